From an optimization exercise on the open Yosys and OpenROAD flow, aimed at small area; shortcuts taken in it are not production practice. RTL that was checked went through simulation tests only; none was proved equivalent to the original. Order is by start time. A run may have started before the one above it ended, and the first run may already hold edits. Not every run is shown, and edits may drop behaviour that the tests do not exercise. Only the layout flow was run in runs 4 to 6 and 17; the RTL was not checked for function there. No driver is modelled on the clock port, so clocking that relies on it looks cheaper here than on a real chip. Power figures rest on the tool's default switching activity, not on a simulated workload.

$ cat config.mk
export PLATFORM = sky130hd
export DESIGN_NAME = poker_table
export DESIGN_NICKNAME = poker_table
export VERILOG_FILES = /design/flow/design.v
export SDC_FILE = /design/flow/constraint.sdc
export NUM_CORES = 4
export LEC_CHECK = 0
export CAP_MARGIN = 20
export CORE_MARGIN = 2
export CORE_UTILIZATION = 40
export SLEW_MARGIN = 20
$ cat constraint.sdc
create_clock -name core_clock -period 15.0 [get_ports {clock}]
set_input_delay 3.0000 -clock core_clock [delete_from_list [all_inputs] [get_ports {clock}]]
set_output_delay 3.0000 -clock core_clock [all_outputs]
set_load 0.01 [all_outputs]
$ cat design.v
`default_nettype none
package poker_money_pkg;
	typedef logic [14:0] chip_t;	 
	typedef logic seat_t;	 
	localparam chip_t SMALL_BLIND = 15'd100;
	localparam chip_t BIG_BLIND = 15'd200;
endpackage
`default_nettype wire
`default_nettype none
package poker_flow_pkg;
	typedef enum logic [2:0] {
		ACT_CHECK = 3'd0,
		ACT_CALL = 3'd1,
		ACT_RAISE_2BB = 3'd2,
		ACT_RAISE_4BB = 3'd3,
		ACT_RAISE_6BB = 3'd4,
		ACT_ALL_IN = 3'd5,
		ACT_FOLD = 3'd6
	} action_t;
	typedef enum logic [2:0] {
		ST_PREFLOP = 3'd0,
		ST_FLOP = 3'd1,
		ST_TURN = 3'd2,
		ST_RIVER = 3'd3,
		ST_SHOWDOWN = 3'd4
	} street_t;
	typedef enum logic [1:0] {
		WIN_TIE = 2'd0,
		WIN_SEAT0 = 2'd1,
		WIN_SEAT1 = 2'd2
	} winner_t;
	typedef enum logic [3:0] {
		CS_IDLE,
		CS_RESET,
		CS_NEW_HAND,
		CS_BLINDS,
		CS_WAIT_ACTION,
		CS_APPLY,
		CS_STREET_END,
		CS_SHOWDOWN,
		CS_AWARD,
		CS_HAND_DONE,
		CS_MATCH_OVER
	} ctrl_state_t;
endpackage
`default_nettype wire
`timescale 1ns/1ps
`default_nettype none
module chip_bank
#(
	parameter poker_money_pkg::chip_t START_CHIPS = 15'd2000
)
(
	input logic clock,
	input logic resetn,
	input logic reset_chips,	 
	input logic post_blinds,
	input poker_money_pkg::seat_t big_blind_seat,
	input logic add_bet,
	input poker_money_pkg::seat_t bet_seat,
	input poker_money_pkg::chip_t bet_amount,
	input logic collect,	 
	input logic award,
	input poker_flow_pkg::winner_t award_result,
	output poker_money_pkg::chip_t stack0,
	output poker_money_pkg::chip_t stack1,
	output poker_money_pkg::chip_t bet0,
	output poker_money_pkg::chip_t bet1,
	output poker_money_pkg::chip_t pot
);
	poker_money_pkg::chip_t big_stack, small_stack;	 
	poker_money_pkg::chip_t big_post, small_post;	 
	poker_money_pkg::chip_t blind0, blind1;	 
	poker_money_pkg::chip_t total;	 
	poker_money_pkg::chip_t half;	 
	assign big_stack = big_blind_seat ? stack1 : stack0;
	assign small_stack = big_blind_seat ? stack0 : stack1;
	assign big_post = (big_stack < poker_money_pkg::BIG_BLIND) ? big_stack : poker_money_pkg::BIG_BLIND;
	assign small_post = (small_stack < poker_money_pkg::SMALL_BLIND) ? small_stack : poker_money_pkg::SMALL_BLIND;
	assign blind0 = big_blind_seat ? small_post : big_post;
	assign blind1 = big_blind_seat ? big_post : small_post;
	assign total = pot + bet0 + bet1;
	assign half = total >> 1;	 
	always_ff @(posedge clock)
	begin
		if (!resetn)	 
		begin
			stack0 <= '0;
			stack1 <= '0;
			bet0 <= '0;
			bet1 <= '0;
			pot <= '0;
		end
		else if (reset_chips)
		begin
			stack0 <= START_CHIPS;
			stack1 <= START_CHIPS;
			bet0 <= '0;
			bet1 <= '0;
			pot <= '0;
		end
		else if (post_blinds)	 
		begin
			stack0 <= stack0 - blind0;
			stack1 <= stack1 - blind1;
			bet0 <= bet0 + blind0;
			bet1 <= bet1 + blind1;
		end
		else if (add_bet)	 
		begin
			if (bet_seat)
			begin
				stack1 <= stack1 - bet_amount;
				bet1 <= bet1 + bet_amount;
			end
			else
			begin
				stack0 <= stack0 - bet_amount;
				bet0 <= bet0 + bet_amount;
			end
		end
		else if (collect)
		begin
			pot <= total;
			bet0 <= '0;
			bet1 <= '0;
		end
		else if (award)	 
		begin
			pot <= '0;
			bet0 <= '0;
			bet1 <= '0;
			case (award_result)
				poker_flow_pkg::WIN_SEAT0: stack0 <= stack0 + total;
				poker_flow_pkg::WIN_SEAT1: stack1 <= stack1 + total;
				default:	 
				begin
					stack0 <= stack0 + (total - half);
					stack1 <= stack1 + half;
				end
			endcase
		end
	end
endmodule
`default_nettype wire
`timescale 1ns/1ps
`default_nettype none
module bet_sizer
(
	input poker_flow_pkg::action_t action,
	input poker_money_pkg::seat_t to_act,
	input poker_money_pkg::chip_t stack0,
	input poker_money_pkg::chip_t stack1,
	input poker_money_pkg::chip_t bet0,
	input poker_money_pkg::chip_t bet1,
	output poker_money_pkg::chip_t bet_amount,	 
	output logic raised	 
);
	poker_money_pkg::chip_t own_stack, own_bet, opp_stack, opp_bet;
	poker_money_pkg::chip_t own_total, opp_total, cap;	 
	poker_money_pkg::chip_t call_amount;
	poker_money_pkg::chip_t target;	 
	logic raise_ok;
	assign own_stack = to_act ? stack1 : stack0;
	assign own_bet = to_act ? bet1 : bet0;
	assign opp_stack = to_act ? stack0 : stack1;
	assign opp_bet = to_act ? bet0 : bet1;
	assign own_total = own_bet + own_stack;
	assign opp_total = opp_bet + opp_stack;
	assign cap = (own_total < opp_total) ? own_total : opp_total;
	assign call_amount = (opp_bet <= own_bet) ? '0 :
		((opp_bet - own_bet) < own_stack) ? (opp_bet - own_bet) : own_stack;
	always_comb
	begin
		case (action)
			poker_flow_pkg::ACT_RAISE_2BB: target = poker_money_pkg::chip_t'(2 * poker_money_pkg::BIG_BLIND);
			poker_flow_pkg::ACT_RAISE_4BB: target = poker_money_pkg::chip_t'(4 * poker_money_pkg::BIG_BLIND);
			poker_flow_pkg::ACT_RAISE_6BB: target = poker_money_pkg::chip_t'(6 * poker_money_pkg::BIG_BLIND);
			default: target = '0;
		endcase
	end
	assign raise_ok = (target > own_bet) && (target > opp_bet) &&
		(own_total >= target) && (opp_total >= target);
	always_comb
	begin
		bet_amount = call_amount;	 
		raised = 1'b0;
		case (action)
			poker_flow_pkg::ACT_RAISE_2BB, poker_flow_pkg::ACT_RAISE_4BB, poker_flow_pkg::ACT_RAISE_6BB:
				if (raise_ok)	 
				begin
					bet_amount = target - own_bet;
					raised = 1'b1;
				end
			poker_flow_pkg::ACT_ALL_IN:
			begin
				bet_amount = (cap > own_bet) ? (cap - own_bet) : '0;
				raised = (cap > opp_bet);
			end
			poker_flow_pkg::ACT_FOLD: bet_amount = '0;
			default: ;
		endcase
	end
endmodule
`default_nettype wire
`timescale 1ns/1ps
`default_nettype none
module turn_tracker
(
	input logic clock,
	input logic resetn,
	input logic new_hand,	 
	input logic new_street,
	input logic acted,
	input logic raised,
	output poker_money_pkg::seat_t big_blind_seat,
	output poker_flow_pkg::street_t street,
	output poker_money_pkg::seat_t to_act,
	output logic round_done	 
);
	logic [1:0] to_play;	 
	poker_money_pkg::seat_t other;
	assign other = ~to_act;
	assign round_done = ~to_play[other];
	always_ff @(posedge clock)
	begin
		if (!resetn)
		begin
			to_play <= 2'b00;
			street <= poker_flow_pkg::ST_PREFLOP;
			big_blind_seat <= 1'b0;	 
			to_act <= 1'b0;
		end
		else if (new_hand)
		begin
			big_blind_seat <= new_street ? 1'b0 : ~big_blind_seat;
			to_act <= big_blind_seat;	 
			to_play <= 2'b11;
			street <= poker_flow_pkg::ST_PREFLOP;
		end
		else if (new_street)	 
		begin
			to_act <= big_blind_seat;
			to_play <= 2'b11;
			if (street != poker_flow_pkg::ST_SHOWDOWN)
				street <= poker_flow_pkg::street_t'(street + 3'd1);
		end
		else if (acted)
		begin
			to_play[to_act] <= 1'b0;
			if (raised)
				to_play[other] <= 1'b1;
			if (raised || to_play[other])	 
				to_act <= other;
		end
	end
endmodule
`default_nettype wire
`timescale 1ns/1ps
`default_nettype none
module betting_control
(
	input logic clock,
	input logic resetn,
	input logic start,
	input logic action_valid,
	input poker_flow_pkg::action_t action,
	input logic showdown_valid,
	input poker_flow_pkg::winner_t showdown_winner,
	input logic raised,
	input logic round_done,
	input poker_flow_pkg::street_t street,
	input poker_money_pkg::seat_t to_act,
	input poker_money_pkg::chip_t stack0,
	input poker_money_pkg::chip_t stack1,
	output logic action_ready,
	output logic showdown_ready,
	output logic reset_chips,
	output logic post_blinds,
	output logic add_bet,
	output logic collect,
	output logic award,
	output poker_flow_pkg::winner_t award_result,
	output logic new_hand,
	output logic new_street,
	output logic acted,
	output logic hand_over,
	output logic match_over,
	output poker_money_pkg::seat_t match_winner
);
	poker_flow_pkg::ctrl_state_t state, next_state;
	poker_flow_pkg::winner_t result_q;	 
	logic empty_stack;
	logic take_action;	 
	logic take_result;	 
	logic is_fold;
	assign empty_stack = (stack0 == '0) || (stack1 == '0);
	assign take_action = action_ready && action_valid;
	assign take_result = showdown_ready && showdown_valid;
	assign is_fold = (action == poker_flow_pkg::ACT_FOLD);
	always_comb
	begin
		next_state = state;
		case (state)
			poker_flow_pkg::CS_IDLE, poker_flow_pkg::CS_MATCH_OVER:
				if (start)
					next_state = poker_flow_pkg::CS_RESET;
			poker_flow_pkg::CS_RESET: next_state = poker_flow_pkg::CS_NEW_HAND;
			poker_flow_pkg::CS_NEW_HAND: next_state = empty_stack ? poker_flow_pkg::CS_MATCH_OVER : poker_flow_pkg::CS_BLINDS;
			poker_flow_pkg::CS_BLINDS: next_state = poker_flow_pkg::CS_WAIT_ACTION;
			poker_flow_pkg::CS_WAIT_ACTION:
				if (take_action)
				begin
					if (is_fold)
						next_state = poker_flow_pkg::CS_AWARD;
					else if (round_done && !raised)	 
						next_state = poker_flow_pkg::CS_STREET_END;
					else
						next_state = poker_flow_pkg::CS_APPLY;
				end
			poker_flow_pkg::CS_APPLY: next_state = poker_flow_pkg::CS_WAIT_ACTION;	 
			poker_flow_pkg::CS_STREET_END: next_state = (street == poker_flow_pkg::ST_RIVER) ? poker_flow_pkg::CS_SHOWDOWN : poker_flow_pkg::CS_WAIT_ACTION;
			poker_flow_pkg::CS_SHOWDOWN:
				if (take_result)
					next_state = poker_flow_pkg::CS_AWARD;
			poker_flow_pkg::CS_AWARD: next_state = poker_flow_pkg::CS_HAND_DONE;
			poker_flow_pkg::CS_HAND_DONE: next_state = poker_flow_pkg::CS_NEW_HAND;
			default: next_state = poker_flow_pkg::CS_IDLE;
		endcase
	end
	always_ff @(posedge clock)
	begin
		if (!resetn)
		begin
			state <= poker_flow_pkg::CS_IDLE;
			result_q <= poker_flow_pkg::WIN_TIE;
			match_winner <= 1'b0;
		end
		else
		begin
			state <= next_state;
			if (take_action && is_fold)	 
				result_q <= to_act ? poker_flow_pkg::WIN_SEAT0 : poker_flow_pkg::WIN_SEAT1;
			else if (take_result)
				result_q <= showdown_winner;
			if (state == poker_flow_pkg::CS_NEW_HAND && empty_stack)
				match_winner <= poker_money_pkg::seat_t'(stack0 == '0);	 
		end
	end
	assign action_ready = (state == poker_flow_pkg::CS_WAIT_ACTION);
	assign showdown_ready = (state == poker_flow_pkg::CS_SHOWDOWN);
	assign reset_chips = (state == poker_flow_pkg::CS_RESET);
	assign post_blinds = (state == poker_flow_pkg::CS_BLINDS);
	assign add_bet = take_action && !is_fold;
	assign collect = (state == poker_flow_pkg::CS_STREET_END);
	assign award = (state == poker_flow_pkg::CS_AWARD);
	assign award_result = result_q;
	assign new_hand = (state == poker_flow_pkg::CS_RESET) || (state == poker_flow_pkg::CS_NEW_HAND && !empty_stack);
	assign new_street = (state == poker_flow_pkg::CS_RESET) || (state == poker_flow_pkg::CS_STREET_END);
	assign acted = take_action && !is_fold;
	assign hand_over = (state == poker_flow_pkg::CS_HAND_DONE);
	assign match_over = (state == poker_flow_pkg::CS_MATCH_OVER);
endmodule
`default_nettype wire
`timescale 1ns/1ps
`default_nettype none
module poker_table
#(
	parameter poker_money_pkg::chip_t START_CHIPS = 15'd2000
)
(
	input logic clock,
	input logic resetn,
	input logic start,
	input logic action_valid,
	input poker_flow_pkg::action_t action,
	input logic showdown_valid,
	input poker_flow_pkg::winner_t showdown_winner,
	output logic action_ready,
	output logic showdown_ready,
	output poker_money_pkg::seat_t to_act,
	output poker_flow_pkg::street_t street,
	output poker_money_pkg::chip_t stack0,
	output poker_money_pkg::chip_t stack1,
	output poker_money_pkg::chip_t bet0,
	output poker_money_pkg::chip_t bet1,
	output poker_money_pkg::chip_t pot,
	output logic hand_over,
	output logic match_over,
	output poker_money_pkg::seat_t match_winner
);
	logic reset_chips, post_blinds, add_bet, collect, award;	 
	logic new_hand, new_street, acted;	 
	logic raised, round_done;
	poker_flow_pkg::winner_t award_result;
	poker_money_pkg::chip_t bet_amount;
	poker_money_pkg::seat_t big_blind_seat;
	betting_control u_control (
		.clock(clock), .resetn(resetn), .start(start),
		.action_valid(action_valid), .action(action),
		.showdown_valid(showdown_valid), .showdown_winner(showdown_winner),
		.raised(raised), .round_done(round_done), .street(street), .to_act(to_act),
		.stack0(stack0), .stack1(stack1),
		.action_ready(action_ready), .showdown_ready(showdown_ready),
		.reset_chips(reset_chips), .post_blinds(post_blinds), .add_bet(add_bet),
		.collect(collect), .award(award), .award_result(award_result),
		.new_hand(new_hand), .new_street(new_street), .acted(acted),
		.hand_over(hand_over), .match_over(match_over), .match_winner(match_winner)
	);
	chip_bank #(.START_CHIPS(START_CHIPS)) u_bank (
		.clock(clock), .resetn(resetn), .reset_chips(reset_chips),
		.post_blinds(post_blinds), .big_blind_seat(big_blind_seat),
		.add_bet(add_bet), .bet_seat(to_act), .bet_amount(bet_amount),	 
		.collect(collect), .award(award), .award_result(award_result),
		.stack0(stack0), .stack1(stack1), .bet0(bet0), .bet1(bet1), .pot(pot)
	);
	bet_sizer u_sizer (
		.action(action), .to_act(to_act),
		.stack0(stack0), .stack1(stack1), .bet0(bet0), .bet1(bet1),
		.bet_amount(bet_amount), .raised(raised)
	);
	turn_tracker u_turn (
		.clock(clock), .resetn(resetn),
		.new_hand(new_hand), .new_street(new_street), .acted(acted), .raised(raised),
		.big_blind_seat(big_blind_seat), .street(street), .to_act(to_act),
		.round_done(round_done)
	);
endmodule
`default_nettype wire
$ cat run.sh
#!/bin/bash
# synth_recipe.tcl (not shown) runs the flow's synth.tcl, then flattens the netlist and writes it again
# the make line also repeats each setting of config.mk as NAME=value (left out here)
make -C /OpenROAD-flow-scripts/flow DESIGN_CONFIG=/design/flow/config.mk WORK_HOME=/design/flow/orfs CLKGATE_MAP_FILE= SYNTH_SCRIPT=/design/flow/synth_recipe.tcl finish
==> results.toml, run 1 <==
[yosys]
synthAdderAreaFrac_pct = 22.9
ys_seq_area_share_pct = 10.1
synth-edff-count = 0
synth-seq-cells = 89
synthSimpleGateAreaFrac_pct = 18.8
synth_area_um2 = 17700
synthCells = 2397
ys_types = 91
ys_async_sr_fraction_pct = 0
synth.largest_area_cell = "ha_1"
synth.most_common_cell = "ha_1"
synth_comb_area_leader = "compound AO/OA/AOI/OAI gates"
synth-compound-area-share_pct = 28.8
syn_avg_cell_area_um2 = 7.36
synth_top_area_share_pct = 18.2
netlist_top_cells_count = "257 x ha_1, 228 x nor2_1, 213 x inv_1"
yosys.area_share.xor_xnor_pct = 8.77
ys_warn_count = 4
muxShareOfSynthArea_pct = 4.07
synth_flop_cell = "dfxtp_1"
synthTopCellsByArea = "ha_1 18%, dfxtp_1 10%, xnor2_1 5.9%"

[clocking]
cts_sinks = 89
cts_max_level = 3
cts_resized = 0
cts-buffers-inserted = 9
tritoncts = "done"
insertion_delay_ps = 390
postCtsSetupBuffers = 0
cts_hold_buffers = 0
ctsLongestPathBuffers = 2
ctsRootBufferMaster = "clkbuf_16"
path_clk_slew_ps = 70

[min_path]
whs_path_depth = 2
worstHoldPathType = "flip-flop to flip-flop"
worstHoldStart = "u_control.match_winner"
hold_end = "u_control.match_winner"

[placement]
dp_cells = 3043
routabilityCongestion = 1.01
hpwl_um = 56800
io_buffer_count = 93
post-place-ws_ps = 3410
placed_area_um2 = 19300

[sta]
tightest_slew_ps = 1080
slew_violations = 0
hold_viol = 0
fin_setup_tns_ps = 0
setup_slack_ps = 3210
rsz0062_at_grt = "false"
fin_worst_skew_ps = 11.4
setup_violations = 0
relSlewSlack_pct = 27.6
max_freq_mhz = 84.8
fin_crit_ps = 11790
period_share_pct = 78.6

[drt]
vias = 18531
wl_per_cell_um = 23.0
ant_nets = 0
drc = 0
wl_um = 70200
avgViaCountPerCell = 6.06
drt_iter0_markers = 1760
drt_first_pass_iters = 8

[floorplanning]
fp-row-count = 76
die-area_um2 = 45800
initial_core_util_pct = 40.7
fp.dieW_um = 214
ioPinCount = 94
coreArea_um2 = 43400
die_h_um = 214

[global_routing]
gr-total-overflow = 0
grt_antenna_before_repair = 0
grt_first_pass_wirelength_um = 107000
grt_pass1_vias = 18014
grt_max_degree = 70
grt_usage_pct = 29.9

[worst_setup_path]
critPathSlowestCell = "dfxtp_4"
reg2reg_depth = 43
cp.required_ps = 15310
rrSetupSlack_ps = 3210
cp.arrival_ps = 12110
worstReg2RegStart = "u_turn.to_act"
start_kind = "flip-flop"
cp_slowest_stage_delay_ps = 810
worstPathMaxFanout = 69
rr_endpoint = "u_bank.stack1[14]"
crit_path_end_kind = "flip-flop"
critPathKind = "flip-flop to flip-flop"

[finish]
diodes = 0
num-nets-final = 2776
layout.cells.non_filler = 3059
drive_gt1_share_pct = 5.13
area_delta_synth_final_pct = 11.4
n_fill_cell = 4493
design_area_um2 = 19700

[run_status]
status = "timing/DRC/antenna clean"

[flow_run]
drv_cap = 0
==> final cells by class <==
cell class / count / area, um2 / area share, %
clock buffers: 12 / 256 / 1.30
clock inverters: 4 / 75.1 / 0.382
inverters: 217 / 815 / 4.14
multi-input cells: 2024 / 14800 / 75.3
flip-flops and latches: 89 / 1790 / 9.08
well taps: 585 / 732 / 3.72
repair buffers: 128 / 1190 / 6.07
==> flip-flops by register name, indices dropped and copies added (netlist names) <==
register	flops
u_control.state	4
u_control.match_winner	1
u_turn.to_play	2
u_bank.stack0	15
u_turn.big_blind_seat	1
u_bank.bet0	15
u_control.result_q	2
u_bank.bet1	15
u_bank.stack1	15
u_turn.to_act	1
u_turn.street	3
u_bank.pot	15
==> cell usage in the layout (no fill, tap or decap), types with 77 or more instances in the layout <==
cell type,Yosys,layout
a21oi_1,206,203
nor2_1,228,228
ha_1,257,257
nor3_1,80,77
inv_1,213,213
dfxtp_1,89,88
clkdlybuf4s50_1,0,93
xnor2_1,119,119
o21ai_0,135,135
nand2_1,167,167
==> worst max path at each step <==
stage / end / depth (start not counted) / slack (ps) / start
2_1_floorplan: u_bank.stack1[14] / 48 / 4740 / u_turn.to_act
3_3_place_gp: u_bank.stack1[14] / 43 / 3590 / u_turn.to_act
3_5_place_dp: u_bank.stack1[14] / 43 / 3410 / u_turn.to_act
4_1_cts: u_bank.stack1[14] / 43 / 3360 / u_turn.to_act
5_1_grt: u_bank.stack1[14] / 43 / 2450 / u_turn.to_act
6_report: u_bank.stack1[14] / 43 / 3210 / u_turn.to_act
==> worst max-delay path, delay by kind of cell (launching register included) <==
family	cells	cell delay (ps)
AO/OA/AOI/OAI	17	3370
adder cells (fa/ha/maj)	5	1780
buffers and inverters	5	1230
flip-flops	1	810
multiplexers	3	1330
AND/OR/NAND/NOR	13	3100
==> per-layer routing <==
metal | up-vias | routed length (um) | global-route usage (%)
li1 | 8839 | - | -
met1 | 8848 | 30500 | 38.6
met2 | 692 | 32900 | 50.5
met3 | 152 | 3860 | 3.18
met4 | 0 | 2940 | 12.8
met5 | - | 0 | 0
==> per-stage QoR <==
step	util, %	hold WS, ps
after global routing	45.3	504
after floorplan	-	473
after CTS	45.3	470
final	45.3	467
after global placement	44.6	456
after detailed placement	44.6	460
==> cells by family (layout without fill, tap and decap cells) <==
family,after synthesis,after routing
buf+inv,300,361
simple gates,704,704
compound gates,760,760
mux,68,68
xor+xnor,175,175
other cells,2,18
fa+ha+maj,299,299
flops,89,89
Power of run 1 is not shown: default switching activity piles up to over one toggle a cycle in this logic, so the estimate is an artifact.
==> run 2, diff against run 1 <==
==> design.v (replaced) <==
`default_nettype none
package poker_money_pkg;
	typedef logic [14:0] chip_t;	 
	typedef logic seat_t;	 
	localparam chip_t SMALL_BLIND = 15'd100;
	localparam chip_t BIG_BLIND = 15'd200;
endpackage
`default_nettype wire
`default_nettype none
package poker_flow_pkg;
	typedef enum logic [2:0] {
		ACT_CHECK = 3'd0,
		ACT_CALL = 3'd1,
		ACT_RAISE_2BB = 3'd2,
		ACT_RAISE_4BB = 3'd3,
		ACT_RAISE_6BB = 3'd4,
		ACT_ALL_IN = 3'd5,
		ACT_FOLD = 3'd6
	} action_t;
	typedef enum logic [2:0] {
		ST_PREFLOP = 3'd0,
		ST_FLOP = 3'd1,
		ST_TURN = 3'd2,
		ST_RIVER = 3'd3,
		ST_SHOWDOWN = 3'd4
	} street_t;
	typedef enum logic [1:0] {
		WIN_TIE = 2'd0,
		WIN_SEAT0 = 2'd1,
		WIN_SEAT1 = 2'd2
	} winner_t;
	typedef enum logic [3:0] {
		CS_IDLE,
		CS_RESET,
		CS_NEW_HAND,
		CS_BLINDS,
		CS_WAIT_ACTION,
		CS_APPLY,
		CS_STREET_END,
		CS_SHOWDOWN,
		CS_AWARD,
		CS_HAND_DONE,
		CS_MATCH_OVER
	} ctrl_state_t;
endpackage
`default_nettype wire
`timescale 1ns/1ps
`default_nettype none
module poker_table
#(
	parameter poker_money_pkg::chip_t START_CHIPS = 15'd2000
)
(
	input logic clock,
	input logic resetn,
	input logic start,
	input logic action_valid,
	input poker_flow_pkg::action_t action,
	input logic showdown_valid,
	input poker_flow_pkg::winner_t showdown_winner,
	output logic action_ready,
	output logic showdown_ready,
	output poker_money_pkg::seat_t to_act,
	output poker_flow_pkg::street_t street,
	output poker_money_pkg::chip_t stack0,
	output poker_money_pkg::chip_t stack1,
	output poker_money_pkg::chip_t bet0,
	output poker_money_pkg::chip_t bet1,
	output poker_money_pkg::chip_t pot,
	output logic hand_over,
	output logic match_over,
	output poker_money_pkg::seat_t match_winner
);
	typedef logic [11:0] amt_t;	 
	localparam amt_t START = amt_t'(START_CHIPS);
	localparam amt_t ALL = amt_t'(2 * START_CHIPS);
	localparam amt_t SB = amt_t'(poker_money_pkg::SMALL_BLIND);
	localparam amt_t BB = amt_t'(poker_money_pkg::BIG_BLIND);
	localparam logic [3:0] S_IDLE = 4'd0;
	localparam logic [3:0] S_RESET = 4'd1;
	localparam logic [3:0] S_NEW_HAND = 4'd2;
	localparam logic [3:0] S_BLINDS = 4'd3;
	localparam logic [3:0] S_WAIT = 4'd4;
	localparam logic [3:0] S_APPLY = 4'd5;
	localparam logic [3:0] S_STREET_END = 4'd6;
	localparam logic [3:0] S_SHOWDOWN = 4'd7;
	localparam logic [3:0] S_AWARD = 4'd8;
	localparam logic [3:0] S_HAND_DONE = 4'd9;
	localparam logic [3:0] S_MATCH_OVER = 4'd10;
	logic [3:0] state, next_state;
	amt_t t0, t1, b0, b1;	 
	logic loaded;	 
	logic r_s1, r_split;	 
	logic first;	 
	logic bbs;	 
	logic [2:0] street_q;
	logic to_act_q, mw;
	amt_t s0, s1, p;
	logic z0, z1;
	assign s0 = t0 - b0;
	assign s1 = t1 - b1;
	assign p = (loaded ? ALL : amt_t'(0)) - t0 - t1;
	assign z0 = (s0 == '0);
	assign z1 = (s1 == '0);
	logic bb, tt, l0, l1;
	assign bb = (b1 > b0);
	assign tt = (t0 <= t1);
	assign l0 = (b1 < t0);
	assign l1 = (b0 < t1);
	logic is_raise, is_allin, is_fold;
	amt_t target;
	logic raise_ok;
	assign is_raise = (action == 3'd2) || (action == 3'd3) || (action == 3'd4);
	assign is_allin = (action == 3'd5);
	assign is_fold = (action == 3'd6);
	always_comb
	begin
		case (action)
			3'd2: target = amt_t'(2 * poker_money_pkg::BIG_BLIND);
			3'd3: target = amt_t'(4 * poker_money_pkg::BIG_BLIND);
			default: target = amt_t'(6 * poker_money_pkg::BIG_BLIND);
		endcase
	end
	assign raise_ok = is_raise && (b0 < target) && (b1 < target) && (t0 >= target) && (t1 >= target);
	logic raised;
	assign raised = raise_ok || (is_allin && (to_act_q ? (tt ? !z0 : l1) : (tt ? l0 : !z1)));
	logic nb_load;
	amt_t nb;
	always_comb
	begin
		nb_load = 1'b0;
		nb = '0;
		if (raise_ok)
		begin
			nb_load = 1'b1;
			nb = target;
		end
		else if (is_allin)
		begin
			if (!to_act_q)
			begin
				nb_load = tt || l1;
				nb = tt ? t0 : t1;
			end
			else
			begin
				nb_load = !tt || l0;
				nb = !tt ? t1 : t0;
			end
		end
		else if (!is_fold)
		begin
			if (!to_act_q)
			begin
				nb_load = bb;
				nb = l0 ? b1 : t0;
			end
			else
			begin
				nb_load = !bb;
				nb = l1 ? b0 : t1;
			end
		end
	end
	logic take_action, empty;
	assign take_action = (state == S_WAIT) && action_valid;
	assign empty = z0 || z1;
	amt_t v, kv;
	assign v = r_s1 ? s0 : (r_split ? amt_t'(t1 + (p >> 1)) : s1);
	assign kv = ALL - v;
	always_comb
	begin
		next_state = state;
		case (state)
			S_IDLE, S_MATCH_OVER: if (start) next_state = S_RESET;
			S_RESET: next_state = S_NEW_HAND;
			S_NEW_HAND: next_state = empty ? S_MATCH_OVER : S_BLINDS;
			S_BLINDS: next_state = S_WAIT;
			S_WAIT:
				if (action_valid)
				begin
					if (is_fold)
						next_state = S_AWARD;
					else if (!first && !raised)
						next_state = S_STREET_END;
					else
						next_state = S_APPLY;
				end
			S_APPLY: next_state = S_WAIT;
			S_STREET_END: next_state = (street_q == 3'd3) ? S_SHOWDOWN : S_WAIT;
			S_SHOWDOWN: if (showdown_valid) next_state = S_AWARD;
			S_AWARD: next_state = S_HAND_DONE;
			S_HAND_DONE: next_state = S_NEW_HAND;
			default: next_state = S_IDLE;
		endcase
	end
	always_ff @(posedge clock)
	begin
		r_s1 <= (state == S_WAIT) ? !to_act_q : (showdown_winner == 2'd2);
		r_split <= (state == S_WAIT) ? 1'b0 : (showdown_winner[0] == showdown_winner[1]);
		first <= (state == S_WAIT) ? first : (state != S_APPLY);
		if (!resetn)
		begin
			state <= S_IDLE;
			t0 <= '0;
			t1 <= '0;
			b0 <= '0;
			b1 <= '0;
			loaded <= 1'b0;
			bbs <= 1'b0;
			street_q <= 3'd0;
			to_act_q <= 1'b0;
			mw <= 1'b0;
		end
		else
		begin
			state <= next_state;
			case (state)
				S_RESET:
				begin
					t0 <= START;
					t1 <= START;
					b0 <= '0;
					b1 <= '0;
					loaded <= 1'b1;
					bbs <= 1'b0;
					to_act_q <= bbs;
					street_q <= 3'd0;
				end
				S_NEW_HAND:
					if (empty)
						mw <= z0;
					else
					begin
						bbs <= !bbs;
						to_act_q <= bbs;
						street_q <= 3'd0;
					end
				S_BLINDS:
				begin
					b0 <= (t0 < (bbs ? SB : BB)) ? t0 : (bbs ? SB : BB);
					b1 <= (t1 < (bbs ? BB : SB)) ? t1 : (bbs ? BB : SB);
				end
				S_WAIT:
					if (action_valid && !is_fold)
					begin
						if (nb_load)
						begin
							if (to_act_q)
								b1 <= nb;
							else
								b0 <= nb;
						end
						if (raised || first)
							to_act_q <= !to_act_q;
					end
				S_STREET_END:
				begin
					t0 <= s0;
					t1 <= s1;
					b0 <= '0;
					b1 <= '0;
					to_act_q <= bbs;
					street_q <= street_q + 3'd1;
				end
				S_AWARD:
				begin
					t0 <= r_s1 ? v : kv;
					t1 <= r_s1 ? kv : v;
					b0 <= '0;
					b1 <= '0;
				end
				default: ;
			endcase
		end
	end
	assign action_ready = (state == S_WAIT);
	assign showdown_ready = (state == S_SHOWDOWN);
	assign hand_over = (state == S_HAND_DONE);
	assign match_over = (state == S_MATCH_OVER);
	assign to_act = to_act_q;
	assign street = poker_flow_pkg::street_t'(street_q);
	assign stack0 = poker_money_pkg::chip_t'(s0);
	assign stack1 = poker_money_pkg::chip_t'(s1);
	assign bet0 = poker_money_pkg::chip_t'(b0);
	assign bet1 = poker_money_pkg::chip_t'(b1);
	assign pot = poker_money_pkg::chip_t'(p);
	assign match_winner = mw;
endmodule
`default_nettype wire
==> results.toml, run 2 <==
[sta]
fin_setup_tns_ps = 0
slew_violations = 0
hold_viol = 0
tightest_slew_ps = 1090
rsz0062_at_grt = "false"
relSlewSlack_pct = 27.0
setup_violations = 0
period_share_pct = 51.5
max_freq_mhz = 129
fin_crit_ps = 7720
fin_worst_skew_ps = 12.9

[clocking]
postCtsSetupBuffers = 0
path_clk_slew_ps = 60
ctsLongestPathBuffers = 2
cts_sinks = 62
cts-buffers-inserted = 9
cts_hold_buffers = 0
ctsRootBufferMaster = "clkbuf_16"
cts_resized = 0
tritoncts = "done"
insertion_delay_ps = 350
cts_max_level = 3

[floorplanning]
die-area_um2 = 22900
fp.dieW_um = 151
die_h_um = 151
ioPinCount = 94
initial_core_util_pct = 41.1
coreArea_um2 = 21200
fp-row-count = 53

[yosys]
synth_top_area_share_pct = 19.0
synth_flop_cell = "dfxtp_1"
synth_area_um2 = 8690
ys_warn_count = 1
synth.largest_area_cell = "ha_1"
netlist_top_cells_count = "132 x ha_1, 100 x nor2_1, 96 x inv_1"
ys_types = 86
synth.most_common_cell = "ha_1"
synthCells = 1174
synth-seq-cells = 62
synth-edff-count = 1
synthTopCellsByArea = "ha_1 19%, dfxtp_1 14%, a21oi_1 5.3%"
ys_seq_area_share_pct = 14.4
syn_avg_cell_area_um2 = 7.41
ys_async_sr_fraction_pct = 0

[finish]
diodes = 0
finalCoreUtilization_pct = 47.4
final_cell_mix = "132 x ha_1, 100 x nor2_1, 96 x inv_1"
drive_gt1_share_pct = 5.00
area_delta_synth_final_pct = 15.4
n_fill_cell = 2152
final_common_cell = "ha_1"
multi_input_area_um2 = 6860
num-nets-final = 1385
regArea_um2 = 1250

[flow_run]
drv_cap = 0

[drt]
highest_layer = "met4"
vias = 9498
drt_iter0_markers = 986
drt_first_pass_iters = 7
wl_um = 32800
drc = 0
dr_wl_met2_um = 14600
dr_wl_met3_um = 2440
avgViaCountPerCell = 6.27
m1WireLength_um = 14600
ant_nets = 0
wl_per_cell_um = 21.7

[run_status]
status = "timing/DRC/antenna clean"

[global_routing]
grt_max_degree = 35
grt_antenna_before_repair = 0
grt_pass1_vias = 8897
grt_first_pass_wirelength_um = 50700
gr-total-overflow = 0
grt_usage_pct = 29.0

[worst_setup_path]
worstPathMaxFanout = 7
critPathSlowestCell = "clkdlybuf4s50_1"
cp.required_ps = 12000
start_kind = "flip-flop"
path_delay_family = "compound AO/OA/AOI/OAI gates"
cp.arrival_ps = 4720
crit_path_cell_trace = "inv_1 > ha_1 > ha_1 > inv_1 > fa_1 > nor2b_1 > o21ai_0 > a21boi_0 > o21ai_0 > a21boi_0 > o21ai_0 > a21boi_0 > nor4_1 > a311oi_1 > clkdlybuf4s50_1"
cp_num_buf_inv = 3
critPathKind = "flip-flop to output port"
cp_slowest_stage_delay_ps = 650
reg2reg_depth = 23
crit_path_end_kind = "output port"
cp.depth = 15

[min_path]
worstHoldPathType = "flip-flop to flip-flop"
whs_path_depth = 2

[pwr]
p_leak_nw = 4.23
power_density_nw_per_um2 = 176
ir_drop_v = 0.000154

[placement]
hpwl_um = 26300
io_buffer_count = 78
routabilityCongestion = 0.990
==> run 2: kinds of logic (layout without fill, tap and decap cells) <==
family	count (synthesis)	after routing	share of synthesized area [%]
XOR/XNOR	36	36	3.63
AO/OA/AOI/OAI	402	402	31.3
multiplexers	16	16	1.84
AND/OR/NAND/NOR	359	359	20.3
flip-flops	62	62	14.4
buffers and inverters	157	208	7.43
other	1	15	0.0431
adder cells (fa/ha/maj)	141	141	21.1
==> run 2: through the flow <==
| stage | setup slack (ps) | hold WS (ps) | instances | total power [mW] | instance area [um2] |
|---|---|---|---|---|---|
| 2_1_floorplan | 8890 | 488 | 1188 | 1.06 | 8750 |
| 3_3_place_gp | 7670 | 477 | 1498 | 1.51 | 9730 |
| 3_5_place_dp | 7510 | 473 | 1498 | 1.51 | 9730 |
| 4_1_cts | 7310 | 486 | 1514 | 1.74 | 10000 |
| 5_1_grt | 6870 | 510 | 1514 | 1.89 | 10000 |
| 6_report | 7280 | 482 | 1514 | 1.76 | 10000 |
==> run 2: routing by layer <==
layer	track usage, %	vias to the layer above
met1	40.2	4491
met4	11.0	0
met5	0	-
met2	45.9	441
met3	3.73	82
li1	-	4484
==> run 2: worst register-to-register path: stages (launching register included) <==
cell	delay, ps
dfxtp_1	500
inv_1	250
ha_1	380
ha_1	170
inv_1	50
fa_1	390
nor2b_1	120
o21ai_0	100
a21boi_0	250
o21ai_0	160
a21boi_0	250
o21ai_0	140
a21boi_0	340
nor2_1	180
ha_1	350
inv_1	80
o31ai_1	240
a21boi_0	390
mux2i_1	290
a21o_1	130
o21ai_0	180
o31a_1	330
nor3_1	180
o221a_2	230
==> run 2: cell type report <==
class | count | area share [%]
clock buffer | 12 | 2.56
timing repair buffer | 94 | 8.98
sequential | 62 | 12.5
inverter | 98 | 3.67
tap | 275 | 3.43
multi-input combinational | 969 | 68.4
clock inverter | 4 | 0.449
==> run 2: report_power, final <==
group	leakage, nW	internal (mW)	total (mW)	switching [mW]
registers	0.507	0.185	0.232	0.0471
logic	3.57	0.540	1.31	0.771
clock network	0.152	0.137	0.218	0.0811
total	4.23	0.862	1.76	0.899
==> run 2: path summary, 6_finish.rpt <==
| check | startpoint | endpoint | slack [ps] |
|---|---|---|---|
| setup / recovery | t1[1] | pot[11] | 7280 |
| hold reg to reg | mw | mw | 480 |
| hold / removal | mw | mw | 480 |
| setup reg to reg | t1[1] | t1[10] | 9260 |
==> run 3, diff against run 2 <==
--- a/design.v
+++ b/design.v
@@ -87,6 +87,27 @@
 	localparam logic [3:0] S_AWARD = 4'd8;
 	localparam logic [3:0] S_HAND_DONE = 4'd9;
 	localparam logic [3:0] S_MATCH_OVER = 4'd10;
+	function automatic amt_t f_add(input amt_t a, input amt_t b, input logic ci);
+		logic c;
+		amt_t s;
+		c = ci;
+		for (int i = 0; i < 12; i++)
+		begin
+			s[i] = a[i] ^ b[i] ^ c;
+			c = (a[i] & b[i]) | (c & (a[i] ^ b[i]));
+		end
+		f_add = s;
+	endfunction
+	function automatic amt_t f_sub(input amt_t a, input amt_t b);
+		f_sub = f_add(a, ~b, 1'b1);
+	endfunction
+	function automatic logic f_ge(input amt_t a, input amt_t b);
+		logic c;
+		c = 1'b1;
+		for (int i = 0; i < 12; i++)
+			c = (a[i] & !b[i]) | (c & (a[i] | !b[i]));
+		f_ge = c;
+	endfunction
 	logic [3:0] state, next_state;
 	amt_t t0, t1, b0, b1;	 
 	logic loaded;	 
@@ -97,16 +118,17 @@
 	logic to_act_q, mw;
 	amt_t s0, s1, p;
 	logic z0, z1;
-	assign s0 = t0 - b0;
-	assign s1 = t1 - b1;
-	assign p = (loaded ? ALL : amt_t'(0)) - t0 - t1;
+	assign s0 = f_sub(t0, b0);
+	assign s1 = f_sub(t1, b1);
+	assign p = f_sub(f_sub(loaded ? ALL : amt_t'(0), t0), t1);
 	assign z0 = (s0 == '0);
 	assign z1 = (s1 == '0);
-	logic bb, tt, l0, l1;
-	assign bb = (b1 > b0);
-	assign tt = (t0 <= t1);
-	assign l0 = (b1 < t0);
-	assign l1 = (b0 < t1);
+	logic tt, l0, l1;
+	amt_t mt;	 
+	assign tt = f_ge(t1, t0);
+	assign l0 = !f_ge(b1, t0);
+	assign l1 = !f_ge(b0, t1);
+	assign mt = tt ? t0 : t1;
 	logic is_raise, is_allin, is_fold;
 	amt_t target;
 	logic raise_ok;
@@ -121,53 +143,37 @@
 			default: target = amt_t'(6 * poker_money_pkg::BIG_BLIND);
 		endcase
 	end
-	assign raise_ok = is_raise && (b0 < target) && (b1 < target) && (t0 >= target) && (t1 >= target);
+	logic [2:0] ge_b0, ge_b1, ge_mt;	 
+	assign ge_b0 = {f_ge(b0, 12'd1200), f_ge(b0, 12'd800), f_ge(b0, 12'd400)};
+	assign ge_b1 = {f_ge(b1, 12'd1200), f_ge(b1, 12'd800), f_ge(b1, 12'd400)};
+	assign ge_mt = {f_ge(mt, 12'd1200), f_ge(mt, 12'd800), f_ge(mt, 12'd400)};
+	logic [2:0] lvl;	 
+	assign lvl = {action == 3'd4, action == 3'd3, action == 3'd2};
+	assign raise_ok = |(lvl & ~(to_act_q ? ge_b0 : ge_b1) & ge_mt);
 	logic raised;
 	assign raised = raise_ok || (is_allin && (to_act_q ? (tt ? !z0 : l1) : (tt ? l0 : !z1)));
 	logic nb_load;
-	amt_t nb;
+	logic n_tg, n_t0, n_t1, n_b0, n_b1;
 	always_comb
 	begin
-		nb_load = 1'b0;
-		nb = '0;
+		n_tg = raise_ok;
+		n_t0 = !raise_ok && (is_allin ? tt : (!to_act_q && !l0));
+		n_t1 = !raise_ok && (is_allin ? !tt : (to_act_q && !l1));
+		n_b0 = !raise_ok && !is_allin && to_act_q && l1;
+		n_b1 = !raise_ok && !is_allin && !to_act_q && l0;
 		if (raise_ok)
-		begin
 			nb_load = 1'b1;
-			nb = target;
-		end
 		else if (is_allin)
-		begin
-			if (!to_act_q)
-			begin
-				nb_load = tt || l1;
-				nb = tt ? t0 : t1;
-			end
-			else
-			begin
-				nb_load = !tt || l0;
-				nb = !tt ? t1 : t0;
-			end
-		end
-		else if (!is_fold)
-		begin
-			if (!to_act_q)
-			begin
-				nb_load = bb;
-				nb = l0 ? b1 : t0;
-			end
-			else
-			begin
-				nb_load = !bb;
-				nb = l1 ? b0 : t1;
-			end
-		end
+			nb_load = to_act_q ? (!tt || l0) : (tt || l1);
+		else
+			nb_load = !is_fold && (to_act_q ? (!z0 || l0) : (!z1 || l1));
 	end
 	logic take_action, empty;
 	assign take_action = (state == S_WAIT) && action_valid;
 	assign empty = z0 || z1;
 	amt_t v, kv;
-	assign v = r_s1 ? s0 : (r_split ? amt_t'(t1 + (p >> 1)) : s1);
-	assign kv = ALL - v;
+	assign v = r_s1 ? s0 : (r_split ? f_add(t1, p >> 1, 1'b0) : s1);
+	assign kv = f_sub(ALL, v);
 	always_comb
 	begin
 		next_state = state;
@@ -194,6 +200,29 @@
 			default: next_state = S_IDLE;
 		endcase
 	end
+	logic ld0, ld1, bl, bl0t, bl1t, hold_b;
+	logic ld_t, col, aw, rst_c, hold_t;
+	amt_t bl0c, bl1c;
+	assign bl = (state == S_BLINDS);
+	assign ld0 = take_action && !to_act_q && nb_load;
+	assign ld1 = take_action && to_act_q && nb_load;
+	assign bl0t = !f_ge(t0, bbs ? SB : BB);	 
+	assign bl1t = !f_ge(t1, bbs ? BB : SB);
+	assign bl0c = (bl && !bl0t) ? (bbs ? SB : BB) : '0;
+	assign bl1c = (bl && !bl1t) ? (bbs ? BB : SB) : '0;
+	assign hold_b = (state != S_RESET) && (state != S_STREET_END) && (state != S_AWARD) && !bl;
+	assign col = (state == S_STREET_END);
+	assign aw = (state == S_AWARD);
+	assign rst_c = (state == S_RESET);
+	assign hold_t = !col && !aw && !rst_c;
+	amt_t b0_n, b1_n, t0_n, t1_n, tg_c;
+	assign tg_c = n_tg ? target : '0;
+	assign b0_n = ({12{hold_b && !ld0}} & b0) | ({12{ld0 && n_b1}} & b1) | ({12{(ld0 && n_t0) || (bl && bl0t)}} & t0)
+		| ({12{ld0 && n_t1}} & t1) | (ld0 ? tg_c : '0) | bl0c;
+	assign b1_n = ({12{hold_b && !ld1}} & b1) | ({12{ld1 && n_b0}} & b0) | ({12{(ld1 && n_t1) || (bl && bl1t)}} & t1)
+		| ({12{ld1 && n_t0}} & t0) | (ld1 ? tg_c : '0) | bl1c;
+	assign t0_n = ({12{hold_t}} & t0) | ({12{col || (aw && r_s1)}} & s0) | ({12{aw && !r_s1}} & kv) | (rst_c ? START : '0);
+	assign t1_n = ({12{hold_t}} & t1) | ({12{col}} & s1) | ({12{aw && r_s1}} & kv) | ({12{aw && !r_s1}} & v) | (rst_c ? START : '0);
 	always_ff @(posedge clock)
 	begin
 		r_s1 <= (state == S_WAIT) ? !to_act_q : (showdown_winner == 2'd2);
@@ -215,13 +244,13 @@
 		else
 		begin
 			state <= next_state;
+			t0 <= t0_n;
+			t1 <= t1_n;
+			b0 <= b0_n;
+			b1 <= b1_n;
 			case (state)
 				S_RESET:
 				begin
-					t0 <= START;
-					t1 <= START;
-					b0 <= '0;
-					b1 <= '0;
 					loaded <= 1'b1;
 					bbs <= 1'b0;
 					to_act_q <= bbs;
@@ -236,39 +265,13 @@
 						to_act_q <= bbs;
 						street_q <= 3'd0;
 					end
-				S_BLINDS:
-				begin
-					b0 <= (t0 < (bbs ? SB : BB)) ? t0 : (bbs ? SB : BB);
-					b1 <= (t1 < (bbs ? BB : SB)) ? t1 : (bbs ? BB : SB);
-				end
 				S_WAIT:
-					if (action_valid && !is_fold)
-					begin
-						if (nb_load)
-						begin
-							if (to_act_q)
-								b1 <= nb;
-							else
-								b0 <= nb;
-						end
-						if (raised || first)
-							to_act_q <= !to_act_q;
-					end
+					if (action_valid && !is_fold && (raised || first))
+						to_act_q <= !to_act_q;
 				S_STREET_END:
 				begin
-					t0 <= s0;
-					t1 <= s1;
-					b0 <= '0;
-					b1 <= '0;
 					to_act_q <= bbs;
 					street_q <= street_q + 3'd1;
-				end
-				S_AWARD:
-				begin
-					t0 <= r_s1 ? v : kv;
-					t1 <= r_s1 ? kv : v;
-					b0 <= '0;
-					b1 <= '0;
 				end
 				default: ;
 			endcase
==> results.toml, run 3 <==
[run_status]
status = "timing/DRC/antenna clean"

[worst_setup_path]
rr_endpoint = "b0[10]"
worstPathMaxFanout = 6
critPathKind = "flip-flop to output port"
cp.arrival_ps = 5710
start_kind = "flip-flop"
cp.required_ps = 12000
worstReg2RegStart = "t1[0]"
reg2reg_depth = 24
crit_path_end_kind = "output port"
rrSetupSlack_ps = 7680

[drt]
vias = 6807
ant_nets = 0
wl_um = 24300
drt_first_pass_iters = 5
avgViaCountPerCell = 6.12
wl_per_cell_um = 21.8
drt_iter0_markers = 877
drc = 0

[yosys]
netlist_top_cells_count = "100 x inv_1, 69 x nand2_1, 68 x nor2_1"
ys_warn_count = 1
synthTopCellsByArea = "dfxtp_1 19%, fa_1 14%, inv_1 5.7%"
synth-seq-cells = 62
ys_async_sr_fraction_pct = 0
ys_seq_area_share_pct = 19.0
ys_types = 77
synth.largest_area_cell = "dfxtp_1"
synth_area_um2 = 6590
synthCells = 847
synth-edff-count = 1
synth.most_common_cell = "inv_1"
synth_flop_cell = "dfxtp_1"
synth_top_area_share_pct = 18.5
syn_avg_cell_area_um2 = 7.78

[sta]
max_freq_mhz = 115
setup_violations = 0
hold_viol = 0
tightest_slew_ps = 1120
fin_setup_tns_ps = 0
slew_violations = 0
rsz0062_at_grt = "false"
fin_worst_skew_ps = 8.47
relSlewSlack_pct = 24.5
fin_crit_ps = 8710
period_share_pct = 58.1

[floorplanning]
fp-row-count = 46
coreArea_um2 = 16000
die-area_um2 = 17500
fp.dieW_um = 132
die_h_um = 132
initial_core_util_pct = 41.2
ioPinCount = 94

[global_routing]
gr-total-overflow = 0
grt_max_degree = 47
grt_first_pass_wirelength_um = 37900
grt_pass1_vias = 6377
grt_usage_pct = 27.8
grt_antenna_before_repair = 0

[clocking]
cts_max_level = 3
cts_hold_buffers = 0
ctsRootBufferMaster = "clkbuf_16"
cts_resized = 0
cts-buffers-inserted = 9
path_clk_slew_ps = 60
insertion_delay_ps = 360
cts_sinks = 62
postCtsSetupBuffers = 0
ctsLongestPathBuffers = 2
tritoncts = "done"

[finish]
final_cell_mix = "100 x inv_1, 78 x clkdlybuf4s50_1, 69 x nand2_1"
n_fill_cell = 1646
num-nets-final = 968
finalCoreUtilization_pct = 48.3
area_delta_synth_final_pct = 17.1
final_common_cell = "inv_1"
drive_gt1_share_pct = 4.69

[pwr]
ir_drop_v = 0.000175
power_density_nw_per_um2 = 250
p_leak_nw = 3.10

[placement]
io_buffer_count = 78
routabilityCongestion = 1.01
hpwl_um = 18500

[min_path]
worstHoldPathType = "flip-flop to flip-flop"
worstHoldStart = "mw"
whs_path_depth = 2
hold_end = "mw"

[flow_run]
drv_cap = 0
## run 3: kinds of logic after synthesis
group | after synthesis | synth area share (%)
adders and majority gates | 77 | 19.4
AOI/OAI and AO/OA | 267 | 28.5
DFF | 62 | 19.0
muxes | 7 | 1.08
buffers and inverters | 169 | 10.9
and+or+nand+nor | 252 | 19.5
other | 1 | 0.0569
xor gates and xnor gates | 12 | 1.59
## run 3: layer usage
layer  global-route usage [%]  vias up  share of wire, %
met4                     10.8        0               3.5
met5                        0        -                 0
met1                     37.7     3232                42
li1                         -     3098                 -
met2                     43.0      402                45
met3                     6.31       75               9.1
## run 3: worst max path at each step
stage                from  endpoint  slack, ps  depth (start not counted)
floorplan           t0[1]   pot[11]       7380                         20
global placement    t0[1]   pot[11]       6680                         21
detailed placement  t0[1]   pot[11]       6630                         21
CTS                 t0[1]   pot[11]       6250                         21
global route        t0[1]   pot[11]       6000                         21
finish              t0[1]   pot[11]       6290                         21
## run 3: where the power goes
group          switching (mW)  total (mW)  internal, mW  leakage (nW)
Combinational           0.785        1.40         0.620          2.46
Clock                  0.0879       0.217         0.129         0.142
Sequential              0.113       0.306         0.194         0.503
Total                   0.986        1.93         0.943          3.10
## run 3: layout make-up
class	instances	area (um2)	share of cell area (%)
inverters	101	379	4.91
clock inverters	7	72.6	0.940
multi-input cells	630	4680	60.6
well taps	216	270	3.50
clock buffers	9	225	2.92
diodes	1	2.50	0.0324
flip-flops and latches	62	1250	16.2
repair buffers	86	841	10.9
## run 3: through the flow
| stage | instances | worst slack (ps) | hold WS, ps | power [mW] | instance area (um2) |
|---|---|---|---|---|---|
| after floorplan | 861 | 7380 | 494 | 1.19 | 6650 |
| after global placement | 1095 | 6680 | 482 | 1.69 | 7420 |
| after detailed placement | 1095 | 6630 | 489 | 1.69 | 7420 |
| after CTS | 1111 | 6250 | 506 | 1.92 | 7720 |
| after global routing | 1111 | 6000 | 521 | 2.10 | 7720 |
| final | 1112 | 6290 | 506 | 1.93 | 7720 |
## run 3: worst max-delay path: stages (launching register included)
cell and delay [ps]:
dfxtp_1 410, inv_1 110, ha_1 280, inv_1 50, fa_1 390, fa_1 390, fa_1 390, fa_1 360
inv_1 70, fa_1 170, fa_1 170, inv_1 60, fa_1 390, fa_1 370, inv_1 70, fa_1 150
inv_1 50, fa_1 370, xnor2_1 150, xnor2_1 220, xnor2_1 160, clkdlybuf4s50_1 570
==> run 4, diff against run 3 <==
--- a/design.v
+++ b/design.v
@@ -120,15 +120,13 @@
 	logic z0, z1;
 	assign s0 = f_sub(t0, b0);
 	assign s1 = f_sub(t1, b1);
-	assign p = f_sub(f_sub(loaded ? ALL : amt_t'(0), t0), t1);
+	assign p = f_sub(f_sub(ALL, t0), t1) & {12{loaded}};
 	assign z0 = (s0 == '0);
 	assign z1 = (s1 == '0);
 	logic tt, l0, l1;
-	amt_t mt;	 
 	assign tt = f_ge(t1, t0);
 	assign l0 = !f_ge(b1, t0);
 	assign l1 = !f_ge(b0, t1);
-	assign mt = tt ? t0 : t1;
 	logic is_raise, is_allin, is_fold;
 	amt_t target;
 	logic raise_ok;
@@ -146,7 +144,7 @@
 	logic [2:0] ge_b0, ge_b1, ge_mt;	 
 	assign ge_b0 = {f_ge(b0, 12'd1200), f_ge(b0, 12'd800), f_ge(b0, 12'd400)};
 	assign ge_b1 = {f_ge(b1, 12'd1200), f_ge(b1, 12'd800), f_ge(b1, 12'd400)};
-	assign ge_mt = {f_ge(mt, 12'd1200), f_ge(mt, 12'd800), f_ge(mt, 12'd400)};
+	assign ge_mt = {f_ge(t0, 12'd1200), f_ge(t0, 12'd800), f_ge(t0, 12'd400)} & {f_ge(t1, 12'd1200), f_ge(t1, 12'd800), f_ge(t1, 12'd400)};
 	logic [2:0] lvl;	 
 	assign lvl = {action == 3'd4, action == 3'd3, action == 3'd2};
 	assign raise_ok = |(lvl & ~(to_act_q ? ge_b0 : ge_b1) & ge_mt);
==> flow/run.sh (new file) <==
#!/bin/bash
# Standard layout (standard.sh, standard synthesis unchanged) with smaller buffers:
# synthesis buffers removed at floorplan, port buffers of the smallest buffer cell.
set -uo pipefail
export REMOVE_ABC_BUFFERS=1
export BUFFER_PORTS_ARGS="-buffer_cell sky130_fd_sc_hd__buf_1"
bash standard.sh > standard_flow.log 2>&1
==> standard.sh (new file) <==
#!/bin/bash
# synth_recipe.tcl (not shown) runs the flow's synth.tcl, then flattens the netlist and writes it again
# the make line also repeats each setting of config.mk as NAME=value (left out here)
make -C /OpenROAD-flow-scripts/flow DESIGN_CONFIG=/design/flow/config.mk WORK_HOME=/design/flow/orfs CLKGATE_MAP_FILE= SYNTH_SCRIPT=/design/flow/synth_recipe.tcl "${@:-finish}"
--- a/config.mk
+++ b/config.mk
@@ -8,4 +8,6 @@
 export CAP_MARGIN = 20
 export CORE_MARGIN = 2
 export CORE_UTILIZATION = 40
+export CTS_BUF_LIST = sky130_fd_sc_hd__clkbuf_4
+export GPL_TIMING_DRIVEN = 0
 export SLEW_MARGIN = 20
removed: run.sh
==> results.toml, run 4 <==
[run_status]
status = "timing/DRC/antenna clean"

[yosys]
synth_top_area_share_pct = 18.9
synth_flop_cell = "dfxtp_1"
netlist_top_cells_count = "91 x inv_1, 74 x nor2_1, 66 x nand2_1"
synth_area_um2 = 6450
synth-seq-cells = 62
ys_warn_count = 1
synthTopCellsByArea = "dfxtp_1 19%, fa_1 12%, ha_1 5.4%"
synth.most_common_cell = "inv_1"
syn_avg_cell_area_um2 = 7.94
ys_async_sr_fraction_pct = 0
synth-edff-count = 1
ys_seq_area_share_pct = 19.4
synth.largest_area_cell = "dfxtp_1"
ys_types = 88
synthCells = 813

[placement]
io_buffer_count = 78
routabilityCongestion = 0.961
dp_cells = 1059
placed_area_um2 = 6720
hpwl_um = 17100

[drt]
ant_nets = 0
avgViaCountPerCell = 6.02
wl_um = 21900
drt_iter0_markers = 728
vias = 6476
drc = 0
wl_per_cell_um = 20.4
drt_first_pass_iters = 7

[floorplanning]
die-area_um2 = 17200
ioPinCount = 94
coreArea_um2 = 15800
fp.dieW_um = 131
initial_core_util_pct = 40.8
fp-row-count = 46
die_h_um = 131

[pwr]
p_leak_nw = 2.53
power_density_nw_per_um2 = 182
p_total_mw = 1.25
ir_drop_v = 0.0000922

[global_routing]
met2_usage_pct = 42.1
grt_first_pass_wirelength_um = 34300
gr-total-overflow = 0
use_met3_pct = 3.95
gr-usage-met1_pct = 36.8
top_usage_layer = "met2"
grt_max_degree = 38
grt_pass1_vias = 5941
grt_usage_pct = 26.3
grt_antenna_before_repair = 1

[worst_setup_path]
rr_endpoint = "t1[11]"
path_delay_family = "adder cells"
rrSetupSlack_ps = 8030
cp_num_buf_inv = 7
cp.depth = 21
cp_slowest_stage_delay_ps = 550
worstReg2RegStart = "t0[1]"
crit_top_cell = "fa_1"
start_kind = "flip-flop"
crit_path_cell_trace = "inv_1 > ha_1 > inv_1 > fa_1 > fa_1 > fa_1 > fa_1 > inv_1 > fa_1 > fa_1 > inv_1 > fa_1 > fa_1 > inv_1 > fa_1 > inv_1 > fa_1 > xor2_1 > xnor2_1 > and2_1 > buf_1"
cp.required_ps = 12000
critPathSlowestCell = "dfxtp_1"
crit_path_end_kind = "output port"
reg2reg_depth = 27
critPathKind = "flip-flop to output port"
worstPathMaxFanout = 8
cp.arrival_ps = 5430

[clocking]
cts_hold_buffers = 0
postCtsSetupBuffers = 0
tritoncts = "done"
ctsRootBufferMaster = "clkbuf_4"
path_clk_slew_ps = 120
cts-buffers-inserted = 9
cts_resized = 0
insertion_delay_ps = 470
cts_sinks = 62
cts_max_level = 3
ctsLongestPathBuffers = 2

[finish]
final_cell_mix = "90 x inv_1, 78 x buf_1, 74 x nor2_1"
n_fill_cell = 1667
finalCoreUtilization_pct = 43.5
layout.cells.non_filler = 1076
design_area_um2 = 6880
area_delta_synth_final_pct = 6.71
final_common_cell = "inv_1"
drive_gt1_share_pct = 6.29
num-nets-final = 932

[min_path]
hold_end = "mw"
worstHoldStart = "mw"
worstHoldPathType = "flip-flop to flip-flop"
whs_path_depth = 2

[sta]
slew_violations = 0
fin_worst_skew_ps = 17.2
hold_viol = 0
fin_crit_ps = 8430
tightest_slew_ps = 1030
period_share_pct = 56.2
relSlewSlack_pct = 31.4
setup_violations = 0
max_freq_mhz = 119
rsz0062_at_grt = "false"
fin_setup_tns_ps = 0

[flow_run]
drv_cap = 0
-- run 4: cell count changes after synthesis, sizes merged, moves of 8 or more --
cell / before / now
a211o: 10 / 1
a221oi: 9 / 25
nor3: 8 / 18
buf: 25 / 34
inv: 101 / 92
clkbuf: 43 / 32
o21ai: 57 / 43
o211ai: 10 / 2
-- run 4: per-stage QoR --
stage / setup WS (ps) / hold WS, ps
floorplan: 7420 / 494
global placement: 7040 / 486
detailed placement: 7020 / 482
CTS: 6480 / 507
global route: 6260 / 525
finish: 6570 / 506
-- run 4: cell type report --
class	instances	area [um2]	area share [%]
Sequential cell	62	1250	18.2
Antenna cell	1	2.50	0.0364
Timing Repair Buffer	83	340	4.94
Multi-Input combinational cell	606	4510	65.6
Clock inverter	6	85.1	1.24
Clock buffer	10	75.1	1.09
Tap cell	216	270	3.93
Inverter	92	345	5.02
-- run 4: worst max path at each step --
stage,slack [ps],start,endpoint
2_1_floorplan,7420,t0[1],pot[11]
3_3_place_gp,7040,t0[1],pot[11]
3_5_place_dp,7020,t0[0],pot[11]
4_1_cts,6480,t0[1],pot[11]
5_1_grt,6260,t0[1],pot[11]
6_report,6570,t0[1],pot[11]
-- run 4: layer usage --
metal  wire length (um)  share of wire [%]  up-vias
met4                530                2.4        0
met2              10100                 46      337
met5                  0                  0        -
met1               9450                 43     3088
li1                   -                  -     3003
met3               1840                8.4       48
-- run 4: logic make-up after synthesis --
logic type / share of synthesized area (%)
flops: 19.4
other cells: 0.0581
buf+inv: 11.9
xor+xnor: 1.57
fa+ha+maj: 18.5
compound gates: 27.8
simple gates: 19.1
mux: 1.75
-- run 4: report_power, final --
part | switching [mW] | internal, mW | leakage, nW | total, mW
registers | 0.116 | 0.194 | 0.503 | 0.310
clock network | 0.0717 | 0.0692 | 0.0907 | 0.141
logic | 0.508 | 0.290 | 1.94 | 0.798
total | 0.697 | 0.553 | 2.53 | 1.25
-- run 4: worst reg2reg max path, delay by kind of cell, from the launching register on --
| kind | cells | cell delay, ps |
|---|---|---|
| simple gates | 3 | 320 |
| fa+ha+maj | 14 | 4810 |
| mux | 1 | 110 |
| xor+xnor | 1 | 140 |
| compound gates | 3 | 640 |
| buf+inv | 5 | 320 |
| flops | 1 | 550 |
==> run 5, diff against run 4 <==
--- a/design.v
+++ b/design.v
@@ -148,24 +148,20 @@
 	logic [2:0] lvl;	 
 	assign lvl = {action == 3'd4, action == 3'd3, action == 3'd2};
 	assign raise_ok = |(lvl & ~(to_act_q ? ge_b0 : ge_b1) & ge_mt);
+	logic zo, lo, use_mt;
+	assign zo = to_act_q ? z0 : z1;	 
+	assign lo = to_act_q ? l0 : l1;	 
+	assign use_mt = is_allin && !zo;
 	logic raised;
-	assign raised = raise_ok || (is_allin && (to_act_q ? (tt ? !z0 : l1) : (tt ? l0 : !z1)));
+	assign raised = raise_ok || (use_mt && (to_act_q ? (tt || l1) : (!tt || l0)));
 	logic nb_load;
 	logic n_tg, n_t0, n_t1, n_b0, n_b1;
-	always_comb
-	begin
-		n_tg = raise_ok;
-		n_t0 = !raise_ok && (is_allin ? tt : (!to_act_q && !l0));
-		n_t1 = !raise_ok && (is_allin ? !tt : (to_act_q && !l1));
-		n_b0 = !raise_ok && !is_allin && to_act_q && l1;
-		n_b1 = !raise_ok && !is_allin && !to_act_q && l0;
-		if (raise_ok)
-			nb_load = 1'b1;
-		else if (is_allin)
-			nb_load = to_act_q ? (!tt || l0) : (tt || l1);
-		else
-			nb_load = !is_fold && (to_act_q ? (!z0 || l0) : (!z1 || l1));
-	end
+	assign nb_load = raise_ok || (!is_fold && (!zo || lo));
+	assign n_tg = raise_ok;
+	assign n_t0 = !raise_ok && (use_mt ? tt : (!to_act_q && !l0));
+	assign n_t1 = !raise_ok && (use_mt ? !tt : (to_act_q && !l1));
+	assign n_b0 = !raise_ok && !use_mt && to_act_q && l1;
+	assign n_b1 = !raise_ok && !use_mt && !to_act_q && l0;
 	logic take_action, empty;
 	assign take_action = (state == S_WAIT) && action_valid;
 	assign empty = z0 || z1;
==> flow/run.sh (replaced) <==
#!/bin/bash
# Standard layout (standard.sh, standard synthesis unchanged) with smaller buffers.
set -uo pipefail
export REMOVE_ABC_BUFFERS=1
export BUFFER_PORTS_ARGS="-buffer_cell sky130_fd_sc_hd__buf_1"
export CTS_ARGS="-sink_clustering_enable -repair_clock_nets -buf_list sky130_fd_sc_hd__clkbuf_8 -dont_use_dummy_load -sink_clustering_size 30 -sink_clustering_max_diameter 100"
bash standard.sh > standard_flow.log 2>&1
==> config.mk (replaced) <==
export PLATFORM = sky130hd
export DESIGN_NAME = poker_table
export DESIGN_NICKNAME = poker_table
export VERILOG_FILES = /design/flow/design.v
export SDC_FILE = /design/flow/constraint.sdc
export NUM_CORES = 4
export LEC_CHECK = 0
export CAP_MARGIN = 0
export CORE_MARGIN = 2
export CORE_UTILIZATION = 40
export GPL_TIMING_DRIVEN = 0
export SLEW_MARGIN = 0
==> results.toml, run 5 <==
[placement]
routabilityCongestion = 0.964
io_buffer_count = 78
hpwl_um = 17100

[floorplanning]
coreArea_um2 = 15700
fp-row-count = 46
die-area_um2 = 16900
ioPinCount = 94
die_h_um = 130
fp.dieW_um = 130
initial_core_util_pct = 40.4

[pwr]
ir_drop_v = 0.0000985
p_leak_nw = 2.56
p_total_mw = 1.14
power_density_nw_per_um2 = 168

[sta]
rsz0062_at_grt = "false"
max_freq_mhz = 120
setup_violations = 0
fin_crit_ps = 8340
slew_violations = 0
hold_viol = 0
tightest_slew_ps = 1220
fin_worst_skew_ps = 17.6
hold_ws_ps = 485
relSlewSlack_pct = 18.4
period_share_pct = 55.6
fin_setup_tns_ps = 0

[clocking]
path_clk_slew_ps = 80
insertion_delay_ps = 380
cts_max_level = 3
ctsLongestPathBuffers = 2
cts_sinks = 62
cts-buffers-inserted = 9
cts_resized = 0
postCtsSetupBuffers = 0
tritoncts = "done"
ctsRootBufferMaster = "clkbuf_8"
cts_hold_buffers = 0

[yosys]
synthCells = 804
synth-edff-count = 1
synth_flop_cell = "dfxtp_1"
ys_warn_count = 1
syn_avg_cell_area_um2 = 7.89
synthTopCellsByArea = "dfxtp_1 19%, fa_1 13%, ha_1 5.5%"
synth-seq-cells = 62
synth_top_area_share_pct = 19.2
netlist_top_cells_count = "89 x inv_1, 66 x nor2_1, 64 x nand2_1"
ys_types = 80
synth.most_common_cell = "inv_1"
ys_async_sr_fraction_pct = 0
ys_seq_area_share_pct = 19.7
synth.largest_area_cell = "dfxtp_1"
synth_area_um2 = 6340

[global_routing]
grt_max_degree = 46
grt_antenna_before_repair = 0
top_usage_layer = "met2"
grt_first_pass_wirelength_um = 34500
grt_pass1_vias = 5852
use_met3_pct = 5.45
gr-usage-met1_pct = 37.3
met2_usage_pct = 42.0
gr-total-overflow = 0
grt_usage_pct = 27.0

[worst_setup_path]
critPathKind = "flip-flop to output port"
crit_path_end_kind = "output port"
cp.required_ps = 12000
start_kind = "flip-flop"
crit_top_cell = "fa_1"
cp_slowest_stage_delay_ps = 480
worstPathMaxFanout = 6
crit_path_cell_trace = "inv_1 > ha_1 > inv_1 > fa_1 > fa_1 > fa_1 > fa_1 > inv_1 > fa_1 > fa_1 > inv_1 > fa_1 > fa_1 > inv_1 > fa_1 > inv_1 > fa_1 > xor2_1 > xnor2_1 > nand2_1 > inv_1 > buf_1"
critPathSlowestCell = "dfxtp_1"
cp.arrival_ps = 5340

[drt]
avgViaCountPerCell = 6.05
wl_per_cell_um = 21.2
ant_nets = 0
drt_first_pass_iters = 5
wl_um = 22500
vias = 6408
drt_iter0_markers = 702
drc = 0

[finish]
n_fill_cell = 1710
diodes = 0
num-nets-final = 924
multi_input_area_um2 = 4490
final_common_cell = "inv_1"
area_delta_synth_final_pct = 7.22
final_cell_mix = "89 x inv_1, 78 x buf_1, 66 x nor2_1"
regArea_um2 = 1250
drive_gt1_share_pct = 3.91

[min_path]
worstHoldPathType = "flip-flop to flip-flop"

[run_status]
status = "timing/DRC/antenna clean"

[flow_run]
drv_cap = 0
## run 5: cell count changes after synthesis, sizes merged, moves of 5 or more
cell     change
a221o        +7
a221oi       -5
a22o         +9
a22oi        -8
a31oi       -13
and2         +6
nand2b       +7
nor2         -8
o211ai       +7
o2bb2ai      +5
## run 5: cell families after synthesis
logic type                 count (synthesis)  synth area share (%)
buffers and inverters                    158                  10.7
adders and majority gates                 74                  19.1
AOI/OAI and AO/OA                        246                  28.5
muxes                                      8                  1.26
and+or+nand+nor                          246                  19.1
xor gates and xnor gates                   9                  1.50
other                                      1                0.0591
DFF                                       62                  19.7
## run 5: critical path: cells and delay by family (launching register included)
family	cells	cell delay [ps]
adder cells (fa/ha/maj)	11	3420
buffers and inverters	8	660
flip-flops	1	480
XOR/XNOR	2	310
AND/OR/NAND/NOR	1	110
## run 5: layout make-up
| class | count | area share (%) |
|---|---|---|
| flip-flops and latches | 62 | 18.4 |
| well taps | 216 | 3.97 |
| clock buffers | 9 | 1.82 |
| inverters | 96 | 5.32 |
| repair buffers | 79 | 4.52 |
| multi-input cells | 598 | 66.0 |
## run 5: where the power goes
group	internal (mW)	switching [mW]	total, mW	leakage [nW]
Clock	0.0534	0.0650	0.118	0.0647
Sequential	0.193	0.110	0.303	0.503
Combinational	0.266	0.456	0.722	2.00
## run 5: worst paths after layout
path | from | to | slack (ps) | depth (start not counted)
max | t0[1] | pot[11] | 6660 | 22
max reg2reg | t0[1] | t1[11] | 8070 | 28
min | mw | mw | 490 | 2
min reg2reg | mw | mw | 490 | 2
## run 5: routing by layer
metal / share of wire (%) / vias to the layer above
li1: - / 2942
met1: 44 / 3078
met2: 45 / 339
met3: 8.0 / 49
met4: 2.8 / 0
met5: 0 / -
## run 5: stage by stage
stage | setup slack (ps) | utilization [%] | std cells | instance area [um2]
2_1_floorplan | 7440 | - | 756 | 6080
3_3_place_gp | 7040 | 42.3 | 1050 | 6640
3_5_place_dp | 7020 | 42.4 | 1051 | 6670
4_1_cts | 6590 | 43.2 | 1060 | 6790
5_1_grt | 6350 | 43.3 | 1060 | 6800
6_report | 6660 | 43.3 | 1060 | 6800
==> run 6, diff against run 5 <==
==> flow/run.sh (replaced) <==
#!/bin/bash
# Standard layout (standard.sh, standard synthesis unchanged) with smaller buffers.
set -uo pipefail
export REMOVE_ABC_BUFFERS=1
export BUFFER_PORTS_ARGS="-buffer_cell sky130_fd_sc_hd__buf_1"
export CTS_ARGS="-sink_clustering_enable -repair_clock_nets -buf_list sky130_fd_sc_hd__clkbuf_16 -dont_use_dummy_load -sink_clustering_size 64 -sink_clustering_max_diameter 500"
bash standard.sh > standard_flow.log 2>&1
==> results.toml, run 6 <==
[run_status]
status = "timing/DRC/antenna clean"

[clocking]
path_clk_slew_ps = 60
insertion_delay_ps = 350
ctsRootBufferMaster = "clkbuf_16"
cts_max_level = 3
cts_resized = 0
cts_hold_buffers = 0
ctsLongestPathBuffers = 2
cts_sinks = 62
cts-buffers-inserted = 9
tritoncts = "done"
postCtsSetupBuffers = 0

[yosys]
synthTopCellsByArea = "dfxtp_1 19%, fa_1 13%, ha_1 5.5%"
synth_flop_cell = "dfxtp_1"
synth_area_um2 = 6340
ys_types = 80
synth-edff-count = 1
synth-seq-cells = 62
ys_async_sr_fraction_pct = 0
synth_top_area_share_pct = 19.2
syn_avg_cell_area_um2 = 7.89
synthCells = 804
synth.largest_area_cell = "dfxtp_1"
ys_warn_count = 1
ys_seq_area_share_pct = 19.7
netlist_top_cells_count = "89 x inv_1, 66 x nor2_1, 64 x nand2_1"
synth.most_common_cell = "inv_1"

[floorplanning]
die-area_um2 = 16900
die_h_um = 130
fp.dieW_um = 130
coreArea_um2 = 15700
fp-row-count = 46
ioPinCount = 94
initial_core_util_pct = 40.4

[finish]
n_fill_cell = 1694
diodes = 0
finalCoreUtilization_pct = 43.9
final_common_cell = "inv_1"
area_delta_synth_final_pct = 8.81
num-nets-final = 924
final_cell_mix = "89 x inv_1, 78 x buf_1, 66 x nor2_1"
drive_gt1_share_pct = 3.91

[placement]
io_buffer_count = 78
routabilityCongestion = 0.964
hpwl_um = 17100

[sta]
fin_setup_tns_ps = 0
slew_violations = 0
period_share_pct = 55.3
rsz0062_at_grt = "false"
hold_viol = 0
relSlewSlack_pct = 18.9
fin_crit_ps = 8300
tightest_slew_ps = 1220
fin_worst_skew_ps = 14.2
max_freq_mhz = 121
setup_violations = 0

[global_routing]
grt_pass1_vias = 5891
gr-total-overflow = 0
grt_max_degree = 46
grt_first_pass_wirelength_um = 34600
grt_antenna_before_repair = 0
grt_usage_pct = 27.1

[drt]
drt_first_pass_iters = 7
drc = 0
vias = 6408
wl_um = 22400
drt_iter0_markers = 766
wl_per_cell_um = 21.1
ant_nets = 0
avgViaCountPerCell = 6.05

[min_path]
worstHoldPathType = "flip-flop to flip-flop"

[worst_setup_path]
cp.arrival_ps = 5300
critPathKind = "flip-flop to output port"
worstPathMaxFanout = 6
start_kind = "flip-flop"
crit_path_end_kind = "output port"
cp.required_ps = 12000

[pwr]
p_leak_nw = 2.61
ir_drop_v = 0.0000985
power_density_nw_per_um2 = 174

[flow_run]
drv_cap = 0
## run 6: cell count changes in the layout (fill, tap and decap cells not counted)
cell	delta
clkbuf_16	+9
clkbuf_8	-9
## run 6: path summary, 6_finish.rpt
check	from	slack, ps	cells past startpoint	endpoint
setup / recovery	t0[1]	6700	22	pot[11]
hold / removal	mw	480	2	mw
setup reg to reg	t0[1]	8080	28	t1[11]
hold reg to reg	mw	480	2	mw
## run 6: logic make-up (layout without fill, tap and decap cells)
kind of cell / after synthesis / count (layout) / synth area share [%]
muxes: 8 / 8 / 1.26
AOI/OAI and AO/OA: 246 / 246 / 28.5
buffers and inverters: 158 / 184 / 10.7
DFF: 62 / 62 / 19.7
xor gates and xnor gates: 9 / 9 / 1.50
and+or+nand+nor: 246 / 246 / 19.1
other: 1 / 15 / 0.0591
adders and majority gates: 74 / 74 / 19.1
## run 6: layout make-up
cell class | count | area (um2) | area share (%)
inverters | 96 | 362 | 5.24
clock buffers | 9 | 225 | 3.26
flip-flops and latches | 62 | 1250 | 18.1
well taps | 216 | 270 | 3.91
multi-input cells | 598 | 4490 | 65.0
repair buffers | 79 | 308 | 4.46
## run 6: routing by layer
| layer | GRT usage (%) | vias to the layer above | share of wire, % |
|---|---|---|---|
| met5 | 0 | - | 0 |
| met4 | 9.42 | 0 | 2.6 |
| met3 | 5.45 | 42 | 7.3 |
| met2 | 42.4 | 313 | 46 |
| met1 | 37.3 | 3101 | 44 |
| li1 | - | 2952 | - |
## run 6: per-stage QoR
stage | hold slack (ps) | setup WS [ps] | instances | area (um2) | power (mW)
after floorplan | 494 | 7440 | 756 | 6080 | 0.766
after global placement | 473 | 7040 | 1050 | 6640 | 1.00
after detailed placement | 468 | 7020 | 1051 | 6670 | 1.01
after CTS | 481 | 6640 | 1060 | 6890 | 1.19
after global routing | 513 | 6400 | 1060 | 6900 | 1.30
final | 483 | 6700 | 1060 | 6900 | 1.20
## run 6: where the power goes
| part | internal [mW] | total (mW) | switching, mW |
|---|---|---|---|
| clock | 0.105 | 0.176 | 0.0717 |
| combinational | 0.266 | 0.724 | 0.458 |
| sequential | 0.194 | 0.303 | 0.110 |
| total | 0.565 | 1.20 | 0.639 |
## run 6: critical path, stage by stage (launching register included)
cell     delay, ps
dfxtp_1        460
inv_1          140
ha_1           290
inv_1           50
fa_1           400
fa_1           390
fa_1           390
fa_1           360
inv_1           70
fa_1           170
fa_1           160
inv_1           50
fa_1           370
fa_1           370
inv_1           70
fa_1           150
inv_1           50
fa_1           370
xor2_1         160
xnor2_1        150
nand2_1        110
inv_1           80
buf_1          150
==> run 7, diff against run 6 <==
--- a/design.v
+++ b/design.v
@@ -76,17 +76,17 @@
 	localparam amt_t ALL = amt_t'(2 * START_CHIPS);
 	localparam amt_t SB = amt_t'(poker_money_pkg::SMALL_BLIND);
 	localparam amt_t BB = amt_t'(poker_money_pkg::BIG_BLIND);
-	localparam logic [3:0] S_IDLE = 4'd0;
-	localparam logic [3:0] S_RESET = 4'd1;
-	localparam logic [3:0] S_NEW_HAND = 4'd2;
-	localparam logic [3:0] S_BLINDS = 4'd3;
-	localparam logic [3:0] S_WAIT = 4'd4;
-	localparam logic [3:0] S_APPLY = 4'd5;
-	localparam logic [3:0] S_STREET_END = 4'd6;
+	localparam logic [3:0] S_IDLE = 4'd15;
+	localparam logic [3:0] S_RESET = 4'd8;
+	localparam logic [3:0] S_NEW_HAND = 4'd3;
+	localparam logic [3:0] S_BLINDS = 4'd5;
+	localparam logic [3:0] S_WAIT = 4'd13;
+	localparam logic [3:0] S_APPLY = 4'd10;
+	localparam logic [3:0] S_STREET_END = 4'd11;
 	localparam logic [3:0] S_SHOWDOWN = 4'd7;
-	localparam logic [3:0] S_AWARD = 4'd8;
-	localparam logic [3:0] S_HAND_DONE = 4'd9;
-	localparam logic [3:0] S_MATCH_OVER = 4'd10;
+	localparam logic [3:0] S_AWARD = 4'd4;
+	localparam logic [3:0] S_HAND_DONE = 4'd0;
+	localparam logic [3:0] S_MATCH_OVER = 4'd9;
 	function automatic amt_t f_add(input amt_t a, input amt_t b, input logic ci);
 		logic c;
 		amt_t s;
@@ -124,7 +124,20 @@
 	assign z0 = (s0 == '0);
 	assign z1 = (s1 == '0);
 	logic tt, l0, l1;
-	assign tt = f_ge(t1, t0);
+	amt_t dt;
+	logic dt_c;
+	always_comb
+	begin
+		logic c;
+		c = 1'b1;
+		for (int i = 0; i < 12; i++)
+		begin
+			dt[i] = t1[i] ^ !t0[i] ^ c;
+			c = (t1[i] & !t0[i]) | (c & (t1[i] ^ !t0[i]));
+		end
+		dt_c = c;
+	end
+	assign tt = dt_c;
 	assign l0 = !f_ge(b1, t0);
 	assign l1 = !f_ge(b0, t1);
 	logic is_raise, is_allin, is_fold;
@@ -166,7 +179,7 @@
 	assign take_action = (state == S_WAIT) && action_valid;
 	assign empty = z0 || z1;
 	amt_t v, kv;
-	assign v = r_s1 ? s0 : (r_split ? f_add(t1, p >> 1, 1'b0) : s1);
+	assign v = r_s1 ? s0 : (r_split ? f_add({!dt_c, dt[11:1]}, ALL >> 1, 1'b0) : s1);
 	assign kv = f_sub(ALL, v);
 	always_comb
 	begin
==> flow/run.sh (replaced) <==
#!/bin/bash
# The standard layout (standard.sh, with the standard synthesis unchanged), with smaller
# buffers: synthesis buffers are removed at floorplan, every port still gets a buffer but of
# the smallest buffer cell, and the clock tree uses clkbuf_8 without dummy loads.
# make's output goes to standard_flow.log; each ORFS step logs under orfs/logs/.
set -uo pipefail
export REMOVE_ABC_BUFFERS=1
export BUFFER_PORTS_ARGS="-buffer_cell sky130_fd_sc_hd__buf_1"
export CTS_ARGS="-sink_clustering_enable -repair_clock_nets -buf_list sky130_fd_sc_hd__clkbuf_8 -dont_use_dummy_load -sink_clustering_size 30 -sink_clustering_max_diameter 100"
bash standard.sh > standard_flow.log 2>&1
==> results.toml, run 7 <==
[run_status]
status = "timing/DRC/antenna clean"

[drt]
wl_per_cell_um = 21.7
drt_first_pass_iters = 8
dr_wl_met2_um = 9860
m1WireLength_um = 9040
avgViaCountPerCell = 6.27
vias = 6186
highest_layer = "met4"
drc = 0
drt_iter0_markers = 771
dr_wl_met3_um = 1940
ant_nets = 0
wl_um = 21400

[clocking]
insertion_delay_ps = 380
cts-buffers-inserted = 9
ctsLongestPathBuffers = 2
path_clk_slew_ps = 60
postCtsSetupBuffers = 0
cts_resized = 0
cts_sinks = 62
cts_hold_buffers = 0
cts_max_level = 3
ctsRootBufferMaster = "clkbuf_8"
tritoncts = "done"

[sta]
slew_violations = 0
period_share_pct = 57.5
hold_ws_ps = 484
relSlewSlack_pct = 11.6
tightest_slew_ps = 1330
setup_slack_ps = 6370
fin_setup_tns_ps = 0
max_freq_mhz = 116
setup_violations = 0
rsz0062_at_grt = "false"
fin_crit_ps = 8630
hold_viol = 0
fin_worst_skew_ps = 19.0

[yosys]
synth-edff-count = 1
synth.largest_area_cell = "dfxtp_1"
synthTopCellsByArea = "dfxtp_1 20%, fa_1 13%, ha_1 6.8%"
ys_types = 75
synth_flop_cell = "dfxtp_1"
ys_async_sr_fraction_pct = 0
netlist_top_cells_count = "84 x inv_1, 66 x nor2_1, 61 x dfxtp_1"
syn_avg_cell_area_um2 = 8.09
synth_top_area_share_pct = 20.0
synth-seq-cells = 62
synthCells = 753
ys_seq_area_share_pct = 20.5
ys_warn_count = 1
synth.most_common_cell = "inv_1"
synth_area_um2 = 6090

[finish]
design_area_um2 = 6540
final_common_cell = "inv_1"
final_cell_mix = "84 x inv_1, 78 x buf_1, 65 x nor2_1"
regArea_um2 = 1250
finalCoreUtilization_pct = 43.5
layout.cells.non_filler = 986
num-nets-final = 884
n_fill_cell = 1605
area_delta_synth_final_pct = 7.42
multi_input_area_um2 = 4280
diodes = 0
drive_gt1_share_pct = 4.39

[placement]
hpwl_um = 16400
dp_cells = 977
placed_area_um2 = 6410
io_buffer_count = 78
routabilityCongestion = 1.02
post-place-ws_ps = 6690

[global_routing]
grt_antenna_before_repair = 0
grt_usage_pct = 26.9
grt_max_degree = 54
grt_first_pass_wirelength_um = 33500
gr-total-overflow = 0
grt_pass1_vias = 5684

[worst_setup_path]
critPathSlowestCell = "dfxtp_1"
start_kind = "flip-flop"
crit_path_end_kind = "output port"
cp.arrival_ps = 5630
path_delay_family = "adder cells"
crit_path_cell_trace = "inv_1 > ha_1 > inv_1 > fa_1 > fa_1 > fa_1 > fa_1 > fa_1 > fa_1 > fa_1 > fa_1 > inv_1 > fa_1 > inv_1 > fa_1 > xor2_1 > xnor2_1 > and2_1 > buf_1"
cp.required_ps = 12000
crit_top_cell = "fa_1"
cp_slowest_stage_delay_ps = 460
critPathKind = "flip-flop to output port"
rrSetupSlack_ps = 8130
worstPathMaxFanout = 5
cp_num_buf_inv = 5

[floorplanning]
ioPinCount = 94
initial_core_util_pct = 40.5
fp.dieW_um = 127
die_h_um = 127
die-area_um2 = 16200
coreArea_um2 = 15000
fp-row-count = 45

[min_path]
worstHoldPathType = "flip-flop to flip-flop"

[pwr]
seq_power_share_pct = 29.6
power_switching_mw = 0.396
ir_drop_v = 0.0000930
clock_power_share_pct = 14.5
p_comb_share_pct = 55.9
p_int_mw = 0.397
power_density_nw_per_um2 = 121
p_total_mw = 0.793
power.share.switching_pct = 49.9
p_leak_nw = 2.43

[flow_run]
drv_cap = 0
[run 7: per-layer routing]
metal  vias up  GRT usage [%]
li1       2819              -
met1      2985           36.8
met2       337           41.8
met3        45           5.40
met4         0           10.3
met5         -              0
[run 7: area by class of cell]
class / instances / area share, %
clock buffers: 9 / 1.89
inverters: 90 / 5.18
multi-input cells: 557 / 65.4
flip-flops and latches: 62 / 19.1
well taps: 188 / 3.60
repair buffers: 80 / 4.76
[run 7: cell families after synthesis]
kind of cell             share of synthesized area (%)
buffers and inverters                             10.5
multiplexers                                     0.863
adder cells (fa/ha/maj)                           20.9
AO/OA/AOI/OAI                                     27.6
XOR/XNOR                                          1.66
flip-flops                                        20.5
other                                           0.0616
AND/OR/NAND/NOR                                   17.8
[run 7: worst paths after layout]
check / from / endpoint / depth (start not counted)
setup / recovery: t0[1] / pot[11] / 19
setup reg to reg: t1[0] / b0[10] / 24
hold reg to reg: mw / mw / 2
hold / removal: mw / mw / 2
[run 7: tightest hold or removal path, stage by stage (launching register included)]
cell and delay (ps):
dfxtp_1 310, o21ai_0 70, a21oi_1 60
[run 7: power groups by stage]
stage                     Sequential [mW]  Combinational [mW]  Clock, mW
after global placement              0.235               0.427          0
after detailed placement            0.236               0.432          0
final                               0.235               0.443      0.115
after floorplan                     0.219               0.313          0
after CTS                           0.232               0.436      0.118
after global routing                0.239               0.498      0.125
==> run 8, diff against run 7 <==
==> flow/run.sh (replaced) <==
#!/bin/bash
# The standard layout (standard.sh, with the standard synthesis unchanged), plus:
# - after floorplan, OpenROAD's restructure re-maps the combinational logic for area
#   (flow/restructure.tcl; the registers keep their names and cells), using a copy of the
#   platform liberty without its don't-use cells (flow/filter_lib.py);
# - synthesis buffers are removed at floorplan, every port still gets a buffer but of the
#   smallest buffer cell, and the clock tree uses clkbuf_8 without dummy loads.
# make's output goes to standard_flow.log; each ORFS step logs under orfs/logs/.
set -uo pipefail
python3 flow/filter_lib.py "$FLOW_HOME/platforms/sky130hd/lib/sky130_fd_sc_hd__tt_025C_1v80.lib" \
  "$PWD/hd_nodontuse.lib" > filter_lib.log 2>&1
export RESTRUCT_LIB="$PWD/hd_nodontuse.lib"
export RESTRUCT_DIR="$PWD/restructure_work"
export POST_FLOORPLAN_TCL="$PWD/flow/restructure.tcl"
export REMOVE_ABC_BUFFERS=1
export BUFFER_PORTS_ARGS="-buffer_cell sky130_fd_sc_hd__buf_1"
export CTS_ARGS="-sink_clustering_enable -repair_clock_nets -buf_list sky130_fd_sc_hd__clkbuf_8 -dont_use_dummy_load -sink_clustering_size 30 -sink_clustering_max_diameter 100"
bash standard.sh > standard_flow.log 2>&1
==> flow/filter_lib.py (new file) <==
#!/usr/bin/env python3
# filter_lib.py IN OUT : copy a liberty file without the cells the platform marks don't-use
# (*lpflow* and *probe* on sky130hd), for the area restructuring step.
import re, sys
src = open(sys.argv[1]).read()
out = []
pos = 0
for m in re.finditer(r'\n\s*cell\s*\(\s*"?([\w]+)"?\s*\)\s*\{', src):
    if m.start() < pos:
        continue
    name = m.group(1)
    if 'lpflow' not in name and 'probe' not in name:
        continue
    # find the end of this cell group
    depth = 0
    i = m.end() - 1
    while True:
        c = src[i]
        if c == '{':
            depth += 1
        elif c == '}':
            depth -= 1
            if depth == 0:
                break
        i += 1
    out.append(src[pos:m.start()])
    pos = i + 1
out.append(src[pos:])
open(sys.argv[2], 'w').write(''.join(out))
==> flow/restructure.tcl (new file) <==
# Area recovery after floorplan: OpenROAD's restructure re-maps the combinational logic with
# ABC for area (registers are untouched), against a liberty without the don't-use cells.
# restructure drops the tie cells on constant outputs, so they are put back afterwards.
set rs_lib $::env(RESTRUCT_LIB)
set rs_dir $::env(RESTRUCT_DIR)
file mkdir $rs_dir
set block [ord::get_db_block]
set tie_master [[ord::get_db] findMaster sky130_fd_sc_hd__conb_1]

# Nets driven by tie cells, with the tie pin used
set tie_nets {}
foreach inst [$block getInsts] {
  if { [[$inst getMaster] getName] ne "sky130_fd_sc_hd__conb_1" } { continue }
  foreach pin {LO HI} {
    set it [$inst findITerm $pin]
    set net [$it getNet]
    if { $net ne "NULL" } { lappend tie_nets [list [$net getName] $pin] }
  }
}

report_design_area
for {set i 0} {$i < 2} {incr i} {
  restructure -target area -liberty_file $rs_lib \
    -tielo_port sky130_fd_sc_hd__conb_1/LO -tiehi_port sky130_fd_sc_hd__conb_1/HI \
    -work_dir $rs_dir -abc_logfile $rs_dir/abc_$i.log
  report_design_area
}

# Give every constant net that lost its tie cell a new one
set n_tie 0
foreach tn $tie_nets {
  lassign $tn net_name pin
  set net [$block findNet $net_name]
  if { $net eq "NULL" } { continue }
  set driven 0
  foreach it [$net getITerms] {
    if { [$it isOutputSignal] } { set driven 1 }
  }
  if { $driven } { continue }
  set inst [odb::dbInst_create $block $tie_master "tie_restore_$n_tie"]
  [$inst findITerm $pin] connect $net
  incr n_tie
}
puts "restructure.tcl: restored $n_tie tie cells"
report_design_area
--- a/config.mk
+++ b/config.mk
@@ -5,8 +5,8 @@
 export SDC_FILE = /design/flow/constraint.sdc
 export NUM_CORES = 4
 export LEC_CHECK = 0
-export CAP_MARGIN = 0
+export CAP_MARGIN = 20
 export CORE_MARGIN = 2
 export CORE_UTILIZATION = 40
 export GPL_TIMING_DRIVEN = 0
-export SLEW_MARGIN = 0
+export SLEW_MARGIN = 20
==> results.toml, run 8 <==
[sta]
slew_violations = 0
fin_setup_tns_ps = 0
fin_worst_skew_ps = 24.0
hold_viol = 0
hold_ws_ps = 541
fin_crit_ps = 9170
period_share_pct = 61.1
setup_violations = 0
rsz0062_at_grt = "false"
relSlewSlack_pct = 36.8
max_freq_mhz = 109
tightest_slew_ps = 945

[worst_setup_path]
crit_top_cell = "o21ai_0"
start_kind = "flip-flop"
rr_endpoint = "b1[7]"
crit_path_end_kind = "output port"
cp.required_ps = 12000
critPathKind = "flip-flop to output port"
crit_path_start = "t1[0]"
critPathSlowestCell = "a2bb2oi_1"
cp.arrival_ps = 6170
reg2reg_depth = 32
worstPathMaxFanout = 6
cp_slowest_stage_delay_ps = 660
worstReg2RegStart = "t1[0]"
rrSetupSlack_ps = 6320

[global_routing]
gr-total-overflow = 0
grt_max_degree = 36
grt_pass1_vias = 6473
grt_usage_pct = 29.7
grt_first_pass_wirelength_um = 37200
grt_antenna_before_repair = 0

[min_path]
worstHoldStart = "street_q[0]"
worstHoldPathType = "flip-flop to flip-flop"
whs_path_depth = 2
hold_end = "street_q[0]"

[drt]
avgViaCountPerCell = 6.30
drc = 0
vias = 7261
wl_um = 24200
ant_nets = 0
drt_iter0_markers = 976
wl_per_cell_um = 21.0
drt_first_pass_iters = 6

[clocking]
ctsRootBufferMaster = "clkbuf_8"
cts_hold_buffers = 0
postCtsSetupBuffers = 0
cts_max_level = 3
insertion_delay_ps = 380
ctsLongestPathBuffers = 2
cts-buffers-inserted = 9
tritoncts = "done"
path_clk_slew_ps = 70
cts_resized = 0
cts_sinks = 62

[yosys]
synth-seq-cells = 62
ys_async_sr_fraction_pct = 0
synth_top_area_share_pct = 20.0
synthTopCellsByArea = "dfxtp_1 20%, fa_1 13%, ha_1 6.8%"
synth.most_common_cell = "inv_1"
synth-edff-count = 1
netlist_top_cells_count = "84 x inv_1, 66 x nor2_1, 61 x dfxtp_1"
synth_flop_cell = "dfxtp_1"
synthCells = 753
synth_area_um2 = 6090
synth.largest_area_cell = "dfxtp_1"
syn_avg_cell_area_um2 = 8.09
ys_seq_area_share_pct = 20.5
ys_warn_count = 1
ys_types = 75

[finish]
area_delta_synth_final_pct = 3.06
multi_input_area_um2 = 3940
layout.cells.non_filler = 1153
drive_gt1_share_pct = 1.66
diodes = 0
final_common_cell = "nor2_1"
regArea_um2 = 1250
n_fill_cell = 1644
final_cell_mix = "129 x nor2_1, 109 x clkinv_1, 105 x o21ai_0"
num-nets-final = 977

[floorplanning]
die_h_um = 127
ioPinCount = 94
fp-row-count = 45
die-area_um2 = 16200
fp.dieW_um = 127
initial_core_util_pct = 40.5
coreArea_um2 = 15000

[placement]
hpwl_um = 18500
io_buffer_count = 78
dp_cells = 1144
routabilityCongestion = 1.02

[flow_run]
drv_cap = 0

[pwr]
ir_drop_v = 0.0000750
p_total_mw = 0.807
power_density_nw_per_um2 = 129
p_leak_nw = 1.95

[run_status]
status = "timing/DRC/antenna clean"
==> run 8: cell counts after synthesis <==
Identical to the previous run, type by type.
==> run 8: through the flow <==
step / setup slack, ps / area (um2) / util [%]
detailed placement: 6370 / 6150 / 40.9
global placement: 5590 / 6120 / 40.7
global route: 4970 / 6280 / 41.8
floorplan: 7100 / 5840 / -
finish: 5830 / 6280 / 41.8
CTS: 5940 / 6280 / 41.8
==> run 8: worst max path at each step <==
stage                       to  slack [ps]
floorplan              pot[11]        7100
global placement         b0[9]        5590
detailed placement  stack1[11]        6370
CTS                 stack1[11]        5940
global route        stack1[11]        4970
finish              stack1[11]        5830
==> run 8: critical path, delay by kind of cell (launching register included) <==
family                 cells  cell delay (ps)
AO/OA/AOI/OAI             11             3470
buffers and inverters      4              610
flip-flops                 1              480
AND/OR/NAND/NOR           10             1210
==> run 8: area by class of cell <==
class,instances,area share [%]
multi-input combinational,704,62.8
sequential,62,19.9
inverter,110,6.60
timing repair buffer,80,4.92
tap,188,3.75
clock buffer,9,1.97
==> run 8: kinds of logic after synthesis <==
| family | count (synthesis) | synth area share, % |
|---|---|---|
| AOI/OAI and AO/OA | 232 | 27.6 |
| and+or+nand+nor | 217 | 17.8 |
| buffers and inverters | 148 | 10.5 |
| adders and majority gates | 78 | 20.9 |
| DFF | 62 | 20.5 |
| xor gates and xnor gates | 10 | 1.66 |
| muxes | 5 | 0.863 |
| other | 1 | 0.0616 |
==> run 8: routing by layer <==
metal | part of all wire, % | track usage, %
met5 | 0 | 0
met4 | 3.7 | 12.9
met3 | 9.3 | 4.06
met2 | 44 | 45.9
met1 | 43 | 41.4
==> run 8: power breakdown <==
| group | leakage [nW] | internal (mW) | switching [mW] |
|---|---|---|---|
| Clock | 0.0647 | 0.0534 | 0.0651 |
| Sequential | 0.501 | 0.180 | 0.0438 |
| Combinational | 1.39 | 0.152 | 0.313 |
==> run 9, diff against run 8 <==
==> flow/run.sh (replaced) <==
#!/bin/bash
# The standard layout (standard.sh, with the standard synthesis unchanged), plus:
# - after floorplan, OpenROAD's restructure re-maps the combinational logic for area
#   (flow/restructure.tcl; the registers keep their names and cells), using a copy of the
#   platform liberty without its don't-use cells (flow/filter_lib.py);
# - synthesis buffers are removed at floorplan, every port still gets a buffer but of the
#   smallest buffer cell;
# - the clock tree is built by hand before CTS (flow/clocktree.tcl): a root clock buffer and six
#   leaf clock buffers, one per sixth of the registers.
# make's output goes to standard_flow.log; each ORFS step logs under orfs/logs/.
set -uo pipefail
python3 flow/filter_lib.py "$FLOW_HOME/platforms/sky130hd/lib/sky130_fd_sc_hd__tt_025C_1v80.lib" \
  "$PWD/hd_nodontuse.lib" > filter_lib.log 2>&1
export RESTRUCT_LIB="$PWD/hd_nodontuse.lib"
export RESTRUCT_DIR="$PWD/restructure_work"
export POST_FLOORPLAN_TCL="$PWD/flow/restructure.tcl"
export REMOVE_ABC_BUFFERS=1
export BUFFER_PORTS_ARGS="-buffer_cell sky130_fd_sc_hd__buf_1"
export PRE_CTS_TCL="$PWD/flow/clocktree.tcl"
export CTS_ARGS="-sink_clustering_enable -repair_clock_nets -buf_list sky130_fd_sc_hd__clkbuf_8 -dont_use_dummy_load -clk_nets clock"
bash standard.sh > standard_flow.log 2>&1
==> flow/clocktree.tcl (new file) <==
# Clock tree by hand, run before CTS: the registers are split into six groups by position
# (a median cut in x, then each half in three by y), each driven by one leaf clock buffer at
# the group's centre, and one root clock buffer, fed by the clock port, drives the leaves. CTS then finds a
# single sink on the clock port's net and leaves the tree as it is.
set leaf_cell sky130_fd_sc_hd__clkbuf_8
set root_cell sky130_fd_sc_hd__clkbuf_4
set block [ord::get_db_block]
set db [ord::get_db]
set clk_net [$block findNet clock]

proc inst_center { inst } {
  set bb [$inst getBBox]
  return [list [expr {([$bb xMin] + [$bb xMax]) / 2}] [expr {([$bb yMin] + [$bb yMax]) / 2}]]
}
proc centroid { items } {
  set sx 0; set sy 0
  foreach it $items { lassign [lindex $it 1] x y; set sx [expr {$sx + $x}]; set sy [expr {$sy + $y}] }
  set n [llength $items]
  return [list [expr {$sx / $n}] [expr {$sy / $n}]]
}
proc place_at { inst xy } {
  lassign $xy x y
  set m [$inst getMaster]
  $inst setLocation [expr {$x - [$m getWidth] / 2}] [expr {$y - [$m getHeight] / 2}]
  $inst setPlacementStatus PLACED
}

# Clock sinks with their positions
set sinks {}
foreach it [$clk_net getITerms] {
  lappend sinks [list $it [inst_center [$it getInst]]]
}
set sinks [lsort -integer -index {1 0} $sinks]
set half [expr {[llength $sinks] / 2}]
set groups {}
foreach part [list [lrange $sinks 0 [expr {$half - 1}]] [lrange $sinks $half end]] {
  set part [lsort -integer -index {1 1} $part]
  set n [llength $part]
  set a [expr {$n / 3}]
  set b [expr {(2 * $n) / 3}]
  lappend groups [lrange $part 0 [expr {$a - 1}]] [lrange $part $a [expr {$b - 1}]] [lrange $part $b end]
}

set root [odb::dbInst_create $block [$db findMaster $root_cell] clktree_root]
set root_net [odb::dbNet_create $block clktree_root_net]
$root_net setSigType CLOCK
[$root findITerm A] connect $clk_net
[$root findITerm X] connect $root_net
place_at $root [centroid $sinks]

set k 0
foreach g $groups {
  set leaf [odb::dbInst_create $block [$db findMaster $leaf_cell] clktree_leaf_$k]
  set leaf_net [odb::dbNet_create $block clktree_leaf_net_$k]
  $leaf_net setSigType CLOCK
  foreach s $g {
    set it [lindex $s 0]
    $it disconnect
    $it connect $leaf_net
  }
  [$leaf findITerm A] connect $root_net
  [$leaf findITerm X] connect $leaf_net
  place_at $leaf [centroid $g]
  puts "clocktree.tcl: leaf $k drives [llength $g] clock pins"
  incr k
}
==> results.toml, run 9 <==
[drt]
wl_um = 24200
ant_nets = 0
drt_iter0_markers = 914
wl_per_cell_um = 21.0
drt_first_pass_iters = 6
drc = 0
vias = 7202
avgViaCountPerCell = 6.26

[finish]
diodes = 0
final_common_cell = "nor2_1"
final_cell_mix = "129 x nor2_1, 109 x clkinv_1, 105 x o21ai_0"
area_delta_synth_final_pct = 2.51
num-nets-final = 975
layout.cells.non_filler = 1151
finalCoreUtilization_pct = 41.5
drive_gt1_share_pct = 1.45

[sta]
tightest_slew_ps = 951
setup_violations = 0
relSlewSlack_pct = 36.1
fin_worst_skew_ps = 14.6
fin_setup_tns_ps = 0
rsz0062_at_grt = "false"
hold_ws_ps = 538
max_freq_mhz = 108
period_share_pct = 61.6
slew_violations = 0
setup_slack_ps = 5760
fin_crit_ps = 9240
hold_viol = 0

[yosys]
synth-seq-cells = 62
synthTopCellsByArea = "dfxtp_1 20%, fa_1 13%, ha_1 6.8%"
ys_warn_count = 1
ys_types = 75
synth-edff-count = 1
synthSimpleGateAreaFrac_pct = 17.8
ys_async_sr_fraction_pct = 0
synth_comb_area_leader = "compound AO/OA/AOI/OAI gates"
muxShareOfSynthArea_pct = 0.863
netlist_top_cells_count = "84 x inv_1, 66 x nor2_1, 61 x dfxtp_1"
syn_avg_cell_area_um2 = 8.09
synth.most_common_cell = "inv_1"
synth_flop_cell = "dfxtp_1"
synthAdderAreaFrac_pct = 20.9
synth_top_area_share_pct = 20.0
synth-compound-area-share_pct = 27.6
synth.largest_area_cell = "dfxtp_1"
synth_area_um2 = 6090
synthCells = 753
ys_seq_area_share_pct = 20.5
yosys.area_share.xor_xnor_pct = 1.66

[pwr]
clock_power_share_pct = 13.2
p_int_mw = 0.371
p_comb_share_pct = 58.7
power.share.switching_pct = 53.3
ir_drop_v = 0.0000745
power_density_nw_per_um2 = 127
seq_power_share_pct = 28.1
p_leak_nw = 1.94
power_switching_mw = 0.422

[run_status]
status = "timing/DRC/antenna clean"

[floorplanning]
fp.dieW_um = 127
fp-row-count = 45
die_h_um = 127
die-area_um2 = 16200
coreArea_um2 = 15000
ioPinCount = 94
initial_core_util_pct = 40.5

[global_routing]
grt_antenna_before_repair = 0
grt_max_degree = 36
grt_first_pass_wirelength_um = 37200
gr-total-overflow = 0
grt_usage_pct = 28.8
grt_pass1_vias = 6510

[clocking]
cts_resized = 0
cts_hold_buffers = 0
path_clk_slew_ps = 70
postCtsSetupBuffers = 0
insertion_delay_ps = 470

[placement]
io_buffer_count = 78
hpwl_um = 18500
post-place-ws_ps = 6370
dp_cells = 1144
routabilityCongestion = 1.02

[worst_setup_path]
start_kind = "flip-flop"
cp.required_ps = 12000
crit_path_end_kind = "output port"
cp.arrival_ps = 6240
critPathKind = "flip-flop to output port"
worstPathMaxFanout = 6

[flow_run]
drv_cap = 0

[min_path]
worstHoldPathType = "flip-flop to flip-flop"
[run 9: cell count changes in the layout (fill, tap and decap cells not counted), sizes merged]
cell    before  now
clkbuf       9    7
[run 9: stage by stage]
step | instance area (um2) | power (mW)
3_3_place_gp | 6120 | 0.673
4_1_cts | 6240 | 0.746
5_1_grt | 6240 | 0.845
2_1_floorplan | 5840 | 0.532
3_5_place_dp | 6150 | 0.674
6_report | 6240 | 0.793
[run 9: final timing paths]
kind | endpoint | cells after the start | from | slack, ps
hold reg to reg | street_q[0] | 2 | street_q[0] | 540
hold / removal | street_q[0] | 2 | street_q[0] | 540
setup / recovery | stack1[11] | 25 | t1[0] | 5760
setup reg to reg | b1[7] | 32 | t1[0] | 6330
[run 9: cell families (layout without fill, tap and decap cells)]
kind of cell,Yosys count,in the layout
compound gates,232,408
xor+xnor,10,4
fa+ha+maj,78,0
buf+inv,148,197
flops,62,62
mux,5,0
other cells,1,15
simple gates,217,277
[run 9: layer usage]
layer,share of wire [%],global-route usage (%),wire (um)
met5,0,0,0
met1,44,41.0,10600
met4,3.5,8.53,836
met3,8.3,2.64,2020
met2,45,46.4,10800
[run 9: power by group through the flow]
stage	clock network [mW]	registers, mW	logic (mW)
3_3_place_gp	0	0.225	0.447
4_1_cts	0.0695	0.225	0.451
5_1_grt	0.112	0.226	0.507
3_5_place_dp	0	0.225	0.449
2_1_floorplan	0	0.219	0.313
6_report	0.104	0.223	0.465
[run 9: final cells by class]
| type | count | area (um2) |
|---|---|---|
| fill | 1649 | 8790 |
| timing repair buffer | 80 | 309 |
| inverter | 110 | 414 |
| buffer | 7 | 90.1 |
| tap | 188 | 235 |
| multi-input combinational | 704 | 3940 |
| sequential | 62 | 1250 |
[run 9: worst max-delay path, stage by stage (launching register included)]
cell and delay (ps):
dfxtp_1 470, clkinv_1 210, nand2_1 180, clkinv_1 90, o21ai_0 270, nor2_1 90
o21ai_0 290, nor2_1 90, o21ai_0 380, nor2b_1 220, o22ai_1 110, nand2_1 110
o21ai_0 180, nor2b_1 190, o22ai_1 210, nor2_1 90, o21ai_0 360, nor2_1 90
o21ai_0 400, nor2_1 100, o21ai_0 330, nor2_1 70, o21ai_0 240, a2bb2oi_1 680
clkinv_1 140, buf_1 160
==> run 10, diff against run 9 <==
==> flow/run.sh (replaced) <==
#!/bin/bash
# The standard layout (standard.sh, with the standard synthesis unchanged), plus:
# - after floorplan, OpenROAD's restructure re-maps the combinational logic for area; the
#   registers keep their names and cells. Three candidates (restructure run 1, 2 or 3 times,
#   flow/restructure_cand.tcl) are made from the same floorplan and the smallest one is kept.
#   restructure reads a copy of the platform liberty without its don't-use cells
#   (flow/filter_lib.py);
# - synthesis buffers are removed at floorplan, every port still gets a buffer but of the
#   smallest buffer cell;
# - the clock tree is built by hand before CTS (flow/clocktree.tcl): a root clock buffer and six
#   leaf clock buffers, one per sixth of the registers.
# Each tool's output goes to a log of its own here; each ORFS step also logs under orfs/logs/.
set -uo pipefail
RES="$PWD/orfs/results/$FLOW_PLATFORM/poker_table/base"
python3 flow/filter_lib.py "$FLOW_HOME/platforms/sky130hd/lib/sky130_fd_sc_hd__tt_025C_1v80.lib" \
  "$PWD/hd_nodontuse.lib" > filter_lib.log 2>&1
export REMOVE_ABC_BUFFERS=1
export BUFFER_PORTS_ARGS="-buffer_cell sky130_fd_sc_hd__buf_1"
export PRE_CTS_TCL="$PWD/flow/clocktree.tcl"
export CTS_ARGS="-sink_clustering_enable -repair_clock_nets -buf_list sky130_fd_sc_hd__clkbuf_8 -dont_use_dummy_load -clk_nets clock"

bash standard.sh "$RES/2_1_floorplan.odb" > standard_flow_floorplan.log 2>&1

best=""
best_area=""
if [[ -f "$RES/2_1_floorplan.odb" ]]; then
  cp "$RES/2_1_floorplan.odb" "$PWD/floorplan_before_restructure.odb"
  for k in 1 2 3; do
    RS_PLATFORM_LIB="$FLOW_HOME/platforms/sky130hd/lib/sky130_fd_sc_hd__tt_025C_1v80.lib" \
    RS_IN="$PWD/floorplan_before_restructure.odb" RS_SDC="$RES/2_1_floorplan.sdc" \
    RESTRUCT_LIB="$PWD/hd_nodontuse.lib" RESTRUCT_DIR="$PWD/restructure_work_$k" \
    RS_ITERS=$k RS_OUT="$PWD/restructure_cand_$k.odb" \
      openroad -no_init -exit flow/restructure_cand.tcl > restructure_cand_$k.log 2>&1 &
  done
  wait
  for k in 1 2 3; do
    a=$(sed -n 's/^restructure_cand: area //p' restructure_cand_$k.log)
    if [[ -n "$a" && -f "restructure_cand_$k.odb" ]]; then
      if [[ -z "$best" ]] || python3 -c "import sys; sys.exit(0 if $a < $best_area else 1)"; then
        best=$k; best_area=$a
      fi
    fi
  done
  echo "restructure candidates: kept $best (area $best_area)" > restructure_choice.log
  if [[ -n "$best" ]]; then
    cp "restructure_cand_$best.odb" "$RES/2_1_floorplan.odb"
  fi
fi

bash standard.sh > standard_flow.log 2>&1
==> flow/restructure_cand.tcl (new file) <==
# One area-recovery candidate for the floorplan: OpenROAD's restructure re-maps the
# combinational logic with ABC for area (registers are untouched), RS_ITERS times in a row,
# against a liberty without the platform's don't-use cells. restructure drops the tie cells on
# constant outputs, so they are put back. Writes the result to RS_OUT and prints its cell area.
read_liberty $::env(RS_PLATFORM_LIB)
read_db $::env(RS_IN)
read_sdc $::env(RS_SDC)

set rs_lib $::env(RESTRUCT_LIB)
set rs_dir $::env(RESTRUCT_DIR)
set iters $::env(RS_ITERS)
file mkdir $rs_dir
set block [ord::get_db_block]
set tie_master [[ord::get_db] findMaster sky130_fd_sc_hd__conb_1]

proc cell_area { block } {
  set a 0
  foreach inst [$block getInsts] {
    set m [$inst getMaster]
    set a [expr {$a + [$m getWidth] * [$m getHeight]}]
  }
  return [expr {$a / 1e6}]
}

# Nets driven by tie cells, with the tie pin used
set tie_nets {}
foreach inst [$block getInsts] {
  if { [[$inst getMaster] getName] ne "sky130_fd_sc_hd__conb_1" } { continue }
  foreach pin {LO HI} {
    set net [[$inst findITerm $pin] getNet]
    if { $net ne "NULL" } { lappend tie_nets [list [$net getName] $pin] }
  }
}

puts "restructure_cand: start area [cell_area $block]"
for {set i 0} {$i < $iters} {incr i} {
  restructure -target area -liberty_file $rs_lib \
    -tielo_port sky130_fd_sc_hd__conb_1/LO -tiehi_port sky130_fd_sc_hd__conb_1/HI \
    -work_dir $rs_dir -abc_logfile $rs_dir/abc_$i.log
}

# Give every constant net that lost its tie cell a new one
set n_tie 0
foreach tn $tie_nets {
  lassign $tn net_name pin
  set net [$block findNet $net_name]
  if { $net eq "NULL" } { continue }
  set driven 0
  foreach it [$net getITerms] {
    if { [$it isOutputSignal] } { set driven 1 }
  }
  if { $driven } { continue }
  set inst [odb::dbInst_create $block $tie_master "tie_restore_$n_tie"]
  [$inst findITerm $pin] connect $net
  incr n_tie
}
puts "restructure_cand: restored $n_tie tie cells"
puts "restructure_cand: area [cell_area $block]"
write_db $::env(RS_OUT)
removed: flow/restructure.tcl
==> results.toml, run 10 <==
[drt]
vias = 7247
drt_first_pass_iters = 8
wl_per_cell_um = 21.3
wl_um = 24300
drt_iter0_markers = 958
drc = 0
avgViaCountPerCell = 6.36
ant_nets = 0

[placement]
hpwl_um = 18700
routabilityCongestion = 0.972
io_buffer_count = 78

[worst_setup_path]
reg2reg_depth = 34
crit_path_end_kind = "flip-flop"
critPathKind = "flip-flop to flip-flop"
crit_top_cell = "o21ai_0"
rrSetupSlack_ps = 5880
critPathSlowestCell = "o21ai_1"
worstPathMaxFanout = 9
cp.arrival_ps = 9490
start_kind = "flip-flop"
cp_slowest_stage_delay_ps = 730
cp.required_ps = 15370

[yosys]
synthTopCellsByArea = "dfxtp_1 20%, fa_1 13%, ha_1 6.8%"
synthSimpleGateAreaFrac_pct = 17.8
syn_avg_cell_area_um2 = 8.09
synth-compound-area-share_pct = 27.6
ys_types = 75
synth_flop_cell = "dfxtp_1"
synth-seq-cells = 62
synth_comb_area_leader = "compound AO/OA/AOI/OAI gates"
synth.largest_area_cell = "dfxtp_1"
synth_area_um2 = 6090
synth.most_common_cell = "inv_1"
ys_warn_count = 1
synth-edff-count = 1
ys_seq_area_share_pct = 20.5
netlist_top_cells_count = "84 x inv_1, 66 x nor2_1, 61 x dfxtp_1"
ys_async_sr_fraction_pct = 0
muxShareOfSynthArea_pct = 0.863
synth_top_area_share_pct = 20.0
synthAdderAreaFrac_pct = 20.9
synthCells = 753
yosys.area_share.xor_xnor_pct = 1.66

[sta]
max_freq_mhz = 110
rsz0062_at_grt = "false"
relSlewSlack_pct = 25.4
fin_worst_skew_ps = 23.9
slew_violations = 0
tightest_slew_ps = 1120
period_share_pct = 60.8
hold_viol = 0
fin_crit_ps = 9120
fin_setup_tns_ps = 0
setup_violations = 0

[clocking]
cts_hold_buffers = 0
path_clk_slew_ps = 90
insertion_delay_ps = 460
postCtsSetupBuffers = 0
cts_resized = 0

[finish]
area_delta_synth_final_pct = 2.22
drive_gt1_share_pct = 1.37
n_fill_cell = 1640
final_cell_mix = "137 x nor2_1, 111 x clkinv_1, 105 x o21ai_0"
final_common_cell = "nor2_1"
num-nets-final = 963
finalCoreUtilization_pct = 41.4

[run_status]
status = "timing/DRC/antenna clean"

[pwr]
clock_power_share_pct = 12.3
p_comb_share_pct = 60.3
seq_power_share_pct = 27.3
p_leak_nw = 1.96
power_density_nw_per_um2 = 133
ir_drop_v = 0.0000974
p_int_mw = 0.381
power_switching_mw = 0.448
power.share.switching_pct = 54.0

[floorplanning]
fp.dieW_um = 127
coreArea_um2 = 15000
fp-row-count = 45
ioPinCount = 94
initial_core_util_pct = 40.5
die-area_um2 = 16200
die_h_um = 127

[min_path]
worstHoldPathType = "flip-flop to flip-flop"
whs_path_depth = 2

[global_routing]
grt_usage_pct = 28.8
grt_pass1_vias = 6457
gr-total-overflow = 0
grt_max_degree = 44
grt_antenna_before_repair = 1
grt_first_pass_wirelength_um = 37100

[flow_run]
drv_cap = 0
[run 10: metrics by stage]
step	power, mW	worst slack [ps]	instances	hold WS [ps]	instance area (um2)
6_report	0.829	5880	1140	534	6230
5_1_grt	0.886	5100	1140	601	6230
4_1_cts	0.781	6370	1139	531	6220
3_5_place_dp	0.709	6380	1132	530	6130
3_3_place_gp	0.707	5210	1131	521	6100
2_1_floorplan	0.532	7100	709	494	5840
[run 10: final timing paths]
| check | start | to |
|---|---|---|
| setup / recovery | t0[1] | b1[7] |
| hold / removal | street_q[0] | street_q[0] |
| setup reg to reg | t0[1] | b1[7] |
| hold reg to reg | street_q[0] | street_q[0] |
[run 10: cell type report]
| type | instances | area, um2 | share of cell area, % |
|---|---|---|---|
| antenna | 1 | 2.50 | 0.0402 |
| tap | 188 | 235 | 3.78 |
| buffer | 7 | 90.1 | 1.45 |
| timing repair buffer | 79 | 298 | 4.78 |
| sequential | 62 | 1250 | 20.1 |
| inverter | 112 | 422 | 6.77 |
| multi-input combinational | 691 | 3930 | 63.1 |
[run 10: cell families after synthesis]
group                    after synthesis
AO/OA/AOI/OAI                        232
XOR/XNOR                              10
adder cells (fa/ha/maj)               78
buffers and inverters                148
flip-flops                            62
multiplexers                           5
other                                  1
AND/OR/NAND/NOR                      217
[run 10: routing by layer]
metal,vias to the layer above,routed length [um],track usage [%]
met4,0,1200,11.8
met3,84,2470,3.69
met5,-,0,0
met1,3271,10300,40.4
met2,434,10300,44.6
li1,3458,-,-
[run 10: worst max-delay path, delay by kind of cell (launching register included)]
| family | cells | cell delay [ps] |
|---|---|---|
| buffers and inverters | 4 | 1360 |
| AOI/OAI and AO/OA | 15 | 4780 |
| and+or+nand+nor | 15 | 2430 |
| DFF | 1 | 480 |
[run 10: power by group through the flow]
stage	clock network (mW)	logic (mW)	registers, mW
after floorplan	0	0.313	0.219
after global placement	0	0.479	0.228
after detailed placement	0	0.481	0.228
after CTS	0.0695	0.483	0.228
after global routing	0.110	0.547	0.229
final	0.102	0.500	0.227
==> run 11, diff against run 10 <==
--- a/design.v
+++ b/design.v
@@ -76,16 +76,18 @@
 	localparam amt_t ALL = amt_t'(2 * START_CHIPS);
 	localparam amt_t SB = amt_t'(poker_money_pkg::SMALL_BLIND);
 	localparam amt_t BB = amt_t'(poker_money_pkg::BIG_BLIND);
-	localparam logic [3:0] S_IDLE = 4'd15;
-	localparam logic [3:0] S_RESET = 4'd8;
-	localparam logic [3:0] S_NEW_HAND = 4'd3;
-	localparam logic [3:0] S_BLINDS = 4'd5;
-	localparam logic [3:0] S_WAIT = 4'd13;
-	localparam logic [3:0] S_APPLY = 4'd10;
-	localparam logic [3:0] S_STREET_END = 4'd11;
-	localparam logic [3:0] S_SHOWDOWN = 4'd7;
-	localparam logic [3:0] S_AWARD = 4'd4;
-	localparam logic [3:0] S_HAND_DONE = 4'd0;
+	localparam logic [3:0] S_IDLE = 4'd6;
+	localparam logic [3:0] S_RESET = 4'd8;	 
+	localparam logic [3:0] S_RESET_U = 4'd3;	 
+	localparam logic [3:0] S_NEW_HAND = 4'd10;
+	localparam logic [3:0] S_BLINDS = 4'd4;
+	localparam logic [3:0] S_WAIT = 4'd7;	 
+	localparam logic [3:0] S_WAIT_N = 4'd0;	 
+	localparam logic [3:0] S_APPLY = 4'd1;
+	localparam logic [3:0] S_STREET_END = 4'd12;
+	localparam logic [3:0] S_SHOWDOWN = 4'd5;
+	localparam logic [3:0] S_AWARD = 4'd2;
+	localparam logic [3:0] S_HAND_DONE = 4'd13;
 	localparam logic [3:0] S_MATCH_OVER = 4'd9;
 	function automatic amt_t f_add(input amt_t a, input amt_t b, input logic ci);
 		logic c;
@@ -111,8 +113,12 @@
 	logic [3:0] state, next_state;
 	amt_t t0, t1, b0, b1;	 
 	logic loaded;	 
+	logic in_wait;
+	assign in_wait = (state == S_WAIT) || (state == S_WAIT_N);
+	assign loaded = (state != S_IDLE) && (state != S_RESET_U);
 	logic r_s1, r_split;	 
 	logic first;	 
+	assign first = (state == S_WAIT);
 	logic bbs;	 
 	logic [2:0] street_q;
 	logic to_act_q, mw;
@@ -176,7 +182,7 @@
 	assign n_b0 = !raise_ok && !use_mt && to_act_q && l1;
 	assign n_b1 = !raise_ok && !use_mt && !to_act_q && l0;
 	logic take_action, empty;
-	assign take_action = (state == S_WAIT) && action_valid;
+	assign take_action = in_wait && action_valid;
 	assign empty = z0 || z1;
 	amt_t v, kv;
 	assign v = r_s1 ? s0 : (r_split ? f_add({!dt_c, dt[11:1]}, ALL >> 1, 1'b0) : s1);
@@ -185,11 +191,12 @@
 	begin
 		next_state = state;
 		case (state)
-			S_IDLE, S_MATCH_OVER: if (start) next_state = S_RESET;
-			S_RESET: next_state = S_NEW_HAND;
+			S_IDLE: if (start) next_state = S_RESET_U;
+			S_MATCH_OVER: if (start) next_state = S_RESET;
+			S_RESET, S_RESET_U: next_state = S_NEW_HAND;
 			S_NEW_HAND: next_state = empty ? S_MATCH_OVER : S_BLINDS;
 			S_BLINDS: next_state = S_WAIT;
-			S_WAIT:
+			S_WAIT, S_WAIT_N:
 				if (action_valid)
 				begin
 					if (is_fold)
@@ -199,7 +206,7 @@
 					else
 						next_state = S_APPLY;
 				end
-			S_APPLY: next_state = S_WAIT;
+			S_APPLY: next_state = S_WAIT_N;
 			S_STREET_END: next_state = (street_q == 3'd3) ? S_SHOWDOWN : S_WAIT;
 			S_SHOWDOWN: if (showdown_valid) next_state = S_AWARD;
 			S_AWARD: next_state = S_HAND_DONE;
@@ -217,10 +224,10 @@
 	assign bl1t = !f_ge(t1, bbs ? BB : SB);
 	assign bl0c = (bl && !bl0t) ? (bbs ? SB : BB) : '0;
 	assign bl1c = (bl && !bl1t) ? (bbs ? BB : SB) : '0;
-	assign hold_b = (state != S_RESET) && (state != S_STREET_END) && (state != S_AWARD) && !bl;
+	assign hold_b = !rst_c && (state != S_STREET_END) && (state != S_AWARD) && !bl;
 	assign col = (state == S_STREET_END);
 	assign aw = (state == S_AWARD);
-	assign rst_c = (state == S_RESET);
+	assign rst_c = (state == S_RESET) || (state == S_RESET_U);
 	assign hold_t = !col && !aw && !rst_c;
 	amt_t b0_n, b1_n, t0_n, t1_n, tg_c;
 	assign tg_c = n_tg ? target : '0;
@@ -232,9 +239,8 @@
 	assign t1_n = ({12{hold_t}} & t1) | ({12{col}} & s1) | ({12{aw && r_s1}} & kv) | ({12{aw && !r_s1}} & v) | (rst_c ? START : '0);
 	always_ff @(posedge clock)
 	begin
-		r_s1 <= (state == S_WAIT) ? !to_act_q : (showdown_winner == 2'd2);
-		r_split <= (state == S_WAIT) ? 1'b0 : (showdown_winner[0] == showdown_winner[1]);
-		first <= (state == S_WAIT) ? first : (state != S_APPLY);
+		r_s1 <= in_wait ? !to_act_q : (showdown_winner == 2'd2);
+		r_split <= in_wait ? 1'b0 : (showdown_winner[0] == showdown_winner[1]);
 		if (!resetn)
 		begin
 			state <= S_IDLE;
@@ -242,7 +248,6 @@
 			t1 <= '0;
 			b0 <= '0;
 			b1 <= '0;
-			loaded <= 1'b0;
 			bbs <= 1'b0;
 			street_q <= 3'd0;
 			to_act_q <= 1'b0;
@@ -256,9 +261,8 @@
 			b0 <= b0_n;
 			b1 <= b1_n;
 			case (state)
-				S_RESET:
+				S_RESET, S_RESET_U:
 				begin
-					loaded <= 1'b1;
 					bbs <= 1'b0;
 					to_act_q <= bbs;
 					street_q <= 3'd0;
@@ -272,7 +276,7 @@
 						to_act_q <= bbs;
 						street_q <= 3'd0;
 					end
-				S_WAIT:
+				S_WAIT, S_WAIT_N:
 					if (action_valid && !is_fold && (raised || first))
 						to_act_q <= !to_act_q;
 				S_STREET_END:
@@ -284,7 +288,7 @@
 			endcase
 		end
 	end
-	assign action_ready = (state == S_WAIT);
+	assign action_ready = in_wait;
 	assign showdown_ready = (state == S_SHOWDOWN);
 	assign hand_over = (state == S_HAND_DONE);
 	assign match_over = (state == S_MATCH_OVER);
--- a/flow/run.sh
+++ b/flow/run.sh
@@ -6,7 +6,7 @@
 #   restructure reads a copy of the platform liberty without its don't-use cells
 #   (flow/filter_lib.py);
 # - synthesis buffers are removed at floorplan, every port still gets a buffer but of the
-#   smallest buffer cell;
+#   smallest buffer cell; the constant outputs share one tie cell;
 # - the clock tree is built by hand before CTS (flow/clocktree.tcl): a root clock buffer and six
 #   leaf clock buffers, one per sixth of the registers.
 # Each tool's output goes to a log of its own here; each ORFS step also logs under orfs/logs/.
@@ -15,6 +15,7 @@
 python3 flow/filter_lib.py "$FLOW_HOME/platforms/sky130hd/lib/sky130_fd_sc_hd__tt_025C_1v80.lib" \
   "$PWD/hd_nodontuse.lib" > filter_lib.log 2>&1
 export REMOVE_ABC_BUFFERS=1
+export SKIP_REPAIR_TIE_FANOUT=1
 export BUFFER_PORTS_ARGS="-buffer_cell sky130_fd_sc_hd__buf_1"
 export PRE_CTS_TCL="$PWD/flow/clocktree.tcl"
 export CTS_ARGS="-sink_clustering_enable -repair_clock_nets -buf_list sky130_fd_sc_hd__clkbuf_8 -dont_use_dummy_load -clk_nets clock"
==> results.toml, run 11 <==
[finish]
diodes = 0
num-nets-final = 954
multi_input_area_um2 = 3890
final_common_cell = "nor2_1"
design_area_um2 = 6210
n_fill_cell = 1661
area_delta_synth_final_pct = -1.12
final_cell_mix = "134 x nor2_1, 115 x clkinv_1, 96 x o21ai_0"
regArea_um2 = 1200
drive_gt1_share_pct = 1.80

[yosys]
muxShareOfSynthArea_pct = 1.47
synthSimpleGateAreaFrac_pct = 19.1
yosys.area_share.xor_xnor_pct = 1.73
synth-compound-area-share_pct = 27.1
synth_area_um2 = 6280
synth-seq-cells = 60
netlist_top_cells_count = "87 x inv_1, 74 x nor2_1, 66 x nand2_1"
ys_async_sr_fraction_pct = 0
ys_types = 90
synth_comb_area_leader = "compound AO/OA/AOI/OAI gates"
synthAdderAreaFrac_pct = 20.7
syn_avg_cell_area_um2 = 8.01
ys_seq_area_share_pct = 19.1
synth.largest_area_cell = "dfxtp_1"
synth.most_common_cell = "inv_1"
synthCells = 784
ys_warn_count = 1
synth_top_area_share_pct = 19.1
synth_flop_cell = "dfxtp_1"
synthTopCellsByArea = "dfxtp_1 19%, fa_1 13%, ha_1 6.6%"
synth-edff-count = 0

[clocking]
postCtsSetupBuffers = 0
cts_resized = 0
insertion_delay_ps = 450
cts_hold_buffers = 0
path_clk_slew_ps = 80

[min_path]
worstHoldPathType = "flip-flop to flip-flop"

[floorplanning]
die_h_um = 129
ioPinCount = 94
fp-row-count = 45
die-area_um2 = 16700
initial_core_util_pct = 41.1
fp.dieW_um = 129
coreArea_um2 = 15300

[drt]
wl_per_cell_um = 20.4
ant_nets = 0
wl_um = 23600
vias = 7318
drt_first_pass_iters = 7
drc = 0
drt_iter0_markers = 1095
avgViaCountPerCell = 6.35

[sta]
hold_viol = 0
fin_worst_skew_ps = 14.6
fin_crit_ps = 9460
rsz0062_at_grt = "false"
relSlewSlack_pct = 19.8
setup_slack_ps = 5540
slew_violations = 0
period_share_pct = 63.1
max_freq_mhz = 106
tightest_slew_ps = 1190
fin_setup_tns_ps = 0
setup_violations = 0

[placement]
hpwl_um = 18100
io_buffer_count = 78
post-place-ws_ps = 6110
routabilityCongestion = 1.01
placed_area_um2 = 6120

[global_routing]
grt_pass1_vias = 6246
grt_first_pass_wirelength_um = 35500
grt_antenna_before_repair = 0
grt_usage_pct = 26.7
gr-total-overflow = 0
grt_max_degree = 43

[worst_setup_path]
cp_slowest_stage_delay_ps = 870
critPathKind = "flip-flop to flip-flop"
cp.arrival_ps = 9840
crit_top_cell = "o21ai_0"
critPathSlowestCell = "nor4_1"
cp.required_ps = 15380
crit_path_end_kind = "flip-flop"
start_kind = "flip-flop"
worstPathMaxFanout = 8

[run_status]
status = "timing/DRC/antenna clean"

[flow_run]
drv_cap = 0
-- run 11: changes by cell type after synthesis, sizes merged, moves of 7 or more --
cell / before / now
a31oi: 10 / 23
nand3: 28 / 8
nand2: 40 / 68
nand2b: 7 / 17
a22oi: 3 / 17
nor2: 66 / 75
nor2b: 19 / 9
o2bb2ai: 0 / 7
o22ai: 18 / 8
-- run 11: critical path: cells and delay by family, from the launching register on --
family,cells,cell delay [ps]
AO/OA/AOI/OAI,16,5130
AND/OR/NAND/NOR,13,2480
buffers and inverters,4,1270
flip-flops,1,500
-- run 11: path summary, 6_finish.rpt --
check | to | depth (start not counted) | slack [ps] | from
max reg2reg | b0[1] | 33 | 5540 | t0[1]
max | b0[1] | 33 | 5540 | t0[1]
min reg2reg | street_q[0] | 2 | 570 | street_q[0]
min | street_q[0] | 2 | 570 | street_q[0]
-- run 11: through the flow --
step           utilization, %  hold slack [ps]  std cells
2_1_floorplan               -              486        718
3_3_place_gp             39.7              558       1142
3_5_place_dp             40.1              563       1146
4_1_cts                  40.7              566       1153
5_1_grt                  40.7              602       1153
6_report                 40.7              573       1153
-- run 11: layout make-up --
cell class / count / share of cell area [%]
multi-input combinational: 677 / 62.7
inverter: 116 / 7.03
sequential: 60 / 19.3
tap: 211 / 4.25
buffer: 7 / 1.45
timing repair buffer: 82 / 5.22
-- run 11: cells by family after synthesis --
family / after synthesis
AO/OA/AOI/OAI: 236
XOR/XNOR: 9
adder cells (fa/ha/maj): 80
buffers and inverters: 155
flip-flops: 60
multiplexers: 8
other: 1
AND/OR/NAND/NOR: 235
-- run 11: metal layers --
| metal | GRT usage [%] | part of all wire (%) | up-vias |
|---|---|---|---|
| met3 | 2.97 | 11 | 71 |
| li1 | - | - | 3472 |
| met1 | 39.7 | 43 | 3260 |
| met5 | 0 | 0 | - |
| met4 | 9.14 | 3.8 | 0 |
| met2 | 39.8 | 42 | 515 |
Power of run 11 is not shown: the default activity estimate is doubtful for this run.
==> run 12, diff against run 11 <==
==> design.v: back to that of run 7 <==
==> results.toml, run 12 <==
[sta]
hold_viol = 0
fin_crit_ps = 9080
tightest_slew_ps = 1140
relSlewSlack_pct = 23.8
setup_violations = 0
rsz0062_at_grt = "false"
slew_violations = 0
max_freq_mhz = 110
period_share_pct = 60.5
fin_worst_skew_ps = 16.2
setup_slack_ps = 5920
fin_setup_tns_ps = 0

[floorplanning]
fp-row-count = 45
initial_core_util_pct = 40.5
fp.dieW_um = 127
coreArea_um2 = 15000
die-area_um2 = 16200
ioPinCount = 94
die_h_um = 127

[yosys]
synthAdderAreaFrac_pct = 20.9
synth.largest_area_cell = "dfxtp_1"
synthTopCellsByArea = "dfxtp_1 20%, fa_1 13%, ha_1 6.8%"
synth-seq-cells = 62
netlist_top_cells_count = "84 x inv_1, 66 x nor2_1, 61 x dfxtp_1"
synth-compound-area-share_pct = 27.6
ys_seq_area_share_pct = 20.5
synth-edff-count = 1
synth_area_um2 = 6090
yosys.area_share.xor_xnor_pct = 1.66
ys_types = 75
synthSimpleGateAreaFrac_pct = 17.8
synth.most_common_cell = "inv_1"
synth_comb_area_leader = "compound AO/OA/AOI/OAI gates"
synth_flop_cell = "dfxtp_1"
ys_warn_count = 1
synthCells = 753
ys_async_sr_fraction_pct = 0
muxShareOfSynthArea_pct = 0.863
syn_avg_cell_area_um2 = 8.09
synth_top_area_share_pct = 20.0

[pwr]
clock_power_share_pct = 12.4
power_switching_mw = 0.445
p_comb_share_pct = 60.3
p_int_mw = 0.383
ir_drop_v = 0.0000997
seq_power_share_pct = 27.3
p_leak_nw = 1.92
power_density_nw_per_um2 = 134
p_total_mw = 0.827
power.share.switching_pct = 53.8

[finish]
final_common_cell = "nor2_1"
num-nets-final = 950
area_delta_synth_final_pct = 1.44
diodes = 0
final_cell_mix = "137 x nor2_1, 111 x clkinv_1, 105 x o21ai_0"
n_fill_cell = 1660
regArea_um2 = 1250
drive_gt1_share_pct = 1.49
multi_input_area_um2 = 3870

[placement]
post-place-ws_ps = 6430
io_buffer_count = 78
routabilityCongestion = 1.01
hpwl_um = 18900

[worst_setup_path]
cp.required_ps = 15380
crit_path_end_kind = "flip-flop"
critPathSlowestCell = "o21ai_1"
crit_top_cell = "o21ai_0"
worstPathMaxFanout = 9
critPathKind = "flip-flop to flip-flop"
start_kind = "flip-flop"
cp_slowest_stage_delay_ps = 740
cp.arrival_ps = 9460

[global_routing]
grt_first_pass_wirelength_um = 37200
gr-total-overflow = 0
grt_max_degree = 44
grt_usage_pct = 28.9
grt_pass1_vias = 6389
grt_antenna_before_repair = 0

[clocking]
postCtsSetupBuffers = 0
cts_resized = 0
path_clk_slew_ps = 90
insertion_delay_ps = 460
cts_hold_buffers = 0

[drt]
vias = 7208
drt_first_pass_iters = 6
drc = 0
wl_um = 24200
ant_nets = 0
avgViaCountPerCell = 6.40
wl_per_cell_um = 21.5
drt_iter0_markers = 842

[run_status]
status = "timing/DRC/antenna clean"

[min_path]
worstHoldPathType = "flip-flop to flip-flop"

[flow_run]
drv_cap = 0
[run 12: critical path: cells and delay by family, from the launching register on]
family	cells	cell delay, ps
DFF	1	490
and+or+nand+nor	15	2480
buffers and inverters	4	1310
AOI/OAI and AO/OA	15	4740
[run 12: cell families after synthesis]
family	Yosys count
multiplexers	5
AND/OR/NAND/NOR	217
XOR/XNOR	10
adder cells (fa/ha/maj)	78
other	1
flip-flops	62
buffers and inverters	148
AO/OA/AOI/OAI	232
[run 12: final timing paths]
check | startpoint | end | slack (ps) | depth (start not counted)
setup / recovery | t0[1] | b1[7] | 5920 | 34
hold reg to reg | street_q[0] | street_q[0] | 550 | 2
setup reg to reg | t0[1] | b1[7] | 5920 | 34
hold / removal | street_q[0] | street_q[0] | 550 | 2
[run 12: area by class of cell]
class | count | share of cell area (%)
multi-input cells | 677 | 62.7
flip-flops and latches | 62 | 20.3
inverters | 112 | 6.82
repair buffers | 80 | 4.94
well taps | 188 | 3.81
plain buffers | 7 | 1.46
[run 12: power by group through the flow]
| stage | combinational [mW] | clock [mW] | sequential (mW) |
|---|---|---|---|
| floorplan | 0.313 | 0 | 0.219 |
| finish | 0.499 | 0.103 | 0.226 |
| detailed placement | 0.483 | 0 | 0.227 |
| CTS | 0.485 | 0.0695 | 0.227 |
| global placement | 0.478 | 0 | 0.227 |
| global route | 0.546 | 0.111 | 0.229 |
[run 12: per-layer routing]
metal  up-vias  routed length, um  track usage (%)
met3        56               2150             2.39
li1       3446                  -                -
met4         0                697             7.89
met1      3298              10700             41.8
met5         -                  0                0
met2       408              10700             46.2
[run 12: metrics by stage]
step / util [%] / hold slack (ps) / cells / area [um2]
2_1_floorplan: - / 494 / 695 / 5790
5_1_grt: 41.1 / 589 / 1126 / 6180
6_report: 41.1 / 546 / 1126 / 6180
4_1_cts: 41.1 / 537 / 1126 / 6180
3_5_place_dp: 40.5 / 533 / 1119 / 6090
3_3_place_gp: 40.3 / 520 / 1117 / 6050
==> run 13, diff against run 12 <==
--- a/flow/run.sh
+++ b/flow/run.sh
@@ -7,8 +7,8 @@
 #   (flow/filter_lib.py);
 # - synthesis buffers are removed at floorplan, every port still gets a buffer but of the
 #   smallest buffer cell; the constant outputs share one tie cell;
-# - the clock tree is built by hand before CTS (flow/clocktree.tcl): a root clock buffer and six
-#   leaf clock buffers, one per sixth of the registers.
+# - the clock tree is built by hand before CTS (flow/clocktree.tcl): a root clock buffer and five
+#   leaf clock buffers, one per fifth of the registers.
 # Each tool's output goes to a log of its own here; each ORFS step also logs under orfs/logs/.
 set -uo pipefail
 RES="$PWD/orfs/results/$FLOW_PLATFORM/poker_table/base"
--- a/flow/clocktree.tcl
+++ b/flow/clocktree.tcl
@@ -1,7 +1,8 @@
-# Clock tree by hand, run before CTS: the registers are split into six groups by position
-# (a median cut in x, then each half in three by y), each driven by one leaf clock buffer at
-# the group's centre, and one root clock buffer, fed by the clock port, drives the leaves. CTS then finds a
-# single sink on the clock port's net and leaves the tree as it is.
+# Clock tree by hand, run before CTS: the registers are split into five groups by position (a
+# cut in x into 2/5 and 3/5 of the pins, then cuts in y into two and three groups), each driven
+# by one leaf clock buffer at the group's centre, and one root clock buffer, fed by the clock
+# port, drives the leaves. CTS then finds a single sink on the clock port's net and leaves the
+# tree as it is.
 set leaf_cell sky130_fd_sc_hd__clkbuf_8
 set root_cell sky130_fd_sc_hd__clkbuf_4
 set block [ord::get_db_block]
@@ -31,14 +32,19 @@
   lappend sinks [list $it [inst_center [$it getInst]]]
 }
 set sinks [lsort -integer -index {1 0} $sinks]
-set half [expr {[llength $sinks] / 2}]
+# Two x-slices holding 2/5 and 3/5 of the pins, cut by y into two and three groups
+set n_all [llength $sinks]
+set cut [expr {(2 * $n_all + 2) / 5}]
 set groups {}
-foreach part [list [lrange $sinks 0 [expr {$half - 1}]] [lrange $sinks $half end]] {
+foreach part [list [lrange $sinks 0 [expr {$cut - 1}]] [lrange $sinks $cut end]] nparts {2 3} {
   set part [lsort -integer -index {1 1} $part]
   set n [llength $part]
-  set a [expr {$n / 3}]
-  set b [expr {(2 * $n) / 3}]
-  lappend groups [lrange $part 0 [expr {$a - 1}]] [lrange $part $a [expr {$b - 1}]] [lrange $part $b end]
+  set lo 0
+  for {set j 1} {$j <= $nparts} {incr j} {
+    set hi [expr {($j * $n) / $nparts}]
+    lappend groups [lrange $part $lo [expr {$hi - 1}]]
+    set lo $hi
+  }
 }
 
 set root [odb::dbInst_create $block [$db findMaster $root_cell] clktree_root]
==> results.toml, run 13 <==
[sta]
setup_slack_ps = 5890
period_share_pct = 60.7
fin_crit_ps = 9110
rsz0062_at_grt = "false"
relSlewSlack_pct = 23.3
max_freq_mhz = 110
hold_viol = 0
setup_violations = 0
tightest_slew_ps = 1150
fin_worst_skew_ps = 23.1
fin_setup_tns_ps = 0
slew_violations = 0

[finish]
area_delta_synth_final_pct = 1.21
diodes = 0
drive_gt1_share_pct = 1.39
final_common_cell = "nor2_1"
num-nets-final = 949
n_fill_cell = 1663
final_cell_mix = "137 x nor2_1, 111 x clkinv_1, 105 x o21ai_0"

[run_status]
status = "timing/DRC/antenna clean"

[worst_setup_path]
crit_top_cell = "o21ai_0"
critPathKind = "flip-flop to flip-flop"
cp.required_ps = 15350
worstPathMaxFanout = 9
crit_path_end_kind = "flip-flop"
worstReg2RegStart = "t0[1]"
critPathSlowestCell = "nor4_1"
cp.arrival_ps = 9450
crit_path_start = "t0[1]"
start_kind = "flip-flop"
cp_slowest_stage_delay_ps = 690

[global_routing]
grt_pass1_vias = 6378
grt_antenna_before_repair = 0
grt_first_pass_wirelength_um = 37100
use_met3_pct = 2.47
gr-total-overflow = 0
grt_usage_pct = 28.8
met2_usage_pct = 45.7
top_usage_layer = "met2"
grt_max_degree = 44
gr-usage-met1_pct = 42.0

[floorplanning]
fp.dieW_um = 127
die_h_um = 127
fp-row-count = 45
die-area_um2 = 16200
coreArea_um2 = 15000
ioPinCount = 94
initial_core_util_pct = 40.5

[drt]
drt_iter0_markers = 830
ant_nets = 0
wl_um = 24200
drt_first_pass_iters = 7
wl_per_cell_um = 21.5
avgViaCountPerCell = 6.37
vias = 7163
drc = 0

[yosys]
synth_flop_cell = "dfxtp_1"
ys_seq_area_share_pct = 20.5
ys_warn_count = 1
syn_avg_cell_area_um2 = 8.09
synth_area_um2 = 6090
ys_async_sr_fraction_pct = 0
synth-seq-cells = 62
netlist_top_cells_count = "84 x inv_1, 66 x nor2_1, 61 x dfxtp_1"
synth_top_area_share_pct = 20.0
synthCells = 753
synthTopCellsByArea = "dfxtp_1 20%, fa_1 13%, ha_1 6.8%"
synth-edff-count = 1
ys_types = 75
synth.largest_area_cell = "dfxtp_1"
synth.most_common_cell = "inv_1"

[clocking]
insertion_delay_ps = 430
path_clk_slew_ps = 100
postCtsSetupBuffers = 0
cts_resized = 0
cts_hold_buffers = 0

[pwr]
power_density_nw_per_um2 = 133
clock_power_share_pct = 11.5
p_int_mw = 0.377
power_switching_mw = 0.442
ir_drop_v = 0.000100
power.share.switching_pct = 54.0
p_comb_share_pct = 61.0
p_leak_nw = 1.92
seq_power_share_pct = 27.5

[flow_run]
drv_cap = 0

[min_path]
worstHoldStart = "street_q[0]"
worstHoldPathType = "flip-flop to flip-flop"

[placement]
routabilityCongestion = 1.01
io_buffer_count = 78
hpwl_um = 18900
post-place-ws_ps = 6430
-- run 13: cell count changes in the layout (fill, tap and decap cells not counted), sizes merged --
cell,before,now
clkbuf,7,6
-- run 13: per-stage QoR --
stage / hold slack [ps] / power [mW] / util, % / instance area, um2 / std cells
after floorplan: 494 / 0.532 / - / 5790 / 695
after global placement: 520 / 0.705 / 40.3 / 6050 / 1117
after detailed placement: 533 / 0.710 / 40.5 / 6090 / 1119
after CTS: 537 / 0.776 / 41.0 / 6160 / 1125
after global routing: 591 / 0.877 / 41.0 / 6160 / 1125
final: 551 / 0.819 / 41.0 / 6160 / 1125
-- run 13: routing by layer --
metal / vias to the layer above / wire [um]
li1: 3454 / -
met3: 58 / 2340
met5: - / 0
met2: 409 / 10500
met4: 0 / 770
met1: 3242 / 10600
-- run 13: cell type report --
cell class              instances  area (um2)  share of cell area (%)
flip-flops and latches         62        1250                    20.3
inverters                     112         422                    6.84
plain buffers                   6        76.3                    1.24
well taps                     188         235                    3.82
repair buffers                 80         305                    4.95
multi-input cells             677        3870                    62.9
-- run 13: power by group through the flow --
stage	Combinational (mW)	Clock, mW	Sequential (mW)
floorplan	0.313	0	0.219
global placement	0.478	0	0.227
detailed placement	0.483	0	0.227
CTS	0.486	0.0629	0.227
global route	0.545	0.102	0.229
finish	0.499	0.0945	0.225
-- run 13: worst paths after layout --
check	end	slack (ps)	cells past startpoint
min	street_q[0]	550	2
min reg2reg	street_q[0]	550	2
max	b1[7]	5890	34
max reg2reg	b1[7]	5890	34
-- run 13: critical path, delay by kind of cell (launching register included) --
| family | cells | cell delay (ps) |
|---|---|---|
| AO/OA/AOI/OAI | 15 | 4770 |
| buffers and inverters | 4 | 1310 |
| flip-flops | 1 | 490 |
| AND/OR/NAND/NOR | 15 | 2450 |
-- run 13: kinds of logic after synthesis --
group                    Yosys count  synth area share (%)
adder cells (fa/ha/maj)           78                  20.9
AO/OA/AOI/OAI                    232                  27.6
buffers and inverters            148                  10.5
AND/OR/NAND/NOR                  217                  17.8
flip-flops                        62                  20.5
multiplexers                       5                 0.863
other                              1                0.0616
XOR/XNOR                          10                  1.66
==> run 14, diff against run 13 <==
--- a/config.mk
+++ b/config.mk
@@ -5,8 +5,8 @@
 export SDC_FILE = /design/flow/constraint.sdc
 export NUM_CORES = 4
 export LEC_CHECK = 0
-export CAP_MARGIN = 20
+export CAP_MARGIN = 10
 export CORE_MARGIN = 2
 export CORE_UTILIZATION = 40
 export GPL_TIMING_DRIVEN = 0
-export SLEW_MARGIN = 20
+export SLEW_MARGIN = 10
==> results.toml, run 14 <==
[finish]
final_common_cell = "nor2_1"
diodes = 0
area_delta_synth_final_pct = 1.11
num-nets-final = 949
drive_gt1_share_pct = 1.28
final_cell_mix = "137 x nor2_1, 111 x clkinv_1, 105 x o21ai_0"

[placement]
routabilityCongestion = 1.01
io_buffer_count = 78
hpwl_um = 18800

[min_path]
hold_end = "street_q[2]"
whs_path_depth = 2
worstHoldPathType = "flip-flop to flip-flop"
worstHoldStart = "street_q[2]"

[floorplanning]
fp.dieW_um = 127
initial_core_util_pct = 40.5
fp-row-count = 45
die-area_um2 = 16200
ioPinCount = 94
coreArea_um2 = 15000
die_h_um = 127

[sta]
slew_violations = 0
setup_violations = 0
tightest_slew_ps = 1360
max_freq_mhz = 109
fin_crit_ps = 9140
fin_setup_tns_ps = 0
fin_worst_skew_ps = 19.9
relSlewSlack_pct = 9.41
hold_viol = 0
rsz0062_at_grt = "false"
period_share_pct = 61.0

[worst_setup_path]
rr_endpoint = "b0[9]"
worstReg2RegStart = "t0[1]"
rrSetupSlack_ps = 5860
start_kind = "flip-flop"
crit_path_end_kind = "flip-flop"
cp.arrival_ps = 9530
worstPathMaxFanout = 11
critPathKind = "flip-flop to flip-flop"
reg2reg_depth = 33
cp.required_ps = 15390
crit_top_cell = "o21ai_0"
critPathSlowestCell = "o22ai_1"
cp_slowest_stage_delay_ps = 1050

[drt]
vias = 7215
wl_um = 24200
avgViaCountPerCell = 6.41
drc = 0
ant_nets = 0
wl_per_cell_um = 21.5
drt_iter0_markers = 1014
drt_first_pass_iters = 6

[yosys]
synth_area_um2 = 6090
ys_async_sr_fraction_pct = 0
synth_top_area_share_pct = 20.0
synth-compound-area-share_pct = 27.6
syn_avg_cell_area_um2 = 8.09
synthSimpleGateAreaFrac_pct = 17.8
muxShareOfSynthArea_pct = 0.863
synth-edff-count = 1
synth_comb_area_leader = "compound AO/OA/AOI/OAI gates"
synthAdderAreaFrac_pct = 20.9
yosys.area_share.xor_xnor_pct = 1.66
synthTopCellsByArea = "dfxtp_1 20%, fa_1 13%, ha_1 6.8%"
synth.largest_area_cell = "dfxtp_1"
ys_types = 75
ys_warn_count = 1
ys_seq_area_share_pct = 20.5
synth.most_common_cell = "inv_1"
synth_flop_cell = "dfxtp_1"
synthCells = 753
synth-seq-cells = 62
netlist_top_cells_count = "84 x inv_1, 66 x nor2_1, 61 x dfxtp_1"

[clocking]
postCtsSetupBuffers = 0
insertion_delay_ps = 440
cts_hold_buffers = 0
path_clk_slew_ps = 100
cts_resized = 0

[global_routing]
gr-total-overflow = 0
grt_pass1_vias = 6431
grt_max_degree = 44
grt_usage_pct = 29.0
grt_first_pass_wirelength_um = 37500
grt_antenna_before_repair = 0

[run_status]
status = "timing/DRC/antenna clean"

[pwr]
power_density_nw_per_um2 = 133
p_comb_share_pct = 60.8
seq_power_share_pct = 27.4
power.share.switching_pct = 54.2
p_total_mw = 0.822
clock_power_share_pct = 11.8
power_switching_mw = 0.445
p_leak_nw = 1.91
p_int_mw = 0.377
ir_drop_v = 0.000103

[flow_run]
drv_cap = 0
[run 14: cell counts after synthesis]
No cell type changed its count.
[run 14: power by group through the flow]
stage / clock, mW / combinational (mW) / sequential, mW
after detailed placement: 0 / 0.481 / 0.227
final: 0.0967 / 0.499 / 0.225
after floorplan: 0 / 0.313 / 0.219
after CTS: 0.0629 / 0.483 / 0.227
after global routing: 0.105 / 0.544 / 0.229
after global placement: 0 / 0.478 / 0.227
[run 14: cell type report]
| type | instances | area (um2) |
|---|---|---|
| fillers | 1663 | 8870 |
| plain buffers | 6 | 76.3 |
| flip-flops and latches | 62 | 1250 |
| repair buffers | 80 | 305 |
| inverters | 112 | 422 |
| multi-input cells | 677 | 3870 |
| well taps | 188 | 235 |
[run 14: logic make-up after synthesis]
group,after synthesis
XOR/XNOR,10
adder cells (fa/ha/maj),78
other,1
multiplexers,5
AO/OA/AOI/OAI,232
buffers and inverters,148
AND/OR/NAND/NOR,217
flip-flops,62
[run 14: how the worst max path moves through the flow]
stage / start / to / slack (ps)
global route: t0[1] / b1[7] / 5180
detailed placement: t0[1] / b1[7] / 5980
floorplan: t0[1] / pot[11] / 7100
global placement: t0[1] / b0[7] / 5560
CTS: t0[1] / b1[7] / 5930
finish: t0[1] / b0[9] / 5860
[run 14: layer usage]
metal | GRT usage, % | vias up | part of all wire, %
met1 | 42.2 | 3310 | 43
met3 | 3.22 | 49 | 10
met4 | 8.21 | 0 | 2.8
met2 | 45.1 | 409 | 43
li1 | - | 3447 | -
met5 | 0 | - | 0
[run 14: per-stage QoR]
step | setup WS, ps | util, % | hold WS, ps | area (um2) | std cells
after global routing | 5180 | 41.0 | 584 | 6160 | 1125
after global placement | 5560 | 40.3 | 520 | 6050 | 1117
final | 5860 | 41.0 | 550 | 6160 | 1125
after floorplan | 7100 | - | 494 | 5790 | 695
after CTS | 5930 | 40.9 | 529 | 6150 | 1125
after detailed placement | 5980 | 40.4 | 527 | 6070 | 1119
[run 14: worst max-delay path: cells and delay by family, from the launching register on]
family	cells	cell delay [ps]
compound gates	15	4990
buf+inv	4	1280
flops	1	510
simple gates	14	2330
==> run 15, diff against run 14 <==
--- a/config.mk
+++ b/config.mk
@@ -7,6 +7,6 @@
 export LEC_CHECK = 0
 export CAP_MARGIN = 10
 export CORE_MARGIN = 2
-export CORE_UTILIZATION = 40
+export CORE_UTILIZATION = 60
 export GPL_TIMING_DRIVEN = 0
 export SLEW_MARGIN = 10
==> results.toml, run 15 <==
[global_routing]
grt_pass1_vias = 6777
grt_usage_pct = 41.4
grt_max_degree = 44
grt_antenna_before_repair = 0
grt_first_pass_wirelength_um = 36800
gr-total-overflow = 0

[drt]
drt_first_pass_iters = 6
drc = 0
drt_iter0_markers = 1151
wl_um = 23900
avgViaCountPerCell = 7.09
vias = 7585
wl_per_cell_um = 22.4
ant_nets = 0

[floorplanning]
initial_core_util_pct = 62.0
coreArea_um2 = 9820
die_h_um = 105
ioPinCount = 94
die-area_um2 = 11000
fp-row-count = 36
fp.dieW_um = 105

[yosys]
netlist_top_cells_count = "84 x inv_1, 66 x nor2_1, 61 x dfxtp_1"
synthCells = 753
synth.most_common_cell = "inv_1"
synthTopCellsByArea = "dfxtp_1 20%, fa_1 13%, ha_1 6.8%"
synth_area_um2 = 6090
ys_seq_area_share_pct = 20.5
synth-seq-cells = 62
syn_avg_cell_area_um2 = 8.09
ys_warn_count = 1
synth-edff-count = 1
ys_async_sr_fraction_pct = 0
synth.largest_area_cell = "dfxtp_1"
ys_types = 75
synth_top_area_share_pct = 20.0
synth_flop_cell = "dfxtp_1"

[run_status]
status = "timing/DRC/antenna clean"

[placement]
routabilityCongestion = 0.977
dp_cells = 1064
hpwl_um = 17900
io_buffer_count = 78

[finish]
n_fill_cell = 1003
finalCoreUtilization_pct = 62.0
multi_input_area_um2 = 3870
final_common_cell = "nor2_1"
num-nets-final = 949
regArea_um2 = 1250
drive_gt1_share_pct = 1.28
layout.cells.non_filler = 1070
area_delta_synth_final_pct = -0.0206
diodes = 0
final_cell_mix = "137 x nor2_1, 111 x clkinv_1, 105 x o21ai_0"

[worst_setup_path]
reg2reg_depth = 33
cp.arrival_ps = 9830
crit_path_end_kind = "flip-flop"
crit_path_start = "t0[1]"
path_delay_family = "compound AO/OA/AOI/OAI gates"
crit_top_cell = "o21ai_0"
cp_slowest_stage_delay_ps = 760
cp.depth = 33
worstReg2RegStart = "t0[1]"
critPathKind = "flip-flop to flip-flop"
cp.required_ps = 15370
start_kind = "flip-flop"
cp_num_buf_inv = 4
critPathSlowestCell = "o21ai_1"
worstPathMaxFanout = 9

[flow_run]
drv_cap = 0

[clocking]
insertion_delay_ps = 430
cts_hold_buffers = 0
path_clk_slew_ps = 90
cts_resized = 0
postCtsSetupBuffers = 0

[sta]
slew_violations = 0
rsz0062_at_grt = "false"
fin_setup_tns_ps = 0
period_share_pct = 63.1
max_freq_mhz = 106
fin_crit_ps = 9460
hold_ws_ps = 548
fin_worst_skew_ps = 13.8
tightest_slew_ps = 1130
hold_viol = 0
relSlewSlack_pct = 24.2
setup_violations = 0

[pwr]
p_total_mw = 0.829
p_leak_nw = 1.92
ir_drop_v = 0.000117
power_density_nw_per_um2 = 136

[min_path]
worstHoldPathType = "flip-flop to flip-flop"
whs_path_depth = 2
worstHoldStart = "street_q[0]"
-- run 15: cell counts after synthesis --
No cell type changed its count.
-- run 15: routing by layer --
metal | share of wire, % | routed length (um) | track usage, % | vias to the layer above
met1 | 38 | 9130 | 56.8 | 3377
met2 | 42 | 10100 | 64.3 | 636
met5 | 0 | 0 | 0 | -
li1 | - | - | - | 3439
met3 | 14 | 3290 | 7.24 | 133
met4 | 5.8 | 1380 | 17.0 | 0
-- run 15: worst register-to-register path: cells and delay by family (launching register included) --
family / cells / cell delay (ps)
flip-flops: 1 / 480
AO/OA/AOI/OAI: 16 / 5180
AND/OR/NAND/NOR: 13 / 2270
buffers and inverters: 4 / 1470
-- run 15: final timing paths --
path / end / slack [ps]
min: street_q[0] / 550
min reg2reg: street_q[0] / 550
max: b1[1] / 5540
max reg2reg: b1[1] / 5540
-- run 15: logic make-up (layout without fill, tap and decap cells) --
family / Yosys count / in the layout / share of synthesized area [%]
AO/OA/AOI/OAI: 232 / 405 / 27.6
AND/OR/NAND/NOR: 217 / 268 / 17.8
buffers and inverters: 148 / 198 / 10.5
adder cells (fa/ha/maj): 78 / 0 / 20.9
flip-flops: 62 / 62 / 20.5
XOR/XNOR: 10 / 3 / 1.66
multiplexers: 5 / 0 / 0.863
other: 1 / 1 / 0.0616
-- run 15: power breakdown --
part | total [mW] | leakage [nW] | switching [mW] | internal (mW)
logic | 0.512 | 1.37 | 0.350 | 0.162
registers | 0.225 | 0.501 | 0.0447 | 0.181
clock network | 0.0917 | 0.0406 | 0.0588 | 0.0329
-- run 15: metrics by stage --
stage	area [um2]	worst slack (ps)
after floorplan	5790	7100
after global placement	5980	5190
after detailed placement	6010	5840
after CTS	6080	5740
after global routing	6090	5250
final	6090	5540
-- run 15: layout make-up --
class / instances / share of cell area [%]
Multi-Input combinational cell: 677 / 63.6
Buffer: 6 / 1.25
Sequential cell: 62 / 20.5
Inverter: 112 / 6.90
Timing Repair Buffer: 80 / 5.01
Tap cell: 133 / 2.73
==> run 16, diff against run 15 <==
--- a/flow/run.sh
+++ b/flow/run.sh
@@ -7,8 +7,8 @@
 #   (flow/filter_lib.py);
 # - synthesis buffers are removed at floorplan, every port still gets a buffer but of the
 #   smallest buffer cell; the constant outputs share one tie cell;
-# - the clock tree is built by hand before CTS (flow/clocktree.tcl): a root clock buffer and five
-#   leaf clock buffers, one per fifth of the registers.
+# - the clock tree is built by hand before CTS (flow/clocktree.tcl): a root clock buffer and four
+#   leaf clock buffers, one per quarter of the registers.
 # Each tool's output goes to a log of its own here; each ORFS step also logs under orfs/logs/.
 set -uo pipefail
 RES="$PWD/orfs/results/$FLOW_PLATFORM/poker_table/base"
--- a/flow/clocktree.tcl
+++ b/flow/clocktree.tcl
@@ -1,8 +1,7 @@
-# Clock tree by hand, run before CTS: the registers are split into five groups by position (a
-# cut in x into 2/5 and 3/5 of the pins, then cuts in y into two and three groups), each driven
-# by one leaf clock buffer at the group's centre, and one root clock buffer, fed by the clock
-# port, drives the leaves. CTS then finds a single sink on the clock port's net and leaves the
-# tree as it is.
+# Clock tree by hand, run before CTS: the registers are split into four groups by position
+# (a median cut in x, then in y), each driven by one leaf clock buffer at the group's centre,
+# and one root clock buffer, fed by the clock port, drives the four leaves. CTS then finds a
+# single sink on the clock port's net and leaves the tree as it is.
 set leaf_cell sky130_fd_sc_hd__clkbuf_8
 set root_cell sky130_fd_sc_hd__clkbuf_4
 set block [ord::get_db_block]
@@ -32,19 +31,12 @@
   lappend sinks [list $it [inst_center [$it getInst]]]
 }
 set sinks [lsort -integer -index {1 0} $sinks]
-# Two x-slices holding 2/5 and 3/5 of the pins, cut by y into two and three groups
-set n_all [llength $sinks]
-set cut [expr {(2 * $n_all + 2) / 5}]
+set half [expr {[llength $sinks] / 2}]
 set groups {}
-foreach part [list [lrange $sinks 0 [expr {$cut - 1}]] [lrange $sinks $cut end]] nparts {2 3} {
+foreach part [list [lrange $sinks 0 [expr {$half - 1}]] [lrange $sinks $half end]] {
   set part [lsort -integer -index {1 1} $part]
-  set n [llength $part]
-  set lo 0
-  for {set j 1} {$j <= $nparts} {incr j} {
-    set hi [expr {($j * $n) / $nparts}]
-    lappend groups [lrange $part $lo [expr {$hi - 1}]]
-    set lo $hi
-  }
+  set q [expr {[llength $part] / 2}]
+  lappend groups [lrange $part 0 [expr {$q - 1}]] [lrange $part $q end]
 }
 
 set root [odb::dbInst_create $block [$db findMaster $root_cell] clktree_root]
==> results.toml, run 16 <==
[clocking]
cts_resized = 0
cts_hold_buffers = 0
insertion_delay_ps = 420
path_clk_slew_ps = 100
postCtsSetupBuffers = 0

[worst_setup_path]
crit_path_start = "t0[1]"
critPathSlowestCell = "nor2_1"
rr_endpoint = "b1[4]"
worstPathMaxFanout = 9
reg2reg_depth = 35
rrSetupSlack_ps = 5750
crit_top_cell = "o21ai_0"
cp_slowest_stage_delay_ps = 640
crit_path_end_kind = "flip-flop"
start_kind = "flip-flop"
worstReg2RegStart = "t0[1]"
cp.required_ps = 15340
cp.arrival_ps = 9590
critPathKind = "flip-flop to flip-flop"

[drt]
drt_first_pass_iters = 7
wl_per_cell_um = 22.3
ant_nets = 0
drt_iter0_markers = 1113
wl_um = 23800
vias = 7672
avgViaCountPerCell = 7.18
drc = 0

[yosys]
synth_area_um2 = 6090
syn_avg_cell_area_um2 = 8.09
synth-edff-count = 1
ys_seq_area_share_pct = 20.5
synthCells = 753
ys_types = 75
synth_top_area_share_pct = 20.0
synthTopCellsByArea = "dfxtp_1 20%, fa_1 13%, ha_1 6.8%"
synth.most_common_cell = "inv_1"
ys_async_sr_fraction_pct = 0
netlist_top_cells_count = "84 x inv_1, 66 x nor2_1, 61 x dfxtp_1"
synth-seq-cells = 62
synth.largest_area_cell = "dfxtp_1"
ys_warn_count = 1
synth_flop_cell = "dfxtp_1"

[sta]
hold_viol = 0
fin_worst_skew_ps = 17.4
period_share_pct = 61.7
setup_violations = 0
rsz0062_at_grt = "false"
tightest_slew_ps = 1150
relSlewSlack_pct = 23.2
fin_crit_ps = 9250
max_freq_mhz = 108
slew_violations = 0
fin_setup_tns_ps = 0

[global_routing]
grt_usage_pct = 41.3
grt_first_pass_wirelength_um = 36700
gr-total-overflow = 0
grt_antenna_before_repair = 0
grt_max_degree = 44
grt_pass1_vias = 6772

[floorplanning]
ioPinCount = 94
die_h_um = 105
initial_core_util_pct = 62.0
coreArea_um2 = 9820
fp-row-count = 36
die-area_um2 = 11000
fp.dieW_um = 105

[placement]
io_buffer_count = 78
routabilityCongestion = 0.977
placed_area_um2 = 6010
hpwl_um = 17900

[flow_run]
drv_cap = 0

[min_path]
hold_end = "street_q[0]"
whs_path_depth = 2
worstHoldStart = "street_q[0]"
worstHoldPathType = "flip-flop to flip-flop"

[finish]
design_area_um2 = 6080
drive_gt1_share_pct = 1.18
final_common_cell = "nor2_1"
diodes = 0
area_delta_synth_final_pct = -0.246
num-nets-final = 948
final_cell_mix = "137 x nor2_1, 111 x clkinv_1, 105 x o21ai_0"

[run_status]
status = "timing/DRC/antenna clean"

[pwr]
ir_drop_v = 0.000117
p_leak_nw = 1.91
power_density_nw_per_um2 = 135
## run 16: area by class of cell
| cell class | instances | area [um2] |
|---|---|---|
| fill | 1006 | 3740 |
| inverter | 112 | 420 |
| sequential | 62 | 1250 |
| timing repair buffer | 80 | 305 |
| buffer | 5 | 62.6 |
| multi-input combinational | 677 | 3870 |
| tap | 133 | 166 |
## run 16: logic make-up (layout without fill, tap and decap cells)
group,after synthesis,in the layout,synth area share (%)
AOI/OAI and AO/OA,232,405,27.6
and+or+nand+nor,217,268,17.8
buffers and inverters,148,197,10.5
adders and majority gates,78,0,20.9
DFF,62,62,20.5
xor gates and xnor gates,10,3,1.66
muxes,5,0,0.863
other,1,1,0.0616
## run 16: per-stage QoR
step                hold slack, ps  util (%)  power [mW]  cells  worst slack, ps
floorplan                      494         -       0.532    695             7100
global placement               518      60.9       0.698   1062             5190
detailed placement             524      61.2       0.710   1064             5840
CTS                            528      61.8       0.768   1069             5810
global route                   610      61.9       0.866   1069             5210
finish                         547      61.9       0.822   1069             5750
## run 16: worst max path at each step
stage,endpoint,cells past startpoint
2_1_floorplan,pot[11],18
3_3_place_gp,b0[7],32
3_5_place_dp,b1[7],34
4_1_cts,b1[7],34
5_1_grt,b1[3],35
6_report,b1[4],35
## run 16: worst max-delay path: cells and delay by family, from the launching register on
kind,cells,cell delay (ps)
DFF,1,490
AOI/OAI and AO/OA,14,3950
buffers and inverters,5,1570
and+or+nand+nor,16,3160
## run 16: per-layer routing
metal	part of all wire, %	global-route usage (%)	wire, um
met1	38	56.3	8990
met2	42	63.3	10100
met3	14	7.55	3450
met4	5.4	18.4	1290
met5	0	0	0
## run 16: power breakdown
part	internal (mW)	switching (mW)
registers	0.181	0.0444
logic	0.162	0.350
clock network	0.0274	0.0576
==> run 17, diff against run 16 <==
--- a/design.v
+++ b/design.v
@@ -179,7 +179,7 @@
 	assign take_action = (state == S_WAIT) && action_valid;
 	assign empty = z0 || z1;
 	amt_t v, kv;
-	assign v = r_s1 ? s0 : (r_split ? f_add({!dt_c, dt[11:1]}, ALL >> 1, 1'b0) : s1);
+	assign v = r_s1 ? s0 : f_add(s1, {12{r_split}} & (p >> 1), 1'b0);
 	assign kv = f_sub(ALL, v);
 	always_comb
 	begin
==> results.toml, run 17 <==
[run_status]
status = "timing/DRC/antenna clean"

[yosys]
synth.largest_area_cell = "dfxtp_1"
ys_warn_count = 1
synthTopCellsByArea = "dfxtp_1 19%, fa_1 13%, ha_1 7.7%"
ys_seq_area_share_pct = 19.6
ys_types = 83
synth-edff-count = 1
synth_area_um2 = 6380
netlist_top_cells_count = "96 x inv_1, 63 x nor2_1, 61 x dfxtp_1"
synth.most_common_cell = "inv_1"
synthCells = 779
synth_flop_cell = "dfxtp_1"
synth_top_area_share_pct = 19.1
synth-seq-cells = 62
syn_avg_cell_area_um2 = 8.19
ys_async_sr_fraction_pct = 0

[min_path]
hold_end = "b0[3]"
whs_path_depth = 2
worstHoldStart = "b1[3]"
worstHoldPathType = "flip-flop to flip-flop"

[finish]
diodes = 0
n_fill_cell = 1032
area_delta_synth_final_pct = -4.57
num-nets-final = 956
design_area_um2 = 6090
final_cell_mix = "125 x nor2_1, 113 x clkinv_1, 90 x o21ai_0"
drive_gt1_share_pct = 1.27
final_common_cell = "nor2_1"

[clocking]
postCtsSetupBuffers = 0
cts_hold_buffers = 0
cts_resized = 0
insertion_delay_ps = 430
path_clk_slew_ps = 120

[global_routing]
met2_usage_pct = 65.2
top_usage_layer = "met2"
grt_max_degree = 48
gr-total-overflow = 0
grt_first_pass_wirelength_um = 36100
gr-usage-met1_pct = 52.1
grt_antenna_before_repair = 1
use_met3_pct = 6.50
grt_pass1_vias = 6957
grt_usage_pct = 39.5

[sta]
fin_worst_skew_ps = 16.6
period_share_pct = 61.5
fin_crit_ps = 9220
tightest_slew_ps = 1260
setup_violations = 0
slew_violations = 0
relSlewSlack_pct = 15.5
hold_viol = 0
fin_setup_tns_ps = 0
rsz0062_at_grt = "false"
max_freq_mhz = 108

[drt]
avgViaCountPerCell = 6.97
drt_iter0_markers = 1169
ant_nets = 0
wl_um = 23600
wl_per_cell_um = 21.9
drc = 0
drt_first_pass_iters = 6
vias = 7532

[worst_setup_path]
cp.arrival_ps = 9590
reg2reg_depth = 30
crit_path_end_kind = "flip-flop"
rrSetupSlack_ps = 5780
start_kind = "flip-flop"
rr_endpoint = "b1[1]"
cp_slowest_stage_delay_ps = 970
critPathSlowestCell = "nor3_1"
crit_top_cell = "o21ai_0"
cp_num_buf_inv = 3
worstPathMaxFanout = 10
path_delay_family = "compound AO/OA/AOI/OAI gates"
cp.required_ps = 15370
critPathKind = "flip-flop to flip-flop"
worstReg2RegStart = "t1[1]"

[pwr]
p_total_mw = 0.610
power_density_nw_per_um2 = 100
p_leak_nw = 1.88
ir_drop_v = 0.0000895

[flow_run]
drv_cap = 0

[floorplanning]
die-area_um2 = 11500
coreArea_um2 = 10300
fp.dieW_um = 107
die_h_um = 107
initial_core_util_pct = 61.8
ioPinCount = 94
fp-row-count = 37

[placement]
routabilityCongestion = 1.02
hpwl_um = 17400
io_buffer_count = 78
placed_area_um2 = 6020
## run 17: changes by cell type in the layout (fill, tap and decap cells not counted), moves of 9 or more
cell,previous run,this run
nand2_1,65,84
o21ai_0,105,90
a21oi_1,57,77
nor3_1,14,24
a222oi_1,18,27
nor2_1,137,125
## run 17: worst min-delay path, stage by stage (launching register included)
cell and delay, ps:
dfxtp_1 390, nand2_1 80, a31oi_1 80
## run 17: metrics by stage
step	std cells	util, %	worst slack, ps	hold slack [ps]
CTS	1080	59.0	6190	569
finish	1080	59.0	5780	577
detailed placement	1075	58.3	6250	568
global placement	1073	57.9	6390	544
global route	1080	59.0	5270	633
floorplan	729	-	7460	501
## run 17: area by class of cell
class                      count  area [um2]  area share [%]
buffer                         5        62.6            1.03
inverter                     114         429            7.05
multi-input combinational    683        3850            63.3
sequential                    62        1250            20.6
tap                          136         170            2.80
timing repair buffer          80         319            5.24
## run 17: power breakdown
group / internal (mW) / switching [mW] / leakage (nW) / total (mW)
Combinational: 0.0899 / 0.217 / 1.34 / 0.307
Sequential: 0.177 / 0.0371 / 0.501 / 0.215
Clock: 0.0274 / 0.0616 / 0.0334 / 0.0890
Total: 0.295 / 0.315 / 1.88 / 0.610
## run 17: kinds of logic after synthesis
| kind of cell | share of synthesized area (%) |
|---|---|
| other | 0.0588 |
| AND/OR/NAND/NOR | 19.2 |
| XOR/XNOR | 1.75 |
| flip-flops | 19.6 |
| multiplexers | 1.33 |
| adder cells (fa/ha/maj) | 20.4 |
| AO/OA/AOI/OAI | 27.6 |
| buffers and inverters | 10.1 |
## run 17: worst max-delay path by stage
stage	start	cells past startpoint	to	slack [ps]
after floorplan	t0[0]	20	pot[11]	7460
after global placement	t1[1]	31	b0[0]	6390
after detailed placement	t1[1]	31	b0[7]	6250
after CTS	t1[1]	31	b0[1]	6190
after global routing	t1[1]	32	b1[2]	5270
final	t1[1]	30	b1[1]	5780
## run 17: metal layers
metal | wire, um | share of wire, %
met1 | 9290 | 39
met2 | 10500 | 44
met3 | 2930 | 12
met4 | 882 | 3.7
met5 | 12 | 0.051
==> run 18, diff against run 17 <==
--- a/design.v
+++ b/design.v
@@ -110,6 +110,9 @@
 	endfunction
 	logic [3:0] state, next_state;
 	amt_t t0, t1, b0, b1;	 
+	logic [10:0] b0_q, b1_q;
+	assign b0 = {1'b0, b0_q};
+	assign b1 = {1'b0, b1_q};
 	logic loaded;	 
 	logic r_s1, r_split;	 
 	logic first;	 
@@ -179,7 +182,7 @@
 	assign take_action = (state == S_WAIT) && action_valid;
 	assign empty = z0 || z1;
 	amt_t v, kv;
-	assign v = r_s1 ? s0 : f_add(s1, {12{r_split}} & (p >> 1), 1'b0);
+	assign v = r_s1 ? s0 : (r_split ? f_add({!dt_c, dt[11:1]}, ALL >> 1, 1'b0) : s1);
 	assign kv = f_sub(ALL, v);
 	always_comb
 	begin
@@ -240,8 +243,8 @@
 			state <= S_IDLE;
 			t0 <= '0;
 			t1 <= '0;
-			b0 <= '0;
-			b1 <= '0;
+			b0_q <= '0;
+			b1_q <= '0;
 			loaded <= 1'b0;
 			bbs <= 1'b0;
 			street_q <= 3'd0;
@@ -253,8 +256,8 @@
 			state <= next_state;
 			t0 <= t0_n;
 			t1 <= t1_n;
-			b0 <= b0_n;
-			b1 <= b1_n;
+			b0_q <= b0_n[10:0];
+			b1_q <= b1_n[10:0];
 			case (state)
 				S_RESET:
 				begin
==> results.toml, run 18 <==
[run_status]
status = "timing/DRC/antenna clean"

[drt]
wl_per_cell_um = 22.7
drt_iter0_markers = 1191
ant_nets = 0
vias = 7672
avgViaCountPerCell = 7.16
wl_um = 24300
drc = 0
drt_first_pass_iters = 8

[min_path]
hold_end = "street_q[0]"
whs_path_depth = 2
worstHoldStart = "street_q[0]"
worstHoldPathType = "flip-flop to flip-flop"

[placement]
dp_cells = 1064
hpwl_um = 18300
io_buffer_count = 76
routabilityCongestion = 1.01

[sta]
fin_worst_skew_ps = 24.9
slew_violations = 0
max_freq_mhz = 112
hold_viol = 0
relSlewSlack_pct = 14.7
fin_crit_ps = 8920
fin_setup_tns_ps = 0
tightest_slew_ps = 1270
setup_violations = 0
period_share_pct = 59.4
rsz0062_at_grt = "false"

[global_routing]
grt_antenna_before_repair = 1
grt_pass1_vias = 6700
gr-total-overflow = 0
grt_first_pass_wirelength_um = 37100
grt_usage_pct = 42.1
grt_max_degree = 37

[worst_setup_path]
start_kind = "flip-flop"
crit_path_end_kind = "output port"
worstPathMaxFanout = 8
cp.arrival_ps = 5920
rr_endpoint = "b1_q[1]"
rrSetupSlack_ps = 6220
cp.required_ps = 12000
worstReg2RegStart = "t0[1]"
critPathKind = "flip-flop to output port"
reg2reg_depth = 31

[yosys]
synth_top_area_share_pct = 19.1
synthSimpleGateAreaFrac_pct = 18.5
ys_seq_area_share_pct = 19.6
synth-seq-cells = 60
synth_flop_cell = "dfxtp_1"
synthAdderAreaFrac_pct = 20.3
muxShareOfSynthArea_pct = 0.831
synthTopCellsByArea = "dfxtp_1 19%, fa_1 13%, ha_1 6.7%"
synth_comb_area_leader = "compound AO/OA/AOI/OAI gates"
yosys.area_share.xor_xnor_pct = 1.28
synth.largest_area_cell = "dfxtp_1"
netlist_top_cells_count = "82 x inv_1, 61 x nor2_1, 59 x dfxtp_1"
ys_types = 91
synth-compound-area-share_pct = 28.8
syn_avg_cell_area_um2 = 8.02
ys_async_sr_fraction_pct = 0
synth_area_um2 = 6170
ys_warn_count = 1
synth.most_common_cell = "inv_1"
synthCells = 770
synth-edff-count = 1

[finish]
final_cell_mix = "142 x nor2_1, 110 x o21ai_0, 109 x clkinv_1"
area_delta_synth_final_pct = -2.43
layout.cells.non_filler = 1071
n_fill_cell = 1035
num-nets-final = 946
final_common_cell = "nor2_1"
largestRegisters = "t0 (12), t1 (12)"
drive_gt1_share_pct = 1.28

[floorplanning]
fp-row-count = 37
die_h_um = 105
die-area_um2 = 11100
ioPinCount = 94
initial_core_util_pct = 60.9
fp.dieW_um = 105
coreArea_um2 = 10100

[clocking]
cts_hold_buffers = 0
postCtsSetupBuffers = 0
cts_resized = 0
insertion_delay_ps = 420
path_clk_slew_ps = 90

[pwr]
ir_drop_v = 0.000111
p_leak_nw = 1.90
power_density_nw_per_um2 = 110

[flow_run]
drv_cap = 0
==> run 18: cell count changes after synthesis, sizes merged, moves of 5 or more <==
cell,before,now
a22o,7,2
a222oi,15,10
o22ai,11,6
clkbuf,18,28
a221oi,25,17
ha,39,33
nand2,57,48
o21ai,39,53
nand3,18,29
inv,97,86
o311a,1,7
==> run 18: how the worst max path moves through the flow <==
stage	start	endpoint
floorplan	t0[1]	pot[11]
global placement	t1[1]	b1_q[2]
detailed placement	t1[1]	stack1[10]
CTS	t1[1]	stack1[10]
global route	t1[1]	stack1[10]
finish	t0[1]	stack0[11]
==> run 18: cell type report <==
type | instances | area [um2] | area share (%)
antenna | 1 | 2.50 | 0.0415
buffer | 5 | 62.6 | 1.04
sequential | 60 | 1210 | 20.1
tap | 136 | 170 | 2.82
multi-input combinational | 682 | 3860 | 64.1
inverter | 109 | 409 | 6.79
timing repair buffer | 78 | 309 | 5.13
==> run 18: kinds of logic after synthesis <==
group                    after synthesis
AO/OA/AOI/OAI                        246
XOR/XNOR                               9
adder cells (fa/ha/maj)               76
buffers and inverters                151
flip-flops                            60
multiplexers                           5
other                                  1
AND/OR/NAND/NOR                      222
==> run 18: power by group <==
part           switching (mW)  internal (mW)
Sequential             0.0350          0.171
Combinational           0.254          0.116
Clock                  0.0577         0.0274
==> run 18: layer usage <==
layer | GRT usage (%) | vias up | part of all wire (%)
met4 | 19.0 | 0 | 6.0
met3 | 8.91 | 146 | 15
met2 | 66.6 | 679 | 43
met5 | 0 | - | 0
li1 | - | 3419 | -
met1 | 54.9 | 3428 | 36
==> run 18: worst max-delay path: stages, from the launching register on <==
cell and delay [ps]:
dfxtp_1 500, clkinv_1 250, o21ai_0 440, nor2_1 90, o21ai_0 290, nor2_1 110
o21ai_0 450, nor2b_1 230, o22ai_1 140, nand2_1 130, o21ai_0 170, nor2b_1 190
o22ai_1 260, nor2_1 90, o21ai_0 270, nor2_1 60, o21ai_0 370, nor2_1 60
o21ai_0 400, nand2_1 140, o21a_1 140, a2bb2oi_1 390, clkinv_1 190, buf_1 160
==> run 18: through the flow <==
step / setup slack [ps] / hold slack [ps] / cell area, um2 / power [mW] / util, %
6_report: 6080 / 597 / 6020 / 0.662 / 59.4
5_1_grt: 5280 / 639 / 6020 / 0.696 / 59.4
4_1_cts: 6700 / 566 / 6000 / 0.616 / 59.2
3_5_place_dp: 6700 / 565 / 5940 / 0.559 / 58.6
3_3_place_gp: 6510 / 535 / 5910 / 0.546 / 58.3
2_1_floorplan: 7100 / 502 / 5840 / 0.445 / -
==> run 19, diff against run 18 <==
--- a/flow/run.sh
+++ b/flow/run.sh
@@ -7,8 +7,8 @@
 #   (flow/filter_lib.py);
 # - synthesis buffers are removed at floorplan, every port still gets a buffer but of the
 #   smallest buffer cell; the constant outputs share one tie cell;
-# - the clock tree is built by hand before CTS (flow/clocktree.tcl): a root clock buffer and four
-#   leaf clock buffers, one per quarter of the registers.
+# - the clock tree is built by hand before CTS (flow/clocktree.tcl): a root clock buffer and five
+#   leaf clock buffers, one per fifth of the registers.
 # Each tool's output goes to a log of its own here; each ORFS step also logs under orfs/logs/.
 set -uo pipefail
 RES="$PWD/orfs/results/$FLOW_PLATFORM/poker_table/base"
--- a/flow/clocktree.tcl
+++ b/flow/clocktree.tcl
@@ -1,7 +1,8 @@
-# Clock tree by hand, run before CTS: the registers are split into four groups by position
-# (a median cut in x, then in y), each driven by one leaf clock buffer at the group's centre,
-# and one root clock buffer, fed by the clock port, drives the four leaves. CTS then finds a
-# single sink on the clock port's net and leaves the tree as it is.
+# Clock tree by hand, run before CTS: the registers are split into five groups by position (a
+# cut in x into 2/5 and 3/5 of the pins, then cuts in y into two and three groups), each driven
+# by one leaf clock buffer at the group's centre, and one root clock buffer, fed by the clock
+# port, drives the leaves. CTS then finds a single sink on the clock port's net and leaves the
+# tree as it is.
 set leaf_cell sky130_fd_sc_hd__clkbuf_8
 set root_cell sky130_fd_sc_hd__clkbuf_4
 set block [ord::get_db_block]
@@ -31,12 +32,19 @@
   lappend sinks [list $it [inst_center [$it getInst]]]
 }
 set sinks [lsort -integer -index {1 0} $sinks]
-set half [expr {[llength $sinks] / 2}]
+# Two x-slices holding 2/5 and 3/5 of the pins, cut by y into two and three groups
+set n_all [llength $sinks]
+set cut [expr {(2 * $n_all + 2) / 5}]
 set groups {}
-foreach part [list [lrange $sinks 0 [expr {$half - 1}]] [lrange $sinks $half end]] {
+foreach part [list [lrange $sinks 0 [expr {$cut - 1}]] [lrange $sinks $cut end]] nparts {2 3} {
   set part [lsort -integer -index {1 1} $part]
-  set q [expr {[llength $part] / 2}]
-  lappend groups [lrange $part 0 [expr {$q - 1}]] [lrange $part $q end]
+  set n [llength $part]
+  set lo 0
+  for {set j 1} {$j <= $nparts} {incr j} {
+    set hi [expr {($j * $n) / $nparts}]
+    lappend groups [lrange $part $lo [expr {$hi - 1}]]
+    set lo $hi
+  }
 }
 
 set root [odb::dbInst_create $block [$db findMaster $root_cell] clktree_root]
==> results.toml, run 19 <==
[run_status]
status = "timing/DRC/antenna clean"

[yosys]
synth-seq-cells = 60
syn_avg_cell_area_um2 = 8.02
ys_async_sr_fraction_pct = 0
synth-edff-count = 1
synth_area_um2 = 6170
synth_flop_cell = "dfxtp_1"
synthTopCellsByArea = "dfxtp_1 19%, fa_1 13%, ha_1 6.7%"
ys_seq_area_share_pct = 19.6
ys_types = 91
ys_warn_count = 1
netlist_top_cells_count = "82 x inv_1, 61 x nor2_1, 59 x dfxtp_1"
synth.largest_area_cell = "dfxtp_1"
synthCells = 770
synth_top_area_share_pct = 19.1
synth.most_common_cell = "inv_1"

[finish]
final_common_cell = "nor2_1"
design_area_um2 = 6040
layout.cells.non_filler = 1072
area_delta_synth_final_pct = -2.21
finalCoreUtilization_pct = 59.6
drive_gt1_share_pct = 1.39
final_cell_mix = "142 x nor2_1, 110 x o21ai_0, 109 x clkinv_1"
num-nets-final = 947
largestRegisters = "t0 (12), t1 (12)"

[pwr]
ir_drop_v = 0.000110
p_leak_nw = 1.91
power_density_nw_per_um2 = 111

[drt]
drc = 0
ant_nets = 0
vias = 7659
wl_per_cell_um = 22.8
drt_iter0_markers = 1396
avgViaCountPerCell = 7.14
drt_first_pass_iters = 10
wl_um = 24500

[floorplanning]
coreArea_um2 = 10100
initial_core_util_pct = 60.9
die-area_um2 = 11100
die_h_um = 105
fp.dieW_um = 105
ioPinCount = 94
fp-row-count = 37

[global_routing]
grt_antenna_before_repair = 1
grt_usage_pct = 42.1
grt_first_pass_wirelength_um = 37100
grt_pass1_vias = 6709
grt_max_degree = 37
gr-total-overflow = 0

[min_path]
whs_path_depth = 2
hold_end = "street_q[0]"
worstHoldStart = "street_q[0]"
worstHoldPathType = "flip-flop to flip-flop"

[worst_setup_path]
cp_slowest_stage_delay_ps = 510
crit_top_cell = "o21ai_0"
reg2reg_depth = 31
cp.required_ps = 12000
worstPathMaxFanout = 9
crit_path_end_kind = "output port"
worstReg2RegStart = "t0[1]"
cp.arrival_ps = 5960
critPathSlowestCell = "a21oi_1"
critPathKind = "flip-flop to output port"
rrSetupSlack_ps = 6180
crit_path_cell_trace = "clkinv_1 > o21ai_0 > nor2_1 > o21ai_0 > nor2_1 > o21ai_0 > nor2b_1 > o22ai_1 > nand2_1 > o21ai_0 > nor2b_1 > o22ai_1 > nor2_1 > o21ai_0 > nor2_1 > o21ai_0 > nor2_1 > o21ai_0 > nand2_1 > o21ai_0 > nor2_1 > a21oi_1 > buf_1"
start_kind = "flip-flop"
rr_endpoint = "b1_q[1]"

[sta]
tightest_slew_ps = 1290
rsz0062_at_grt = "false"
hold_ws_ps = 594
max_freq_mhz = 112
setup_violations = 0
fin_setup_tns_ps = 0
period_share_pct = 59.7
fin_worst_skew_ps = 22.7
slew_violations = 0
hold_viol = 0
fin_crit_ps = 8960
relSlewSlack_pct = 13.4

[placement]
routabilityCongestion = 1.01
dp_cells = 1064
placed_area_um2 = 5940
io_buffer_count = 76
hpwl_um = 18300

[clocking]
cts_resized = 0
path_clk_slew_ps = 80
postCtsSetupBuffers = 0
insertion_delay_ps = 440
cts_hold_buffers = 0

[flow_run]
drv_cap = 0
run 19: cell counts after synthesis:
No cell type changed its count.
run 19: cell type report:
type | count | area (um2)
multi-input combinational | 682 | 3860
sequential | 60 | 1210
antenna | 1 | 2.50
timing repair buffer | 78 | 309
inverter | 109 | 409
tap | 136 | 170
fill | 1033 | 4100
buffer | 6 | 76.3
run 19: how the worst max path moves through the flow:
stage,startpoint,cells after the start,slack (ps),endpoint
floorplan,t0[1],18,7100,pot[11]
global placement,t1[1],28,6510,b1_q[2]
detailed placement,t1[1],23,6700,stack1[10]
CTS,t1[1],23,6700,stack1[10]
global route,t1[1],23,5290,stack1[10]
finish,t1[1],23,6040,stack1[10]
run 19: through the flow:
| stage | power [mW] | worst slack [ps] |
|---|---|---|
| 5_1_grt | 0.704 | 5290 |
| 3_3_place_gp | 0.546 | 6510 |
| 3_5_place_dp | 0.559 | 6700 |
| 4_1_cts | 0.622 | 6700 |
| 6_report | 0.673 | 6040 |
| 2_1_floorplan | 0.445 | 7100 |
run 19: critical path, delay by kind of cell, from the launching register on:
kind	cells	cell delay (ps)
compound gates	11	3360
simple gates	10	1200
buf+inv	2	490
flops	1	470
run 19: kinds of logic after synthesis:
| kind of cell | Yosys count | share of synthesized area, % |
|---|---|---|
| AOI/OAI and AO/OA | 246 | 28.8 |
| and+or+nand+nor | 222 | 18.5 |
| buffers and inverters | 151 | 10.7 |
| adders and majority gates | 76 | 20.3 |
| DFF | 60 | 19.6 |
| xor gates and xnor gates | 9 | 1.28 |
| muxes | 5 | 0.831 |
| other | 1 | 0.0607 |
run 19: report_power, final:
part           internal, mW  total, mW  switching (mW)
logic                 0.116      0.372           0.255
registers             0.171      0.206          0.0345
clock network        0.0330     0.0953          0.0622
run 19: routing by layer:
| layer | vias up | track usage, % | routed length [um] |
|---|---|---|---|
| met5 | - | 0 | 0 |
| met4 | 0 | 19.1 | 1470 |
| met3 | 167 | 7.54 | 3460 |
| met2 | 661 | 66.6 | 10500 |
| met1 | 3402 | 55.8 | 9030 |
| li1 | 3429 | - | - |
==> run 20, diff against run 19 <==
--- a/design.v
+++ b/design.v
@@ -76,16 +76,18 @@
 	localparam amt_t ALL = amt_t'(2 * START_CHIPS);
 	localparam amt_t SB = amt_t'(poker_money_pkg::SMALL_BLIND);
 	localparam amt_t BB = amt_t'(poker_money_pkg::BIG_BLIND);
-	localparam logic [3:0] S_IDLE = 4'd15;
-	localparam logic [3:0] S_RESET = 4'd8;
-	localparam logic [3:0] S_NEW_HAND = 4'd3;
-	localparam logic [3:0] S_BLINDS = 4'd5;
-	localparam logic [3:0] S_WAIT = 4'd13;
-	localparam logic [3:0] S_APPLY = 4'd10;
-	localparam logic [3:0] S_STREET_END = 4'd11;
-	localparam logic [3:0] S_SHOWDOWN = 4'd7;
-	localparam logic [3:0] S_AWARD = 4'd4;
-	localparam logic [3:0] S_HAND_DONE = 4'd0;
+	localparam logic [3:0] S_IDLE = 4'd6;
+	localparam logic [3:0] S_RESET = 4'd8;	 
+	localparam logic [3:0] S_RESET_U = 4'd3;	 
+	localparam logic [3:0] S_NEW_HAND = 4'd10;
+	localparam logic [3:0] S_BLINDS = 4'd4;
+	localparam logic [3:0] S_WAIT = 4'd7;	 
+	localparam logic [3:0] S_WAIT_N = 4'd0;	 
+	localparam logic [3:0] S_APPLY = 4'd1;
+	localparam logic [3:0] S_STREET_END = 4'd12;
+	localparam logic [3:0] S_SHOWDOWN = 4'd5;
+	localparam logic [3:0] S_AWARD = 4'd2;
+	localparam logic [3:0] S_HAND_DONE = 4'd13;
 	localparam logic [3:0] S_MATCH_OVER = 4'd9;
 	function automatic amt_t f_add(input amt_t a, input amt_t b, input logic ci);
 		logic c;
@@ -114,8 +116,12 @@
 	assign b0 = {1'b0, b0_q};
 	assign b1 = {1'b0, b1_q};
 	logic loaded;	 
+	logic in_wait;
+	assign in_wait = (state == S_WAIT) || (state == S_WAIT_N);
+	assign loaded = (state != S_IDLE) && (state != S_RESET_U);
 	logic r_s1, r_split;	 
 	logic first;	 
+	assign first = (state == S_WAIT);
 	logic bbs;	 
 	logic [2:0] street_q;
 	logic to_act_q, mw;
@@ -179,7 +185,7 @@
 	assign n_b0 = !raise_ok && !use_mt && to_act_q && l1;
 	assign n_b1 = !raise_ok && !use_mt && !to_act_q && l0;
 	logic take_action, empty;
-	assign take_action = (state == S_WAIT) && action_valid;
+	assign take_action = in_wait && action_valid;
 	assign empty = z0 || z1;
 	amt_t v, kv;
 	assign v = r_s1 ? s0 : (r_split ? f_add({!dt_c, dt[11:1]}, ALL >> 1, 1'b0) : s1);
@@ -188,11 +194,12 @@
 	begin
 		next_state = state;
 		case (state)
-			S_IDLE, S_MATCH_OVER: if (start) next_state = S_RESET;
-			S_RESET: next_state = S_NEW_HAND;
+			S_IDLE: if (start) next_state = S_RESET_U;
+			S_MATCH_OVER: if (start) next_state = S_RESET;
+			S_RESET, S_RESET_U: next_state = S_NEW_HAND;
 			S_NEW_HAND: next_state = empty ? S_MATCH_OVER : S_BLINDS;
 			S_BLINDS: next_state = S_WAIT;
-			S_WAIT:
+			S_WAIT, S_WAIT_N:
 				if (action_valid)
 				begin
 					if (is_fold)
@@ -202,7 +209,7 @@
 					else
 						next_state = S_APPLY;
 				end
-			S_APPLY: next_state = S_WAIT;
+			S_APPLY: next_state = S_WAIT_N;
 			S_STREET_END: next_state = (street_q == 3'd3) ? S_SHOWDOWN : S_WAIT;
 			S_SHOWDOWN: if (showdown_valid) next_state = S_AWARD;
 			S_AWARD: next_state = S_HAND_DONE;
@@ -220,10 +227,10 @@
 	assign bl1t = !f_ge(t1, bbs ? BB : SB);
 	assign bl0c = (bl && !bl0t) ? (bbs ? SB : BB) : '0;
 	assign bl1c = (bl && !bl1t) ? (bbs ? BB : SB) : '0;
-	assign hold_b = (state != S_RESET) && (state != S_STREET_END) && (state != S_AWARD) && !bl;
+	assign hold_b = !rst_c && (state != S_STREET_END) && (state != S_AWARD) && !bl;
 	assign col = (state == S_STREET_END);
 	assign aw = (state == S_AWARD);
-	assign rst_c = (state == S_RESET);
+	assign rst_c = (state == S_RESET) || (state == S_RESET_U);
 	assign hold_t = !col && !aw && !rst_c;
 	amt_t b0_n, b1_n, t0_n, t1_n, tg_c;
 	assign tg_c = n_tg ? target : '0;
@@ -235,9 +242,8 @@
 	assign t1_n = ({12{hold_t}} & t1) | ({12{col}} & s1) | ({12{aw && r_s1}} & kv) | ({12{aw && !r_s1}} & v) | (rst_c ? START : '0);
 	always_ff @(posedge clock)
 	begin
-		r_s1 <= (state == S_WAIT) ? !to_act_q : (showdown_winner == 2'd2);
-		r_split <= (state == S_WAIT) ? 1'b0 : (showdown_winner[0] == showdown_winner[1]);
-		first <= (state == S_WAIT) ? first : (state != S_APPLY);
+		r_s1 <= in_wait ? !to_act_q : (showdown_winner == 2'd2);
+		r_split <= in_wait ? 1'b0 : (showdown_winner[0] == showdown_winner[1]);
 		if (!resetn)
 		begin
 			state <= S_IDLE;
@@ -245,7 +251,6 @@
 			t1 <= '0;
 			b0_q <= '0;
 			b1_q <= '0;
-			loaded <= 1'b0;
 			bbs <= 1'b0;
 			street_q <= 3'd0;
 			to_act_q <= 1'b0;
@@ -259,9 +264,8 @@
 			b0_q <= b0_n[10:0];
 			b1_q <= b1_n[10:0];
 			case (state)
-				S_RESET:
+				S_RESET, S_RESET_U:
 				begin
-					loaded <= 1'b1;
 					bbs <= 1'b0;
 					to_act_q <= bbs;
 					street_q <= 3'd0;
@@ -275,7 +279,7 @@
 						to_act_q <= bbs;
 						street_q <= 3'd0;
 					end
-				S_WAIT:
+				S_WAIT, S_WAIT_N:
 					if (action_valid && !is_fold && (raised || first))
 						to_act_q <= !to_act_q;
 				S_STREET_END:
@@ -287,7 +291,7 @@
 			endcase
 		end
 	end
-	assign action_ready = (state == S_WAIT);
+	assign action_ready = in_wait;
 	assign showdown_ready = (state == S_SHOWDOWN);
 	assign hand_over = (state == S_HAND_DONE);
 	assign match_over = (state == S_MATCH_OVER);
==> results.toml, run 20 <==
[global_routing]
grt_max_degree = 37
gr-total-overflow = 0
met2_usage_pct = 64.3
grt_pass1_vias = 6789
grt_first_pass_wirelength_um = 35500
grt_usage_pct = 40.0
grt_antenna_before_repair = 0
top_usage_layer = "met2"
use_met3_pct = 6.80
gr-usage-met1_pct = 52.8

[sta]
fin_crit_ps = 8900
fin_setup_tns_ps = 0
tightest_slew_ps = 1250
relSlewSlack_pct = 16.1
rsz0062_at_grt = "false"
hold_viol = 0
setup_violations = 0
fin_worst_skew_ps = 22.6
setup_slack_ps = 6100
slew_violations = 0
max_freq_mhz = 112
period_share_pct = 59.4

[finish]
final_cell_mix = "148 x nor2_1, 116 x clkinv_1, 103 x o21ai_0"
largestRegisters = "t0 (12), t1 (12)"
n_fill_cell = 1021
multi_input_area_um2 = 3800
num-nets-final = 945
drive_gt1_share_pct = 1.82
area_delta_synth_final_pct = -2.04
final_common_cell = "nor2_1"
diodes = 0
regArea_um2 = 1160

[yosys]
synthAdderAreaFrac_pct = 21.2
muxShareOfSynthArea_pct = 0.659
synth-seq-cells = 58
synthTopCellsByArea = "dfxtp_1 19%, fa_1 14%, ha_1 6.8%"
synth_area_um2 = 6080
synthCells = 752
ys_types = 86
synth-compound-area-share_pct = 28.8
synthSimpleGateAreaFrac_pct = 17.8
ys_seq_area_share_pct = 19.1
synth_top_area_share_pct = 19.1
synth_comb_area_leader = "compound AO/OA/AOI/OAI gates"
synth_flop_cell = "dfxtp_1"
netlist_top_cells_count = "88 x inv_1, 71 x nor2_1, 58 x dfxtp_1"
ys_async_sr_fraction_pct = 0
synth.most_common_cell = "inv_1"
syn_avg_cell_area_um2 = 8.08
yosys.area_share.xor_xnor_pct = 1.42
synth-edff-count = 0
ys_warn_count = 1
synth.largest_area_cell = "dfxtp_1"

[run_status]
status = "timing/DRC/antenna clean"

[clocking]
insertion_delay_ps = 420
postCtsSetupBuffers = 0
cts_hold_buffers = 0
path_clk_slew_ps = 80
cts_resized = 0

[drt]
ant_nets = 0
drt_iter0_markers = 1280
vias = 7565
wl_um = 23300
drc = 0
drt_first_pass_iters = 9
wl_per_cell_um = 21.9
avgViaCountPerCell = 7.10

[placement]
io_buffer_count = 76
routabilityCongestion = 1.00
hpwl_um = 17400
post-place-ws_ps = 6440

[worst_setup_path]
cp_slowest_stage_delay_ps = 900
critPathSlowestCell = "nor3_1"
cp.arrival_ps = 9240
cp.required_ps = 15340
critPathKind = "flip-flop to flip-flop"
worstPathMaxFanout = 10
crit_path_end_kind = "flip-flop"
start_kind = "flip-flop"
rrSetupSlack_ps = 6100
crit_top_cell = "o21ai_0"

[floorplanning]
fp.dieW_um = 105
die-area_um2 = 11000
initial_core_util_pct = 61.9
coreArea_um2 = 9820
ioPinCount = 94
die_h_um = 105
fp-row-count = 36

[min_path]
worstHoldPathType = "flip-flop to flip-flop"

[flow_run]
drv_cap = 0
-- run 20: changes by cell type after synthesis, moves of 6 or more --
cell     delta
inv_1       +6
nand3_1    -11
nor2b_1     -7
a21oi_1     -6
o21ai_0     -6
nand2_1    -12
nor2_1     +10
-- run 20: worst paths after layout --
kind              cells after the start   startpoint          end
hold reg to reg                       1  street_q[0]  street_q[0]
hold / removal                        1  street_q[0]  street_q[0]
setup / recovery                     35        t1[1]      b0_q[7]
setup reg to reg                     35        t1[1]      b0_q[7]
-- run 20: cell families (layout without fill, tap and decap cells) --
logic type / after synthesis / after routing
adder cells (fa/ha/maj): 79 / 0
other: 1 / 1
XOR/XNOR: 9 / 0
AND/OR/NAND/NOR: 208 / 279
AO/OA/AOI/OAI: 241 / 393
buffers and inverters: 152 / 202
flip-flops: 58 / 58
multiplexers: 4 / 0
-- run 20: area by class of cell --
| cell class | count | share of cell area (%) |
|---|---|---|
| plain buffers | 6 | 1.28 |
| inverters | 117 | 7.38 |
| multi-input cells | 673 | 63.8 |
| flip-flops and latches | 58 | 19.5 |
| well taps | 133 | 2.79 |
| repair buffers | 79 | 5.25 |
-- run 20: worst max-delay path: cells and delay by family (launching register included) --
family	cells	cell delay, ps
buf+inv	4	1040
compound gates	13	3280
flops	1	470
simple gates	18	4050
-- run 20: per-stage QoR --
| step | instances | utilization [%] | instance area, um2 | hold WS (ps) |
|---|---|---|---|---|
| after floorplan | 690 | - | 5750 | 494 |
| after CTS | 1066 | 60.6 | 5950 | 492 |
| final | 1066 | 60.6 | 5950 | 511 |
| after global routing | 1066 | 60.6 | 5950 | 547 |
| after global placement | 1057 | 59.3 | 5820 | 473 |
| after detailed placement | 1060 | 59.8 | 5870 | 490 |
-- run 20: metal layers --
metal | vias to the layer above | routed length [um]
met2 | 609 | 10200
met4 | 0 | 1200
met3 | 113 | 2960
met5 | - | 0
met1 | 3445 | 8960
li1 | 3398 | -
Power of run 20 is not shown: the default activity estimate is doubtful for this run.
==> run 21, diff against run 20 <==
--- a/flow/run.sh
+++ b/flow/run.sh
@@ -7,8 +7,8 @@
 #   (flow/filter_lib.py);
 # - synthesis buffers are removed at floorplan, every port still gets a buffer but of the
 #   smallest buffer cell; the constant outputs share one tie cell;
-# - the clock tree is built by hand before CTS (flow/clocktree.tcl): a root clock buffer and five
-#   leaf clock buffers, one per fifth of the registers.
+# - the clock tree is built by hand before CTS (flow/clocktree.tcl): a root clock buffer and four
+#   leaf clock buffers, one per quarter of the registers.
 # Each tool's output goes to a log of its own here; each ORFS step also logs under orfs/logs/.
 set -uo pipefail
 RES="$PWD/orfs/results/$FLOW_PLATFORM/poker_table/base"
--- a/flow/clocktree.tcl
+++ b/flow/clocktree.tcl
@@ -1,8 +1,7 @@
-# Clock tree by hand, run before CTS: the registers are split into five groups by position (a
-# cut in x into 2/5 and 3/5 of the pins, then cuts in y into two and three groups), each driven
-# by one leaf clock buffer at the group's centre, and one root clock buffer, fed by the clock
-# port, drives the leaves. CTS then finds a single sink on the clock port's net and leaves the
-# tree as it is.
+# Clock tree by hand, run before CTS: the registers are split into four groups by position
+# (a median cut in x, then in y), each driven by one leaf clock buffer at the group's centre,
+# and one root clock buffer, fed by the clock port, drives the four leaves. CTS then finds a
+# single sink on the clock port's net and leaves the tree as it is.
 set leaf_cell sky130_fd_sc_hd__clkbuf_8
 set root_cell sky130_fd_sc_hd__clkbuf_4
 set block [ord::get_db_block]
@@ -32,19 +31,12 @@
   lappend sinks [list $it [inst_center [$it getInst]]]
 }
 set sinks [lsort -integer -index {1 0} $sinks]
-# Two x-slices holding 2/5 and 3/5 of the pins, cut by y into two and three groups
-set n_all [llength $sinks]
-set cut [expr {(2 * $n_all + 2) / 5}]
+set half [expr {[llength $sinks] / 2}]
 set groups {}
-foreach part [list [lrange $sinks 0 [expr {$cut - 1}]] [lrange $sinks $cut end]] nparts {2 3} {
+foreach part [list [lrange $sinks 0 [expr {$half - 1}]] [lrange $sinks $half end]] {
   set part [lsort -integer -index {1 1} $part]
-  set n [llength $part]
-  set lo 0
-  for {set j 1} {$j <= $nparts} {incr j} {
-    set hi [expr {($j * $n) / $nparts}]
-    lappend groups [lrange $part $lo [expr {$hi - 1}]]
-    set lo $hi
-  }
+  set q [expr {[llength $part] / 2}]
+  lappend groups [lrange $part 0 [expr {$q - 1}]] [lrange $part $q end]
 }
 
 set root [odb::dbInst_create $block [$db findMaster $root_cell] clktree_root]
==> results.toml, run 21 <==
[run_status]
status = "timing/DRC/antenna clean"

[floorplanning]
die_h_um = 105
die-area_um2 = 11000
fp.dieW_um = 105
initial_core_util_pct = 61.9
fp-row-count = 36
ioPinCount = 94
coreArea_um2 = 9820

[placement]
placed_area_um2 = 5870
dp_cells = 1060
hpwl_um = 17400
io_buffer_count = 76
routabilityCongestion = 1.00

[yosys]
synth_top_area_share_pct = 19.1
synth.most_common_cell = "inv_1"
synthCells = 752
synth-seq-cells = 58
ys_types = 86
ys_seq_area_share_pct = 19.1
ys_async_sr_fraction_pct = 0
ys_warn_count = 1
synthTopCellsByArea = "dfxtp_1 19%, fa_1 14%, ha_1 6.8%"
synth-edff-count = 0
syn_avg_cell_area_um2 = 8.08
synth.largest_area_cell = "dfxtp_1"
synth_area_um2 = 6080
synth_flop_cell = "dfxtp_1"
netlist_top_cells_count = "88 x inv_1, 71 x nor2_1, 58 x dfxtp_1"

[worst_setup_path]
critPathSlowestCell = "dfxtp_1"
worstPathMaxFanout = 9
cp_slowest_stage_delay_ps = 420
reg2reg_depth = 35
start_kind = "flip-flop"
crit_path_end_kind = "output port"
cp.required_ps = 12000
cp.depth = 26
path_delay_family = "compound AO/OA/AOI/OAI gates"
critPathKind = "flip-flop to output port"
cp.arrival_ps = 5940
crit_top_cell = "nor2_1"
cp_num_buf_inv = 1

[clocking]
postCtsSetupBuffers = 0
cts_resized = 0
path_clk_slew_ps = 100
insertion_delay_ps = 420
cts_hold_buffers = 0

[sta]
max_freq_mhz = 112
tightest_slew_ps = 1290
fin_worst_skew_ps = 21.9
slew_violations = 0
hold_viol = 0
relSlewSlack_pct = 13.3
fin_setup_tns_ps = 0
fin_crit_ps = 8940
rsz0062_at_grt = "false"
setup_violations = 0
period_share_pct = 59.6

[finish]
largestRegisters = "t0 (12), t1 (12)"
area_delta_synth_final_pct = -2.26
n_fill_cell = 1030
final_common_cell = "nor2_1"
layout.cells.non_filler = 1065
final_cell_mix = "148 x nor2_1, 116 x clkinv_1, 103 x o21ai_0"
num-nets-final = 944
diodes = 0
drive_gt1_share_pct = 1.72
design_area_um2 = 5940

[global_routing]
grt_antenna_before_repair = 0
grt_usage_pct = 39.9
grt_max_degree = 37
grt_pass1_vias = 6795
grt_first_pass_wirelength_um = 35500
gr-total-overflow = 0

[drt]
wl_per_cell_um = 21.9
avgViaCountPerCell = 7.11
wl_um = 23300
vias = 7575
drt_iter0_markers = 1423
drc = 0
drt_first_pass_iters = 8
ant_nets = 0

[min_path]
whs_path_depth = 1
worstHoldPathType = "flip-flop to flip-flop"

[flow_run]
drv_cap = 0
-- run 21: through the flow --
stage / hold slack [ps] / setup slack (ps) / utilization (%)
CTS: 492 / 6390 / 60.5
floorplan: 494 / 7120 / -
global placement: 473 / 6320 / 59.3
finish: 514 / 6060 / 60.5
detailed placement: 490 / 6440 / 59.8
global route: 551 / 5340 / 60.5
-- run 21: worst register-to-register path, delay by kind of cell (launching register included) --
family,cells,cell delay (ps)
simple gates,18,4030
flops,1,490
buf+inv,4,1050
compound gates,13,3290
-- run 21: final cells by class --
class	count	area (um2)	area share, %
plain buffers	5	62.6	1.05
inverters	117	439	7.39
multi-input cells	673	3800	63.9
flip-flops and latches	58	1160	19.5
well taps	133	166	2.80
repair buffers	79	313	5.27
-- run 21: cells by family (layout without fill, tap and decap cells) --
| family | after synthesis | in the layout | share of synthesized area, % |
|---|---|---|---|
| AOI/OAI and AO/OA | 241 | 393 | 28.8 |
| xor gates and xnor gates | 9 | 0 | 1.42 |
| adders and majority gates | 79 | 0 | 21.2 |
| buffers and inverters | 152 | 201 | 11.0 |
| DFF | 58 | 58 | 19.1 |
| muxes | 4 | 0 | 0.659 |
| other | 1 | 1 | 0.0617 |
| and+or+nand+nor | 208 | 279 | 17.8 |
-- run 21: metal layers --
layer	wire (um)	global-route usage [%]	up-vias
met4	959	16.2	0
met3	3070	6.67	99
li1	-	-	3388
met1	8800	52.4	3464
met2	10500	65.2	624
met5	0	0	-
-- run 21: worst paths after layout --
kind / startpoint / to / slack [ps]
min reg2reg: street_q[0] / street_q[0] / 510
max reg2reg: t1[1] / b0_q[7] / 6090
max: t0[0] / pot[11] / 6060
min: street_q[0] / street_q[0] / 510
Power of run 21 is not shown: the default activity estimate is doubtful for this run.

what the ideal ports hide:
The results above use ideal ports. As a check the final layouts listed here were re-extracted and re-timed, cells and wires unchanged.
Step 1, drivers: a clkbuf_16 drives clock and a buf_2 each remaining input, both assumed.
Step 2 adds t to the input delays and takes it off the output delays; t is the mean of the earliest and latest rising clock arrival at the registers after step 1. Input paths then give back, and output paths get back, about the clock's delay inside the block.
Three values: no drivers, after step 1, after step 2; two values: the first two.
| run | shift t [ns] | setup slack, ns | slew at the worst register clock pin (ns) | worst data-port slew with drivers (ns) | pins driven straight from the clock port |
|---|---|---|---|---|---|
| run 1 | 0.427 | 3.205 / 3.205 / 3.205 | 0.08 / 0.08 | 0.03 | 1 |
| run 2 | 0.392 | 7.276 / 7.229 / 7.396 | 0.06 / 0.06 | 0.03 | 1 |
| run 3 | 0.398 | 6.292 / 6.247 / 6.644 | 0.06 / 0.06 | 0.03 | 1 |
| run 4 | 0.498 | 6.566 / 6.529 / 7.028 | 0.12 / 0.12 | 0.03 | 1 |
| run 5 | 0.409 | 6.657 / 6.618 / 7.027 | 0.08 / 0.08 | 0.03 | 1 |
| run 6 | 0.384 | 6.704 / 6.663 / 7.047 | 0.06 / 0.06 | 0.03 | 1 |
| run 7 | 0.404 | 6.369 / 6.333 / 6.738 | 0.07 / 0.07 | 0.03 | 1 |
| run 8 | 0.401 | 5.832 / 5.796 / 6.197 | 0.08 / 0.08 | 0.03 | 1 |
| run 9 | 0.493 | 5.758 / 5.724 / 6.217 | 0.09 / 0.09 | 0.03 | 1 |
| run 10 | 0.477 | 5.881 / 5.881 / 5.881 | 0.10 / 0.10 | 0.03 | 1 |
| run 11 | 0.475 | 5.538 / 5.538 / 5.538 | 0.09 / 0.09 | 0.03 | 1 |
| run 12 | 0.483 | 5.918 / 5.898 / 5.918 | 0.09 / 0.09 | 0.03 | 1 |
| run 13 | 0.451 | 5.894 / 5.887 / 5.894 | 0.10 / 0.10 | 0.03 | 1 |
| run 14 | 0.467 | 5.855 / 5.855 / 5.855 | 0.11 / 0.11 | 0.03 | 1 |
| run 15 | 0.456 | 5.539 / 5.539 / 5.539 | 0.10 / 0.10 | 0.04 | 1 |
| run 16 | 0.440 | 5.748 / 5.747 / 5.747 | 0.12 / 0.12 | 0.04 | 1 |
| run 17 | 0.456 | 5.782 / 5.782 / 5.782 | 0.12 / 0.12 | 0.04 | 1 |
| run 18 | 0.443 | 6.085 / 6.049 / 6.221 | 0.12 / 0.12 | 0.03 | 1 |
| run 19 | 0.461 | 6.042 / 6.006 / 6.179 | 0.11 / 0.11 | 0.03 | 1 |
| run 20 | 0.445 | 6.096 / 6.087 / 6.096 | 0.10 / 0.10 | 0.03 | 1 |
| run 21 | 0.438 | 6.060 / 6.027 / 6.092 | 0.12 / 0.12 | 0.03 | 1 |
After both steps every run listed still meets setup and hold. For run 16, which loses most, drivers alone change the setup slack by -0.001 ns; drivers and shift together by -0.001 ns.
